From an optimization exercise on the open Yosys and OpenROAD flow, aimed at small area, a short achievable clock period and few clock cycles per item; shortcuts taken in it are not production practice. The RTL was checked by simulation tests, not by an equivalence proof against the original design. Runs are listed by start time; runs that overlapped did not see each other's results, and the first one shown may already differ from the original design. Some runs may be left out. An edit can pass the tests and still lose a function that they never use.

File: flow/constraint.sdc
create_clock -name core_clock -period 13.0 [get_ports {clock}]
set_input_delay 2.6000 -clock core_clock [delete_from_list [all_inputs] [get_ports {clock}]]
set_output_delay 2.6000 -clock core_clock [all_outputs]
set_load 0.01 [all_outputs]
File: flow/config.mk
export PLATFORM = sky130hd
export DESIGN_NAME = clip_space_triangle_near_clipper
export DESIGN_NICKNAME = clip_space_triangle_near_clipper
export VERILOG_FILES = /design/flow/design.v
export SDC_FILE = /design/flow/constraint.sdc
export NUM_CORES = 4
export LEC_CHECK = 0
export CAP_MARGIN = 20
export CORE_MARGIN = 2
export CORE_UTILIZATION = 45
export SLEW_MARGIN = 20
File: flow/design.v
package ctnc_pkg;
   localparam int COORD_BITS = 32;
   localparam int FRAC_BITS  = 16;
   localparam int RGB_BITS   = 24;
   localparam int QBITS      = COORD_BITS + FRAC_BITS;
   localparam int DIV_STEPS  = QBITS;
   localparam int STEP_BITS  = $clog2(DIV_STEPS + 1);
   localparam int REQ_BYTES  = (4 * COORD_BITS + RGB_BITS + 7) / 8;
   localparam int RSP_BYTES  = (4 * COORD_BITS + RGB_BITS + 7) / 8;
   typedef logic signed [COORD_BITS-1:0] coord_type;
   typedef struct packed {
      coord_type x;
      coord_type y;
      coord_type z;
      coord_type w;
      logic [RGB_BITS-1:0] rgb;
   } vtx_type;
   localparam logic [2:0] SRC_V0 = 3'd0;
   localparam logic [2:0] SRC_V1 = 3'd1;
   localparam logic [2:0] SRC_V2 = 3'd2;
   localparam logic [2:0] SRC_C1 = 3'd3;
   localparam logic [2:0] SRC_C2 = 3'd4;
   typedef struct packed {
      logic       hold0;      
      logic       hold1;      
      logic       hold2;      
      logic       clip_go;    
      logic [1:0] clip_out;   
      logic [1:0] clip_in;    
      logic       clip_dst;   
      logic [2:0] src;        
      logic       emit;       
   } cmd_type;
   typedef struct packed {
      logic       clip_busy;
      logic       reject;
      logic [2:0] near_out;
   } sts_type;
endpackage
module ctnc_datapath (
   input  logic                clock,
   input  logic                reset,
   input  ctnc_pkg::vtx_type   in_vtx,
   input  ctnc_pkg::cmd_type   cmd,
   output ctnc_pkg::sts_type   sts,
   output ctnc_pkg::vtx_type   out_vtx
);
   localparam logic [2:0] CS_IDLE = 3'd0;
   localparam logic [2:0] CS_DIV  = 3'd1;
   localparam logic [2:0] CS_MUL  = 3'd2;
   localparam logic [2:0] CS_ADD  = 3'd3;
   localparam logic [2:0] CS_PRD  = 3'd4;
   localparam logic signed [ctnc_pkg::COORD_BITS+1:0] CMAX_X =
      (ctnc_pkg::COORD_BITS+2)'((65'sd1 <<< (ctnc_pkg::COORD_BITS-1)) - 65'sd1);
   localparam logic signed [ctnc_pkg::COORD_BITS+1:0] CMIN_X = -CMAX_X - 1;
   ctnc_pkg::vtx_type v0_ff, v1_ff, v2_ff, c1_ff, c2_ff;
   ctnc_pkg::vtx_type o_ff, i_ff;
   logic    dst_ff;
   logic [2:0]           cs_ff, cs_in;
   logic [ctnc_pkg::STEP_BITS-1:0] step_ff;
   logic [ctnc_pkg::QBITS-1:0]     q_ff, n_ff;
   logic [ctnc_pkg::COORD_BITS:0]  r_ff, d_ff;
   logic                 neg_ff;
   ctnc_pkg::coord_type            t_ff;
   logic [1:0]           k_ff;
   logic signed [ctnc_pkg::COORD_BITS:0]     diff_ff;
   logic signed [2*ctnc_pkg::COORD_BITS+1:0] prod_ff;
   ctnc_pkg::coord_type            res_ff [4];
   function automatic ctnc_pkg::vtx_type pick(input logic [1:0] s, input ctnc_pkg::vtx_type a,
                                    input ctnc_pkg::vtx_type b, input ctnc_pkg::vtx_type c);
      case (s)
         2'd0:    pick = a;
         2'd1:    pick = b;
         default: pick = c;
      endcase
   endfunction
   function automatic ctnc_pkg::coord_type comp(input ctnc_pkg::vtx_type v, input logic [1:0] k);
      case (k)
         2'd0:    comp = v.x;
         2'd1:    comp = v.y;
         2'd2:    comp = v.z;
         default: comp = v.w;
      endcase
   endfunction
   function automatic logic [5:0] planes(input ctnc_pkg::vtx_type v);
      logic signed [ctnc_pkg::COORD_BITS:0] nw;
      nw = -((ctnc_pkg::COORD_BITS+1)'(v.w));
      planes[0] = (ctnc_pkg::COORD_BITS+1)'(v.z) < nw;
      planes[1] = v.z > v.w;
      planes[2] = (ctnc_pkg::COORD_BITS+1)'(v.x) < nw;
      planes[3] = v.x > v.w;
      planes[4] = (ctnc_pkg::COORD_BITS+1)'(v.y) < nw;
      planes[5] = v.y > v.w;
   endfunction
   logic [2:0] nr, fr, lf, rt, bt, tp;
   logic [5:0] pl0, pl1, pl2;
   assign pl0 = planes(v0_ff);
   assign pl1 = planes(v1_ff);
   assign pl2 = planes(v2_ff);
   assign nr = {pl2[0], pl1[0], pl0[0]};
   assign fr = {pl2[1], pl1[1], pl0[1]};
   assign lf = {pl2[2], pl1[2], pl0[2]};
   assign rt = {pl2[3], pl1[3], pl0[3]};
   assign bt = {pl2[4], pl1[4], pl0[4]};
   assign tp = {pl2[5], pl1[5], pl0[5]};
   assign sts.near_out  = nr;
   assign sts.reject    = (&nr) | (&fr) | (&lf) | (&rt) | (&bt) | (&tp);
   assign sts.clip_busy = (cs_ff != CS_IDLE);
   always_ff @(posedge clock) begin
      if (cmd.hold0) v0_ff <= in_vtx;
      if (cmd.hold1) v1_ff <= in_vtx;
      if (cmd.hold2) v2_ff <= in_vtx;
   end
   logic signed [ctnc_pkg::COORD_BITS:0] num_s, den_s;
   ctnc_pkg::vtx_type oa, ia;
   always_comb begin
      oa = pick(cmd.clip_out, v0_ff, v1_ff, v2_ff);
      ia = pick(cmd.clip_in,  v0_ff, v1_ff, v2_ff);
      num_s = -((ctnc_pkg::COORD_BITS+1)'(oa.z));
      den_s = (ctnc_pkg::COORD_BITS+1)'(ia.z) - (ctnc_pkg::COORD_BITS+1)'(oa.z);
   end
   logic [ctnc_pkg::COORD_BITS:0] r_sh, r_sub;
   logic                r_ge;
   always_comb begin
      r_sh  = {r_ff[ctnc_pkg::COORD_BITS-1:0], n_ff[ctnc_pkg::QBITS-1]};
      r_ge  = ({1'b0, r_ff} << 1 | (ctnc_pkg::COORD_BITS+2)'(n_ff[ctnc_pkg::QBITS-1])) >=
              (ctnc_pkg::COORD_BITS+2)'(d_ff);
      r_sub = r_sh - d_ff;
   end
   logic [ctnc_pkg::QBITS-1:0] lim_q;
   assign lim_q = neg_ff ? ctnc_pkg::QBITS'(CMAX_X) + 1'b1 : ctnc_pkg::QBITS'(CMAX_X);
   logic [2*ctnc_pkg::COORD_BITS+1:0] pmag;
   logic [2*ctnc_pkg::COORD_BITS+1:0] psh;
   logic signed [ctnc_pkg::COORD_BITS+1:0] scl, sum;
   logic pneg;
   always_comb begin
      pneg = prod_ff[2*ctnc_pkg::COORD_BITS+1];
      pmag = pneg ? -prod_ff : prod_ff;
      psh  = pmag >> ctnc_pkg::FRAC_BITS;
      if (psh > (2*ctnc_pkg::COORD_BITS+2)'(CMAX_X) + (pneg ? 1 : 0))
         scl = pneg ? CMIN_X : CMAX_X;
      else
         scl = pneg ? -((ctnc_pkg::COORD_BITS+2)'(psh)) : (ctnc_pkg::COORD_BITS+2)'(psh);
      sum = (ctnc_pkg::COORD_BITS+2)'(comp(o_ff, k_ff)) + scl;
      if (sum > CMAX_X)      sum = CMAX_X;
      else if (sum < CMIN_X) sum = CMIN_X;
   end
   always_comb begin
      cs_in = cs_ff;
      case (cs_ff)
         CS_IDLE: if (cmd.clip_go) cs_in = CS_DIV;
         CS_DIV:  if (step_ff == ctnc_pkg::STEP_BITS'(0)) cs_in = CS_MUL;
         CS_MUL:  cs_in = CS_PRD;
         CS_PRD:  cs_in = CS_ADD;
         CS_ADD:  cs_in = (k_ff == 2'd3) ? CS_IDLE : CS_MUL;
         default: cs_in = CS_IDLE;
      endcase
   end
   always_ff @(posedge clock) begin
      if (reset) cs_ff <= CS_IDLE;
      else       cs_ff <= cs_in;
   end
   always_ff @(posedge clock) begin
      case (cs_ff)
         CS_IDLE: if (cmd.clip_go) begin
            o_ff    <= oa;
            i_ff    <= ia;
            dst_ff  <= cmd.clip_dst;
            neg_ff  <= num_s[ctnc_pkg::COORD_BITS] ^ den_s[ctnc_pkg::COORD_BITS];
            n_ff    <= ctnc_pkg::QBITS'({(num_s[ctnc_pkg::COORD_BITS] ? -num_s : num_s),
                               {ctnc_pkg::FRAC_BITS{1'b0}}});
            d_ff    <= den_s[ctnc_pkg::COORD_BITS] ? -den_s : den_s;
            r_ff    <= '0;
            q_ff    <= '0;
            step_ff <= ctnc_pkg::STEP_BITS'(ctnc_pkg::DIV_STEPS);
            k_ff    <= 2'd0;
         end
         CS_DIV: begin
            if (step_ff != ctnc_pkg::STEP_BITS'(0)) begin
               n_ff    <= n_ff << 1;
               r_ff    <= r_ge ? r_sub : r_sh;
               q_ff    <= {q_ff[ctnc_pkg::QBITS-2:0], r_ge};
               step_ff <= step_ff - 1'b1;
            end else begin
               if (o_ff.z == '0)       t_ff <= '0;
               else if (d_ff == '0)    t_ff <= neg_ff ? ctnc_pkg::coord_type'(CMIN_X)
                                                      : ctnc_pkg::coord_type'(CMAX_X);
               else if (q_ff > lim_q)  t_ff <= neg_ff ? ctnc_pkg::coord_type'(CMIN_X)
                                                      : ctnc_pkg::coord_type'(CMAX_X);
               else t_ff <= neg_ff ? -(ctnc_pkg::coord_type'(q_ff)) : ctnc_pkg::coord_type'(q_ff);
            end
         end
         CS_MUL: begin
            diff_ff <= (ctnc_pkg::COORD_BITS+1)'(comp(i_ff, k_ff))
                       - (ctnc_pkg::COORD_BITS+1)'(comp(o_ff, k_ff));
         end
         CS_ADD: begin
            res_ff[k_ff] <= ctnc_pkg::coord_type'(sum);
            k_ff <= k_ff + 1'b1;
            if (k_ff == 2'd3) begin
               if (dst_ff) c2_ff <= {res_ff[0], res_ff[1], res_ff[2],
                                     ctnc_pkg::coord_type'(sum), o_ff.rgb};
               else        c1_ff <= {res_ff[0], res_ff[1], res_ff[2],
                                     ctnc_pkg::coord_type'(sum), o_ff.rgb};
            end
         end
         default: ;
      endcase
   end
   always_ff @(posedge clock) begin
      prod_ff <= (2*ctnc_pkg::COORD_BITS+2)'(diff_ff) * (2*ctnc_pkg::COORD_BITS+2)'(t_ff);
   end
   always_ff @(posedge clock) begin
      if (cmd.emit) begin
         case (cmd.src)
            ctnc_pkg::SRC_V0:  out_vtx <= v0_ff;
            ctnc_pkg::SRC_V1:  out_vtx <= v1_ff;
            ctnc_pkg::SRC_V2:  out_vtx <= v2_ff;
            ctnc_pkg::SRC_C1:  out_vtx <= c1_ff;
            default: out_vtx <= c2_ff;
         endcase
      end
   end
endmodule
module ctnc_control (
   input  logic               clock,
   input  logic               reset,
   input  logic               in_valid,
   output logic               in_ready,
   output logic               out_valid,
   input  logic               out_ready,
   output logic               out_last,
   input  ctnc_pkg::sts_type  sts,
   output ctnc_pkg::cmd_type  cmd
);
   localparam logic [2:0] ST_IN   = 3'd0;
   localparam logic [2:0] ST_TEST = 3'd1;
   localparam logic [2:0] ST_CLIP = 3'd2;
   localparam logic [2:0] ST_WAIT = 3'd3;
   localparam logic [2:0] ST_EMIT = 3'd4;
   logic [2:0] state_ff, state_in;
   logic [1:0] slot_ff, slot_in;
   logic [2:0] idx_ff, idx_in;
   logic [2:0] cnt_ff, cnt_in;    
   logic       nclip_ff, nclip_in;  
   logic       valid_ff, valid_in, last_ff, last_in;
   logic [1:0] o1, o2, ii;        
   logic       two_ff, two_in;
   always_comb begin
      two_in = 1'b0; o1 = 2'd0; o2 = 2'd1; ii = 2'd2;
      if (sts.near_out[0] && sts.near_out[1]) begin
         two_in = 1'b1; o1 = 2'd0; o2 = 2'd1; ii = 2'd2;
      end else if (sts.near_out[1] && sts.near_out[2]) begin
         two_in = 1'b1; o1 = 2'd1; o2 = 2'd2; ii = 2'd0;
      end else if (sts.near_out[0] && sts.near_out[2]) begin
         two_in = 1'b1; o1 = 2'd2; o2 = 2'd0; ii = 2'd1;
      end else if (sts.near_out[0]) begin
         o1 = 2'd0; o2 = 2'd1; ii = 2'd2;
      end else if (sts.near_out[1]) begin
         o1 = 2'd1; o2 = 2'd2; ii = 2'd0;
      end else begin
         o1 = 2'd2; o2 = 2'd0; ii = 2'd1;
      end
   end
   logic [2:0] src_sel;
   always_comb begin
      src_sel = ctnc_pkg::SRC_V0;
      if (sts.near_out == 3'b000) begin
         src_sel = (idx_ff == 3'd0) ? ctnc_pkg::SRC_V0 : (idx_ff == 3'd1) ? ctnc_pkg::SRC_V1 : ctnc_pkg::SRC_V2;
      end else if (two_ff) begin
         case (idx_ff)
            3'd0:    src_sel = {1'b0, ii};
            3'd1:    src_sel = ctnc_pkg::SRC_C1;
            default: src_sel = ctnc_pkg::SRC_C2;
         endcase
      end else begin
         case (idx_ff)
            3'd0:    src_sel = {1'b0, o2};
            3'd1:    src_sel = {1'b0, ii};
            3'd2:    src_sel = ctnc_pkg::SRC_C2;
            3'd3:    src_sel = {1'b0, o2};
            3'd4:    src_sel = ctnc_pkg::SRC_C2;
            default: src_sel = ctnc_pkg::SRC_C1;
         endcase
      end
   end
   logic out_free;
   assign out_free = !valid_ff || out_ready;
   always_comb begin
      state_in = state_ff; slot_in = slot_ff; idx_in = idx_ff; cnt_in = cnt_ff;
      nclip_in = nclip_ff; valid_in = valid_ff && !out_ready; last_in = last_ff;
      cmd = '0;
      cmd.src = src_sel;
      in_ready = (state_ff == ST_IN);
      case (state_ff)
         ST_IN: if (in_valid) begin
            case (slot_ff)
               2'd0:    begin cmd.hold0 = 1'b1; slot_in = 2'd1; end
               2'd1:    begin cmd.hold1 = 1'b1; slot_in = 2'd2; end
               default: begin cmd.hold2 = 1'b1; slot_in = 2'd0; state_in = ST_TEST; end
            endcase
         end
         ST_TEST: begin
            idx_in = 3'd0; nclip_in = 1'b0;
            if (sts.reject)                  state_in = ST_IN;
            else if (sts.near_out == 3'b000) begin cnt_in = 3'd3; state_in = ST_EMIT; end
            else begin cnt_in = two_in ? 3'd3 : 3'd6; state_in = ST_CLIP; end
         end
         ST_CLIP: begin
            cmd.clip_go = 1'b1;
            if (two_ff) begin
               cmd.clip_out = nclip_ff ? o2 : o1; cmd.clip_in = ii;
            end else begin
               cmd.clip_out = o1; cmd.clip_in = nclip_ff ? ii : o2;
            end
            cmd.clip_dst = nclip_ff;
            state_in = ST_WAIT;
         end
         ST_WAIT: if (!sts.clip_busy) begin
            nclip_in = 1'b1;
            state_in = nclip_ff ? ST_EMIT : ST_CLIP;
         end
         ST_EMIT: if (out_free) begin
            cmd.emit = 1'b1;
            valid_in = 1'b1;
            last_in  = (idx_ff == cnt_ff - 3'd1);
            idx_in   = idx_ff + 3'd1;
            if (idx_ff == cnt_ff - 3'd1) state_in = ST_IN;
         end
         default: state_in = ST_IN;
      endcase
   end
   always_ff @(posedge clock) begin
      if (reset) begin
         state_ff <= ST_IN; slot_ff <= 2'd0; idx_ff <= 3'd0; cnt_ff <= 3'd0;
         nclip_ff <= 1'b0; valid_ff <= 1'b0; last_ff <= 1'b0; two_ff <= 1'b0;
      end else begin
         state_ff <= state_in; slot_ff <= slot_in; idx_ff <= idx_in; cnt_ff <= cnt_in;
         nclip_ff <= nclip_in; valid_ff <= valid_in; last_ff <= last_in;
         if (state_ff == ST_TEST) two_ff <= two_in;
      end
   end
   assign out_valid = valid_ff;
   assign out_last  = last_ff;
endmodule
module clip_space_triangle_near_clipper (
   input  logic         clock,
   input  logic         reset,
   input  logic         req_tvalid,
   output logic         req_tready,
   input  logic [ctnc_pkg::REQ_BYTES*8-1:0] req_tdata,
   output logic         rsp_tvalid,
   input  logic         rsp_tready,
   output logic [ctnc_pkg::RSP_BYTES*8-1:0] rsp_tdata,
   output logic         rsp_tlast
);
   ctnc_pkg::vtx_type in_vtx, out_vtx;
   ctnc_pkg::cmd_type cmd;
   ctnc_pkg::sts_type sts;
   assign in_vtx.x   = req_tdata[ctnc_pkg::COORD_BITS-1:0];
   assign in_vtx.y   = req_tdata[2*ctnc_pkg::COORD_BITS-1:ctnc_pkg::COORD_BITS];
   assign in_vtx.z   = req_tdata[3*ctnc_pkg::COORD_BITS-1:2*ctnc_pkg::COORD_BITS];
   assign in_vtx.w   = req_tdata[4*ctnc_pkg::COORD_BITS-1:3*ctnc_pkg::COORD_BITS];
   assign in_vtx.rgb = req_tdata[4*ctnc_pkg::COORD_BITS+ctnc_pkg::RGB_BITS-1:4*ctnc_pkg::COORD_BITS];
   assign rsp_tdata = (ctnc_pkg::RSP_BYTES*8)'({out_vtx.rgb, out_vtx.w, out_vtx.z,
                                      out_vtx.y, out_vtx.x});
   ctnc_control u_ctl (
      .clock(clock), .reset(reset),
      .in_valid(req_tvalid), .in_ready(req_tready),
      .out_valid(rsp_tvalid), .out_ready(rsp_tready), .out_last(rsp_tlast),
      .sts(sts), .cmd(cmd)
   );
   ctnc_datapath u_dp (
      .clock(clock), .reset(reset),
      .in_vtx(in_vtx), .cmd(cmd), .sts(sts), .out_vtx(out_vtx)
   );
endmodule
File: flow/run.sh
#!/bin/bash
# synth_recipe.tcl (not shown) runs the flow's synth.tcl, then flattens the netlist and writes it again
# the make line also repeats each setting of config.mk as NAME=value (left out here)
make -C /OpenROAD-flow-scripts/flow DESIGN_CONFIG=/design/flow/config.mk WORK_HOME=/design/flow/orfs CLKGATE_MAP_FILE= SYNTH_SCRIPT=/design/flow/synth_recipe.tcl finish
==> impl_summary.txt, run 1 <==
----------------------------------------------------
[Global route]
  Global-route wire length before repair ... 684 mm
  Antenna violations before repair ... 54
  Global-route usage over all layers ... around 33%
  Via count of the first global-routing pass ... between 90000 and 100k
  Largest net degree at the start of global routing ... 118
  Total gr overflow ... 0

[Cells and area]
  Fin nets ... roughly 14000
  Fraction of layout cells with a size suffix above 1 ... 8.30%
  Top library cells by usage in the layout, fill and taps aside ... sky130_fd_sc_hd__edfxtp_1 (1509), sky130_fd_sc_hd__inv_1 (1432), sky130_fd_sc_hd__nand2_1 (1405)
  Most common cell after layout, fill and taps aside ... sky130_fd_sc_hd__edfxtp_1
  Filler cells ... roughly 25000
  Relative area change from synthesis to final layout ... 11.2%

[Logic synthesis]
  Number of enable flip-flop cells after synthesis ... approximately 1500
  Register bit count reported by yosys ... 1592
  Synth top area cells ... sky130_fd_sc_hd__edfxtp_1 (36%), sky130_fd_sc_hd__fa_1 (18%), sky130_fd_sc_hd__ha_1 (9.3%), sky130_fd_sc_hd__inv_1 (4.3%), sky130_fd_sc_hd__nand2_1 (4.2%)
  Flip-flop cell with the highest count after synthesis ... sky130_fd_sc_hd__edfxtp_1
  Synthesized area ... 125000 sq um
  Instance count of the mapped netlist ... about 11000
  Syn nets ... roughly 14000
  Fraction of the yosys area taken by sequential cells ... 37.5%
  Total of warnings raised by yosys ... 2
  Mean Syn Cell Area ... roughly 11 sq um
  Cell type contributing the most total cell area after synthesis ... sky130_fd_sc_hd__edfxtp_1
  Share of flip-flops with an asynchronous set or reset after synthesis ... 0%
  Number of unique standard cell types used by synthesis ... 108
  Synth top area share ... between 30 and 40%

[Critical path]
  Critical path fanouts, max ... 6
  Largest delay share family, worst path ... simple AND/OR/NAND/NOR gates
  Largest stage delay on the critical path ... approximately 0.77 ns
  Count of buffer and inverter cells on the critical path ... 0
  Kind of critical path ... register to register
  Data required time at the worst endpoint ... 13.69 ns
  Type of destination of the critical path ... register
  Slowest cell on crit path ... sky130_fd_sc_hd__o31ai_1
  Worst endpoint data arrival time ... 13.13 ns
  Critical path startpoint category ... register

[STA]
  Clock Skews ... 0.0776 ns
  Slew at the pin with the worst max-slew slack ... between 1 and 1.5 ns
  Headroom to the max-slew limit ... 12.5%
  Max Clk Rate ... 0.0804 GHz
  Final count of hold timing violations ... 0
  Count of final max-slew check failures ... 0
  Total of endpoints with negative setup slack in the final report ... 0
  RSZ-0062 raised after global routing ... false
  Final TNS setup ... 0 ns
  Final period utilization ... between 90% and 100%
  Clock period minus final worst setup slack ... 12.44 ns

[Floorplan]
  Die Outline Area ... 282000 sq um
  Horizontal extent of the die ... 531 microns
  Overall die height ... approximately 530 microns
  Std cell rows ... between 150 and 200
  Placeable core area ... roughly 280000 sq um
  Number of top-level pins ... 311
  Initial Util ... a little under half

[Detailed routing]
  Total detailed-routing wirelength ... about 480 mm
  Post-detailed-route count of antenna-violating nets ... 0
  Count of unresolved DRC violations after routing ... 0
  Detailed-routing iteration count for the pre-antenna-repair pass ... 7
  Detailed-route wire length per cell ... slightly above 30 microns
  Iteration-0 DRC Markers ... 9835
  Number of vias after detailed routing ... slightly above 90000
  Via density per instance ... 6.00

[Clock tree]
  Worst-path clk slew ... 0.06 ns
  Number of setup buffers added after CTS ... 0
  Number of buffers added by the clock tree synthesis step ... 182
  Number of clock sinks seen by CTS ... 1592
  CTS resizes ... 0
  CTS root buffer ... sky130_fd_sc_hd__clkbuf_16
  Count of H-tree levels built during CTS ... 4
  Hold-fix buffers at CTS ... 0
  Deepest clock path buffer count ... 4
  Clock insertion delay at the later pin of the skew report ... between 0.9 and 1 ns
  Clock tree from TritonCTS ... built

[Place]
  Routability congestion estimate from global placement ... 1.00
  Detailed placer's ending HPWL ... roughly 370 mm
  Number of buffers inserted by port buffering ... 310

[Outcome]
  Result of the run ... timing/DRC/antenna clean

[Job]
  Maximum Capacitance Violations ... 0

[Worst hold path]
  Hold/Removal Path Class ... register to register

----------------------------------------------------
## layout make-up
type	count	area [sq um]	share of cell area, %
antenna	15	37.5	0.0270
clock buffer	220	4790	3.44
clock inverter	111	1150	0.824
inverter	1439	5410	3.89
multi-input combinational	7940	71100	51.1
sequential	1592	47000	33.8
tap	3705	4640	3.33
timing repair buffer	561	5110	3.67
## stage by stage
stage / hold slack, ns / cells / worst slack [ns] / util [%] / cell area (sq um)
floorplan: 0.421 / 11500 / 0.803 / - / 125000
global placement: 0.424 / 15200 / 0.791 / 48.1 / 133000
detailed placement: 0.430 / 15200 / 0.800 / 48.2 / 133000
CTS: 0.436 / 15600 / 0.773 / 50.3 / 139000
global route: 0.444 / 15600 / 0.0500 / 50.3 / 139000
finish: 0.437 / 15600 / 0.563 / 50.3 / 139000
## kinds of logic after synthesis
logic type,count (synthesis),share of synthesized area (%)
muxes,364,4.62
buffers and inverters,1956,5.91
xor gates and xnor gates,388,2.75
and+or+nand+nor,3202,12.0
DFF,1592,37.5
AOI/OAI and AO/OA,1932,9.96
adders and majority gates,2054,27.2
## sequential cells by signal, summed over array words and instances, names as in the netlist, 128 cells and up
register	count
u_dp.i_ff	128
u_dp.c1_ff	152
u_dp.c2_ff	152
u_dp.v0_ff	152
u_dp.out_vtx	152
u_dp.o_ff	152
u_dp.v1_ff	152
u_dp.v2_ff	152
## synthesized netlist by cell type (all sizes together), types with 26 or more instances
cell,instances
edfxtp,1509
inv,1437
nand2,1408
fa,1116
ha,933
nor2,548
a21oi,503
o21ai,456
clkbuf,454
xnor2,300
and2,293
a22oi,258
mux2,186
mux4,152
nand4,152
nand2b,147
nor3,137
nand3,131
nor2b,123
a21o,103
o21a,93
xor2,86
o22ai,85
dfxtp,83
nor4,71
buf,63
or3,56
and3,44
o221ai,42
a31oi,41
a211oi,40
o31ai,40
a222oi,33
a22o,27
mux2i,26
## worst paths after layout
kind / start / end / slack [ns] / cells after the start
hold reg to reg: u_dp.res_ff[0][16] / u_dp.c2_ff[136] / 0.44 / 0
setup reg to reg: u_dp.v1_ff[26] / u_dp.d_ff[32] / 0.56 / 38
setup / recovery: u_dp.v1_ff[26] / u_dp.d_ff[32] / 0.56 / 38
hold / removal: u_dp.res_ff[0][16] / u_dp.c2_ff[136] / 0.44 / 0
## metal layers
layer,wire (microns),GRT usage [%]
met1,192000,44.5
met2,219000,53.1
met3,39600,6.59
met4,24800,14.8
met5,265,0
Testbench counts, summed over its fixed seeds: cycles 14,819, triangles 256.
Power of run 1 is not shown: the default activity estimate is doubtful for this run.
==> run 2, diff against run 1 <==
==> flow/design.v (replaced) <==
package ctnc_pkg;
   localparam int COORD_BITS = 32;
   localparam int FRAC_BITS  = 16;
   localparam int RGB_BITS   = 24;
   localparam int QBITS      = COORD_BITS + FRAC_BITS;
   localparam int DIV_STEPS  = QBITS;
   localparam int STEP_BITS  = $clog2(DIV_STEPS + 1);
   localparam int REQ_BYTES  = (4 * COORD_BITS + RGB_BITS + 7) / 8;
   localparam int RSP_BYTES  = (4 * COORD_BITS + RGB_BITS + 7) / 8;
   typedef logic signed [COORD_BITS-1:0] coord_type;
   typedef struct packed {
      coord_type x;
      coord_type y;
      coord_type z;
      coord_type w;
      logic [RGB_BITS-1:0] rgb;
   } vtx_type;
   localparam logic [2:0] SRC_V0 = 3'd0;
   localparam logic [2:0] SRC_V1 = 3'd1;
   localparam logic [2:0] SRC_V2 = 3'd2;
   localparam logic [2:0] SRC_C1 = 3'd3;
   localparam logic [2:0] SRC_C2 = 3'd4;
   typedef struct packed {
      logic       hold0;      
      logic       hold1;      
      logic       hold2;      
      logic       clip_go;    
      logic [1:0] clip_out;   
      logic [1:0] clip_in;    
      logic       clip_dst;   
      logic [2:0] src;        
      logic       emit;       
   } cmd_type;
   typedef struct packed {
      logic       clip_busy;
      logic       reject;
      logic [2:0] near_out;
   } sts_type;
endpackage
module clip_space_triangle_near_clipper (
   input  logic         clock,
   input  logic         reset,
   input  logic         req_tvalid,
   output logic         req_tready,
   input  logic [ctnc_pkg::REQ_BYTES*8-1:0] req_tdata,
   output logic         rsp_tvalid,
   input  logic         rsp_tready,
   output logic [ctnc_pkg::RSP_BYTES*8-1:0] rsp_tdata,
   output logic         rsp_tlast
);
   localparam logic [1:0] TY_VIS = 2'd0;
   localparam logic [1:0] TY_TWO = 2'd1;
   localparam logic [1:0] TY_ONE = 2'd2;
   logic [151:0] slot0, slot1, slot2;
   logic [5:0]   fl0, fl1, fl2;           
   logic [2:0]   free_ff;
   logic [1:0]   wi_ff;
   logic         full_ff;
   logic         rdy_ff;
   logic         em_act_ff;
   logic [1:0]   typ_ff;
   logic [1:0]   ra_ff, rb_ff, rc_ff;
   logic [2:0]   idx_ff;
   logic [127:0] out_xyzw;
   logic [23:0]  out_rgb;
   logic         valid_ff, last_ff;
   logic [4:0]   cs_ff;
   logic [31:0]  nmag_ff, dmag_ff;
   logic         nz_ff, ng_ff;
   logic [31:0]  dd_ff;                   
   logic [33:0]  d3_ff;                   
   logic [31:0]  rr_ff;                   
   logic [31:0]  qn_ff;                   
   logic         sat_ff, zero_ff, neg_ff;
   logic [31:0]  tm_ff;                   
   logic         tn_ff;                   
   logic [31:0]  dm_ff;                   
   logic         ds_ff;                   
   logic [47:0]  acc_ff;
   logic         sg_ff;                   
   assign req_tready = rdy_ff;
   assign rsp_tvalid = valid_ff;
   assign rsp_tlast  = last_ff;
   assign rsp_tdata  = {out_rgb, out_xyzw};
   logic signed [32:0] ix, iy, iz, iw;
   logic [5:0] in_fl;
   always_comb begin
      ix = {req_tdata[31],  req_tdata[31:0]};
      iy = {req_tdata[63],  req_tdata[63:32]};
      iz = {req_tdata[95],  req_tdata[95:64]};
      iw = {req_tdata[127], req_tdata[127:96]};
      in_fl[0] = (iz + iw) < 0;           
      in_fl[1] = (iw - iz) < 0;           
      in_fl[2] = (ix + iw) < 0;           
      in_fl[3] = (iw - ix) < 0;           
      in_fl[4] = (iy + iw) < 0;           
      in_fl[5] = (iw - iy) < 0;           
   end
   logic       deciding;
   logic [2:0] nr;
   logic       reject;
   logic [1:0] typ_d, ra_d, rb_d, rc_d;
   always_comb begin
      deciding = full_ff && !em_act_ff;
      nr = {fl2[0], fl1[0], fl0[0]};
      reject = |(fl0 & fl1 & fl2);
      typ_d = TY_VIS; ra_d = 2'd0; rb_d = 2'd1; rc_d = 2'd2;
      if (nr[0] && nr[1]) begin
         typ_d = TY_TWO; ra_d = 2'd0; rb_d = 2'd1; rc_d = 2'd2;
      end else if (nr[1] && nr[2]) begin
         typ_d = TY_TWO; ra_d = 2'd1; rb_d = 2'd2; rc_d = 2'd0;
      end else if (nr[0] && nr[2]) begin
         typ_d = TY_TWO; ra_d = 2'd2; rb_d = 2'd0; rc_d = 2'd1;
      end else if (nr[0]) begin
         typ_d = TY_ONE; ra_d = 2'd0; rb_d = 2'd1; rc_d = 2'd2;
      end else if (nr[1]) begin
         typ_d = TY_ONE; ra_d = 2'd1; rb_d = 2'd2; rc_d = 2'd0;
      end else if (nr[2]) begin
         typ_d = TY_ONE; ra_d = 2'd2; rb_d = 2'd0; rc_d = 2'd1;
      end
   end
   logic       a_done, b_done;
   logic [1:0] typ_c, ra_c, rb_c, rc_c;
   logic [2:0] idx_c;
   logic       cand, e_rdy, e_last;
   logic [1:0] xs, cs_rgb;
   always_comb begin
      a_done = (cs_ff == 5'd0) || (cs_ff >= 5'd20);
      b_done = (cs_ff == 5'd0);
      if (deciding) begin
         typ_c = typ_d; ra_c = ra_d; rb_c = rb_d; rc_c = rc_d; idx_c = 3'd0;
         cand  = !reject;
      end else begin
         typ_c = typ_ff; ra_c = ra_ff; rb_c = rb_ff; rc_c = rc_ff; idx_c = idx_ff;
         cand  = em_act_ff;
      end
      xs = ra_c; cs_rgb = ra_c; e_rdy = 1'b1; e_last = 1'b0;
      case (typ_c)
         TY_TWO: begin
            case (idx_c)
               3'd0:    begin xs = rc_c; end
               3'd1:    begin xs = ra_c; e_rdy = a_done; end
               default: begin xs = rb_c; e_rdy = b_done; e_last = 1'b1; end
            endcase
            cs_rgb = xs;
         end
         TY_ONE: begin
            case (idx_c)
               3'd0:    begin xs = rb_c; cs_rgb = rb_c; end
               3'd1:    begin xs = rc_c; cs_rgb = rc_c; end
               3'd2:    begin xs = rc_c; cs_rgb = ra_c; e_rdy = a_done; end
               3'd3:    begin xs = rb_c; cs_rgb = rb_c; end
               3'd4:    begin xs = rc_c; cs_rgb = ra_c; end
               default: begin xs = ra_c; cs_rgb = ra_c; e_rdy = b_done; e_last = 1'b1; end
            endcase
         end
         default: begin
            case (idx_c)
               3'd0:    xs = ra_c;
               3'd1:    xs = rb_c;
               default: begin xs = rc_c; e_last = 1'b1; end
            endcase
            cs_rgb = xs;
         end
      endcase
   end
   logic out_free, em_go;
   assign out_free = !valid_ff || rsp_tready;
   assign em_go    = cand && e_rdy && out_free;
   logic [127:0] e_xyzw;
   logic [23:0]  e_rgb;
   always_comb begin
      case (xs)
         2'd0:    e_xyzw = slot0[127:0];
         2'd1:    e_xyzw = slot1[127:0];
         default: e_xyzw = slot2[127:0];
      endcase
      case (cs_rgb)
         2'd0:    e_rgb = slot0[151:128];
         2'd1:    e_rgb = slot1[151:128];
         default: e_rgb = slot2[151:128];
      endcase
   end
   logic [1:0] ja_o, ja_i, ja_w, jb_o, jb_i, jb_w;
   always_comb begin
      if (typ_ff == TY_TWO) begin
         ja_o = ra_ff; ja_i = rc_ff; ja_w = ra_ff;
         jb_o = rb_ff; jb_i = rc_ff; jb_w = rb_ff;
      end else begin
         ja_o = ra_ff; ja_i = rc_ff; ja_w = rc_ff;
         jb_o = ra_ff; jb_i = rb_ff; jb_w = ra_ff;
      end
   end
   logic stall, cen;
   assign stall = (cs_ff == 5'd13) && (typ_ff == TY_ONE) && (idx_ff < 3'd2);
   assign cen   = !stall;
   logic ds1, ds2, run, tload, ma, mbl, mbh, mc;
   logic ds_jb;                          
   logic [4:0] m_ma, m_mb, m_mc;         
   logic [4:0] c10, c11, c12, c13;
   always_comb begin
      ds1   = (cs_ff == 5'd1) || (cs_ff == 5'd9);
      ds2   = (cs_ff == 5'd2) || (cs_ff == 5'd10);
      ds_jb = cs_ff[3];
      run   = ((cs_ff >= 5'd3) && (cs_ff <= 5'd18));
      tload = (cs_ff == 5'd10) || (cs_ff == 5'd18);
      ma    = (cs_ff >= 5'd10) && (cs_ff <= 5'd24) && !cs_ff[0];
      mbl   = (cs_ff >= 5'd11) && (cs_ff <= 5'd25) &&  cs_ff[0];
      mbh   = (cs_ff >= 5'd12) && (cs_ff <= 5'd26) && !cs_ff[0];
      mc    = (cs_ff >= 5'd13) && (cs_ff <= 5'd27) &&  cs_ff[0];
      c10   = cs_ff - 5'd10;
      c11   = cs_ff - 5'd11;
      c12   = cs_ff - 5'd12;
      c13   = cs_ff - 5'd13;
      m_ma  = {1'b0, c10[4:1]};
      m_mb  = mbl ? {1'b0, c11[4:1]} : {1'b0, c12[4:1]};
      m_mc  = {1'b0, c13[4:1]};
   end
   function automatic logic [31:0] rd(input logic [1:0] s, input logic [1:0] k,
                                      input logic [151:0] a, input logic [151:0] b,
                                      input logic [151:0] c);
      logic [127:0] v;
      case (s)
         2'd0:    v = a[127:0];
         2'd1:    v = b[127:0];
         default: v = c[127:0];
      endcase
      case (k)
         2'd0:    rd = v[31:0];
         2'd1:    rd = v[63:32];
         2'd2:    rd = v[95:64];
         default: rd = v[127:96];
      endcase
   endfunction
   logic [1:0] p1_o, p1_i, p1_k;
   logic [31:0] p1_oc, p1_ic;
   logic [1:0] p2_o, p2_k, mc_w;
   logic [31:0] p2_oc;
   always_comb begin
      if (ds1) begin
         p1_o = ds_jb ? jb_o : ja_o;
         p1_i = ds_jb ? jb_i : ja_i;
         p1_k = 2'd2;
      end else begin
         p1_o = m_ma[2] ? jb_o : ja_o;
         p1_i = m_ma[2] ? jb_i : ja_i;
         p1_k = m_ma[1:0];
      end
      p1_oc = rd(p1_o, p1_k, slot0, slot1, slot2);
      p1_ic = rd(p1_i, p1_k, slot0, slot1, slot2);
      p2_o  = m_mc[2] ? jb_o : ja_o;
      mc_w  = m_mc[2] ? jb_w : ja_w;
      p2_k  = m_mc[1:0];
      p2_oc = rd(p2_o, p2_k, slot0, slot1, slot2);
   end
   logic signed [32:0] dz_p, dz_n;
   logic [31:0] nmag_c, dmag_c;
   logic        nz_c, ng_c;
   always_comb begin
      dz_p   = {p1_ic[31], p1_ic} - {p1_oc[31], p1_oc};
      dz_n   = {p1_oc[31], p1_oc} - {p1_ic[31], p1_ic};
      dmag_c = dz_p[32] ? dz_n[31:0] : dz_p[31:0];
      nmag_c = p1_oc[31] ? (32'd0 - p1_oc) : p1_oc;
      nz_c   = (p1_oc == 32'd0);
      ng_c   = (!p1_oc[31] && !nz_c) ^ dz_p[32];
   end
   logic [31:0] r1, r2;
   logic [1:0]  q1, q2;
   logic [31:0] qn_next;
   function automatic logic [33:0] r4(input logic [31:0] r, input logic [1:0] b,
                                      input logic [31:0] d, input logic [33:0] d3);
      logic [33:0] rp;
      logic [34:0] s1, s2, s3;
      rp = {r, b};
      s1 = {1'b0, rp} - {3'b0, d};
      s2 = {1'b0, rp} - {2'b0, d, 1'b0};
      s3 = {1'b0, rp} - {1'b0, d3};
      if (!s3[34])      r4 = {2'd3, s3[31:0]};
      else if (!s2[34]) r4 = {2'd2, s2[31:0]};
      else if (!s1[34]) r4 = {2'd1, s1[31:0]};
      else              r4 = {2'd0, rp[31:0]};
   endfunction
   logic [33:0] st1, st2;
   always_comb begin
      st1 = r4(rr_ff, qn_ff[31:30], dd_ff, d3_ff);
      q1 = st1[33:32]; r1 = st1[31:0];
      st2 = r4(r1, qn_ff[29:28], dd_ff, d3_ff);
      q2 = st2[33:32]; r2 = st2[31:0];
      qn_next = {qn_ff[27:0], q1, q2};
   end
   logic [31:0] tm_c;
   always_comb begin
      if (zero_ff)     tm_c = 32'd0;
      else if (sat_ff) tm_c = neg_ff ? 32'h8000_0000 : 32'h7FFF_FFFF;
      else             tm_c = qn_next;
   end
   logic signed [32:0] cd_p, cd_n;
   logic [31:0] dm_c;
   always_comb begin
      cd_p = {p1_ic[31], p1_ic} - {p1_oc[31], p1_oc};
      cd_n = {p1_oc[31], p1_oc} - {p1_ic[31], p1_ic};
      dm_c = cd_p[32] ? cd_n[31:0] : cd_p[31:0];
   end
   logic [15:0] th;
   logic [47:0] mul_c;
   always_comb begin
      th    = mbl ? tm_ff[15:0] : tm_ff[31:16];
      mul_c = {16'd0, dm_ff} * {32'd0, th} + (mbl ? 48'd0 : {16'd0, acc_ff[47:16]});
   end
   logic        big;
   logic [31:0] pm;
   logic [32:0] sum_c;
   logic [31:0] res_c;
   always_comb begin
      big = |acc_ff[47:31];
      if (sg_ff) pm = big ? 32'h8000_0000 : {1'b0, acc_ff[30:0]};
      else       pm = big ? 32'h7FFF_FFFF : {1'b0, acc_ff[30:0]};
      sum_c = {p2_oc[31], p2_oc} + ({1'b0, pm} ^ {33{sg_ff}}) + {32'd0, sg_ff};
      if (sum_c[32] != sum_c[31]) res_c = sum_c[32] ? 32'h8000_0000 : 32'h7FFF_FFFF;
      else                        res_c = sum_c[31:0];
   end
   logic acc_in;
   assign acc_in = req_tvalid && rdy_ff;
   logic [2:0] free_n;
   logic [1:0] wi_n;
   always_comb begin
      free_n = free_ff;
      wi_n   = wi_ff;
      if (acc_in) begin
         free_n[wi_ff] = 1'b0;
         wi_n = (wi_ff == 2'd2) ? 2'd0 : wi_ff + 2'd1;
      end
      if (deciding && reject) free_n = 3'b111;
      if (em_go) begin
         if (e_last && typ_c != TY_VIS) free_n = 3'b111;
         else if (typ_c == TY_VIS)      free_n[xs] = 1'b1;
      end
   end
   always_ff @(posedge clock) begin
      if (reset) begin
         free_ff   <= 3'b111;
         wi_ff     <= 2'd0;
         full_ff   <= 1'b0;
         rdy_ff    <= 1'b1;
         em_act_ff <= 1'b0;
         valid_ff  <= 1'b0;
         cs_ff     <= 5'd0;
      end else begin
         free_ff <= free_n;
         wi_ff   <= wi_n;
         rdy_ff  <= free_n[wi_n];
         if (acc_in && wi_ff == 2'd2) full_ff <= 1'b1;
         else if (deciding)           full_ff <= 1'b0;
         if (deciding && !reject)     em_act_ff <= !(em_go && e_last);
         else if (em_go && e_last)    em_act_ff <= 1'b0;
         if (em_go)         valid_ff <= 1'b1;
         else if (rsp_tready) valid_ff <= 1'b0;
         if (deciding && !reject && typ_d != TY_VIS) cs_ff <= 5'd1;
         else if (cs_ff == 5'd27)                    cs_ff <= 5'd0;
         else if (cs_ff != 5'd0 && cen)              cs_ff <= cs_ff + 5'd1;
      end
   end
   always_ff @(posedge clock) begin
      if (deciding && !reject) begin
         typ_ff <= typ_d; ra_ff <= ra_d; rb_ff <= rb_d; rc_ff <= rc_d;
      end
      if (em_go) idx_ff <= idx_c + 3'd1;
      else if (deciding) idx_ff <= 3'd0;
      if (em_go) begin
         out_xyzw <= e_xyzw;
         out_rgb  <= e_rgb;
         last_ff  <= e_last;
      end
   end
   always_ff @(posedge clock) begin
      if (acc_in && wi_ff == 2'd0) begin slot0 <= req_tdata; fl0 <= in_fl; end
      if (acc_in && wi_ff == 2'd1) begin slot1 <= req_tdata; fl1 <= in_fl; end
      if (acc_in && wi_ff == 2'd2) begin slot2 <= req_tdata; fl2 <= in_fl; end
      if (mc && cen) begin
         case (mc_w)
            2'd0: slot0[32*p2_k +: 32] <= res_c;
            2'd1: slot1[32*p2_k +: 32] <= res_c;
            default: slot2[32*p2_k +: 32] <= res_c;
         endcase
      end
   end
   always_ff @(posedge clock) begin
      if (cen) begin
         if (ds1) begin
            nmag_ff <= nmag_c; dmag_ff <= dmag_c; nz_ff <= nz_c; ng_ff <= ng_c;
         end
         if (tload) begin
            tm_ff <= tm_c; tn_ff <= neg_ff;
         end
         if (ds2) begin
            dd_ff   <= dmag_ff;
            d3_ff   <= {2'b0, dmag_ff} + {1'b0, dmag_ff, 1'b0};
            rr_ff   <= {16'd0, nmag_ff[31:16]};
            qn_ff   <= {nmag_ff[15:0], 16'd0};
            sat_ff  <= ({15'd0, nmag_ff[31:15]} >= dmag_ff);
            zero_ff <= nz_ff;
            neg_ff  <= ng_ff;
         end else if (run) begin
            rr_ff <= r2;
            qn_ff <= qn_next;
         end
         if (ma) begin
            dm_ff <= dm_c; ds_ff <= cd_p[32];
         end
         if (mbl || mbh) acc_ff <= mul_c;
         if (mbh) sg_ff <= ds_ff ^ tn_ff;
      end
   end
endmodule
==> impl_summary.txt, run 2 <==
----------------------------------------------------
[Logic synthesis]
  Number of enable flip-flop cells after synthesis ... 489 (-68%)
  Flip-flop cell with the highest count after synthesis ... sky130_fd_sc_hd__edfxtp_1
  Share of flip-flops with an asynchronous set or reset after synthesis ... 0% (unchanged)
  Multiplexer share of the synthesized area ... 7.97% (+3.3 points)
  Fraction of the mapped netlist area in compound gates ... 20.0% (+10 points)
  Total of warnings raised by yosys ... 1 (-1)
  Synthesized area ... 88900 sq um (-29%)
  Share of the synthesized netlist area taken by xor and xnor gates ... 3.41% (+0.66 points)
  Number of unique standard cell types used by synthesis ... 106 (-1.9%)
  Cell type contributing the most total cell area after synthesis ... sky130_fd_sc_hd__edfxtp_1
  Mean Syn Cell Area ... 8.53 sq um (-22%)
  Syn nets ... 11700 (-14%)
  Register bit count reported by yosys ... 962 (-40%)
  Synth top area share ... 16.5% (-20 points)
  Main combinational cell family by area after synthesis ... compound AO/OA/AOI/OAI gates
  Instance count of the mapped netlist ... 10400 (-9.2%)
  Most frequently used cell type in the post-synthesis netlist ... sky130_fd_sc_hd__nand2_1
  Post-synthesis adder-cell area fraction ... 19.9% (-7.3 points)
  Synth top area cells ... sky130_fd_sc_hd__edfxtp_1 (17%), sky130_fd_sc_hd__dfxtp_1 (11%), sky130_fd_sc_hd__fa_1 (10%), sky130_fd_sc_hd__ha_1 (9.6%), sky130_fd_sc_hd__mux2i_1 (7.5%)
  Synthesized-area fraction occupied by and/or/nand/nor cells ... 14.8% (+2.8 points)
  Most frequent cells after synthesis ... sky130_fd_sc_hd__nand2_1 (1217), sky130_fd_sc_hd__inv_1 (900), sky130_fd_sc_hd__nor2_1 (781), sky130_fd_sc_hd__a21oi_1 (701), sky130_fd_sc_hd__ha_1 (679)
  Fraction of the yosys area taken by sequential cells ... 27.2% (-10 points)

[Global route]
  Global-route usage over all layers ... 35.8% (+2.4 points)
  Global-route wire length before repair ... 537 mm (-22%)
  Antenna violations before repair ... 18 (-67%)
  Largest net degree at the start of global routing ... 129 (+9.3%)
  Via count of the first global-routing pass ... 81000 (-14%)
  Total gr overflow ... 0 (unchanged)

[Floorplan]
  Placeable core area ... 197000 sq um (-29%)
  Die Outline Area ... 201000 sq um (-29%)
  Std cell rows ... 163 (-16%)
  Overall die height ... 448 microns (-16%)
  Number of top-level pins ... 311 (unchanged)
  Initial Util ... 45.2% (-0.082 points)
  Horizontal extent of the die ... 448 microns (-16%)

[Critical path]
  Largest stage delay on the critical path ... 0.86 ns (+0.09 ns)
  Worst endpoint data arrival time ... 10.84 ns (-2.29 ns)
  Setup slack, reg-to-reg ... 2.67 ns (+2.11 ns)
  Slowest cell on crit path ... sky130_fd_sc_hd__o41ai_1
  Data required time at the worst endpoint ... 13.52 ns (-0.17 ns)
  Critical path startpoint category ... register
  Type of destination of the critical path ... register
  Kind of critical path ... register to register
  Critical path fanouts, max ... 49 (+43)

[STA]
  Final count of hold timing violations ... 0 (unchanged)
  Headroom to the max-slew limit ... 17.1% (+4.7 points)
  Total of endpoints with negative setup slack in the final report ... 0 (unchanged)
  Count of final max-slew check failures ... 0 (unchanged)
  RSZ-0062 raised after global routing ... false
  Clock period minus final worst setup slack ... 10.33 ns (-2.11 ns)
  Final TNS setup ... 0 ns (unchanged)
  Max Clk Rate ... 0.0968 GHz (+20%)
  Worst Slack Setup Final ... 2.67 ns (+2.11 ns)
  Clock Skews ... 0.108 ns (+0.0300 ns)
  Slew at the pin with the worst max-slew slack ... 1.24 ns (-0.0618 ns)
  Final period utilization ... 79.4% (-16 points)

[Clock tree]
  Number of clock sinks seen by CTS ... 962 (-40%)
  Clock tree from TritonCTS ... built
  Number of setup buffers added after CTS ... 0 (unchanged)
  CTS resizes ... 0 (unchanged)
  Count of H-tree levels built during CTS ... 3 (-1)
  Worst-path clk slew ... 0.06 ns (about the same)
  Number of buffers added by the clock tree synthesis step ... 113 (-38%)
  CTS root buffer ... sky130_fd_sc_hd__clkbuf_16
  Hold-fix buffers at CTS ... 0 (unchanged)
  Clock insertion delay at the later pin of the skew report ... 0.86 ns (-0.05 ns)
  Deepest clock path buffer count ... 3 (-1)

[Job]
  Maximum Capacitance Violations ... 0 (unchanged)

[Detailed routing]
  Detailed-routing iteration count for the pre-antenna-repair pass ... 7 (unchanged)
  Via density per instance ... 6.36 (+5.9%)
  Number of vias after detailed routing ... 83300 (-11%)
  Post-detailed-route count of antenna-violating nets ... 0 (unchanged)
  Iteration-0 DRC Markers ... 9685 (-1.5%)
  Total detailed-routing wirelength ... 368 mm (-23%)
  Count of unresolved DRC violations after routing ... 0 (unchanged)
  Detailed-route wire length per cell ... 28.1 microns (-7.9%)

[Cells and area]
  Relative area change from synthesis to final layout ... 10.4%
  Largest registers in the final layout ... slot0 (152), slot1 (152), slot2 (152)
  Fraction of layout cells with a size suffix above 1 ... 4.72% (-3.6 points)
  Fin nets ... 11600 (-16%)
  Most common cell after layout, fill and taps aside ... sky130_fd_sc_hd__nand2_1
  Top library cells by usage in the layout, fill and taps aside ... sky130_fd_sc_hd__nand2_1 (1211), sky130_fd_sc_hd__inv_1 (900), sky130_fd_sc_hd__nor2_1 (774)

[Place]
  Detailed placer's ending HPWL ... 264 mm (-28%)
  Routability congestion estimate from global placement ... 0.981 (-2.1%)
  Pre-CTS setup slack ... 2.74 ns (+1.94 ns)
  Number of buffers inserted by port buffering ... 310 (unchanged)

[Worst hold path]
  Hold/Removal Path Class ... register to register

[Outcome]
  Result of the run ... timing/DRC/antenna clean

----------------------------------------------------
[run 2: changes by cell type after synthesis, sizes merged, moves of 254 or more]
cell,change
o22ai,+439
inv,-533
edfxtp,-1020
mux2i,+643
dfxtp,+390
ha,-254
fa,-656
[run 2: kinds of logic (layout without fill, tap and decap cells)]
kind of cell    Yosys count  in the layout
flops                   962            962
buf+inv                1554           1581
simple gates           2911           2911
mux                     703            703
xor+xnor                346            346
other cells               0              8
fa+ha+maj              1140           1140
compound gates         2811           2811
[run 2: cell type report]
type | count | area (sq um)
inverters | 907 | 3420
well taps | 2640 | 3300
multi-input cells | 7911 | 59100
clock buffers | 151 | 3100
clock inverters | 64 | 802
flip-flops and latches | 962 | 24200
repair buffers | 459 | 4260
fillers | 18600 | 98700
diodes | 8 | 20.0
[run 2: routing by layer]
layer  global-route usage, %  share of wire (%)  routed length, microns  vias to the layer above
met5                       0              0.028                     104                        -
li1                        -                  -                       -                    36600
met3                    7.68                9.9                   36500                     1342
met2                    55.6                 44                  161000                     4880
met4                    24.5                8.1                   29800                       16
met1                    44.6                 38                  141000                    40400
[run 2: worst paths after layout]
| kind | from | to | cells past startpoint |
|---|---|---|---|
| setup / recovery | cs_ff[1] | acc_ff[47] | 33 |
| hold / removal | ng_ff | neg_ff | 0 |
| setup reg to reg | cs_ff[1] | acc_ff[47] | 33 |
| hold reg to reg | ng_ff | neg_ff | 0 |
[run 2: worst max-delay path, delay by kind of cell, from the launching register on]
family,cells,cell delay (ns)
AOI/OAI and AO/OA,11,2.78
xor gates and xnor gates,1,0.08
adders and majority gates,8,3.80
buffers and inverters,8,1.38
DFF,1,0.65
muxes,1,0.80
and+or+nand+nor,4,0.50
[run 2: through the flow]
step                      std cells  hold WS, ns  area, sq um  util (%)
after floorplan               10400        0.400        88900         -
after global placement        12900        0.407        94200      47.8
after detailed placement      12900        0.410        94200      47.9
after CTS                     13100        0.423        98100      49.9
after global routing          13100        0.439        98100      49.9
final                         13100        0.419        98200      49.9
Testbench counts for the RTL of run 2, summed over its fixed seeds: cycles 3,888, triangles 256.
Power of run 2 is not shown: the default activity estimate is doubtful for this run.
==> run 3, diff against run 2 <==
==> flow/design.v (replaced) <==
package ctnc_pkg;
   localparam int COORD_BITS = 32;
   localparam int FRAC_BITS  = 16;
   localparam int RGB_BITS   = 24;
   localparam int QBITS      = COORD_BITS + FRAC_BITS;
   localparam int DIV_STEPS  = QBITS;
   localparam int STEP_BITS  = $clog2(DIV_STEPS + 1);
   localparam int REQ_BYTES  = (4 * COORD_BITS + RGB_BITS + 7) / 8;
   localparam int RSP_BYTES  = (4 * COORD_BITS + RGB_BITS + 7) / 8;
   typedef logic signed [COORD_BITS-1:0] coord_type;
   typedef struct packed {
      coord_type x;
      coord_type y;
      coord_type z;
      coord_type w;
      logic [RGB_BITS-1:0] rgb;
   } vtx_type;
   localparam logic [2:0] SRC_V0 = 3'd0;
   localparam logic [2:0] SRC_V1 = 3'd1;
   localparam logic [2:0] SRC_V2 = 3'd2;
   localparam logic [2:0] SRC_C1 = 3'd3;
   localparam logic [2:0] SRC_C2 = 3'd4;
   typedef struct packed {
      logic       hold0;      
      logic       hold1;      
      logic       hold2;      
      logic       clip_go;    
      logic [1:0] clip_out;   
      logic [1:0] clip_in;    
      logic       clip_dst;   
      logic [2:0] src;        
      logic       emit;       
   } cmd_type;
   typedef struct packed {
      logic       clip_busy;
      logic       reject;
      logic [2:0] near_out;
   } sts_type;
endpackage
module clip_space_triangle_near_clipper (
   input  logic         clock,
   input  logic         reset,
   input  logic         req_tvalid,
   output logic         req_tready,
   input  logic [ctnc_pkg::REQ_BYTES*8-1:0] req_tdata,
   output logic         rsp_tvalid,
   input  logic         rsp_tready,
   output logic [ctnc_pkg::RSP_BYTES*8-1:0] rsp_tdata,
   output logic         rsp_tlast
);
   localparam logic [1:0] TY_VIS = 2'd0;
   localparam logic [1:0] TY_TWO = 2'd1;
   localparam logic [1:0] TY_ONE = 2'd2;
   localparam logic [1:0] DV_IDLE = 2'd0;
   localparam logic [1:0] DV_DS2  = 2'd1;
   localparam logic [1:0] DV_RUN  = 2'd2;
   localparam logic [1:0] DV_DONE = 2'd3;
   logic [151:0] slot0, slot1, slot2;
   logic [5:0]   fl0, fl1, fl2;           
   logic [2:0]   free_ff;
   logic [1:0]   wi_ff;
   logic         full_ff;
   logic         rdy_ff;
   logic         em_act_ff;
   logic [1:0]   typ_ff;
   logic [1:0]   ra_ff, rb_ff, rc_ff;
   logic [2:0]   idx_ff;
   logic [127:0] out_xyzw;
   logic [23:0]  out_rgb;
   logic         valid_ff, last_ff;
   logic         adone_ff, bdone_ff;
   logic [1:0]   dv_ff;
   logic         dvj_ff;                  
   logic [31:0]  nmag_ff, dmag_ff;
   logic         nz_ff, ng_ff;
   logic [31:0]  dd_ff;                   
   logic [33:0]  d3_ff;                   
   logic [31:0]  rr_ff;                   
   logic [31:0]  qn_ff;                   
   logic [2:0]   cnt_ff;
   logic         sat_ff, zero_ff, neg_ff;
   logic         mact_ff;                 
   logic         mj_ff;                   
   logic [2:0]   mk_ff;                   
   logic [31:0]  tm_ff;                   
   logic         tn_ff;                   
   logic         t1_ff;                   
   logic [31:0]  dm_ff;                   
   logic         ds_ff;                   
   logic         mbv_ff, mbph_ff;
   logic [1:0]   mbk_ff;
   logic         mbj_ff;
   logic [47:0]  acc_ff;
   logic         mcv_ff, mcj_ff, mcsh_ff;
   logic [1:0]   mck_ff;
   logic         sg_ff;                   
   assign req_tready = rdy_ff;
   assign rsp_tvalid = valid_ff;
   assign rsp_tlast  = last_ff;
   assign rsp_tdata  = {out_rgb, out_xyzw};
   logic signed [32:0] ix, iy, iz, iw;
   logic [5:0] in_fl;
   always_comb begin
      ix = {req_tdata[31],  req_tdata[31:0]};
      iy = {req_tdata[63],  req_tdata[63:32]};
      iz = {req_tdata[95],  req_tdata[95:64]};
      iw = {req_tdata[127], req_tdata[127:96]};
      in_fl[0] = (iz + iw) < 0;           
      in_fl[1] = (iw - iz) < 0;           
      in_fl[2] = (ix + iw) < 0;           
      in_fl[3] = (iw - ix) < 0;           
      in_fl[4] = (iy + iw) < 0;           
      in_fl[5] = (iw - iy) < 0;           
   end
   logic       deciding;
   logic [2:0] nr;
   logic       reject;
   logic [1:0] typ_d, ra_d, rb_d, rc_d;
   always_comb begin
      deciding = full_ff && !em_act_ff;
      nr = {fl2[0], fl1[0], fl0[0]};
      reject = |(fl0 & fl1 & fl2);
      typ_d = TY_VIS; ra_d = 2'd0; rb_d = 2'd1; rc_d = 2'd2;
      if (nr[0] && nr[1]) begin
         typ_d = TY_TWO; ra_d = 2'd0; rb_d = 2'd1; rc_d = 2'd2;
      end else if (nr[1] && nr[2]) begin
         typ_d = TY_TWO; ra_d = 2'd1; rb_d = 2'd2; rc_d = 2'd0;
      end else if (nr[0] && nr[2]) begin
         typ_d = TY_TWO; ra_d = 2'd2; rb_d = 2'd0; rc_d = 2'd1;
      end else if (nr[0]) begin
         typ_d = TY_ONE; ra_d = 2'd0; rb_d = 2'd1; rc_d = 2'd2;
      end else if (nr[1]) begin
         typ_d = TY_ONE; ra_d = 2'd1; rb_d = 2'd2; rc_d = 2'd0;
      end else if (nr[2]) begin
         typ_d = TY_ONE; ra_d = 2'd2; rb_d = 2'd0; rc_d = 2'd1;
      end
   end
   logic clip_go;
   assign clip_go = deciding && !reject && (typ_d != TY_VIS);
   logic [1:0] ja_o, ja_i, ja_w, jb_o, jb_i, jb_w;
   always_comb begin
      if (typ_ff == TY_TWO) begin
         ja_o = ra_ff; ja_i = rc_ff; ja_w = ra_ff;
         jb_o = rb_ff; jb_i = rc_ff; jb_w = rb_ff;
      end else begin
         ja_o = ra_ff; ja_i = rc_ff; ja_w = rc_ff;
         jb_o = ra_ff; jb_i = rb_ff; jb_w = ra_ff;
      end
   end
   function automatic logic [31:0] rd(input logic [1:0] s, input logic [1:0] k,
                                      input logic [151:0] a, input logic [151:0] b,
                                      input logic [151:0] c);
      logic [127:0] v;
      case (s)
         2'd0:    v = a[127:0];
         2'd1:    v = b[127:0];
         default: v = c[127:0];
      endcase
      case (k)
         2'd0:    rd = v[31:0];
         2'd1:    rd = v[63:32];
         2'd2:    rd = v[95:64];
         default: rd = v[127:96];
      endcase
   endfunction
   logic [1:0]  p2_o, mc_w;
   logic [31:0] p2_oc;
   logic [47:0] pp;
   logic        big;
   logic [31:0] pm;
   logic [32:0] sum_c;
   logic [31:0] res_c;
   always_comb begin
      p2_o  = mcj_ff ? jb_o : ja_o;
      mc_w  = mcj_ff ? jb_w : ja_w;
      p2_oc = rd(p2_o, mck_ff, slot0, slot1, slot2);
      pp    = mcsh_ff ? {16'd0, acc_ff[47:16]} : acc_ff;
      big   = |pp[47:31];
      if (sg_ff) pm = big ? 32'h8000_0000 : {1'b0, pp[30:0]};
      else       pm = big ? 32'h7FFF_FFFF : {1'b0, pp[30:0]};
      sum_c = {p2_oc[31], p2_oc} + ({1'b0, pm} ^ {33{sg_ff}}) + {32'd0, sg_ff};
      if (sum_c[32] != sum_c[31]) res_c = sum_c[32] ? 32'h8000_0000 : 32'h7FFF_FFFF;
      else                        res_c = sum_c[31:0];
   end
   logic a_fin, b_fin;
   assign a_fin = mcv_ff && !mcj_ff && (mck_ff == 2'd3);
   assign b_fin = mcv_ff &&  mcj_ff && (mck_ff == 2'd3);
   logic [1:0] typ_c, ra_c, rb_c, rc_c;
   logic [2:0] idx_c;
   logic       cand, e_rdy, e_last, e_byp;
   logic [1:0] xs, cs_rgb;
   always_comb begin
      if (deciding) begin
         typ_c = typ_d; ra_c = ra_d; rb_c = rb_d; rc_c = rc_d; idx_c = 3'd0;
         cand  = !reject;
      end else begin
         typ_c = typ_ff; ra_c = ra_ff; rb_c = rb_ff; rc_c = rc_ff; idx_c = idx_ff;
         cand  = em_act_ff;
      end
      xs = ra_c; cs_rgb = ra_c; e_rdy = 1'b1; e_last = 1'b0; e_byp = 1'b0;
      case (typ_c)
         TY_TWO: begin
            case (idx_c)
               3'd0:    begin xs = rc_c; end
               3'd1:    begin xs = ra_c; e_rdy = adone_ff || a_fin; e_byp = a_fin; end
               default: begin xs = rb_c; e_rdy = bdone_ff || b_fin; e_byp = b_fin;
                              e_last = 1'b1; end
            endcase
            cs_rgb = xs;
         end
         TY_ONE: begin
            case (idx_c)
               3'd0:    begin xs = rb_c; cs_rgb = rb_c; end
               3'd1:    begin xs = rc_c; cs_rgb = rc_c; end
               3'd2:    begin xs = rc_c; cs_rgb = ra_c; e_rdy = adone_ff || a_fin;
                              e_byp = a_fin; end
               3'd3:    begin xs = rb_c; cs_rgb = rb_c; end
               3'd4:    begin xs = rc_c; cs_rgb = ra_c; end
               default: begin xs = ra_c; cs_rgb = ra_c; e_rdy = bdone_ff || b_fin;
                              e_byp = b_fin; e_last = 1'b1; end
            endcase
         end
         default: begin
            case (idx_c)
               3'd0:    xs = ra_c;
               3'd1:    xs = rb_c;
               default: begin xs = rc_c; e_last = 1'b1; end
            endcase
            cs_rgb = xs;
         end
      endcase
   end
   logic out_free, em_go;
   assign out_free = !valid_ff || rsp_tready;
   assign em_go    = cand && e_rdy && out_free;
   logic [127:0] e_xyzw;
   logic [23:0]  e_rgb;
   always_comb begin
      case (xs)
         2'd0:    e_xyzw = slot0[127:0];
         2'd1:    e_xyzw = slot1[127:0];
         default: e_xyzw = slot2[127:0];
      endcase
      if (e_byp) e_xyzw[127:96] = res_c;
      case (cs_rgb)
         2'd0:    e_rgb = slot0[151:128];
         2'd1:    e_rgb = slot1[151:128];
         default: e_rgb = slot2[151:128];
      endcase
   end
   logic mb_fin, mb_free, m_free, take, ma_go;
   logic        ds1_a, ds1_b;
   logic [1:0]  p1_o, p1_i, p1_k;
   logic [31:0] p1_oc, p1_ic;
   always_comb begin
      ds1_a = clip_go;
      ds1_b = (dv_ff == DV_DS2);
      if (ds1_a) begin
         p1_o = ra_d;
         p1_i = rc_d;
         p1_k = 2'd2;
      end else if (ds1_b) begin
         p1_o = jb_o;
         p1_i = jb_i;
         p1_k = 2'd2;
      end else begin
         p1_o = (take ? dvj_ff : mj_ff) ? jb_o : ja_o;
         p1_i = (take ? dvj_ff : mj_ff) ? jb_i : ja_i;
         p1_k = take ? 2'd0 : mk_ff[1:0];
      end
      p1_oc = rd(p1_o, p1_k, slot0, slot1, slot2);
      p1_ic = rd(p1_i, p1_k, slot0, slot1, slot2);
   end
   logic signed [32:0] df_p, df_n;
   logic [31:0] dmag_c, nmag_c;
   logic        nz_c, ng_c;
   always_comb begin
      df_p   = {p1_ic[31], p1_ic} - {p1_oc[31], p1_oc};
      df_n   = {p1_oc[31], p1_oc} - {p1_ic[31], p1_ic};
      dmag_c = df_p[32] ? df_n[31:0] : df_p[31:0];
      nmag_c = p1_oc[31] ? (32'd0 - p1_oc) : p1_oc;
      nz_c   = (p1_oc == 32'd0);
      ng_c   = (!p1_oc[31] && !nz_c) ^ df_p[32];
   end
   logic [31:0] ds2_r, ds2_q;
   logic [2:0]  ds2_cnt;
   logic        ds2_sat;
   logic        lt0, lt4, lt8, lt12;
   always_comb begin
      ds2_sat = ({15'd0, nmag_ff[31:15]} >= dmag_ff);
      lt0  = (nmag_ff < dmag_ff);
      lt4  = ({4'd0, nmag_ff[31:4]} < dmag_ff);
      lt8  = ({8'd0, nmag_ff[31:8]} < dmag_ff);
      lt12 = ({12'd0, nmag_ff[31:12]} < dmag_ff);
      if (nz_ff || ds2_sat) begin
         ds2_cnt = 3'd0; ds2_r = '0; ds2_q = '0;
      end else if (lt0) begin
         ds2_cnt = 3'd3; ds2_r = nmag_ff; ds2_q = '0;
      end else if (lt4) begin
         ds2_cnt = 3'd4; ds2_r = {4'd0, nmag_ff[31:4]}; ds2_q = {nmag_ff[3:0], 28'd0};
      end else if (lt8) begin
         ds2_cnt = 3'd5; ds2_r = {8'd0, nmag_ff[31:8]}; ds2_q = {nmag_ff[7:0], 24'd0};
      end else if (lt12) begin
         ds2_cnt = 3'd6; ds2_r = {12'd0, nmag_ff[31:12]}; ds2_q = {nmag_ff[11:0], 20'd0};
      end else begin
         ds2_cnt = 3'd7; ds2_r = {16'd0, nmag_ff[31:16]}; ds2_q = {nmag_ff[15:0], 16'd0};
      end
   end
   function automatic logic [33:0] r4(input logic [31:0] r, input logic [1:0] b,
                                      input logic [31:0] d, input logic [33:0] d3);
      logic [33:0] rp;
      logic [34:0] s1, s2, s3;
      rp = {r, b};
      s1 = {1'b0, rp} - {3'b0, d};
      s2 = {1'b0, rp} - {2'b0, d, 1'b0};
      s3 = {1'b0, rp} - {1'b0, d3};
      if (!s3[34])      r4 = {2'd3, s3[31:0]};
      else if (!s2[34]) r4 = {2'd2, s2[31:0]};
      else if (!s1[34]) r4 = {2'd1, s1[31:0]};
      else              r4 = {2'd0, rp[31:0]};
   endfunction
   logic [33:0] st1, st2;
   logic [31:0] r2, qn_next;
   always_comb begin
      st1 = r4(rr_ff, qn_ff[31:30], dd_ff, d3_ff);
      st2 = r4(st1[31:0], qn_ff[29:28], dd_ff, d3_ff);
      r2  = st2[31:0];
      qn_next = {qn_ff[27:0], st1[33:32], st2[33:32]};
   end
   logic        dv_last, dv_res;
   logic [31:0] qsel, tm_c;
   always_comb begin
      dv_last = (dv_ff == DV_RUN) && (cnt_ff == 3'd0);
      dv_res  = dv_last || (dv_ff == DV_DONE);
      qsel    = (dv_ff == DV_DONE) ? qn_ff : qn_next;
      if (zero_ff)     tm_c = 32'd0;
      else if (sat_ff) tm_c = neg_ff ? 32'h8000_0000 : 32'h7FFF_FFFF;
      else             tm_c = qsel;
   end
   always_comb begin
      mb_fin  = mbv_ff && (t1_ff || mbph_ff);
      mb_free = !mbv_ff || mb_fin;
      m_free  = !mact_ff || (mk_ff[2] && mb_free);
      take    = dv_res && m_free &&
                !(!dvj_ff && typ_ff == TY_ONE && idx_ff < 3'd2);
      ma_go   = take || (mact_ff && !mk_ff[2] && mb_free);
   end
   logic [15:0] th;
   logic [47:0] mul_c;
   always_comb begin
      th    = mbph_ff ? tm_ff[31:16] : tm_ff[15:0];
      mul_c = {16'd0, dm_ff} * {32'd0, th} + (mbph_ff ? {16'd0, acc_ff[47:16]} : 48'd0);
   end
   logic acc_in;
   assign acc_in = req_tvalid && rdy_ff;
   logic [2:0] free_n;
   logic [1:0] wi_n;
   always_comb begin
      free_n = free_ff;
      wi_n   = wi_ff;
      if (acc_in) begin
         free_n[wi_ff] = 1'b0;
         wi_n = (wi_ff == 2'd2) ? 2'd0 : wi_ff + 2'd1;
      end
      if (deciding && reject) free_n = 3'b111;
      if (em_go) begin
         if (e_last && typ_c != TY_VIS) free_n = 3'b111;
         else if (typ_c == TY_VIS)      free_n[xs] = 1'b1;
      end
   end
   always_ff @(posedge clock) begin
      if (reset) begin
         free_ff   <= 3'b111;
         wi_ff     <= 2'd0;
         full_ff   <= 1'b0;
         rdy_ff    <= 1'b1;
         em_act_ff <= 1'b0;
         valid_ff  <= 1'b0;
         dv_ff     <= DV_IDLE;
         mact_ff   <= 1'b0;
         mbv_ff    <= 1'b0;
         mcv_ff    <= 1'b0;
      end else begin
         free_ff <= free_n;
         wi_ff   <= wi_n;
         rdy_ff  <= free_n[wi_n];
         if (acc_in && wi_ff == 2'd2) full_ff <= 1'b1;
         else if (deciding)           full_ff <= 1'b0;
         if (deciding && !reject)     em_act_ff <= !(em_go && e_last);
         else if (em_go && e_last)    em_act_ff <= 1'b0;
         if (em_go)           valid_ff <= 1'b1;
         else if (rsp_tready) valid_ff <= 1'b0;
         case (dv_ff)
            DV_IDLE: if (clip_go) dv_ff <= DV_DS2;
            DV_DS2:  dv_ff <= DV_RUN;
            DV_RUN:  if (dv_last) begin
               if (!take)       dv_ff <= DV_DONE;
               else if (dvj_ff) dv_ff <= DV_IDLE;
            end
            default: if (take) dv_ff <= dvj_ff ? DV_IDLE : DV_RUN;
         endcase
         if (take)                       mact_ff <= 1'b1;
         else if (mk_ff[2] && mb_free)   mact_ff <= 1'b0;
         if (ma_go)       mbv_ff <= 1'b1;
         else if (mb_fin) mbv_ff <= 1'b0;
         mcv_ff <= mb_fin;
      end
   end
   always_ff @(posedge clock) begin
      if (deciding && !reject) begin
         typ_ff <= typ_d; ra_ff <= ra_d; rb_ff <= rb_d; rc_ff <= rc_d;
      end
      if (em_go) idx_ff <= idx_c + 3'd1;
      else if (deciding) idx_ff <= 3'd0;
      if (em_go) begin
         out_xyzw <= e_xyzw;
         out_rgb  <= e_rgb;
         last_ff  <= e_last;
      end
      if (clip_go) begin
         adone_ff <= 1'b0; bdone_ff <= 1'b0;
      end else begin
         if (a_fin) adone_ff <= 1'b1;
         if (b_fin) bdone_ff <= 1'b1;
      end
   end
   always_ff @(posedge clock) begin
      if (acc_in && wi_ff == 2'd0) begin slot0 <= req_tdata; fl0 <= in_fl; end
      if (acc_in && wi_ff == 2'd1) begin slot1 <= req_tdata; fl1 <= in_fl; end
      if (acc_in && wi_ff == 2'd2) begin slot2 <= req_tdata; fl2 <= in_fl; end
      if (mcv_ff) begin
         case (mc_w)
            2'd0: slot0[32*mck_ff +: 32] <= res_c;
            2'd1: slot1[32*mck_ff +: 32] <= res_c;
            default: slot2[32*mck_ff +: 32] <= res_c;
         endcase
      end
   end
   always_ff @(posedge clock) begin
      if (ds1_a || ds1_b) begin
         nmag_ff <= nmag_c; dmag_ff <= dmag_c; nz_ff <= nz_c; ng_ff <= ng_c;
      end
      if ((dv_ff == DV_DS2) || (take && !dvj_ff)) begin
         dd_ff   <= dmag_ff;
         d3_ff   <= {2'b0, dmag_ff} + {1'b0, dmag_ff, 1'b0};
         rr_ff   <= ds2_r;
         qn_ff   <= ds2_q;
         cnt_ff  <= ds2_cnt;
         sat_ff  <= ds2_sat;
         zero_ff <= nz_ff;
         neg_ff  <= ng_ff;
         dvj_ff  <= (dv_ff != DV_DS2);
      end else if (dv_ff == DV_RUN) begin
         rr_ff  <= r2;
         qn_ff  <= qn_next;
         cnt_ff <= cnt_ff - 3'd1;
      end
   end
   always_ff @(posedge clock) begin
      if (take) begin
         tm_ff <= tm_c;
         tn_ff <= neg_ff;
         t1_ff <= (tm_c[31:16] == 16'd0);
         mj_ff <= dvj_ff;
      end
      if (ma_go) begin
         dm_ff   <= dmag_c;
         ds_ff   <= df_p[32];
         mbk_ff  <= take ? 2'd0 : mk_ff[1:0];
         mbj_ff  <= take ? dvj_ff : mj_ff;
         mk_ff   <= take ? 3'd1 : mk_ff + 3'd1;
         mbph_ff <= 1'b0;
      end else if (mbv_ff && !mb_fin) begin
         mbph_ff <= 1'b1;
      end
      if (mbv_ff) acc_ff <= mul_c;
      if (mb_fin) begin
         sg_ff   <= ds_ff ^ tn_ff;
         mck_ff  <= mbk_ff;
         mcj_ff  <= mbj_ff;
         mcsh_ff <= t1_ff;
      end
   end
endmodule
==> impl_summary.txt, run 3 <==
----------------------------------------------------
[Global route]
  Global-route wire length before repair ... 596 mm (+11%)
  Met3 routing resource usage after global routing ... 8.40% (+0.73 points)
  Global-route usage over all layers ... 37.9% (+2.1 points)
  Total gr overflow ... 0 (unchanged)
  Met1 layer usage reported by global route ... 48.2% (+3.6 points)
  Via count of the first global-routing pass ... 87200 (+7.7%)
  GRT met2 Usage ... 57.9% (+2.3 points)
  Peak-usage layer in the global routing report ... met2
  Largest net degree at the start of global routing ... 191 (+48%)
  Antenna violations before repair ... 18 (unchanged)

[Place]
  Number of buffers inserted by port buffering ... 310 (unchanged)
  Routability congestion estimate from global placement ... 1.01 (+3.1%)
  Detailed placer's ending HPWL ... 299 mm (+13%)
  Pre-CTS setup slack ... 2.72 ns (-0.0182 ns)

[STA]
  Clock period minus final worst setup slack ... 10.13 ns (-0.195 ns)
  Worst Slack Setup Final ... 2.87 ns (+0.195 ns)
  Count of final max-slew check failures ... 0 (unchanged)
  RSZ-0062 raised after global routing ... false
  Final TNS setup ... 0 ns (unchanged)
  Final count of hold timing violations ... 0 (unchanged)
  Total of endpoints with negative setup slack in the final report ... 0 (unchanged)
  Headroom to the max-slew limit ... 16.4% (-0.71 points)
  Final period utilization ... 77.9% (-1.5 points)
  Clock Skews ... 0.112 ns (+0.00455 ns)
  Slew at the pin with the worst max-slew slack ... 1.25 ns (+0.0150 ns)
  Max Clk Rate ... 0.0987 GHz (+1.9%)

[Cells and area]
  Fin nets ... 12400 (+6.7%)
  Largest registers in the final layout ... slot0 (152), slot1 (152), slot2 (152)
  Top library cells by usage in the layout, fill and taps aside ... sky130_fd_sc_hd__nand2_1 (1222), sky130_fd_sc_hd__inv_1 (1034), sky130_fd_sc_hd__a21oi_1 (840)
  Sequential cell area ... 24700 sq um (+2.2%)
  Filler cells ... 19500 (+4.9%)
  Most common cell after layout, fill and taps aside ... sky130_fd_sc_hd__nand2_1
  Multi-input gate area in the final layout ... 62600 sq um (+5.9%)
  Fraction of layout cells with a size suffix above 1 ... 5.21% (+0.49 points)
  Relative area change from synthesis to final layout ... 10.3% (about the same)

[Critical path]
  Kind of critical path ... register to register
  Critical path fanouts, max ... 50 (+2.0%)
  Critical path startpoint category ... register
  Slowest cell on crit path ... sky130_fd_sc_hd__o311ai_0
  Largest stage delay on the critical path ... 0.91 ns (+0.05 ns)
  Largest delay share family, worst path ... compound AO/OA/AOI/OAI gates
  Data required time at the worst endpoint ... 13.54 ns (+0.02 ns)
  Worst endpoint data arrival time ... 10.68 ns (-0.16 ns)
  Type of destination of the critical path ... register
  Count of buffer and inverter cells on the critical path ... 2 (-6)

[Logic synthesis]
  Instance count of the mapped netlist ... 11100 (+6.5%)
  Register bit count reported by yosys ... 981 (+2.0%)
  Most frequent cells after synthesis ... sky130_fd_sc_hd__nand2_1 (1229), sky130_fd_sc_hd__inv_1 (1038), sky130_fd_sc_hd__a21oi_1 (846), sky130_fd_sc_hd__nor2_1 (842), sky130_fd_sc_hd__ha_1 (771)
  Synthesized area ... 93300 sq um (+4.9%)
  Synth top area share ... 16.2% (-0.29 points)
  Share of flip-flops with an asynchronous set or reset after synthesis ... 0% (unchanged)
  Number of enable flip-flop cells after synthesis ... 504 (+3.1%)
  Most frequently used cell type in the post-synthesis netlist ... sky130_fd_sc_hd__nand2_1
  Total of warnings raised by yosys ... 1 (unchanged)
  Flip-flop cell with the highest count after synthesis ... sky130_fd_sc_hd__edfxtp_1
  Cell type contributing the most total cell area after synthesis ... sky130_fd_sc_hd__edfxtp_1
  Syn nets ... 12500 (+6.6%)
  Synth top area cells ... sky130_fd_sc_hd__edfxtp_1 (16%), sky130_fd_sc_hd__ha_1 (10%), sky130_fd_sc_hd__dfxtp_1 (10%), sky130_fd_sc_hd__fa_1 (9.9%), sky130_fd_sc_hd__mux2i_1 (5.4%)
  Number of unique standard cell types used by synthesis ... 102 (-3.8%)
  Mean Syn Cell Area ... 8.40 sq um (-1.5%)
  Fraction of the yosys area taken by sequential cells ... 26.5% (-0.70 points)

[Detailed routing]
  Detailed-route wire length per cell ... 29.8 microns (+6.0%)
  Detailed-routing iteration count for the pre-antenna-repair pass ... 7 (unchanged)
  Count of unresolved DRC violations after routing ... 0 (unchanged)
  Iteration-0 DRC Markers ... 11300 (+17%)
  Total detailed-routing wirelength ... 412 mm (+12%)
  Number of vias after detailed routing ... 90300 (+8.4%)
  Via density per instance ... 6.52 (+2.6%)
  Post-detailed-route count of antenna-violating nets ... 0 (unchanged)

[Clock tree]
  Worst-path clk slew ... 0.06 ns (about the same)
  Hold-fix buffers at CTS ... 0 (unchanged)
  Deepest clock path buffer count ... 3 (unchanged)
  Count of H-tree levels built during CTS ... 3 (unchanged)
  Number of buffers added by the clock tree synthesis step ... 112 (-0.88%)
  Clock tree from TritonCTS ... built
  Number of clock sinks seen by CTS ... 981 (+2.0%)
  CTS root buffer ... sky130_fd_sc_hd__clkbuf_16
  CTS resizes ... 0 (unchanged)
  Clock insertion delay at the later pin of the skew report ... 0.83 ns (-0.03 ns)
  Number of setup buffers added after CTS ... 0 (unchanged)

[Floorplan]
  Std cell rows ... 167 (+2.5%)
  Horizontal extent of the die ... 459 microns (+2.4%)
  Die Outline Area ... 211000 sq um (+4.9%)
  Overall die height ... 459 microns (+2.4%)
  Initial Util ... 45.1% (about the same)
  Placeable core area ... 207000 sq um (+5.0%)
  Number of top-level pins ... 311 (unchanged)

[Job]
  Maximum Capacitance Violations ... 0 (unchanged)

[Worst hold path]
  Hold/Removal Path Class ... register to register

[Outcome]
  Result of the run ... timing/DRC/antenna clean

----------------------------------------------------
## run 3: changes by cell type after synthesis, moves of 43 or more
cell	delta
sky130_fd_sc_hd__o22ai_1	+76
sky130_fd_sc_hd__a21oi_1	+145
sky130_fd_sc_hd__nor2_1	+61
sky130_fd_sc_hd__o21ai_0	+46
sky130_fd_sc_hd__a311oi_1	+52
sky130_fd_sc_hd__o221ai_1	+86
sky130_fd_sc_hd__inv_1	+138
sky130_fd_sc_hd__nor3_1	+43
sky130_fd_sc_hd__mux2i_1	-168
sky130_fd_sc_hd__ha_1	+92
## run 3: cells by family (layout without fill, tap and decap cells)
| kind of cell | count (synthesis) | in the layout | synth area share, % |
|---|---|---|---|
| DFF | 981 | 981 | 26.5 |
| muxes | 541 | 541 | 5.86 |
| adders and majority gates | 1238 | 1238 | 20.3 |
| buffers and inverters | 1710 | 1736 | 7.04 |
| xor gates and xnor gates | 323 | 323 | 3.03 |
| AOI/OAI and AO/OA | 3299 | 3299 | 22.6 |
| other | 0 | 8 | 0 |
| and+or+nand+nor | 3015 | 3015 | 14.7 |
## run 3: area by class of cell
type                       count  share of cell area (%)
inverter                    1043                    3.82
sequential                   981                    24.0
tap                         2704                    3.29
clock inverter                73                   0.759
antenna                        8                  0.0195
multi-input combinational   8416                    60.8
clock buffer                 136                    2.93
timing repair buffer         484                    4.39
## run 3: path summary, 6_finish.rpt
path                to      start  slack [ns]  depth (start not counted)
max          dm_ff[26]     mbv_ff        2.87                         25
min          mck_ff[0]  mbk_ff[0]        0.39                          0
max reg2reg  dm_ff[26]     mbv_ff        2.87                         25
min reg2reg  mck_ff[0]  mbk_ff[0]        0.39                          0
## run 3: layer usage
metal,up-vias,wire (microns)
li1,39500,-
met1,44000,161000
met2,5444,178000
met3,1339,41700
met4,24,31500
met5,-,151
## run 3: stage by stage
step	hold WS (ns)	cells	instance area, sq um	utilization [%]
detailed placement	0.406	13600	99000	47.9
floorplan	0.400	11100	93300	-
finish	0.390	13800	103000	49.8
global route	0.420	13800	103000	49.8
CTS	0.399	13800	103000	49.8
global placement	0.404	13600	99000	47.9
Testbench counts for the RTL of run 3, summed over its fixed seeds: cycles 2,847, triangles 256.
Power of run 3 is not shown: the default activity estimate is doubtful for this run.
==> run 4, diff against run 3 <==
--- a/flow/config.mk
+++ b/flow/config.mk
@@ -8,4 +8,6 @@
 export CAP_MARGIN = 20
 export CORE_MARGIN = 2
 export CORE_UTILIZATION = 45
+export SETUP_SLACK_MARGIN = 5
 export SLEW_MARGIN = 20
+export TNS_END_PERCENT = 100
==> impl_summary.txt, run 4 <==
----------------------------------------------------
[Outcome]
  Result of the run ... timing/DRC/antenna clean

[STA]
  Final period utilization ... 62.0% (-16 points)
  Max Clk Rate ... 0.124 GHz (+26%)
  Worst hold-check slack ... 0.424 ns (+0.0338 ns)
  Total of endpoints with negative setup slack in the final report ... 0 (unchanged)
  Clock Skews ... 0.123 ns (+0.0105 ns)
  Final count of hold timing violations ... 0 (unchanged)
  Headroom to the max-slew limit ... 13.9% (-2.5 points)
  Slew at the pin with the worst max-slew slack ... 1.28 ns (+0.0322 ns)
  RSZ-0062 raised after global routing ... false
  Final TNS setup ... 0 ns (unchanged)
  Worst Slack Setup Final ... 4.94 ns (+2.07 ns)
  Count of final max-slew check failures ... 0 (unchanged)
  Clock period minus final worst setup slack ... 8.06 ns (-2.07 ns)

[Floorplan]
  Number of top-level pins ... 311 (unchanged)
  Placeable core area ... 207000 sq um (unchanged)
  Std cell rows ... 167 (unchanged)
  Overall die height ... 459 microns (unchanged)
  Initial Util ... 45.1% (unchanged)
  Die Outline Area ... 211000 sq um (unchanged)
  Horizontal extent of the die ... 459 microns (unchanged)

[Place]
  Number of buffers inserted by port buffering ... 310 (unchanged)
  Routability congestion estimate from global placement ... 1.03 (+1.6%)
  Detailed placer's ending HPWL ... 299 mm (+0.11%)
  Pre-CTS setup slack ... 3.05 ns (+0.323 ns)

[Global route]
  Total gr overflow ... 0 (unchanged)
  Largest net degree at the start of global routing ... 191 (unchanged)
  Antenna violations before repair ... 20 (+2)
  Global-route wire length before repair ... 600 mm (+0.67%)
  Global-route usage over all layers ... 38.3% (+0.32 points)
  Via count of the first global-routing pass ... 87200 (-0.030%)

[Logic synthesis]
  Most frequent cells after synthesis ... sky130_fd_sc_hd__nand2_1 (1229), sky130_fd_sc_hd__inv_1 (1038), sky130_fd_sc_hd__a21oi_1 (846), sky130_fd_sc_hd__nor2_1 (842), sky130_fd_sc_hd__ha_1 (771)
  Post-synthesis adder-cell area fraction ... 20.3% (unchanged)
  Synthesized area ... 93300 sq um (unchanged)
  Synth top area share ... 16.2% (unchanged)
  Share of the synthesized netlist area taken by xor and xnor gates ... 3.03% (unchanged)
  Syn nets ... 12500 (unchanged)
  Most frequently used cell type in the post-synthesis netlist ... sky130_fd_sc_hd__nand2_1
  Synthesized-area fraction occupied by and/or/nand/nor cells ... 14.7% (unchanged)
  Share of flip-flops with an asynchronous set or reset after synthesis ... 0% (unchanged)
  Register bit count reported by yosys ... 981 (unchanged)
  Fraction of the mapped netlist area in compound gates ... 22.6% (unchanged)
  Main combinational cell family by area after synthesis ... compound AO/OA/AOI/OAI gates
  Mean Syn Cell Area ... 8.40 sq um (unchanged)
  Number of enable flip-flop cells after synthesis ... 504 (unchanged)
  Cell type contributing the most total cell area after synthesis ... sky130_fd_sc_hd__edfxtp_1
  Synth top area cells ... sky130_fd_sc_hd__edfxtp_1 (16%), sky130_fd_sc_hd__ha_1 (10%), sky130_fd_sc_hd__dfxtp_1 (10%), sky130_fd_sc_hd__fa_1 (9.9%), sky130_fd_sc_hd__mux2i_1 (5.4%)
  Total of warnings raised by yosys ... 1 (unchanged)
  Number of unique standard cell types used by synthesis ... 102 (unchanged)
  Fraction of the yosys area taken by sequential cells ... 26.5% (unchanged)
  Multiplexer share of the synthesized area ... 5.86% (unchanged)
  Flip-flop cell with the highest count after synthesis ... sky130_fd_sc_hd__edfxtp_1
  Instance count of the mapped netlist ... 11100 (unchanged)

[Job]
  Maximum Capacitance Violations ... 0 (unchanged)

[Critical path]
  Crit Reg-Reg Startpoint ... mck_ff[0]
  Worst setup path end ... out_xyzw[115]
  Setup slack, reg-to-reg ... 4.94 ns (+2.07 ns)
  Worst endpoint data arrival time ... 8.61 ns (-2.07 ns)
  FF-to-FF End ... out_xyzw[115]
  Critical path, cell by cell ... ha_2, clkinv_1, o21ai_0, nor3_1, a21oi_1, ha_1, inv_1, or4_1, or3_1, o2111a_1, a21oi_1, o211ai_1, mux2i_1, nand2_2, nand2_1, buf_4, nand2_1, buf_4, o22ai_1
  Slowest cell on crit path ... sky130_fd_sc_hd__clkinv_1
  Logic depth of the worst register-to-register path ... 19 (-24%)
  Critical path fanouts, max ... 23 (-54%)
  Critical path startpoint category ... register
  Type of destination of the critical path ... register
  Data required time at the worst endpoint ... 13.56 ns (+0.02 ns)
  Largest stage delay on the critical path ... 0.81 ns (-0.10 ns)
  First element of the critical path ... mck_ff[0]
  Kind of critical path ... register to register

[Clock tree]
  Count of H-tree levels built during CTS ... 3 (unchanged)
  Number of clock sinks seen by CTS ... 981 (unchanged)
  Clock tree from TritonCTS ... built
  Clock insertion delay at the later pin of the skew report ... 0.85 ns (+0.02 ns)
  Hold-fix buffers at CTS ... 0 (unchanged)
  Deepest clock path buffer count ... 3 (unchanged)
  Number of buffers added by the clock tree synthesis step ... 113 (+0.89%)
  Worst-path clk slew ... 0.07 ns (about the same)
  CTS root buffer ... sky130_fd_sc_hd__clkbuf_16

[Detailed routing]
  Via density per instance ... 6.57 (+0.68%)
  Total detailed-routing wirelength ... 421 mm (+2.1%)
  Count of unresolved DRC violations after routing ... 0 (unchanged)
  Number of vias after detailed routing ... 91600 (+1.5%)
  Iteration-0 DRC Markers ... 12300 (+8.7%)
  Detailed-route wire length per cell ... 30.2 microns (+1.3%)
  Detailed-routing iteration count for the pre-antenna-repair pass ... 15 (+8)
  Post-detailed-route count of antenna-violating nets ... 0 (unchanged)

[Cells and area]
  Fraction of layout cells with a size suffix above 1 ... 6.61% (+1.4 points)
  Fin nets ... 12500 (+0.76%)
  Most common cell after layout, fill and taps aside ... sky130_fd_sc_hd__nand2_1
  Relative area change from synthesis to final layout ... 12.6%
  Largest registers in the final layout ... slot0 (152), slot1 (152), slot2 (152)
  Top library cells by usage in the layout, fill and taps aside ... sky130_fd_sc_hd__nand2_1 (1219), sky130_fd_sc_hd__inv_1 (1033), sky130_fd_sc_hd__a21oi_1 (833)

[Worst hold path]
  Hold/Removal Path Class ... register to register

----------------------------------------------------
==> run 4: critical path: cells and delay by family (launching register included) <==
kind | cells | cell delay, ns
AO/OA/AOI/OAI | 6 | 2.27
AND/OR/NAND/NOR | 6 | 1.70
buffers and inverters | 4 | 1.68
adder cells (fa/ha/maj) | 2 | 1.06
flip-flops | 1 | 0.60
multiplexers | 1 | 0.40
==> run 4: repair_timing <==
action / in CTS / in global routing
setup buffers: 16 / 53
gates cloned: 9 / 11
setup endpoints to repair: 506 / 463
gates resized for setup: 98 / 70
pin swaps: 3 / 4
==> run 4: kinds of logic after synthesis <==
logic type,after synthesis
AOI/OAI and AO/OA,3299
xor gates and xnor gates,323
adders and majority gates,1238
buffers and inverters,1710
DFF,981
muxes,541
and+or+nand+nor,3015
==> run 4: per-layer routing <==
| layer | wire, microns | track usage, % |
|---|---|---|
| met1 | 161000 | 48.3 |
| met2 | 182000 | 58.5 |
| met3 | 45500 | 9.14 |
| met4 | 32000 | 24.9 |
| met5 | 123 | 0 |
==> run 4: worst min path at each step <==
stage / slack [ns] / start / to / cells past startpoint
floorplan: 0.40 / mbj_ff / mcj_ff / 0
global placement: 0.40 / mbk_ff[1] / mck_ff[1] / 0
detailed placement: 0.41 / mbj_ff / mcj_ff / 0
CTS: 0.42 / ng_ff / neg_ff / 0
global route: 0.43 / mbj_ff / mcj_ff / 0
finish: 0.42 / ng_ff / neg_ff / 0
==> run 4: cell type report <==
class	count	area, sq um
clock inverter	62	893
sequential	981	24700
multi-input combinational	8431	63500
antenna	19	47.5
timing repair buffer	562	5460
inverter	1043	3930
tap	2704	3380
clock buffer	153	3150
fill	19300	102000
==> run 4: through the flow <==
stage	instance area (sq um)	util, %	cells
2_1_floorplan	93300	-	11100
3_3_place_gp	99000	47.9	13600
3_5_place_dp	99000	47.9	13600
4_1_cts	104000	50.3	13900
5_1_grt	105000	50.8	13900
6_report	105000	50.8	14000
Power of run 4 is not shown: the default activity estimate is doubtful for this run.
==> run 5, diff against run 4 <==
--- a/flow/design.v
+++ b/flow/design.v
@@ -48,6 +48,7 @@
    output logic [ctnc_pkg::RSP_BYTES*8-1:0] rsp_tdata,
    output logic         rsp_tlast
 );
+   localparam int ND = 1;                 
    localparam logic [1:0] TY_VIS = 2'd0;
    localparam logic [1:0] TY_TWO = 2'd1;
    localparam logic [1:0] TY_ONE = 2'd2;
@@ -56,12 +57,13 @@
    localparam logic [1:0] DV_RUN  = 2'd2;
    localparam logic [1:0] DV_DONE = 2'd3;
    logic [151:0] slot0, slot1, slot2;
-   logic [5:0]   fl0, fl1, fl2;           
+   logic [5:0]   fl0, fl1;                
    logic [2:0]   free_ff;
    logic [1:0]   wi_ff;
    logic         full_ff;
    logic         rdy_ff;
    logic         em_act_ff;
+   logic         rej_ff;
    logic [1:0]   typ_ff;
    logic [1:0]   ra_ff, rb_ff, rc_ff;
    logic [2:0]   idx_ff;
@@ -77,8 +79,8 @@
    logic [33:0]  d3_ff;                   
    logic [31:0]  rr_ff;                   
    logic [31:0]  qn_ff;                   
-   logic [2:0]   cnt_ff;
-   logic         sat_ff, zero_ff, neg_ff;
+   logic [3:0]   cnt_ff;
+   logic         sat_ff, zero_ff, neg_ff, one_ff;
    logic         mact_ff;                 
    logic         mj_ff;                   
    logic [2:0]   mk_ff;                   
@@ -87,13 +89,19 @@
    logic         t1_ff;                   
    logic [31:0]  dm_ff;                   
    logic         ds_ff;                   
+   logic [15:0]  th_ff;                   
    logic         mbv_ff, mbph_ff;
    logic [1:0]   mbk_ff;
    logic         mbj_ff;
+   logic [47:0]  css_ff, csc_ff;          
+   logic         m2v_ff, m2ph_ff, m2fin_ff, m2j_ff, m2sg_ff, m2sh_ff;
+   logic [1:0]   m2k_ff;
    logic [47:0]  acc_ff;
-   logic         mcv_ff, mcj_ff, mcsh_ff;
-   logic [1:0]   mck_ff;
-   logic         sg_ff;                   
+   logic         c1v_ff, c1j_ff, c1sg_ff, c1sh_ff;
+   logic [1:0]   c1k_ff;
+   logic [31:0]  pm_ff, oc_ff;
+   logic         c2v_ff, c2j_ff, c2sg_ff;
+   logic [1:0]   c2k_ff;
    assign req_tready = rdy_ff;
    assign rsp_tvalid = valid_ff;
    assign rsp_tlast  = last_ff;
@@ -112,14 +120,12 @@
       in_fl[4] = (iy + iw) < 0;           
       in_fl[5] = (iw - iy) < 0;           
    end
-   logic       deciding;
    logic [2:0] nr;
-   logic       reject;
+   logic       rej_d;
    logic [1:0] typ_d, ra_d, rb_d, rc_d;
    always_comb begin
-      deciding = full_ff && !em_act_ff;
-      nr = {fl2[0], fl1[0], fl0[0]};
-      reject = |(fl0 & fl1 & fl2);
+      nr = {in_fl[0], fl1[0], fl0[0]};
+      rej_d = |(fl0 & fl1 & in_fl);
       typ_d = TY_VIS; ra_d = 2'd0; rb_d = 2'd1; rc_d = 2'd2;
       if (nr[0] && nr[1]) begin
          typ_d = TY_TWO; ra_d = 2'd0; rb_d = 2'd1; rc_d = 2'd2;
@@ -135,8 +141,9 @@
          typ_d = TY_ONE; ra_d = 2'd2; rb_d = 2'd0; rc_d = 2'd1;
       end
    end
-   logic clip_go;
-   assign clip_go = deciding && !reject && (typ_d != TY_VIS);
+   logic deciding, clip_go;
+   assign deciding = full_ff && !em_act_ff;
+   assign clip_go  = deciding && !rej_ff && (typ_ff != TY_VIS);
    logic [1:0] ja_o, ja_i, ja_w, jb_o, jb_i, jb_w;
    always_comb begin
       if (typ_ff == TY_TWO) begin
@@ -163,68 +170,50 @@
          default: rd = v[127:96];
       endcase
    endfunction
-   logic [1:0]  p2_o, mc_w;
-   logic [31:0] p2_oc;
-   logic [47:0] pp;
-   logic        big;
-   logic [31:0] pm;
+   logic [1:0]  mc_w;
    logic [32:0] sum_c;
    logic [31:0] res_c;
    always_comb begin
-      p2_o  = mcj_ff ? jb_o : ja_o;
-      mc_w  = mcj_ff ? jb_w : ja_w;
-      p2_oc = rd(p2_o, mck_ff, slot0, slot1, slot2);
-      pp    = mcsh_ff ? {16'd0, acc_ff[47:16]} : acc_ff;
-      big   = |pp[47:31];
-      if (sg_ff) pm = big ? 32'h8000_0000 : {1'b0, pp[30:0]};
-      else       pm = big ? 32'h7FFF_FFFF : {1'b0, pp[30:0]};
-      sum_c = {p2_oc[31], p2_oc} + ({1'b0, pm} ^ {33{sg_ff}}) + {32'd0, sg_ff};
+      mc_w  = c2j_ff ? jb_w : ja_w;
+      sum_c = {oc_ff[31], oc_ff} + ({1'b0, pm_ff} ^ {33{c2sg_ff}}) + {32'd0, c2sg_ff};
       if (sum_c[32] != sum_c[31]) res_c = sum_c[32] ? 32'h8000_0000 : 32'h7FFF_FFFF;
       else                        res_c = sum_c[31:0];
    end
    logic a_fin, b_fin;
-   assign a_fin = mcv_ff && !mcj_ff && (mck_ff == 2'd3);
-   assign b_fin = mcv_ff &&  mcj_ff && (mck_ff == 2'd3);
-   logic [1:0] typ_c, ra_c, rb_c, rc_c;
-   logic [2:0] idx_c;
+   assign a_fin = c2v_ff && !c2j_ff && (c2k_ff == 2'd3);
+   assign b_fin = c2v_ff &&  c2j_ff && (c2k_ff == 2'd3);
    logic       cand, e_rdy, e_last, e_byp;
    logic [1:0] xs, cs_rgb;
    always_comb begin
-      if (deciding) begin
-         typ_c = typ_d; ra_c = ra_d; rb_c = rb_d; rc_c = rc_d; idx_c = 3'd0;
-         cand  = !reject;
-      end else begin
-         typ_c = typ_ff; ra_c = ra_ff; rb_c = rb_ff; rc_c = rc_ff; idx_c = idx_ff;
-         cand  = em_act_ff;
-      end
-      xs = ra_c; cs_rgb = ra_c; e_rdy = 1'b1; e_last = 1'b0; e_byp = 1'b0;
-      case (typ_c)
+      cand = em_act_ff || (deciding && !rej_ff);
+      xs = ra_ff; cs_rgb = ra_ff; e_rdy = 1'b1; e_last = 1'b0; e_byp = 1'b0;
+      case (typ_ff)
          TY_TWO: begin
-            case (idx_c)
-               3'd0:    begin xs = rc_c; end
-               3'd1:    begin xs = ra_c; e_rdy = adone_ff || a_fin; e_byp = a_fin; end
-               default: begin xs = rb_c; e_rdy = bdone_ff || b_fin; e_byp = b_fin;
+            case (idx_ff)
+               3'd0:    begin xs = rc_ff; end
+               3'd1:    begin xs = ra_ff; e_rdy = adone_ff || a_fin; e_byp = a_fin; end
+               default: begin xs = rb_ff; e_rdy = bdone_ff || b_fin; e_byp = b_fin;
                               e_last = 1'b1; end
             endcase
             cs_rgb = xs;
          end
          TY_ONE: begin
-            case (idx_c)
-               3'd0:    begin xs = rb_c; cs_rgb = rb_c; end
-               3'd1:    begin xs = rc_c; cs_rgb = rc_c; end
-               3'd2:    begin xs = rc_c; cs_rgb = ra_c; e_rdy = adone_ff || a_fin;
+            case (idx_ff)
+               3'd0:    begin xs = rb_ff; cs_rgb = rb_ff; end
+               3'd1:    begin xs = rc_ff; cs_rgb = rc_ff; end
+               3'd2:    begin xs = rc_ff; cs_rgb = ra_ff; e_rdy = adone_ff || a_fin;
                               e_byp = a_fin; end
-               3'd3:    begin xs = rb_c; cs_rgb = rb_c; end
-               3'd4:    begin xs = rc_c; cs_rgb = ra_c; end
-               default: begin xs = ra_c; cs_rgb = ra_c; e_rdy = bdone_ff || b_fin;
+               3'd3:    begin xs = rb_ff; cs_rgb = rb_ff; end
+               3'd4:    begin xs = rc_ff; cs_rgb = ra_ff; end
+               default: begin xs = ra_ff; cs_rgb = ra_ff; e_rdy = bdone_ff || b_fin;
                               e_byp = b_fin; e_last = 1'b1; end
             endcase
          end
          default: begin
-            case (idx_c)
-               3'd0:    xs = ra_c;
-               3'd1:    xs = rb_c;
-               default: begin xs = rc_c; e_last = 1'b1; end
+            case (idx_ff)
+               3'd0:    xs = ra_ff;
+               3'd1:    xs = rb_ff;
+               default: begin xs = rc_ff; e_last = 1'b1; end
             endcase
             cs_rgb = xs;
          end
@@ -248,25 +237,21 @@
          default: e_rgb = slot2[151:128];
       endcase
    end
-   logic mb_fin, mb_free, m_free, take, ma_go;
-   logic        ds1_a, ds1_b;
+   logic        ds1_a, ds1_b, sel_new;
    logic [1:0]  p1_o, p1_i, p1_k;
    logic [31:0] p1_oc, p1_ic;
    always_comb begin
-      ds1_a = clip_go;
-      ds1_b = (dv_ff == DV_DS2);
+      ds1_a   = clip_go;
+      ds1_b   = (dv_ff == DV_DS2);
+      sel_new = !mact_ff || mk_ff[2];
       if (ds1_a) begin
-         p1_o = ra_d;
-         p1_i = rc_d;
-         p1_k = 2'd2;
+         p1_o = ja_o; p1_i = ja_i; p1_k = 2'd2;
       end else if (ds1_b) begin
-         p1_o = jb_o;
-         p1_i = jb_i;
-         p1_k = 2'd2;
+         p1_o = jb_o; p1_i = jb_i; p1_k = 2'd2;
       end else begin
-         p1_o = (take ? dvj_ff : mj_ff) ? jb_o : ja_o;
-         p1_i = (take ? dvj_ff : mj_ff) ? jb_i : ja_i;
-         p1_k = take ? 2'd0 : mk_ff[1:0];
+         p1_o = (sel_new ? dvj_ff : mj_ff) ? jb_o : ja_o;
+         p1_i = (sel_new ? dvj_ff : mj_ff) ? jb_i : ja_i;
+         p1_k = sel_new ? 2'd0 : mk_ff[1:0];
       end
       p1_oc = rd(p1_o, p1_k, slot0, slot1, slot2);
       p1_ic = rd(p1_i, p1_k, slot0, slot1, slot2);
@@ -283,27 +268,31 @@
       ng_c   = (!p1_oc[31] && !nz_c) ^ df_p[32];
    end
    logic [31:0] ds2_r, ds2_q;
-   logic [2:0]  ds2_cnt;
-   logic        ds2_sat;
-   logic        lt0, lt4, lt8, lt12;
+   logic [3:0]  ds2_cnt;
+   logic        ds2_sat, ds2_one;
+   logic        lt0, lt2, lt4, lt8, lt12;
    always_comb begin
       ds2_sat = ({15'd0, nmag_ff[31:15]} >= dmag_ff);
       lt0  = (nmag_ff < dmag_ff);
+      lt2  = ({2'd0, nmag_ff[31:2]} < dmag_ff) && (ND == 1);
       lt4  = ({4'd0, nmag_ff[31:4]} < dmag_ff);
       lt8  = ({8'd0, nmag_ff[31:8]} < dmag_ff);
       lt12 = ({12'd0, nmag_ff[31:12]} < dmag_ff);
+      ds2_one = nz_ff || (!ds2_sat && lt0);
       if (nz_ff || ds2_sat) begin
-         ds2_cnt = 3'd0; ds2_r = '0; ds2_q = '0;
+         ds2_cnt = 4'd0; ds2_r = '0; ds2_q = '0;
       end else if (lt0) begin
-         ds2_cnt = 3'd3; ds2_r = nmag_ff; ds2_q = '0;
+         ds2_cnt = 4'(16/(2*ND) - 1); ds2_r = nmag_ff; ds2_q = '0;
+      end else if (lt2) begin
+         ds2_cnt = 4'(18/(2*ND) - 1); ds2_r = {2'd0, nmag_ff[31:2]}; ds2_q = {nmag_ff[1:0], 30'd0};
       end else if (lt4) begin
-         ds2_cnt = 3'd4; ds2_r = {4'd0, nmag_ff[31:4]}; ds2_q = {nmag_ff[3:0], 28'd0};
+         ds2_cnt = 4'(20/(2*ND) - 1); ds2_r = {4'd0, nmag_ff[31:4]}; ds2_q = {nmag_ff[3:0], 28'd0};
       end else if (lt8) begin
-         ds2_cnt = 3'd5; ds2_r = {8'd0, nmag_ff[31:8]}; ds2_q = {nmag_ff[7:0], 24'd0};
+         ds2_cnt = 4'(24/(2*ND) - 1); ds2_r = {8'd0, nmag_ff[31:8]}; ds2_q = {nmag_ff[7:0], 24'd0};
       end else if (lt12) begin
-         ds2_cnt = 3'd6; ds2_r = {12'd0, nmag_ff[31:12]}; ds2_q = {nmag_ff[11:0], 20'd0};
+         ds2_cnt = 4'(28/(2*ND) - 1); ds2_r = {12'd0, nmag_ff[31:12]}; ds2_q = {nmag_ff[11:0], 20'd0};
       end else begin
-         ds2_cnt = 3'd7; ds2_r = {16'd0, nmag_ff[31:16]}; ds2_q = {nmag_ff[15:0], 16'd0};
+         ds2_cnt = 4'(32/(2*ND) - 1); ds2_r = {16'd0, nmag_ff[31:16]}; ds2_q = {nmag_ff[15:0], 16'd0};
       end
    end
    function automatic logic [33:0] r4(input logic [31:0] r, input logic [1:0] b,
@@ -320,23 +309,30 @@
       else              r4 = {2'd0, rp[31:0]};
    endfunction
    logic [33:0] st1, st2;
-   logic [31:0] r2, qn_next;
+   logic [31:0] r_next, qn_next;
    always_comb begin
       st1 = r4(rr_ff, qn_ff[31:30], dd_ff, d3_ff);
-      st2 = r4(st1[31:0], qn_ff[29:28], dd_ff, d3_ff);
-      r2  = st2[31:0];
-      qn_next = {qn_ff[27:0], st1[33:32], st2[33:32]};
+      if (ND == 2) begin
+         st2     = r4(st1[31:0], qn_ff[29:28], dd_ff, d3_ff);
+         r_next  = st2[31:0];
+         qn_next = {qn_ff[27:0], st1[33:32], st2[33:32]};
+      end else begin
+         st2     = st1;
+         r_next  = st1[31:0];
+         qn_next = {qn_ff[29:0], st1[33:32]};
+      end
    end
    logic        dv_last, dv_res;
    logic [31:0] qsel, tm_c;
    always_comb begin
-      dv_last = (dv_ff == DV_RUN) && (cnt_ff == 3'd0);
+      dv_last = (dv_ff == DV_RUN) && (cnt_ff == 4'd0);
       dv_res  = dv_last || (dv_ff == DV_DONE);
       qsel    = (dv_ff == DV_DONE) ? qn_ff : qn_next;
       if (zero_ff)     tm_c = 32'd0;
       else if (sat_ff) tm_c = neg_ff ? 32'h8000_0000 : 32'h7FFF_FFFF;
       else             tm_c = qsel;
    end
+   logic mb_fin, mb_free, m_free, take, ma_go;
    always_comb begin
       mb_fin  = mbv_ff && (t1_ff || mbph_ff);
       mb_free = !mbv_ff || mb_fin;
@@ -345,11 +341,52 @@
                 !(!dvj_ff && typ_ff == TY_ONE && idx_ff < 3'd2);
       ma_go   = take || (mact_ff && !mk_ff[2] && mb_free);
    end
-   logic [15:0] th;
-   logic [47:0] mul_c;
+   function automatic logic [95:0] csa(input logic [47:0] a, input logic [47:0] b,
+                                       input logic [47:0] c);
+      logic [47:0] s, y;
+      s = a ^ b ^ c;
+      y = (a & b) | (a & c) | (b & c);
+      csa = {s, y[46:0], 1'b0};
+   endfunction
+   logic [47:0] pp [16];
+   logic [47:0] l1 [11];
+   logic [47:0] l2 [8];
+   logic [47:0] l3 [6];
+   logic [47:0] l4 [4];
+   logic [47:0] l5 [3];
+   logic [47:0] tr_s, tr_c;
+   always_comb begin
+      for (int i = 0; i < 16; i++)
+         pp[i] = th_ff[i] ? ({16'd0, dm_ff} << i) : 48'd0;
+      for (int g = 0; g < 5; g++)
+         {l1[2*g], l1[2*g+1]} = csa(pp[3*g], pp[3*g+1], pp[3*g+2]);
+      l1[10] = pp[15];
+      for (int g = 0; g < 3; g++)
+         {l2[2*g], l2[2*g+1]} = csa(l1[3*g], l1[3*g+1], l1[3*g+2]);
+      l2[6] = l1[9]; l2[7] = l1[10];
+      for (int g = 0; g < 2; g++)
+         {l3[2*g], l3[2*g+1]} = csa(l2[3*g], l2[3*g+1], l2[3*g+2]);
+      l3[4] = l2[6]; l3[5] = l2[7];
+      for (int g = 0; g < 2; g++)
+         {l4[2*g], l4[2*g+1]} = csa(l3[3*g], l3[3*g+1], l3[3*g+2]);
+      {l5[0], l5[1]} = csa(l4[0], l4[1], l4[2]);
+      l5[2] = l4[3];
+      {tr_s, tr_c} = csa(l5[0], l5[1], l5[2]);
+   end
+   logic [47:0] m2_s, m2_c, acc_c;
+   always_comb begin
+      {m2_s, m2_c} = csa(css_ff, csc_ff, m2ph_ff ? {16'd0, acc_ff[47:16]} : 48'd0);
+      acc_c = m2_s + m2_c;
+   end
+   logic [47:0] pp1;
+   logic        big;
+   logic [31:0] pm_c, oc_c;
    always_comb begin
-      th    = mbph_ff ? tm_ff[31:16] : tm_ff[15:0];
-      mul_c = {16'd0, dm_ff} * {32'd0, th} + (mbph_ff ? {16'd0, acc_ff[47:16]} : 48'd0);
+      pp1  = c1sh_ff ? {16'd0, acc_ff[47:16]} : acc_ff;
+      big  = |pp1[47:31];
+      if (c1sg_ff) pm_c = big ? 32'h8000_0000 : {1'b0, pp1[30:0]};
+      else         pm_c = big ? 32'h7FFF_FFFF : {1'b0, pp1[30:0]};
+      oc_c = rd(c1j_ff ? jb_o : ja_o, c1k_ff, slot0, slot1, slot2);
    end
    logic acc_in;
    assign acc_in = req_tvalid && rdy_ff;
@@ -362,10 +399,10 @@
          free_n[wi_ff] = 1'b0;
          wi_n = (wi_ff == 2'd2) ? 2'd0 : wi_ff + 2'd1;
       end
-      if (deciding && reject) free_n = 3'b111;
+      if (deciding && rej_ff) free_n = 3'b111;
       if (em_go) begin
-         if (e_last && typ_c != TY_VIS) free_n = 3'b111;
-         else if (typ_c == TY_VIS)      free_n[xs] = 1'b1;
+         if (e_last && typ_ff != TY_VIS) free_n = 3'b111;
+         else if (typ_ff == TY_VIS)      free_n[xs] = 1'b1;
       end
    end
    always_ff @(posedge clock) begin
@@ -375,19 +412,23 @@
          full_ff   <= 1'b0;
          rdy_ff    <= 1'b1;
          em_act_ff <= 1'b0;
+         idx_ff    <= 3'd0;
          valid_ff  <= 1'b0;
          dv_ff     <= DV_IDLE;
          mact_ff   <= 1'b0;
          mbv_ff    <= 1'b0;
-         mcv_ff    <= 1'b0;
+         m2v_ff    <= 1'b0;
+         c1v_ff    <= 1'b0;
+         c2v_ff    <= 1'b0;
       end else begin
          free_ff <= free_n;
          wi_ff   <= wi_n;
          rdy_ff  <= free_n[wi_n];
          if (acc_in && wi_ff == 2'd2) full_ff <= 1'b1;
          else if (deciding)           full_ff <= 1'b0;
-         if (deciding && !reject)     em_act_ff <= !(em_go && e_last);
+         if (deciding && !rej_ff)     em_act_ff <= 1'b1;
          else if (em_go && e_last)    em_act_ff <= 1'b0;
+         if (em_go) idx_ff <= e_last ? 3'd0 : idx_ff + 3'd1;
          if (em_go)           valid_ff <= 1'b1;
          else if (rsp_tready) valid_ff <= 1'b0;
          case (dv_ff)
@@ -403,15 +444,16 @@
          else if (mk_ff[2] && mb_free)   mact_ff <= 1'b0;
          if (ma_go)       mbv_ff <= 1'b1;
          else if (mb_fin) mbv_ff <= 1'b0;
-         mcv_ff <= mb_fin;
+         m2v_ff <= mbv_ff;
+         c1v_ff <= m2v_ff && m2fin_ff;
+         c2v_ff <= c1v_ff;
       end
    end
    always_ff @(posedge clock) begin
-      if (deciding && !reject) begin
+      if (acc_in && wi_ff == 2'd2) begin
+         rej_ff <= rej_d;
          typ_ff <= typ_d; ra_ff <= ra_d; rb_ff <= rb_d; rc_ff <= rc_d;
       end
-      if (em_go) idx_ff <= idx_c + 3'd1;
-      else if (deciding) idx_ff <= 3'd0;
       if (em_go) begin
          out_xyzw <= e_xyzw;
          out_rgb  <= e_rgb;
@@ -427,12 +469,12 @@
    always_ff @(posedge clock) begin
       if (acc_in && wi_ff == 2'd0) begin slot0 <= req_tdata; fl0 <= in_fl; end
       if (acc_in && wi_ff == 2'd1) begin slot1 <= req_tdata; fl1 <= in_fl; end
-      if (acc_in && wi_ff == 2'd2) begin slot2 <= req_tdata; fl2 <= in_fl; end
-      if (mcv_ff) begin
+      if (acc_in && wi_ff == 2'd2) slot2 <= req_tdata;
+      if (c2v_ff) begin
          case (mc_w)
-            2'd0: slot0[32*mck_ff +: 32] <= res_c;
-            2'd1: slot1[32*mck_ff +: 32] <= res_c;
-            default: slot2[32*mck_ff +: 32] <= res_c;
+            2'd0: slot0[32*c2k_ff +: 32] <= res_c;
+            2'd1: slot1[32*c2k_ff +: 32] <= res_c;
+            default: slot2[32*c2k_ff +: 32] <= res_c;
          endcase
       end
    end
@@ -449,36 +491,50 @@
          sat_ff  <= ds2_sat;
          zero_ff <= nz_ff;
          neg_ff  <= ng_ff;
+         one_ff  <= ds2_one;
          dvj_ff  <= (dv_ff != DV_DS2);
       end else if (dv_ff == DV_RUN) begin
-         rr_ff  <= r2;
+         rr_ff  <= r_next;
          qn_ff  <= qn_next;
-         cnt_ff <= cnt_ff - 3'd1;
+         cnt_ff <= cnt_ff - 4'd1;
       end
    end
    always_ff @(posedge clock) begin
       if (take) begin
          tm_ff <= tm_c;
          tn_ff <= neg_ff;
-         t1_ff <= (tm_c[31:16] == 16'd0);
+         t1_ff <= one_ff;
          mj_ff <= dvj_ff;
       end
       if (ma_go) begin
          dm_ff   <= dmag_c;
          ds_ff   <= df_p[32];
+         th_ff   <= take ? tm_c[15:0] : tm_ff[15:0];
          mbk_ff  <= take ? 2'd0 : mk_ff[1:0];
          mbj_ff  <= take ? dvj_ff : mj_ff;
          mk_ff   <= take ? 3'd1 : mk_ff + 3'd1;
          mbph_ff <= 1'b0;
       end else if (mbv_ff && !mb_fin) begin
+         th_ff   <= tm_ff[31:16];
          mbph_ff <= 1'b1;
       end
-      if (mbv_ff) acc_ff <= mul_c;
-      if (mb_fin) begin
-         sg_ff   <= ds_ff ^ tn_ff;
-         mck_ff  <= mbk_ff;
-         mcj_ff  <= mbj_ff;
-         mcsh_ff <= t1_ff;
-      end
+      css_ff   <= tr_s;
+      csc_ff   <= tr_c;
+      m2ph_ff  <= mbph_ff;
+      m2fin_ff <= mb_fin;
+      m2k_ff   <= mbk_ff;
+      m2j_ff   <= mbj_ff;
+      m2sg_ff  <= ds_ff ^ tn_ff;
+      m2sh_ff  <= t1_ff;
+      if (m2v_ff) acc_ff <= acc_c;
+      c1k_ff  <= m2k_ff;
+      c1j_ff  <= m2j_ff;
+      c1sg_ff <= m2sg_ff;
+      c1sh_ff <= m2sh_ff;
+      pm_ff   <= pm_c;
+      oc_ff   <= oc_c;
+      c2k_ff  <= c1k_ff;
+      c2j_ff  <= c1j_ff;
+      c2sg_ff <= c1sg_ff;
    end
 endmodule
--- a/flow/config.mk
+++ b/flow/config.mk
@@ -8,6 +8,4 @@
 export CAP_MARGIN = 20
 export CORE_MARGIN = 2
 export CORE_UTILIZATION = 45
-export SETUP_SLACK_MARGIN = 5
 export SLEW_MARGIN = 20
-export TNS_END_PERCENT = 100
==> impl_summary.txt, run 5 <==
----------------------------------------------------
[Outcome]
  Result of the run ... timing/DRC/antenna clean

[Detailed routing]
  Number of vias after detailed routing ... 83700 (-8.6%)
  Iteration-0 DRC Markers ... 10200 (-17%)
  Detailed-routing iteration count for the pre-antenna-repair pass ... 8 (-7)
  Post-detailed-route count of antenna-violating nets ... 0 (unchanged)
  Detailed-route wire length per cell ... 29.3 microns (-3.0%)
  Total detailed-routing wirelength ... 382 mm (-9.3%)
  Via density per instance ... 6.42 (-2.2%)
  Count of unresolved DRC violations after routing ... 0 (unchanged)

[STA]
  Slew at the pin with the worst max-slew slack ... 1.24 ns (-0.0396 ns)
  Final count of hold timing violations ... 0 (unchanged)
  Total of endpoints with negative setup slack in the final report ... 0 (unchanged)
  Count of final max-slew check failures ... 0 (unchanged)
  Clock period minus final worst setup slack ... 8.50 ns (+0.444 ns)
  Headroom to the max-slew limit ... 16.1% (+2.2 points)
  Max Clk Rate ... 0.118 GHz (-5.2%)
  Final TNS setup ... 0 ns (unchanged)
  RSZ-0062 raised after global routing ... false
  Final period utilization ... 65.4% (+3.4 points)
  Clock Skews ... 0.0450 ns (-0.0778 ns)

[Critical path]
  Type of destination of the critical path ... register
  Kind of critical path ... register to register
  Count of buffer and inverter cells on the critical path ... 3 (-1)
  Data required time at the worst endpoint ... 13.61 ns (+0.05 ns)
  Slowest cell on crit path ... sky130_fd_sc_hd__nand2_4
  Critical path startpoint category ... register
  Critical path fanouts, max ... 70 (+200%)
  Critical path, cell by cell ... inv_1, ha_1, or4b_1, nand2_4, nor2_1, nand2_4, buf_4, a31oi_1, or4_1, ha_1, a21oi_1, o21ai_0, a2111oi_0, o21bai_1, o41a_1, a41oi_1, o21ai_0, a41oi_4, buf_4, a211oi_1, a31oi_1, xor2_1
  Largest stage delay on the critical path ... 0.78 ns (-0.03 ns)
  Worst endpoint data arrival time ... 9.12 ns (+0.51 ns)
  Largest delay share family, worst path ... simple AND/OR/NAND/NOR gates

[Logic synthesis]
  Multiplexer share of the synthesized area ... 8.18% (+2.3 points)
  Share of flip-flops with an asynchronous set or reset after synthesis ... 0% (unchanged)
  Main combinational cell family by area after synthesis ... compound AO/OA/AOI/OAI gates
  Total of warnings raised by yosys ... 7 (+6)
  Fraction of the yosys area taken by sequential cells ... 30.4% (+3.9 points)
  Instance count of the mapped netlist ... 10300 (-7.5%)
  Register bit count reported by yosys ... 1159 (+18%)
  Synthesized area ... 93100 sq um (-0.14%)
  Synthesized-area fraction occupied by and/or/nand/nor cells ... 13.6% (-1.0 points)
  Syn nets ... 11600 (-7.2%)
  Number of unique standard cell types used by synthesis ... 106 (+3.9%)
  Flip-flop cell with the highest count after synthesis ... sky130_fd_sc_hd__dfxtp_1
  Synth top area cells ... sky130_fd_sc_hd__edfxtp_1 (17%), sky130_fd_sc_hd__dfxtp_1 (14%), sky130_fd_sc_hd__fa_1 (9.8%), sky130_fd_sc_hd__ha_1 (9.5%), sky130_fd_sc_hd__mux2i_1 (7.3%)
  Most frequent cells after synthesis ... sky130_fd_sc_hd__a21oi_1 (963), sky130_fd_sc_hd__nor2_1 (794), sky130_fd_sc_hd__inv_1 (776), sky130_fd_sc_hd__ha_1 (705), sky130_fd_sc_hd__mux2i_1 (680)
  Synth top area share ... 16.5% (+0.28 points)
  Fraction of the mapped netlist area in compound gates ... 19.9% (-2.8 points)
  Number of enable flip-flop cells after synthesis ... 512 (+1.6%)
  Share of the synthesized netlist area taken by xor and xnor gates ... 2.55% (-0.48 points)
  Most frequently used cell type in the post-synthesis netlist ... sky130_fd_sc_hd__a21oi_1
  Post-synthesis adder-cell area fraction ... 19.3% (-1.0 points)
  Cell type contributing the most total cell area after synthesis ... sky130_fd_sc_hd__edfxtp_1
  Mean Syn Cell Area ... 9.06 sq um (+7.9%)

[Clock tree]
  Number of buffers added by the clock tree synthesis step ... 138 (+22%)
  CTS root buffer ... sky130_fd_sc_hd__clkbuf_16
  Worst-path clk slew ... 0.07 ns (about the same)
  Hold-fix buffers at CTS ... 0 (unchanged)
  Clock tree from TritonCTS ... built
  Number of setup buffers added after CTS ... 0 (-16)
  Clock insertion delay at the later pin of the skew report ... 0.83 ns (-0.02 ns)
  Number of clock sinks seen by CTS ... 1159 (+18%)
  Deepest clock path buffer count ... 3 (unchanged)
  Count of H-tree levels built during CTS ... 4 (+1)
  CTS resizes ... 0 (-100%)

[Global route]
  Antenna violations before repair ... 21 (+5.0%)
  Global-route wire length before repair ... 554 mm (-7.6%)
  Largest net degree at the start of global routing ... 105 (-45%)
  Via count of the first global-routing pass ... 81400 (-6.7%)
  Met1 layer usage reported by global route ... 46.0% (-2.3 points)
  Global-route usage over all layers ... 35.3% (-3.0 points)
  GRT met2 Usage ... 53.5% (-4.9 points)
  Total gr overflow ... 0 (unchanged)
  Met3 routing resource usage after global routing ... 8.09% (-1.0 points)
  Peak-usage layer in the global routing report ... met2

[Place]
  Detailed placer's ending HPWL ... 275 mm (-8.0%)
  Placed cells ... 12800 (-6.2%)
  Number of buffers inserted by port buffering ... 310 (unchanged)
  Routability congestion estimate from global placement ... 0.983 (-4.4%)

[Floorplan]
  Horizontal extent of the die ... 459 microns (about the same)
  Overall die height ... 459 microns (about the same)
  Die Outline Area ... 211000 sq um (-0.14%)
  Std cell rows ... 166 (-0.60%)
  Number of top-level pins ... 311 (unchanged)
  Placeable core area ... 205000 sq um (-0.70%)
  Initial Util ... 45.4% (+0.25 points)

[Cells and area]
  Fraction of layout cells with a size suffix above 1 ... 5.80% (-0.81 points)
  Non-filler cells, final ... 13000 (-6.5%)
  Largest registers in the final layout ... slot0 (152), slot1 (152), slot2 (152)
  Multi-input gate area in the final layout ... 59600 sq um (-6.1%)
  Top library cells by usage in the layout, fill and taps aside ... sky130_fd_sc_hd__a21oi_1 (943), sky130_fd_sc_hd__nor2_1 (791), sky130_fd_sc_hd__inv_1 (774)
  Filler cells ... 19100 (-1.2%)
  Fin nets ... 11600 (-7.7%)
  Most common cell after layout, fill and taps aside ... sky130_fd_sc_hd__a21oi_1
  Fraction of the core area covered by cells at the end of the flow ... 50.4% (-0.45 points)
  Relative area change from synthesis to final layout ... 11.0%
  Sequential cell area ... 28300 sq um (+15%)

[Job]
  Maximum Capacitance Violations ... 0 (unchanged)

[Worst hold path]
  Hold/Removal Path Class ... register to register

----------------------------------------------------
[run 5: cell count changes after synthesis, moves of 88 or more]
| cell | before | now |
|---|---|---|
| sky130_fd_sc_hd__a31oi_1 | 218 | 42 |
| sky130_fd_sc_hd__o22ai_1 | 600 | 482 |
| sky130_fd_sc_hd__and2_1 | 229 | 484 |
| sky130_fd_sc_hd__inv_1 | 1038 | 776 |
| sky130_fd_sc_hd__nand2_1 | 1229 | 673 |
| sky130_fd_sc_hd__dfxtp_1 | 477 | 647 |
| sky130_fd_sc_hd__a21oi_1 | 846 | 963 |
| sky130_fd_sc_hd__mux2i_1 | 500 | 680 |
| sky130_fd_sc_hd__o21ai_0 | 505 | 417 |
| sky130_fd_sc_hd__o221ai_1 | 125 | 25 |
[run 5: worst reg2reg max path, stage by stage (launching register included)]
cell	delay (ns)
sky130_fd_sc_hd__edfxtp_1	0.39
sky130_fd_sc_hd__inv_1	0.09
sky130_fd_sc_hd__ha_1	0.29
sky130_fd_sc_hd__or4b_1	0.73
sky130_fd_sc_hd__nand2_4	0.78
sky130_fd_sc_hd__nor2_1	0.28
sky130_fd_sc_hd__nand2_4	0.39
sky130_fd_sc_hd__buf_4	0.72
sky130_fd_sc_hd__a31oi_1	0.12
sky130_fd_sc_hd__or4_1	0.70
sky130_fd_sc_hd__ha_1	0.45
sky130_fd_sc_hd__a21oi_1	0.19
sky130_fd_sc_hd__o21ai_0	0.11
sky130_fd_sc_hd__a2111oi_0	0.45
sky130_fd_sc_hd__o21bai_1	0.19
sky130_fd_sc_hd__o41a_1	0.41
sky130_fd_sc_hd__a41oi_1	0.33
sky130_fd_sc_hd__o21ai_0	0.25
sky130_fd_sc_hd__a41oi_4	0.36
sky130_fd_sc_hd__buf_4	0.49
sky130_fd_sc_hd__a211oi_1	0.14
sky130_fd_sc_hd__a31oi_1	0.20
sky130_fd_sc_hd__xor2_1	0.25
[run 5: stage by stage]
stage	hold slack (ns)	setup WS, ns	area, sq um
after floorplan	0.310	1.42	93100
after global placement	0.313	4.59	98600
after detailed placement	0.313	4.54	98700
after CTS	0.315	4.49	103000
after global routing	0.328	3.76	103000
final	0.308	4.50	103000
[run 5: layout make-up]
class	instances	area share (%)
tap	2688	3.25
inverter	779	2.83
multi-input combinational	7667	57.7
sequential	1159	27.4
clock inverter	71	0.791
timing repair buffer	490	4.32
antenna	9	0.0218
clock buffer	183	3.70
[run 5: kinds of logic after synthesis]
logic type / count (synthesis)
AO/OA/AOI/OAI: 2898
AND/OR/NAND/NOR: 2616
buffers and inverters: 1453
adder cells (fa/ha/maj): 1162
flip-flops: 1159
multiplexers: 720
XOR/XNOR: 271
[run 5: per-layer routing]
| metal | share of wire [%] | wire length, microns | vias up |
|---|---|---|---|
| met1 | 40 | 154000 | 41200 |
| met4 | 6.8 | 26100 | 8 |
| met2 | 43 | 165000 | 4742 |
| li1 | - | - | 36700 |
| met3 | 9.6 | 36800 | 1085 |
| met5 | 0.014 | 54 | - |
[run 5: worst paths after layout]
kind | startpoint | endpoint | slack [ns] | cells past startpoint
worst min register to register | m2sg_ff | c1sg_ff | 0.31 | 0
worst max-delay path | typ_ff[0] | dm_ff[14] | 4.50 | 22
worst max register to register | typ_ff[0] | dm_ff[14] | 4.50 | 22
worst min-delay path | m2sg_ff | c1sg_ff | 0.31 | 0
Testbench counts for the RTL of run 5, summed over its fixed seeds: cycles 3,732, triangles 256.
Power of run 5 is not shown: the default activity estimate is doubtful for this run.
==> run 6, diff against run 5 <==
==> flow/design.v (replaced) <==
package ctnc_pkg;
   localparam int COORD_BITS = 32;
   localparam int FRAC_BITS  = 16;
   localparam int RGB_BITS   = 24;
   localparam int QBITS      = COORD_BITS + FRAC_BITS;
   localparam int DIV_STEPS  = QBITS;
   localparam int STEP_BITS  = $clog2(DIV_STEPS + 1);
   localparam int REQ_BYTES  = (4 * COORD_BITS + RGB_BITS + 7) / 8;
   localparam int RSP_BYTES  = (4 * COORD_BITS + RGB_BITS + 7) / 8;
   typedef logic signed [COORD_BITS-1:0] coord_type;
   typedef struct packed {
      coord_type x;
      coord_type y;
      coord_type z;
      coord_type w;
      logic [RGB_BITS-1:0] rgb;
   } vtx_type;
   localparam logic [2:0] SRC_V0 = 3'd0;
   localparam logic [2:0] SRC_V1 = 3'd1;
   localparam logic [2:0] SRC_V2 = 3'd2;
   localparam logic [2:0] SRC_C1 = 3'd3;
   localparam logic [2:0] SRC_C2 = 3'd4;
   typedef struct packed {
      logic       hold0;      
      logic       hold1;      
      logic       hold2;      
      logic       clip_go;    
      logic [1:0] clip_out;   
      logic [1:0] clip_in;    
      logic       clip_dst;   
      logic [2:0] src;        
      logic       emit;       
   } cmd_type;
   typedef struct packed {
      logic       clip_busy;
      logic       reject;
      logic [2:0] near_out;
   } sts_type;
endpackage
module clip_space_triangle_near_clipper (
   input  logic         clock,
   input  logic         reset,
   input  logic         req_tvalid,
   output logic         req_tready,
   input  logic [ctnc_pkg::REQ_BYTES*8-1:0] req_tdata,
   output logic         rsp_tvalid,
   input  logic         rsp_tready,
   output logic [ctnc_pkg::RSP_BYTES*8-1:0] rsp_tdata,
   output logic         rsp_tlast
);
   localparam logic [1:0] TY_VIS = 2'd0;
   localparam logic [1:0] TY_TWO = 2'd1;
   localparam logic [1:0] TY_ONE = 2'd2;
   localparam logic [1:0] DV_IDLE = 2'd0;
   localparam logic [1:0] DV_DS2  = 2'd1;
   localparam logic [1:0] DV_RUN  = 2'd2;
   localparam logic [1:0] DV_DONE = 2'd3;
   logic [151:0] slot0, slot1, slot2;
   logic [5:0]   fl0, fl1;                
   logic         rej_ff;
   logic [2:0]   free_ff;
   logic         full_ff;
   logic         rdy_ff;
   logic         em_act_ff;
   logic [1:0]   typ_ff;
   logic [1:0]   ra_ff, rb_ff, rc_ff;
   logic [2:0]   idx_ff;
   logic [127:0] out_xyzw;
   logic [23:0]  out_rgb;
   logic         valid_ff, last_ff;
   logic         adone_ff, bdone_ff;
   logic [1:0]   dv_ff;
   logic         dvj_ff;                  
   logic [31:0]  nmag_ff, dmag_ff;
   logic         nz_ff, ng_ff;
   logic [31:0]  dd_ff;                   
   logic [33:0]  d3_ff;                   
   logic [31:0]  rr_ff;                   
   logic [31:0]  qn_ff;                   
   logic [2:0]   cnt_ff;
   logic         sat_ff, zero_ff, neg_ff, one_ff;
   logic         mact_ff;                 
   logic         mj_ff;                   
   logic [2:0]   mk_ff;                   
   logic [31:0]  tm_ff;                   
   logic         tn_ff;                   
   logic         t1_ff;                   
   logic [31:0]  dm_ff;                   
   logic         ds_ff;                   
   logic         mbv_ff, mbph_ff;
   logic [1:0]   mbk_ff;
   logic         mbj_ff;
   logic [51:0]  acc_ff;
   logic         mcv_ff, mcj_ff, mcsh_ff;
   logic [1:0]   mck_ff;
   logic         sg_ff;                   
   logic [2:0] rel;                       
   logic [1:0] wi_ff;
   assign req_tready = rdy_ff || rel[wi_ff];
   assign rsp_tvalid = valid_ff;
   assign rsp_tlast  = last_ff;
   assign rsp_tdata  = {out_rgb, out_xyzw};
   logic signed [32:0] ix, iy, iz, iw;
   logic [5:0] in_fl;
   always_comb begin
      ix = {req_tdata[31],  req_tdata[31:0]};
      iy = {req_tdata[63],  req_tdata[63:32]};
      iz = {req_tdata[95],  req_tdata[95:64]};
      iw = {req_tdata[127], req_tdata[127:96]};
      in_fl[0] = (iz + iw) < 0;           
      in_fl[1] = (iw - iz) < 0;           
      in_fl[2] = (ix + iw) < 0;           
      in_fl[3] = (iw - ix) < 0;           
      in_fl[4] = (iy + iw) < 0;           
      in_fl[5] = (iw - iy) < 0;           
   end
   logic       deciding, reject;
   logic [2:0] nr;
   logic       rej_d;
   logic [1:0] typ_d, ra_d, rb_d, rc_d;
   always_comb begin
      deciding = full_ff && !em_act_ff;
      reject = rej_ff;
      nr = {in_fl[0], fl1[0], fl0[0]};
      rej_d = |(fl0 & fl1 & in_fl);
      typ_d = TY_VIS; ra_d = 2'd0; rb_d = 2'd1; rc_d = 2'd2;
      if (nr[0] && nr[1]) begin
         typ_d = TY_TWO; ra_d = 2'd0; rb_d = 2'd1; rc_d = 2'd2;
      end else if (nr[1] && nr[2]) begin
         typ_d = TY_TWO; ra_d = 2'd1; rb_d = 2'd2; rc_d = 2'd0;
      end else if (nr[0] && nr[2]) begin
         typ_d = TY_TWO; ra_d = 2'd2; rb_d = 2'd0; rc_d = 2'd1;
      end else if (nr[0]) begin
         typ_d = TY_ONE; ra_d = 2'd0; rb_d = 2'd1; rc_d = 2'd2;
      end else if (nr[1]) begin
         typ_d = TY_ONE; ra_d = 2'd1; rb_d = 2'd2; rc_d = 2'd0;
      end else if (nr[2]) begin
         typ_d = TY_ONE; ra_d = 2'd2; rb_d = 2'd0; rc_d = 2'd1;
      end
   end
   logic clip_go;
   assign clip_go = deciding && !reject && (typ_ff != TY_VIS);
   logic [1:0] ja_o, ja_i, ja_w, jb_o, jb_i, jb_w;
   always_comb begin
      if (typ_ff == TY_TWO) begin
         ja_o = ra_ff; ja_i = rc_ff; ja_w = ra_ff;
         jb_o = rb_ff; jb_i = rc_ff; jb_w = rb_ff;
      end else begin
         ja_o = ra_ff; ja_i = rc_ff; ja_w = rc_ff;
         jb_o = ra_ff; jb_i = rb_ff; jb_w = ra_ff;
      end
   end
   function automatic logic [31:0] rd(input logic [1:0] s, input logic [1:0] k,
                                      input logic [151:0] a, input logic [151:0] b,
                                      input logic [151:0] c);
      logic [127:0] v;
      case (s)
         2'd0:    v = a[127:0];
         2'd1:    v = b[127:0];
         default: v = c[127:0];
      endcase
      case (k)
         2'd0:    rd = v[31:0];
         2'd1:    rd = v[63:32];
         2'd2:    rd = v[95:64];
         default: rd = v[127:96];
      endcase
   endfunction
   logic [1:0]  p2_o, mc_w;
   logic [31:0] p2_oc;
   logic [51:0] pp;
   logic        big;
   logic [31:0] pm;
   logic [32:0] sum_c;
   logic [31:0] res_c;
   always_comb begin
      p2_o  = mcj_ff ? jb_o : ja_o;
      mc_w  = mcj_ff ? jb_w : ja_w;
      p2_oc = rd(p2_o, mck_ff, slot0, slot1, slot2);
      pp    = mcsh_ff ? {16'd0, acc_ff[51:16]} : acc_ff;
      big   = |pp[51:31];
      if (sg_ff) pm = big ? 32'h8000_0000 : {1'b0, pp[30:0]};
      else       pm = big ? 32'h7FFF_FFFF : {1'b0, pp[30:0]};
      sum_c = {p2_oc[31], p2_oc} + ({1'b0, pm} ^ {33{sg_ff}}) + {32'd0, sg_ff};
      if (sum_c[32] != sum_c[31]) res_c = sum_c[32] ? 32'h8000_0000 : 32'h7FFF_FFFF;
      else                        res_c = sum_c[31:0];
   end
   logic a_fin, b_fin;
   assign a_fin = mcv_ff && !mcj_ff && (mck_ff == 2'd3);
   assign b_fin = mcv_ff &&  mcj_ff && (mck_ff == 2'd3);
   logic [1:0] typ_c, ra_c, rb_c, rc_c;
   logic [2:0] idx_c;
   logic       cand, e_rdy, e_last, e_byp;
   logic [1:0] xs, cs_rgb;
   always_comb begin
      typ_c = typ_ff; ra_c = ra_ff; rb_c = rb_ff; rc_c = rc_ff; idx_c = idx_ff;
      cand  = em_act_ff || (deciding && !reject);
      xs = ra_c; cs_rgb = ra_c; e_rdy = 1'b1; e_last = 1'b0; e_byp = 1'b0;
      case (typ_c)
         TY_TWO: begin
            case (idx_c)
               3'd0:    begin xs = rc_c; end
               3'd1:    begin xs = ra_c; e_rdy = adone_ff || a_fin; e_byp = a_fin; end
               default: begin xs = rb_c; e_rdy = bdone_ff || b_fin; e_byp = b_fin;
                              e_last = 1'b1; end
            endcase
            cs_rgb = xs;
         end
         TY_ONE: begin
            case (idx_c)
               3'd0:    begin xs = rb_c; cs_rgb = rb_c; end
               3'd1:    begin xs = rc_c; cs_rgb = rc_c; end
               3'd2:    begin xs = rc_c; cs_rgb = ra_c; e_rdy = adone_ff || a_fin;
                              e_byp = a_fin; end
               3'd3:    begin xs = rb_c; cs_rgb = rb_c; end
               3'd4:    begin xs = rc_c; cs_rgb = ra_c; end
               default: begin xs = ra_c; cs_rgb = ra_c; e_rdy = bdone_ff || b_fin;
                              e_byp = b_fin; e_last = 1'b1; end
            endcase
         end
         default: begin
            case (idx_c)
               3'd0:    xs = ra_c;
               3'd1:    xs = rb_c;
               default: begin xs = rc_c; e_last = 1'b1; end
            endcase
            cs_rgb = xs;
         end
      endcase
   end
   logic out_free, em_go;
   assign out_free = !valid_ff || rsp_tready;
   assign em_go    = cand && e_rdy && out_free;
   logic [127:0] e_xyzw;
   logic [23:0]  e_rgb;
   always_comb begin
      case (xs)
         2'd0:    e_xyzw = slot0[127:0];
         2'd1:    e_xyzw = slot1[127:0];
         default: e_xyzw = slot2[127:0];
      endcase
      if (e_byp) e_xyzw[127:96] = res_c;
      case (cs_rgb)
         2'd0:    e_rgb = slot0[151:128];
         2'd1:    e_rgb = slot1[151:128];
         default: e_rgb = slot2[151:128];
      endcase
   end
   logic mb_fin, mb_free, m_free, take, ma_go;
   logic        ds1_a, ds1_b;
   logic [1:0]  p1_o, p1_i, p1_k;
   logic [31:0] p1_oc, p1_ic;
   always_comb begin
      ds1_a = clip_go;
      ds1_b = (dv_ff == DV_DS2);
      if (ds1_a) begin
         p1_o = ja_o;
         p1_i = ja_i;
         p1_k = 2'd2;
      end else if (ds1_b) begin
         p1_o = jb_o;
         p1_i = jb_i;
         p1_k = 2'd2;
      end else begin
         p1_o = ((!mact_ff || mk_ff[2]) ? dvj_ff : mj_ff) ? jb_o : ja_o;
         p1_i = ((!mact_ff || mk_ff[2]) ? dvj_ff : mj_ff) ? jb_i : ja_i;
         p1_k = (!mact_ff || mk_ff[2]) ? 2'd0 : mk_ff[1:0];
      end
      p1_oc = rd(p1_o, p1_k, slot0, slot1, slot2);
      p1_ic = rd(p1_i, p1_k, slot0, slot1, slot2);
   end
   logic signed [32:0] df_p, df_n;
   logic [31:0] dmag_c, nmag_c;
   logic        nz_c, ng_c;
   always_comb begin
      df_p   = {p1_ic[31], p1_ic} - {p1_oc[31], p1_oc};
      df_n   = {p1_oc[31], p1_oc} - {p1_ic[31], p1_ic};
      dmag_c = df_p[32] ? df_n[31:0] : df_p[31:0];
      nmag_c = p1_oc[31] ? (32'd0 - p1_oc) : p1_oc;
      nz_c   = (p1_oc == 32'd0);
      ng_c   = (!p1_oc[31] && !nz_c) ^ df_p[32];
   end
   logic [31:0] ds2_r, ds2_q;
   logic [2:0]  ds2_cnt;
   logic        ds2_sat;
   logic        lt0, lt4;
   always_comb begin
      ds2_sat = ({15'd0, nmag_ff[31:15]} >= dmag_ff);
      lt0  = (nmag_ff < dmag_ff);
      lt4  = ({4'd0, nmag_ff[31:4]} < dmag_ff);
      if (nz_ff || ds2_sat) begin
         ds2_cnt = 3'd0; ds2_r = '0; ds2_q = '0;
      end else if (lt0) begin
         ds2_cnt = 3'd3; ds2_r = nmag_ff; ds2_q = '0;
      end else if (lt4) begin
         ds2_cnt = 3'd4; ds2_r = {4'd0, nmag_ff[31:4]}; ds2_q = {nmag_ff[3:0], 28'd0};
      end else begin
         ds2_cnt = 3'd7; ds2_r = {16'd0, nmag_ff[31:16]}; ds2_q = {nmag_ff[15:0], 16'd0};
      end
   end
   function automatic logic [33:0] r4(input logic [31:0] r, input logic [1:0] b,
                                      input logic [31:0] d, input logic [33:0] d3);
      logic [33:0] rp;
      logic [34:0] s1, s2, s3;
      rp = {r, b};
      s1 = {1'b0, rp} - {3'b0, d};
      s2 = {1'b0, rp} - {2'b0, d, 1'b0};
      s3 = {1'b0, rp} - {1'b0, d3};
      if (!s3[34])      r4 = {2'd3, s3[31:0]};
      else if (!s2[34]) r4 = {2'd2, s2[31:0]};
      else if (!s1[34]) r4 = {2'd1, s1[31:0]};
      else              r4 = {2'd0, rp[31:0]};
   endfunction
   logic [33:0] st1, st2;
   logic [31:0] r2, qn_next;
   always_comb begin
      st1 = r4(rr_ff, qn_ff[31:30], dd_ff, d3_ff);
      st2 = r4(st1[31:0], qn_ff[29:28], dd_ff, d3_ff);
      r2  = st2[31:0];
      qn_next = {qn_ff[27:0], st1[33:32], st2[33:32]};
   end
   logic        dv_last, dv_res;
   logic [31:0] qsel, tm_c;
   always_comb begin
      dv_last = (dv_ff == DV_RUN) && (cnt_ff == 3'd0);
      dv_res  = dv_last || (dv_ff == DV_DONE);
      qsel    = (dv_ff == DV_DONE) ? qn_ff : qn_next;
      if (zero_ff)     tm_c = 32'd0;
      else if (sat_ff) tm_c = neg_ff ? 32'h8000_0000 : 32'h7FFF_FFFF;
      else             tm_c = qsel;
   end
   always_comb begin
      mb_fin  = mbv_ff && (t1_ff || mbph_ff);
      mb_free = !mbv_ff || mb_fin;
      m_free  = !mact_ff || (mk_ff[2] && mb_free);
      take    = dv_res && m_free &&
                !(!dvj_ff && typ_ff == TY_ONE && idx_ff < 3'd2);
      ma_go   = take || (mact_ff && !mk_ff[2] && mb_free);
   end
   logic [19:0] th;
   logic [51:0] mul_c;
   always_comb begin
      th    = mbph_ff ? {4'd0, tm_ff[31:20], 4'd0} : tm_ff[19:0];
      mul_c = {20'd0, dm_ff} * {32'd0, th} + (mbph_ff ? {16'd0, acc_ff[51:16]} : 52'd0);
   end
   logic acc_in;
   assign acc_in = req_tvalid && req_tready;
   logic [2:0] free_n;
   logic [1:0] wi_n;
   always_comb begin
      rel = 3'b000;
      if (deciding && reject) rel = 3'b111;
      if (em_go) begin
         if (e_last && typ_c != TY_VIS) rel = 3'b111;
         else if (typ_c == TY_VIS)      rel[xs] = 1'b1;
      end
      free_n = free_ff | rel;
      wi_n   = wi_ff;
      if (acc_in) begin
         free_n[wi_ff] = 1'b0;
         wi_n = (wi_ff == 2'd2) ? 2'd0 : wi_ff + 2'd1;
      end
   end
   always_ff @(posedge clock) begin
      if (reset) begin
         free_ff   <= 3'b111;
         wi_ff     <= 2'd0;
         full_ff   <= 1'b0;
         rdy_ff    <= 1'b1;
         em_act_ff <= 1'b0;
         idx_ff    <= 3'd0;
         valid_ff  <= 1'b0;
         dv_ff     <= DV_IDLE;
         mact_ff   <= 1'b0;
         mbv_ff    <= 1'b0;
         mcv_ff    <= 1'b0;
      end else begin
         free_ff <= free_n;
         wi_ff   <= wi_n;
         rdy_ff  <= free_n[wi_n];
         if (acc_in && wi_ff == 2'd2) full_ff <= 1'b1;
         else if (deciding)           full_ff <= 1'b0;
         if (deciding && !reject)     em_act_ff <= 1'b1;
         else if (em_go && e_last)    em_act_ff <= 1'b0;
         if (em_go) idx_ff <= e_last ? 3'd0 : idx_ff + 3'd1;
         if (em_go)           valid_ff <= 1'b1;
         else if (rsp_tready) valid_ff <= 1'b0;
         case (dv_ff)
            DV_IDLE: if (clip_go) dv_ff <= DV_DS2;
            DV_DS2:  dv_ff <= DV_RUN;
            DV_RUN:  if (dv_last) begin
               if (!take)       dv_ff <= DV_DONE;
               else if (dvj_ff) dv_ff <= DV_IDLE;
            end
            default: if (take) dv_ff <= dvj_ff ? DV_IDLE : DV_RUN;
         endcase
         if (take)                       mact_ff <= 1'b1;
         else if (mk_ff[2] && mb_free)   mact_ff <= 1'b0;
         if (ma_go)       mbv_ff <= 1'b1;
         else if (mb_fin) mbv_ff <= 1'b0;
         mcv_ff <= mb_fin;
      end
   end
   always_ff @(posedge clock) begin
      if (acc_in && wi_ff == 2'd2) begin
         rej_ff <= rej_d;
         typ_ff <= typ_d; ra_ff <= ra_d; rb_ff <= rb_d; rc_ff <= rc_d;
      end
      if (em_go) begin
         out_xyzw <= e_xyzw;
         out_rgb  <= e_rgb;
         last_ff  <= e_last;
      end
      if (clip_go) begin
         adone_ff <= 1'b0; bdone_ff <= 1'b0;
      end else begin
         if (a_fin) adone_ff <= 1'b1;
         if (b_fin) bdone_ff <= 1'b1;
      end
   end
   always_ff @(posedge clock) begin
      if (mcv_ff) begin
         case (mc_w)
            2'd0: slot0[32*mck_ff +: 32] <= res_c;
            2'd1: slot1[32*mck_ff +: 32] <= res_c;
            default: slot2[32*mck_ff +: 32] <= res_c;
         endcase
      end
      if (acc_in && wi_ff == 2'd0) begin slot0 <= req_tdata; fl0 <= in_fl; end
      if (acc_in && wi_ff == 2'd1) begin slot1 <= req_tdata; fl1 <= in_fl; end
      if (acc_in && wi_ff == 2'd2) slot2 <= req_tdata;
   end
   always_ff @(posedge clock) begin
      if (ds1_a || ds1_b) begin
         nmag_ff <= nmag_c; dmag_ff <= dmag_c; nz_ff <= nz_c; ng_ff <= ng_c;
      end
      if ((dv_ff == DV_DS2) || (take && !dvj_ff)) begin
         dd_ff   <= dmag_ff;
         d3_ff   <= {2'b0, dmag_ff} + {1'b0, dmag_ff, 1'b0};
         rr_ff   <= ds2_r;
         qn_ff   <= ds2_q;
         cnt_ff  <= ds2_cnt;
         sat_ff  <= ds2_sat;
         zero_ff <= nz_ff;
         neg_ff  <= ng_ff;
         one_ff  <= nz_ff || (!ds2_sat && lt4);
         dvj_ff  <= (dv_ff != DV_DS2);
      end else if (dv_ff == DV_RUN) begin
         rr_ff  <= r2;
         qn_ff  <= qn_next;
         cnt_ff <= cnt_ff - 3'd1;
      end
   end
   always_ff @(posedge clock) begin
      if (take) begin
         tm_ff <= tm_c;
         tn_ff <= neg_ff;
         t1_ff <= one_ff;
         mj_ff <= dvj_ff;
      end
      if (ma_go) begin
         dm_ff   <= dmag_c;
         ds_ff   <= df_p[32];
         mbk_ff  <= take ? 2'd0 : mk_ff[1:0];
         mbj_ff  <= take ? dvj_ff : mj_ff;
         mk_ff   <= take ? 3'd1 : mk_ff + 3'd1;
         mbph_ff <= 1'b0;
      end else if (mbv_ff && !mb_fin) begin
         mbph_ff <= 1'b1;
      end
      if (mbv_ff) acc_ff <= mul_c;
      if (mb_fin) begin
         sg_ff   <= ds_ff ^ tn_ff;
         mck_ff  <= mbk_ff;
         mcj_ff  <= mbj_ff;
         mcsh_ff <= t1_ff;
      end
   end
endmodule
--- a/flow/config.mk
+++ b/flow/config.mk
@@ -8,4 +8,6 @@
 export CAP_MARGIN = 20
 export CORE_MARGIN = 2
 export CORE_UTILIZATION = 45
+export SETUP_SLACK_MARGIN = 5
 export SLEW_MARGIN = 20
+export TNS_END_PERCENT = 100
==> impl_summary.txt, run 6 <==
----------------------------------------------------
[Outcome]
  Result of the run ... timing/DRC/antenna clean

[Cells and area]
  Filler cells ... 20300 (+6.3%)
  Relative area change from synthesis to final layout ... 12.6%
  Most common cell after layout, fill and taps aside ... sky130_fd_sc_hd__nand2_1
  Top library cells by usage in the layout, fill and taps aside ... sky130_fd_sc_hd__nand2_1 (1217), sky130_fd_sc_hd__inv_1 (1044), sky130_fd_sc_hd__edfxtp_1 (960)
  Largest registers in the final layout ... slot0 (152), slot1 (152), slot2 (152)
  Fin nets ... 12800 (+10%)
  Fraction of layout cells with a size suffix above 1 ... 7.17% (+1.4 points)

[Logic synthesis]
  Synthesized-area fraction occupied by and/or/nand/nor cells ... 14.5% (+0.86 points)
  Synth top area share ... 28.9% (+12 points)
  Main combinational cell family by area after synthesis ... compound AO/OA/AOI/OAI gates
  Flip-flop cell with the highest count after synthesis ... sky130_fd_sc_hd__edfxtp_1
  Multiplexer share of the synthesized area ... 3.54% (-4.6 points)
  Instance count of the mapped netlist ... 11200 (+9.1%)
  Mean Syn Cell Area ... 8.89 sq um (-1.8%)
  Share of the synthesized netlist area taken by xor and xnor gates ... 3.19% (+0.64 points)
  Number of enable flip-flop cells after synthesis ... 960 (+88%)
  Fraction of the yosys area taken by sequential cells ... 29.3% (-1.1 points)
  Cell type contributing the most total cell area after synthesis ... sky130_fd_sc_hd__edfxtp_1
  Total of warnings raised by yosys ... 1 (-6)
  Most frequent cells after synthesis ... sky130_fd_sc_hd__nand2_1 (1230), sky130_fd_sc_hd__inv_1 (1056), sky130_fd_sc_hd__edfxtp_1 (960), sky130_fd_sc_hd__a21oi_1 (957), sky130_fd_sc_hd__nor2_1 (782)
  Synth top area cells ... sky130_fd_sc_hd__edfxtp_1 (29%), sky130_fd_sc_hd__fa_1 (12%), sky130_fd_sc_hd__ha_1 (9.6%), sky130_fd_sc_hd__a21oi_1 (4.8%), sky130_fd_sc_hd__nand2_1 (4.6%)
  Syn nets ... 12700 (+9.7%)
  Post-synthesis adder-cell area fraction ... 21.4% (+2.1 points)
  Most frequently used cell type in the post-synthesis netlist ... sky130_fd_sc_hd__nand2_1
  Synthesized area ... 99800 sq um (+7.1%)
  Share of flip-flops with an asynchronous set or reset after synthesis ... 0% (unchanged)
  Fraction of the mapped netlist area in compound gates ... 21.4% (+1.5 points)
  Register bit count reported by yosys ... 981 (-15%)
  Number of unique standard cell types used by synthesis ... 93 (-12%)

[Detailed routing]
  Number of vias after detailed routing ... 91700 (+9.5%)
  Detailed-route wire length per cell ... 29.7 microns (+1.6%)
  Total detailed-routing wirelength ... 426 mm (+12%)
  Via density per instance ... 6.40 (-0.33%)
  Detailed-routing iteration count for the pre-antenna-repair pass ... 9 (+1)
  Post-detailed-route count of antenna-violating nets ... 0 (unchanged)
  Count of unresolved DRC violations after routing ... 0 (unchanged)
  Iteration-0 DRC Markers ... 11800 (+16%)

[Critical path]
  Critical path startpoint category ... register
  Worst endpoint data arrival time ... 8.55 ns (-0.57 ns)
  Kind of critical path ... register to register
  Critical path fanouts, max ... 8 (-89%)
  Data required time at the worst endpoint ... 13.52 ns (-0.09 ns)
  Setup slack, reg-to-reg ... 4.98 ns (+0.48 ns)
  Most used cell along the critical path ... sky130_fd_sc_hd__fa_1
  Slowest cell on crit path ... sky130_fd_sc_hd__fa_1
  Type of destination of the critical path ... register
  Largest delay share family, worst path ... adder cells
  Count of buffer and inverter cells on the critical path ... 4 (+1)
  Largest stage delay on the critical path ... 0.61 ns (-0.17 ns)

[Clock tree]
  Deepest clock path buffer count ... 3 (unchanged)
  Clock tree from TritonCTS ... built
  Number of buffers added by the clock tree synthesis step ... 114 (-17%)
  Worst-path clk slew ... 0.07 ns (about the same)
  Hold-fix buffers at CTS ... 0 (unchanged)
  Clock insertion delay at the later pin of the skew report ... 0.84 ns (about the same)
  Number of clock sinks seen by CTS ... 981 (-15%)
  Count of H-tree levels built during CTS ... 3 (-1)
  CTS root buffer ... sky130_fd_sc_hd__clkbuf_16

[STA]
  Clock Skews ... 0.0745 ns (+0.0295 ns)
  Total of endpoints with negative setup slack in the final report ... 0 (unchanged)
  Max Clk Rate ... 0.125 GHz (+6.0%)
  Count of final max-slew check failures ... 0 (unchanged)
  Final period utilization ... 61.7% (-3.7 points)
  Headroom to the max-slew limit ... 10.8% (-5.3 points)
  RSZ-0062 raised after global routing ... true
  Final count of hold timing violations ... 0 (unchanged)
  Clock period minus final worst setup slack ... 8.02 ns (-0.478 ns)
  Slew at the pin with the worst max-slew slack ... 1.34 ns (+0.0933 ns)
  Final TNS setup ... 0 ns (unchanged)

[Global route]
  Global-route usage over all layers ... 36.5% (+1.2 points)
  GRT met2 Usage ... 56.2% (+2.7 points)
  Global-route wire length before repair ... 605 mm (+9.1%)
  Met1 layer usage reported by global route ... 45.6% (-0.38 points)
  Total gr overflow ... 0 (unchanged)
  Peak-usage layer in the global routing report ... met2
  Via count of the first global-routing pass ... 87600 (+7.6%)
  Antenna violations before repair ... 32 (+52%)
  Met3 routing resource usage after global routing ... 7.43% (-0.66 points)
  Largest net degree at the start of global routing ... 170 (+62%)

[Floorplan]
  Initial Util ... 45.3% (-0.060 points)
  Overall die height ... 475 microns (+3.5%)
  Std cell rows ... 172 (+3.6%)
  Placeable core area ... 220000 sq um (+7.3%)
  Number of top-level pins ... 311 (unchanged)
  Horizontal extent of the die ... 475 microns (+3.5%)
  Die Outline Area ... 226000 sq um (+7.1%)

[Place]
  Number of buffers inserted by port buffering ... 310 (unchanged)
  Routability congestion estimate from global placement ... 0.991 (+0.82%)
  Detailed placer's ending HPWL ... 300 mm (+8.9%)

[Job]
  Maximum Capacitance Violations ... 0 (unchanged)

[Worst hold path]
  Hold/Removal Path Class ... register to register

----------------------------------------------------
==> run 6: cell types whose count changed after synthesis, sizes merged, moves of 87 or more <==
cell	delta
a221oi	+113
a22oi	+87
dfxtp	-626
edfxtp	+448
fa	+125
inv	+285
mux2i	-353
nand2	+554
o21ai	+264
o22ai	-353
==> run 6: per-stage QoR <==
stage                     instances  util, %  worst slack, ns  hold WS (ns)  area [sq um]
after floorplan               11200        -             5.11         0.400         99800
after global placement        14000     48.0             3.74         0.404        106000
after detailed placement      14000     48.0             3.59         0.410        106000
after CTS                     14200     50.4             5.00         0.425        111000
after global routing          14300     51.0             4.86         0.426        112000
final                         14300     51.0             4.98         0.421        112000
==> run 6: repair_timing <==
| action | in CTS | in global routing |
|---|---|---|
| gates resized for setup | 121 | 145 |
| endpoints found under the setup margin | 600 | 491 |
| pin swaps | 10 | 40 |
| gates cloned | 25 | 8 |
| setup buffers | 35 | 63 |
| hold endpoints to repair | 0 | 0 |
==> run 6: worst paths after layout <==
| path | start | to | depth (start not counted) |
|---|---|---|---|
| setup / recovery | mbph_ff | acc_ff[45] | 27 |
| hold / removal | ng_ff | neg_ff | 0 |
| setup reg to reg | mbph_ff | acc_ff[45] | 27 |
| hold reg to reg | ng_ff | neg_ff | 0 |
==> run 6: area by class of cell <==
type	count	area, sq um	area share, %
clock inverter	88	1070	0.953
clock buffer	128	2910	2.59
multi-input combinational	8518	65600	58.4
antenna	16	40.0	0.0356
sequential	981	29300	26.0
timing repair buffer	577	5750	5.12
inverter	1067	4040	3.59
tap	2958	3700	3.29
==> run 6: cell families (layout without fill, tap and decap cells) <==
group	after synthesis	in the layout
flip-flops	981	981
multiplexers	350	368
XOR/XNOR	363	363
AND/OR/NAND/NOR	3129	3136
adder cells (fa/ha/maj)	1356	1356
AO/OA/AOI/OAI	3294	3295
buffers and inverters	1746	1860
other	0	16
==> run 6: per-layer routing <==
layer	vias to the layer above	share of wire, %
met5	-	0.019
met4	12	8.8
met3	1247	10
met2	5473	44
met1	45000	37
li1	40000	-
Testbench counts for the RTL of run 6, summed over its fixed seeds: cycles 2,314, triangles 256.
Power of run 6 is not shown: the default activity estimate is doubtful for this run.
==> run 7, diff against run 6 <==
==> flow/flow/run.sh (new file) <==
#!/bin/bash
# The standard layout, with timing repair aimed below the clock period:
# repair_timing works on every path slower than 13 - 7 = 6 ns. The SDC,
# the clock period and all else are the standard flow's.
set -euo pipefail
export SETUP_SLACK_MARGIN=7
bash standard.sh > standard_flow.log 2>&1
==> flow/standard.sh (new file) <==
#!/bin/bash
# synth_recipe.tcl (not shown) runs the flow's synth.tcl, then flattens the netlist and writes it again
# the make line also repeats each setting of config.mk as NAME=value (left out here)
make -C /OpenROAD-flow-scripts/flow DESIGN_CONFIG=/design/flow/config.mk WORK_HOME=/design/flow/orfs CLKGATE_MAP_FILE= SYNTH_SCRIPT=/design/flow/synth_recipe.tcl "${@:-finish}"
--- a/flow/config.mk
+++ b/flow/config.mk
@@ -8,6 +8,4 @@
 export CAP_MARGIN = 20
 export CORE_MARGIN = 2
 export CORE_UTILIZATION = 45
-export SETUP_SLACK_MARGIN = 5
 export SLEW_MARGIN = 20
-export TNS_END_PERCENT = 100
removed: flow/run.sh
==> impl_summary.txt, run 7 <==
----------------------------------------------------
[Critical path]
  Crit Reg-Reg Startpoint ... mbph_ff
  Critical path fanouts, max ... 7 (-1)
  Logic depth of the worst register-to-register path ... 28 (+3.7%)
  Largest stage delay on the critical path ... 0.58 ns (-0.03 ns)
  Data required time at the worst endpoint ... 13.54 ns (+0.02 ns)
  Kind of critical path ... register to register
  Most used cell along the critical path ... sky130_fd_sc_hd__fa_1
  Critical path startpoint category ... register
  Setup slack, reg-to-reg ... 5.03 ns (+0.05 ns)
  Type of destination of the critical path ... register
  Worst endpoint data arrival time ... 8.51 ns (-0.04 ns)
  FF-to-FF End ... acc_ff[45]
  Slowest cell on crit path ... sky130_fd_sc_hd__fa_1

[Cells and area]
  Filler cells ... 18200 (-10%)
  Top library cells by usage in the layout, fill and taps aside ... sky130_fd_sc_hd__nand2_1 (1155), sky130_fd_sc_hd__inv_1 (1010), sky130_fd_sc_hd__edfxtp_1 (960)
  Most common cell after layout, fill and taps aside ... sky130_fd_sc_hd__nand2_1
  Fin nets ... 13500 (+5.8%)
  Fraction of layout cells with a size suffix above 1 ... 22.6% (+15 points)
  Final instance area ... 131000 sq um (+16%)
  Sequential cell area ... 29300 sq um (about the same)
  Relative area change from synthesis to final layout ... 30.8%
  Multi-input gate area in the final layout ... 74200 sq um (+13%)
  Largest registers in the final layout ... slot0 (152), slot1 (152), slot2 (152)

[Global route]
  Global-route usage over all layers ... 41.3% (+4.8 points)
  Via count of the first global-routing pass ... 95100 (+8.6%)
  Global-route wire length before repair ... 677 mm (+12%)
  Total gr overflow ... 0 (unchanged)
  Antenna violations before repair ... 35 (+9.4%)
  Largest net degree at the start of global routing ... 172 (+1.2%)

[STA]
  Slew at the pin with the worst max-slew slack ... 2.02 ns (+0.682 ns)
  Count of final max-slew check failures ... 6 (+6)
  Clock period minus final worst setup slack ... 7.97 ns (-0.0525 ns)
  Final count of hold timing violations ... 0 (unchanged)
  Final TNS setup ... 0 ns (unchanged)
  Clock Skews ... 0.102 ns (+0.0279 ns)
  RSZ-0062 raised after global routing ... true
  Headroom to the max-slew limit ... -35.6% (-46 points)
  Worst hold-check slack ... 0.402 ns (-0.0186 ns)
  Final period utilization ... 61.3% (-0.40 points)
  Worst Slack Setup Final ... 5.03 ns (+0.0525 ns)
  Max Clk Rate ... 0.125 GHz (+0.66%)
  Total of endpoints with negative setup slack in the final report ... 0 (unchanged)

[Detailed routing]
  Count of unresolved DRC violations after routing ... 0 (unchanged)
  Detailed-route wire length per cell ... 32.4 microns (+8.9%)
  Iteration-0 DRC Markers ... 14000 (+19%)
  Total detailed-routing wirelength ... 488 mm (+14%)
  Via density per instance ... 6.59 (+3.1%)
  Post-detailed-route count of antenna-violating nets ... 0 (unchanged)
  Number of vias after detailed routing ... 99400 (+8.4%)
  Detailed-routing iteration count for the pre-antenna-repair pass ... 13 (+4)

[Logic synthesis]
  Flip-flop cell with the highest count after synthesis ... sky130_fd_sc_hd__edfxtp_1
  Most frequent cells after synthesis ... sky130_fd_sc_hd__nand2_1 (1230), sky130_fd_sc_hd__inv_1 (1056), sky130_fd_sc_hd__edfxtp_1 (960), sky130_fd_sc_hd__a21oi_1 (957), sky130_fd_sc_hd__nor2_1 (782)
  Cell type contributing the most total cell area after synthesis ... sky130_fd_sc_hd__edfxtp_1
  Register bit count reported by yosys ... 981 (unchanged)
  Synth top area cells ... sky130_fd_sc_hd__edfxtp_1 (29%), sky130_fd_sc_hd__fa_1 (12%), sky130_fd_sc_hd__ha_1 (9.6%), sky130_fd_sc_hd__a21oi_1 (4.8%), sky130_fd_sc_hd__nand2_1 (4.6%)
  Synthesized area ... 99800 sq um (unchanged)
  Total of warnings raised by yosys ... 1 (unchanged)
  Fraction of the yosys area taken by sequential cells ... 29.3% (unchanged)
  Number of enable flip-flop cells after synthesis ... 960 (unchanged)
  Synth top area share ... 28.9% (unchanged)
  Instance count of the mapped netlist ... 11200 (unchanged)
  Mean Syn Cell Area ... 8.89 sq um (unchanged)
  Share of flip-flops with an asynchronous set or reset after synthesis ... 0% (unchanged)
  Number of unique standard cell types used by synthesis ... 93 (unchanged)
  Most frequently used cell type in the post-synthesis netlist ... sky130_fd_sc_hd__nand2_1
  Syn nets ... 12700 (unchanged)

[Clock tree]
  Deepest clock path buffer count ... 3 (unchanged)
  CTS root buffer ... sky130_fd_sc_hd__clkbuf_16
  Hold-fix buffers at CTS ... 0 (unchanged)
  Worst-path clk slew ... 0.06 ns (about the same)
  Clock insertion delay at the later pin of the skew report ... 0.89 ns (+0.05 ns)
  Number of clock sinks seen by CTS ... 981 (unchanged)
  Clock tree from TritonCTS ... built
  Number of buffers added by the clock tree synthesis step ... 117 (+2.6%)
  Count of H-tree levels built during CTS ... 3 (unchanged)

[Place]
  Routability congestion estimate from global placement ... 0.986 (-0.50%)
  Detailed placer's ending HPWL ... 302 mm (+0.84%)
  Number of buffers inserted by port buffering ... 310 (unchanged)
  Pre-CTS setup slack ... 3.54 ns (-0.0438 ns)
  Placed instance area ... 106000 sq um (+0.65%)

[Floorplan]
  Overall die height ... 475 microns (unchanged)
  Std cell rows ... 172 (unchanged)
  Number of top-level pins ... 311 (unchanged)
  Die Outline Area ... 226000 sq um (unchanged)
  Initial Util ... 45.3% (unchanged)
  Placeable core area ... 220000 sq um (unchanged)
  Horizontal extent of the die ... 475 microns (unchanged)

[Worst hold path]
  Hold/Removal Path Class ... register to register
  Hold path startpoint ... mbj_ff
  Hold endpoint ... mcj_ff
  Worst hold path stage count ... 0 (unchanged)

[Outcome]
  List of failed layout checks ..... max-capacitance violations, max-slew violations
  Result of the run ... failed layout checks

[Job]
  Maximum Capacitance Violations ... 2 (+2)

----------------------------------------------------
[run 7: cell counts after synthesis]
No cell type changed its count.
[run 7: cell families (layout without fill, tap and decap cells)]
| family | count (synthesis) | in the layout | share of synthesized area [%] |
|---|---|---|---|
| AND/OR/NAND/NOR | 3129 | 3144 | 14.5 |
| flip-flops | 981 | 981 | 29.3 |
| adder cells (fa/ha/maj) | 1356 | 1357 | 21.4 |
| multiplexers | 350 | 365 | 3.54 |
| buffers and inverters | 1746 | 2589 | 6.66 |
| other | 0 | 14 | 0 |
| XOR/XNOR | 363 | 363 | 3.19 |
| AO/OA/AOI/OAI | 3294 | 3298 | 21.4 |
[run 7: metrics by stage]
step                      utilization [%]  std cells
after detailed placement             48.3      14000
after floorplan                         -      11200
after CTS                            56.3      14800
final                                59.3      15100
after global placement               48.3      14000
after global routing                 59.3      15100
[run 7: timing repair]
action	4_1_cts	5_1_grt
gates resized for setup	1532	919
pin swaps	425	514
endpoints found under the hold margin	0	0
cloned	93	16
endpoints found under the setup margin	703	633
setup buffers	509	231
[run 7: layout make-up]
type	count	area share (%)
Antenna cell	14	0.0268
Multi-Input combinational cell	8527	56.9
Sequential cell	981	22.4
Inverter	1067	3.12
Clock inverter	87	0.873
Timing Repair Buffer	1303	11.6
Clock buffer	132	2.29
Tap cell	2958	2.83
[run 7: worst max path at each step]
stage	to	slack, ns	cells past startpoint	start
2_1_floorplan	acc_ff[45]	5.70	30	mbph_ff
3_3_place_gp	dmag_ff[16]	3.27	24	typ_ff[1]
3_5_place_dp	dmag_ff[16]	3.54	27	typ_ff[1]
4_1_cts	acc_ff[45]	5.16	29	mbph_ff
5_1_grt	acc_ff[45]	4.82	28	mbph_ff
6_report	acc_ff[45]	5.03	28	mbph_ff
[run 7: layer usage]
layer  up-vias  GRT usage [%]  share of wire [%]
li1      41600              -                  -
met1     48200           48.7                 34
met2      7200           60.5                 41
met3      2351           14.9                 13
met4        29           33.0                 11
met5         -          0.303              0.089
[run 7: critical path, delay by kind of cell (launching register included)]
family	cells	cell delay, ns
buffers and inverters	6	0.49
adder cells (fa/ha/maj)	8	3.89
multiplexers	1	0.39
flip-flops	1	0.43
AO/OA/AOI/OAI	8	1.74
XOR/XNOR	1	0.10
AND/OR/NAND/NOR	4	0.62
Power of run 7 is not shown: the default activity estimate is doubtful for this run.
==> run 8, diff against run 7 <==
--- a/flow/design.v
+++ b/flow/design.v
@@ -166,17 +166,16 @@
          default: rd = v[127:96];
       endcase
    endfunction
-   logic [1:0]  p2_o, mc_w;
-   logic [31:0] p2_oc;
+   logic [1:0]  mc_w;
+   logic [31:0] p2_oc, oc_ff;             
    logic [51:0] pp;
    logic        big;
    logic [31:0] pm;
    logic [32:0] sum_c;
    logic [31:0] res_c;
    always_comb begin
-      p2_o  = mcj_ff ? jb_o : ja_o;
       mc_w  = mcj_ff ? jb_w : ja_w;
-      p2_oc = rd(p2_o, mck_ff, slot0, slot1, slot2);
+      p2_oc = oc_ff;
       pp    = mcsh_ff ? {16'd0, acc_ff[51:16]} : acc_ff;
       big   = |pp[51:31];
       if (sg_ff) pm = big ? 32'h8000_0000 : {1'b0, pp[30:0]};
@@ -337,11 +336,52 @@
                 !(!dvj_ff && typ_ff == TY_ONE && idx_ff < 3'd2);
       ma_go   = take || (mact_ff && !mk_ff[2] && mb_free);
    end
-   logic [19:0] th;
-   logic [51:0] mul_c;
-   always_comb begin
-      th    = mbph_ff ? {4'd0, tm_ff[31:20], 4'd0} : tm_ff[19:0];
-      mul_c = {20'd0, dm_ff} * {32'd0, th} + (mbph_ff ? {16'd0, acc_ff[51:16]} : 52'd0);
+   function automatic logic [103:0] csa(input logic [51:0] a, input logic [51:0] b,
+                                        input logic [51:0] e);
+      logic [51:0] t, u;
+      t = a ^ b ^ e;
+      u = (a & b) | (a & e) | (b & e);
+      csa = {t, u[50:0], 1'b0};
+   endfunction
+   logic [19:0] th, th_ff;                
+   logic [21:0] yy;
+   logic [51:0] br [13];
+   logic [51:0] bl1 [9];
+   logic [51:0] bl2 [6];
+   logic [51:0] bl3 [4];
+   logic [51:0] bl4 [3];
+   logic [51:0] negs, bs, bc, mul_c;
+   always_comb begin
+      th   = th_ff;
+      yy   = {2'b00, th};
+      negs = 52'h5555600000000;
+      for (int i = 0; i < 11; i++) begin
+         logic [2:0]  tr;
+         logic        ng, one, two;
+         logic [32:0] mag;
+         logic [33:0] row;
+         tr  = {yy[2*i+1], yy[2*i], (i == 0) ? 1'b0 : yy[2*i-1]};
+         ng  = tr[2] && !(tr[1] && tr[0]);
+         one = tr[1] ^ tr[0];
+         two = (tr == 3'b011) || (tr == 3'b100);
+         mag = one ? {1'b0, dm_ff} : (two ? {dm_ff, 1'b0} : 33'd0);
+         row = {1'b0, mag} ^ {34{ng}};
+         br[i] = 52'({~row[33], row[32:0]}) << (2*i);
+         negs[2*i] = ng;
+      end
+      br[11] = negs;
+      br[12] = mbph_ff ? {16'd0, acc_ff[51:16]} : 52'd0;
+      for (int g = 0; g < 4; g++)
+         {bl1[2*g], bl1[2*g+1]} = csa(br[3*g], br[3*g+1], br[3*g+2]);
+      bl1[8] = br[12];
+      for (int g = 0; g < 3; g++)
+         {bl2[2*g], bl2[2*g+1]} = csa(bl1[3*g], bl1[3*g+1], bl1[3*g+2]);
+      for (int g = 0; g < 2; g++)
+         {bl3[2*g], bl3[2*g+1]} = csa(bl2[3*g], bl2[3*g+1], bl2[3*g+2]);
+      {bl4[0], bl4[1]} = csa(bl3[0], bl3[1], bl3[2]);
+      bl4[2] = bl3[3];
+      {bs, bc} = csa(bl4[0], bl4[1], bl4[2]);
+      mul_c = bs + bc;
    end
    logic acc_in;
    assign acc_in = req_tvalid && req_tready;
@@ -465,8 +505,10 @@
          mbj_ff  <= take ? dvj_ff : mj_ff;
          mk_ff   <= take ? 3'd1 : mk_ff + 3'd1;
          mbph_ff <= 1'b0;
+         th_ff   <= take ? tm_c[19:0] : tm_ff[19:0];
       end else if (mbv_ff && !mb_fin) begin
          mbph_ff <= 1'b1;
+         th_ff   <= {4'd0, tm_ff[31:20], 4'd0};
       end
       if (mbv_ff) acc_ff <= mul_c;
       if (mb_fin) begin
@@ -474,6 +516,7 @@
          mck_ff  <= mbk_ff;
          mcj_ff  <= mbj_ff;
          mcsh_ff <= t1_ff;
+         oc_ff   <= rd(mbj_ff ? jb_o : ja_o, mbk_ff, slot0, slot1, slot2);
       end
    end
 endmodule
==> impl_summary.txt, run 8 <==
----------------------------------------------------
[STA]
  Final count of hold timing violations ... 0 (unchanged)
  Slew at the pin with the worst max-slew slack ... 1.18 ns (-0.837 ns)
  Clock Skews ... 0.0902 ns (-0.0121 ns)
  Final TNS setup ... 0 ns (unchanged)
  RSZ-0062 raised after global routing ... true
  Final period utilization ... 53.5% (-7.8 points)
  Count of final max-slew check failures ... 0 (-6)
  Total of endpoints with negative setup slack in the final report ... 0 (unchanged)
  Clock period minus final worst setup slack ... 6.96 ns (-1.02 ns)
  Max Clk Rate ... 0.144 GHz (+15%)
  Headroom to the max-slew limit ... 21.1% (+57 points)

[Logic synthesis]
  Synth top area cells ... sky130_fd_sc_hd__edfxtp_1 (31%), sky130_fd_sc_hd__ha_1 (10%), sky130_fd_sc_hd__fa_1 (6.6%), sky130_fd_sc_hd__a21oi_1 (6.6%), sky130_fd_sc_hd__a22oi_1 (4.9%)
  Most frequently used cell type in the post-synthesis netlist ... sky130_fd_sc_hd__a21oi_1
  Synth top area share ... 31.1% (+2.3 points)
  Cell type contributing the most total cell area after synthesis ... sky130_fd_sc_hd__edfxtp_1
  Register bit count reported by yosys ... 1033 (+5.3%)
  Synthesized area ... 97600 sq um (-2.2%)
  Most frequent cells after synthesis ... sky130_fd_sc_hd__a21oi_1 (1289), sky130_fd_sc_hd__edfxtp_1 (1012), sky130_fd_sc_hd__inv_1 (934), sky130_fd_sc_hd__nor2_1 (837), sky130_fd_sc_hd__ha_1 (795)
  Flip-flop cell with the highest count after synthesis ... sky130_fd_sc_hd__edfxtp_1
  Instance count of the mapped netlist ... 10800 (-3.6%)
  Fraction of the yosys area taken by sequential cells ... 31.6% (+2.3 points)
  Mean Syn Cell Area ... 9.02 sq um (+1.4%)
  Number of enable flip-flop cells after synthesis ... 1012 (+5.4%)
  Share of flip-flops with an asynchronous set or reset after synthesis ... 0% (unchanged)
  Syn nets ... 12100 (-5.0%)
  Total of warnings raised by yosys ... 6 (+5)
  Number of unique standard cell types used by synthesis ... 103 (+11%)

[Clock tree]
  Number of clock sinks seen by CTS ... 1033 (+5.3%)
  Clock insertion delay at the later pin of the skew report ... 0.87 ns (-0.02 ns)
  Deepest clock path buffer count ... 3 (unchanged)
  Worst-path clk slew ... 0.07 ns (about the same)
  Number of buffers added by the clock tree synthesis step ... 121 (+3.4%)
  Clock tree from TritonCTS ... built
  Hold-fix buffers at CTS ... 0 (unchanged)
  CTS root buffer ... sky130_fd_sc_hd__clkbuf_16
  Count of H-tree levels built during CTS ... 3 (unchanged)

[Global route]
  Largest net degree at the start of global routing ... 162 (-5.8%)
  Met1 layer usage reported by global route ... 48.1% (-0.61 points)
  Total gr overflow ... 0 (unchanged)
  Global-route wire length before repair ... 611 mm (-9.7%)
  Global-route usage over all layers ... 36.9% (-4.3 points)
  Peak-usage layer in the global routing report ... met2
  Via count of the first global-routing pass ... 90300 (-5.1%)
  Antenna violations before repair ... 14 (-60%)
  Met3 routing resource usage after global routing ... 7.53% (-7.4 points)
  GRT met2 Usage ... 56.0% (-4.5 points)

[Cells and area]
  Fin nets ... 12700 (-6.1%)
  Relative area change from synthesis to final layout ... 24.8%
  Fraction of layout cells with a size suffix above 1 ... 18.1% (-4.5 points)
  Top library cells by usage in the layout, fill and taps aside ... sky130_fd_sc_hd__a21oi_1 (1183), sky130_fd_sc_hd__edfxtp_1 (1012), sky130_fd_sc_hd__inv_1 (886)
  Filler cells ... 18700 (+2.4%)
  Most common cell after layout, fill and taps aside ... sky130_fd_sc_hd__a21oi_1
  Largest registers in the final layout ... slot0 (152), slot1 (152), slot2 (152)

[Critical path]
  Critical path fanouts, max ... 17 (+10)
  Worst endpoint data arrival time ... 7.51 ns (-1.00 ns)
  Critical path startpoint category ... register
  Kind of critical path ... register to register
  Type of destination of the critical path ... register
  Data required time at the worst endpoint ... 13.55 ns (about the same)

[Place]
  Number of buffers inserted by port buffering ... 310 (unchanged)
  Routability congestion estimate from global placement ... 0.990 (+0.40%)
  Detailed placer's ending HPWL ... 280 mm (-7.3%)

[Floorplan]
  Initial Util ... 45.4% (about the same)
  Horizontal extent of the die ... 470 microns (-1.1%)
  Placeable core area ... 215000 sq um (-2.3%)
  Die Outline Area ... 221000 sq um (-2.2%)
  Std cell rows ... 170 (-1.2%)
  Overall die height ... 470 microns (-1.1%)
  Number of top-level pins ... 311 (unchanged)

[Detailed routing]
  Detailed-route wire length per cell ... 30.3 microns (-6.4%)
  Number of vias after detailed routing ... 94400 (-5.0%)
  Total detailed-routing wirelength ... 435 mm (-11%)
  Via density per instance ... 6.57 (-0.31%)
  Post-detailed-route count of antenna-violating nets ... 0 (unchanged)
  Detailed-routing iteration count for the pre-antenna-repair pass ... 8 (-5)
  Iteration-0 DRC Markers ... 13400 (-4.8%)
  Count of unresolved DRC violations after routing ... 0 (unchanged)

[Job]
  Maximum Capacitance Violations ... 0 (-2)

[Worst hold path]
  Hold/Removal Path Class ... register to register

[Outcome]
  Result of the run ... timing/DRC/antenna clean

----------------------------------------------------
-- run 8: changes by cell type in the layout (fill, tap and decap cells not counted), sizes merged, moves of 56 or more --
cell    before   now
a311oi     103    10
buf        962   772
and2       446    92
a221oi     136    22
fa         582   323
o21ai      690   513
xor2       115   201
a21oi      957  1289
inv       1067   950
xnor2      248   473
a22oi      118   641
nand2     1236   709
nor2       786   842
-- run 8: final timing paths --
check	startpoint	end	slack, ns	depth (start not counted)
max	th_ff[15]	acc_ff[50]	6.04	22
min	ng_ff	neg_ff	0.42	0
max reg2reg	th_ff[15]	acc_ff[50]	6.04	22
min reg2reg	ng_ff	neg_ff	0.42	0
-- run 8: cell type report --
cell class,instances,area (sq um),share of cell area (%)
Antenna cell,6,15.0,0.0123
Clock buffer,128,3060,2.52
Clock inverter,102,1290,1.06
Inverter,949,3710,3.05
Multi-Input combinational cell,8162,66700,54.8
Sequential cell,1033,30800,25.3
Tap cell,2838,3550,2.92
Timing Repair Buffer,1135,12500,10.3
Timing Repair inverter,4,50.0,0.0411
-- run 8: kinds of logic after synthesis --
logic type | Yosys count | share of synthesized area, %
compound gates | 3672 | 24.0
flops | 1033 | 31.6
mux | 399 | 4.55
simple gates | 2284 | 10.6
xor+xnor | 674 | 6.05
buf+inv | 1636 | 6.39
fa+ha+maj | 1118 | 16.8
-- run 8: what timing repair did --
item | CTS | global route
pin swaps | 268 | 290
setup buffers | 323 | 244
gates resized for setup | 820 | 650
endpoints found under the setup margin | 756 | 626
gates cloned | 51 | 28
endpoints found under the hold margin | 0 | 0
-- run 8: metrics by stage --
step / hold slack [ns] / worst slack [ns] / instance area (sq um) / std cells / util, %
finish: 0.425 / 6.04 / 122000 / 14400 / 56.6
global route: 0.438 / 5.83 / 122000 / 14400 / 56.6
CTS: 0.420 / 6.16 / 116000 / 14100 / 53.9
detailed placement: 0.405 / 4.14 / 104000 / 13500 / 48.3
global placement: 0.406 / 4.28 / 104000 / 13500 / 48.3
floorplan: 0.400 / 6.45 / 98100 / 10800 / -
-- run 8: worst max-delay path, stage by stage, from the launching register on --
cell	delay [ns]
sky130_fd_sc_hd__edfxtp_1	0.48
sky130_fd_sc_hd__ha_1	0.29
sky130_fd_sc_hd__nor2_2	0.15
sky130_fd_sc_hd__buf_12	0.18
sky130_fd_sc_hd__clkinvlp_4	0.16
sky130_fd_sc_hd__buf_6	0.22
sky130_fd_sc_hd__xnor2_1	0.18
sky130_fd_sc_hd__fa_1	0.59
sky130_fd_sc_hd__fa_1	0.46
sky130_fd_sc_hd__fa_1	0.56
sky130_fd_sc_hd__fa_1	0.51
sky130_fd_sc_hd__inv_1	0.06
sky130_fd_sc_hd__fa_1	0.62
sky130_fd_sc_hd__ha_4	0.27
sky130_fd_sc_hd__and3_1	0.17
sky130_fd_sc_hd__a211o_1	0.33
sky130_fd_sc_hd__a21oi_4	0.20
sky130_fd_sc_hd__nand3_4	0.16
sky130_fd_sc_hd__a221oi_4	0.30
sky130_fd_sc_hd__or3_4	0.18
sky130_fd_sc_hd__nand4b_1	0.17
sky130_fd_sc_hd__a2111oi_2	0.34
sky130_fd_sc_hd__nor3_1	0.07
-- run 8: layer usage --
| layer | vias up | routed length (microns) | part of all wire [%] |
|---|---|---|---|
| met5 | - | 63 | 0.014 |
| met4 | 10 | 34500 | 7.9 |
| met3 | 1577 | 50100 | 12 |
| met2 | 6515 | 187000 | 43 |
| met1 | 45600 | 163000 | 38 |
| li1 | 40700 | - | - |
Testbench counts for the RTL of run 8, summed over its fixed seeds: cycles 2,314, triangles 256.
Power of run 8 is not shown: the default activity estimate is doubtful for this run.
==> run 9, diff against run 8 <==
--- a/flow/design.v
+++ b/flow/design.v
@@ -248,23 +248,14 @@
    logic mb_fin, mb_free, m_free, take, ma_go;
    logic        ds1_a, ds1_b;
    logic [1:0]  p1_o, p1_i, p1_k;
+   logic [1:0]  p1o_ff, p1i_ff, p1k_ff;
    logic [31:0] p1_oc, p1_ic;
    always_comb begin
       ds1_a = clip_go;
       ds1_b = (dv_ff == DV_DS2);
-      if (ds1_a) begin
-         p1_o = ja_o;
-         p1_i = ja_i;
-         p1_k = 2'd2;
-      end else if (ds1_b) begin
-         p1_o = jb_o;
-         p1_i = jb_i;
-         p1_k = 2'd2;
-      end else begin
-         p1_o = ((!mact_ff || mk_ff[2]) ? dvj_ff : mj_ff) ? jb_o : ja_o;
-         p1_i = ((!mact_ff || mk_ff[2]) ? dvj_ff : mj_ff) ? jb_i : ja_i;
-         p1_k = (!mact_ff || mk_ff[2]) ? 2'd0 : mk_ff[1:0];
-      end
+      p1_o = p1o_ff;
+      p1_i = p1i_ff;
+      p1_k = p1k_ff;
       p1_oc = rd(p1_o, p1_k, slot0, slot1, slot2);
       p1_ic = rd(p1_i, p1_k, slot0, slot1, slot2);
    end
@@ -343,8 +334,20 @@
       u = (a & b) | (a & e) | (b & e);
       csa = {t, u[50:0], 1'b0};
    endfunction
-   logic [19:0] th, th_ff;                
-   logic [21:0] yy;
+   function automatic logic [32:0] benc(input logic [19:0] t);
+      logic [21:0] yy;
+      logic [2:0]  tr;
+      logic [10:0] ng, one, two;
+      yy = {2'b00, t};
+      for (int i = 0; i < 11; i++) begin
+         tr     = {yy[2*i+1], yy[2*i], (i == 0) ? 1'b0 : yy[2*i-1]};
+         ng[i]  = tr[2] && !(tr[1] && tr[0]);
+         one[i] = tr[1] ^ tr[0];
+         two[i] = (tr == 3'b011) || (tr == 3'b100);
+      end
+      benc = {ng, two, one};
+   endfunction
+   logic [32:0] be_ff;                    
    logic [51:0] br [13];
    logic [51:0] bl1 [9];
    logic [51:0] bl2 [6];
@@ -352,18 +355,14 @@
    logic [51:0] bl4 [3];
    logic [51:0] negs, bs, bc, mul_c;
    always_comb begin
-      th   = th_ff;
-      yy   = {2'b00, th};
       negs = 52'h5555600000000;
       for (int i = 0; i < 11; i++) begin
-         logic [2:0]  tr;
          logic        ng, one, two;
          logic [32:0] mag;
          logic [33:0] row;
-         tr  = {yy[2*i+1], yy[2*i], (i == 0) ? 1'b0 : yy[2*i-1]};
-         ng  = tr[2] && !(tr[1] && tr[0]);
-         one = tr[1] ^ tr[0];
-         two = (tr == 3'b011) || (tr == 3'b100);
+         ng  = be_ff[22+i];
+         two = be_ff[11+i];
+         one = be_ff[i];
          mag = one ? {1'b0, dm_ff} : (two ? {dm_ff, 1'b0} : 33'd0);
          row = {1'b0, mag} ^ {34{ng}};
          br[i] = 52'({~row[33], row[32:0]}) << (2*i);
@@ -470,6 +469,37 @@
       if (acc_in && wi_ff == 2'd1) begin slot1 <= req_tdata; fl1 <= in_fl; end
       if (acc_in && wi_ff == 2'd2) slot2 <= req_tdata;
    end
+   logic       third_c, full_nx, emact_nx, rej_nx, clipgo_nx;
+   logic [1:0] typ_nx, ra_nx, rc_nx;
+   logic       mact_nx, dvj_nx, mj_nx, selnew_nx, jsel_nx;
+   logic [2:0] mk_nx;
+   always_comb begin
+      third_c   = acc_in && (wi_ff == 2'd2);
+      full_nx   = third_c ? 1'b1 : (deciding ? 1'b0 : full_ff);
+      emact_nx  = (deciding && !reject) ? 1'b1 : ((em_go && e_last) ? 1'b0 : em_act_ff);
+      rej_nx    = third_c ? rej_d : rej_ff;
+      typ_nx    = third_c ? typ_d : typ_ff;
+      ra_nx     = third_c ? ra_d  : ra_ff;
+      rc_nx     = third_c ? rc_d  : rc_ff;
+      clipgo_nx = full_nx && !emact_nx && !rej_nx && (typ_nx != TY_VIS);
+      mact_nx   = take ? 1'b1 : ((mk_ff[2] && mb_free) ? 1'b0 : mact_ff);
+      mk_nx     = ma_go ? (take ? 3'd1 : mk_ff + 3'd1) : mk_ff;
+      dvj_nx    = ((dv_ff == DV_DS2) || (take && !dvj_ff)) ? (dv_ff != DV_DS2) : dvj_ff;
+      mj_nx     = take ? dvj_ff : mj_ff;
+      selnew_nx = !mact_nx || mk_nx[2];
+      jsel_nx   = selnew_nx ? dvj_nx : mj_nx;
+   end
+   always_ff @(posedge clock) begin
+      if (clipgo_nx) begin
+         p1o_ff <= ra_nx; p1i_ff <= rc_nx; p1k_ff <= 2'd2;
+      end else if (clip_go) begin
+         p1o_ff <= jb_o; p1i_ff <= jb_i; p1k_ff <= 2'd2;
+      end else begin
+         p1o_ff <= jsel_nx ? jb_o : ja_o;
+         p1i_ff <= jsel_nx ? jb_i : ja_i;
+         p1k_ff <= selnew_nx ? 2'd0 : mk_nx[1:0];
+      end
+   end
    always_ff @(posedge clock) begin
       if (ds1_a || ds1_b) begin
          nmag_ff <= nmag_c; dmag_ff <= dmag_c; nz_ff <= nz_c; ng_ff <= ng_c;
@@ -505,10 +535,10 @@
          mbj_ff  <= take ? dvj_ff : mj_ff;
          mk_ff   <= take ? 3'd1 : mk_ff + 3'd1;
          mbph_ff <= 1'b0;
-         th_ff   <= take ? tm_c[19:0] : tm_ff[19:0];
+         be_ff   <= benc(take ? tm_c[19:0] : tm_ff[19:0]);
       end else if (mbv_ff && !mb_fin) begin
          mbph_ff <= 1'b1;
-         th_ff   <= {4'd0, tm_ff[31:20], 4'd0};
+         be_ff   <= benc({4'd0, tm_ff[31:20], 4'd0});
       end
       if (mbv_ff) acc_ff <= mul_c;
       if (mb_fin) begin
==> flow/run.sh (new file) <==
#!/bin/bash
# synth_recipe.tcl (not shown) runs the flow's synth.tcl, then flattens the netlist and writes it again
# the make line also repeats each setting of config.mk as NAME=value (left out here)
make -C /OpenROAD-flow-scripts/flow DESIGN_CONFIG=/design/flow/config.mk WORK_HOME=/design/flow/orfs CLKGATE_MAP_FILE= SYNTH_SCRIPT=/design/flow/synth_recipe.tcl finish
--- a/flow/config.mk
+++ b/flow/config.mk
@@ -7,5 +7,6 @@
 export LEC_CHECK = 0
 export CAP_MARGIN = 20
 export CORE_MARGIN = 2
-export CORE_UTILIZATION = 45
+export CORE_UTILIZATION = 55
+export SETUP_SLACK_MARGIN = 5
 export SLEW_MARGIN = 20
removed: flow/flow/run.sh
removed: flow/standard.sh
==> impl_summary.txt, run 9 <==
----------------------------------------------------
[STA]
  Slew at the pin with the worst max-slew slack ... 1.29 ns (+0.110 ns)
  RSZ-0062 raised after global routing ... true
  Max Clk Rate ... 0.127 GHz (-11%)
  Clock Skews ... 0.0654 ns (-0.0249 ns)
  Total of endpoints with negative setup slack in the final report ... 0 (unchanged)
  Final count of hold timing violations ... 0 (unchanged)
  Final TNS setup ... 0 ns (unchanged)
  Final period utilization ... 60.4% (+6.8 points)
  Clock period minus final worst setup slack ... 7.85 ns (+0.889 ns)
  Headroom to the max-slew limit ... 13.8% (-7.3 points)
  Count of final max-slew check failures ... 0 (unchanged)

[Worst hold path]
  Hold endpoint ... dv_ff[1]
  Hold path startpoint ... dvj_ff
  Worst hold path stage count ... 1 (+1)
  Hold/Removal Path Class ... register to register

[Detailed routing]
  Detailed-route wire length per cell ... 28.3 microns (-6.6%)
  Detailed-routing iteration count for the pre-antenna-repair pass ... 7 (-1)
  Post-detailed-route count of antenna-violating nets ... 0 (unchanged)
  Total detailed-routing wirelength ... 375 mm (-14%)
  Count of unresolved DRC violations after routing ... 0 (unchanged)
  Iteration-0 DRC Markers ... 10300 (-23%)
  Number of vias after detailed routing ... 87300 (-7.5%)
  Via density per instance ... 6.58 (+0.13%)

[Floorplan]
  Horizontal extent of the die ... 432 microns (-8.0%)
  Overall die height ... 432 microns (-8.0%)
  Placeable core area ... 182000 sq um (-15%)
  Die Outline Area ... 187000 sq um (-15%)
  Std cell rows ... 157 (-7.6%)
  Initial Util ... 55.2% (+9.8 points)
  Number of top-level pins ... 311 (unchanged)

[Clock tree]
  Clock insertion delay at the later pin of the skew report ... 0.84 ns (-0.03 ns)
  Deepest clock path buffer count ... 3 (unchanged)
  Number of buffers added by the clock tree synthesis step ... 120 (-0.83%)
  CTS root buffer ... sky130_fd_sc_hd__clkbuf_16
  Worst-path clk slew ... 0.06 ns (about the same)
  Count of H-tree levels built during CTS ... 3 (unchanged)
  Clock tree from TritonCTS ... built
  Number of clock sinks seen by CTS ... 1053 (+1.9%)
  Hold-fix buffers at CTS ... 0 (unchanged)

[Logic synthesis]
  Register bit count reported by yosys ... 1053 (+1.9%)
  Synthesized area ... 101000 sq um (+3.3%)
  Fraction of the yosys area taken by sequential cells ... 31.0% (-0.58 points)
  Synth top area cells ... sky130_fd_sc_hd__edfxtp_1 (30%), sky130_fd_sc_hd__ha_1 (10%), sky130_fd_sc_hd__fa_1 (6.4%), sky130_fd_sc_hd__a21oi_1 (6.4%), sky130_fd_sc_hd__mux2i_1 (5.0%)
  Number of enable flip-flop cells after synthesis ... 1015 (+0.30%)
  Mean Syn Cell Area ... 9.30 sq um (+3.1%)
  Share of flip-flops with an asynchronous set or reset after synthesis ... 0% (unchanged)
  Most frequent cells after synthesis ... sky130_fd_sc_hd__a21oi_1 (1281), sky130_fd_sc_hd__edfxtp_1 (1015), sky130_fd_sc_hd__nand2_1 (856), sky130_fd_sc_hd__inv_1 (834), sky130_fd_sc_hd__nor2_1 (818)
  Most frequently used cell type in the post-synthesis netlist ... sky130_fd_sc_hd__a21oi_1
  Syn nets ... 12100 (+0.22%)
  Total of warnings raised by yosys ... 6 (unchanged)
  Number of unique standard cell types used by synthesis ... 97 (-5.8%)
  Cell type contributing the most total cell area after synthesis ... sky130_fd_sc_hd__edfxtp_1
  Flip-flop cell with the highest count after synthesis ... sky130_fd_sc_hd__edfxtp_1
  Synth top area share ... 30.2% (-0.90 points)
  Instance count of the mapped netlist ... 10800 (+0.16%)

[Cells and area]
  Fin nets ... 12100 (-5.0%)
  Fraction of layout cells with a size suffix above 1 ... 8.28% (-9.8 points)
  Largest registers in the final layout ... slot0 (152), slot1 (152), slot2 (152)
  Relative area change from synthesis to final layout ... 9.53%
  Most common cell after layout, fill and taps aside ... sky130_fd_sc_hd__a21oi_1
  Top library cells by usage in the layout, fill and taps aside ... sky130_fd_sc_hd__a21oi_1 (1279), sky130_fd_sc_hd__edfxtp_1 (1015), sky130_fd_sc_hd__nand2_1 (853)

[Global route]
  Global-route usage over all layers ... 39.3% (+2.4 points)
  Largest net degree at the start of global routing ... 183 (+13%)
  Global-route wire length before repair ... 551 mm (-9.9%)
  Via count of the first global-routing pass ... 82600 (-8.5%)
  Total gr overflow ... 0 (unchanged)
  Antenna violations before repair ... 11 (-3)

[Critical path]
  Critical path fanouts, max ... 11 (-6)
  Crit Reg-Reg Startpoint ... d3_ff[0]
  Type of destination of the critical path ... register
  FF-to-FF End ... be_ff[12]
  Worst endpoint data arrival time ... 8.36 ns (+0.85 ns)
  Largest stage delay on the critical path ... 0.48 ns (-0.14 ns)
  Largest delay share family, worst path ... compound AO/OA/AOI/OAI gates
  Slowest cell on crit path ... sky130_fd_sc_hd__edfxtp_1
  Kind of critical path ... register to register
  Setup slack, reg-to-reg ... 5.15 ns (-0.89 ns)
  Count of buffer and inverter cells on the critical path ... 3 (-1)
  Data required time at the worst endpoint ... 13.51 ns (-0.04 ns)
  Critical path startpoint category ... register
  Logic depth of the worst register-to-register path ... 30 (+36%)

[Outcome]
  Result of the run ... timing/DRC/antenna clean

[Place]
  Detailed placer's ending HPWL ... 269 mm (-4.1%)
  Routability congestion estimate from global placement ... 1.01 (+1.7%)
  Number of buffers inserted by port buffering ... 310 (unchanged)

[Job]
  Maximum Capacitance Violations ... 0 (unchanged)

----------------------------------------------------
-- run 9: changes by cell type after synthesis, moves of 59 or more --
cell                       delta
sky130_fd_sc_hd__nand2_1    +151
sky130_fd_sc_hd__clkbuf_1    -72
sky130_fd_sc_hd__mux4_2     +102
sky130_fd_sc_hd__mux2i_1    +166
sky130_fd_sc_hd__o22ai_1    -145
sky130_fd_sc_hd__a22oi_1    -183
sky130_fd_sc_hd__xnor2_1     +63
sky130_fd_sc_hd__xor2_1      -59
sky130_fd_sc_hd__o221ai_1    -73
sky130_fd_sc_hd__inv_1      -100
sky130_fd_sc_hd__o21ai_0     +62
sky130_fd_sc_hd__mux2_2     +198
-- run 9: how the worst max path moves through the flow --
stage               slack (ns)          to           start  depth (start not counted)
CTS                       5.00    slot1[9]      acc_ff[34]                         24
global route              4.86   be_ff[12]       qn_ff[30]                         31
global placement          3.30   p1o_ff[0]  req_tdata[111]                         11
finish                    5.15   be_ff[12]        d3_ff[0]                         30
floorplan                 5.42   p1o_ff[0]      rsp_tready                          8
detailed placement        4.34  acc_ff[50]       be_ff[13]                         21
-- run 9: cell type report --
cell class	instances	area (sq um)
Antenna cell	8	20.0
Clock buffer	150	3170
Clock inverter	80	908
Fill cell	15700	72100
Inverter	847	3220
Multi-Input combinational cell	8264	64200
Sequential cell	1053	31300
Tap cell	2385	2980
Timing Repair Buffer	479	4570
Timing Repair inverter	1	5.00
-- run 9: kinds of logic after synthesis --
logic type               share of synthesized area [%]
multiplexers                                      10.6
flip-flops                                        31.0
XOR/XNOR                                          5.89
AND/OR/NAND/NOR                                   10.3
adder cells (fa/ha/maj)                           16.4
buffers and inverters                             5.76
AO/OA/AOI/OAI                                     20.1
-- run 9: per-layer routing --
metal | part of all wire (%) | global-route usage [%] | vias to the layer above
met2 | 43 | 59.4 | 4939
met3 | 9.6 | 6.21 | 984
met4 | 7.2 | 24.1 | 8
met5 | 0.013 | 0 | -
met1 | 40 | 53.0 | 42300
li1 | - | - | 39100
-- run 9: timing repair --
item | CTS | global route
endpoints found under the setup margin | 76 | 444
pin swaps | 1 | 3
gates resized for setup | 23 | 56
gates cloned | 0 | 1
setup buffers | 7 | 15
-- run 9: stage by stage --
stage / util, % / std cells / hold WS, ns / setup slack, ns / instance area, sq um
2_1_floorplan: - / 10800 / 0.400 / 5.42 / 101000
3_3_place_gp: 57.9 / 13000 / 0.407 / 3.30 / 106000
3_5_place_dp: 57.9 / 13000 / 0.428 / 4.34 / 106000
4_1_cts: 60.2 / 13200 / 0.444 / 5.00 / 110000
5_1_grt: 60.5 / 13300 / 0.453 / 4.86 / 110000
6_report: 60.5 / 13300 / 0.447 / 5.15 / 110000
Testbench counts for the RTL of run 9, summed over its fixed seeds: cycles 2,314, triangles 256.
Power of run 9 is not shown: the default activity estimate is doubtful for this run.
==> run 10, diff against run 9 <==
==> flow/flow/run.sh (new file) <==
#!/bin/bash
# The standard layout, with timing repair aimed below the clock period:
# repair_timing works on every path slower than 13 - 7 = 6 ns. The SDC,
# the clock period and all else are the standard flow's.
set -euo pipefail
export SETUP_SLACK_MARGIN=7
bash standard.sh > standard_flow.log 2>&1
==> flow/standard.sh (new file) <==
#!/bin/bash
# synth_recipe.tcl (not shown) runs the flow's synth.tcl, then flattens the netlist and writes it again
# the make line also repeats each setting of config.mk as NAME=value (left out here)
make -C /OpenROAD-flow-scripts/flow DESIGN_CONFIG=/design/flow/config.mk WORK_HOME=/design/flow/orfs CLKGATE_MAP_FILE= SYNTH_SCRIPT=/design/flow/synth_recipe.tcl "${@:-finish}"
--- a/flow/config.mk
+++ b/flow/config.mk
@@ -8,5 +8,4 @@
 export CAP_MARGIN = 20
 export CORE_MARGIN = 2
 export CORE_UTILIZATION = 55
-export SETUP_SLACK_MARGIN = 5
 export SLEW_MARGIN = 20
removed: flow/run.sh
==> impl_summary.txt, run 10 <==
----------------------------------------------------
[STA]
  Final period utilization ... 53.1% (-7.3 points)
  Final TNS setup ... 0 ns (unchanged)
  Count of final max-slew check failures ... 0 (unchanged)
  Final count of hold timing violations ... 0 (unchanged)
  Headroom to the max-slew limit ... 21.4% (+7.6 points)
  Total of endpoints with negative setup slack in the final report ... 0 (unchanged)
  RSZ-0062 raised after global routing ... true
  Max Clk Rate ... 0.145 GHz (+14%)
  Clock period minus final worst setup slack ... 6.90 ns (-0.945 ns)
  Clock Skews ... 0.0527 ns (-0.0126 ns)
  Slew at the pin with the worst max-slew slack ... 1.18 ns (-0.114 ns)

[Global route]
  Total gr overflow ... 0 (unchanged)
  Global-route wire length before repair ... 592 mm (+7.5%)
  Antenna violations before repair ... 25 (+14)
  Largest net degree at the start of global routing ... 186 (+1.6%)
  Via count of the first global-routing pass ... 87200 (+5.6%)
  Global-route usage over all layers ... 43.0% (+3.7 points)

[Critical path]
  Logic depth of the worst register-to-register path ... 32 (+6.7%)
  Type of destination of the critical path ... register
  Kind of critical path ... register to register
  Data required time at the worst endpoint ... 13.66 ns (+0.15 ns)
  Slowest cell on crit path ... sky130_fd_sc_hd__edfxtp_1
  Critical path fanouts, max ... 8 (-3)
  Critical path startpoint category ... register
  Worst endpoint data arrival time ... 7.56 ns (-0.80 ns)
  Largest stage delay on the critical path ... 0.47 ns (about the same)

[Cells and area]
  Fin nets ... 12400 (+3.1%)
  Relative area change from synthesis to final layout ... 17.3%
  Multi-input gate area in the final layout ... 67100 sq um (+4.5%)
  Sequential cell area ... 31300 sq um (about the same)
  Most common cell after layout, fill and taps aside ... sky130_fd_sc_hd__a21oi_1
  Largest registers in the final layout ... slot0 (152), slot1 (152), slot2 (152)
  Top library cells by usage in the layout, fill and taps aside ... sky130_fd_sc_hd__a21oi_1 (1236), sky130_fd_sc_hd__edfxtp_1 (1015), sky130_fd_sc_hd__nand2_1 (836)
  Filler cells ... 14900 (-5.3%)
  Fraction of layout cells with a size suffix above 1 ... 14.9% (+6.7 points)

[Floorplan]
  Number of top-level pins ... 311 (unchanged)
  Horizontal extent of the die ... 432 microns (unchanged)
  Overall die height ... 432 microns (unchanged)
  Initial Util ... 55.2% (unchanged)
  Std cell rows ... 157 (unchanged)
  Placeable core area ... 182000 sq um (unchanged)
  Die Outline Area ... 187000 sq um (unchanged)

[Logic synthesis]
  Synthesized area ... 101000 sq um (unchanged)
  Flip-flop cell with the highest count after synthesis ... sky130_fd_sc_hd__edfxtp_1
  Most frequent cells after synthesis ... sky130_fd_sc_hd__a21oi_1 (1281), sky130_fd_sc_hd__edfxtp_1 (1015), sky130_fd_sc_hd__nand2_1 (856), sky130_fd_sc_hd__inv_1 (834), sky130_fd_sc_hd__nor2_1 (818)
  Synth top area share ... 30.2% (unchanged)
  Mean Syn Cell Area ... 9.30 sq um (unchanged)
  Synth top area cells ... sky130_fd_sc_hd__edfxtp_1 (30%), sky130_fd_sc_hd__ha_1 (10%), sky130_fd_sc_hd__fa_1 (6.4%), sky130_fd_sc_hd__a21oi_1 (6.4%), sky130_fd_sc_hd__mux2i_1 (5.0%)
  Cell type contributing the most total cell area after synthesis ... sky130_fd_sc_hd__edfxtp_1
  Number of unique standard cell types used by synthesis ... 97 (unchanged)
  Total of warnings raised by yosys ... 6 (unchanged)
  Fraction of the yosys area taken by sequential cells ... 31.0% (unchanged)
  Register bit count reported by yosys ... 1053 (unchanged)
  Instance count of the mapped netlist ... 10800 (unchanged)
  Number of enable flip-flop cells after synthesis ... 1015 (unchanged)
  Share of flip-flops with an asynchronous set or reset after synthesis ... 0% (unchanged)
  Syn nets ... 12100 (unchanged)
  Most frequently used cell type in the post-synthesis netlist ... sky130_fd_sc_hd__a21oi_1

[Detailed routing]
  Detailed-route wire length per cell ... 30.3 microns (+7.0%)
  Number of vias after detailed routing ... 91700 (+5.0%)
  Iteration-0 DRC Markers ... 12500 (+22%)
  Post-detailed-route count of antenna-violating nets ... 0 (unchanged)
  Count of unresolved DRC violations after routing ... 0 (unchanged)
  Via density per instance ... 6.72 (+2.1%)
  Detailed-routing iteration count for the pre-antenna-repair pass ... 8 (+1)
  Total detailed-routing wirelength ... 413 mm (+10%)

[Clock tree]
  Hold-fix buffers at CTS ... 0 (unchanged)
  Count of H-tree levels built during CTS ... 4 (+1)
  CTS root buffer ... sky130_fd_sc_hd__clkbuf_16
  Clock tree from TritonCTS ... built
  Worst-path clk slew ... 0.06 ns (about the same)
  Clock insertion delay at the later pin of the skew report ... 0.84 ns (about the same)
  Deepest clock path buffer count ... 3 (unchanged)
  Number of buffers added by the clock tree synthesis step ... 131 (+9.2%)
  Number of clock sinks seen by CTS ... 1053 (unchanged)

[Place]
  Routability congestion estimate from global placement ... 0.990 (-1.7%)
  Number of buffers inserted by port buffering ... 310 (unchanged)
  Detailed placer's ending HPWL ... 275 mm (+2.5%)

[Worst hold path]
  Worst hold path stage count ... 0 (-1)
  Hold/Removal Path Class ... register to register

[Outcome]
  Result of the run ... timing/DRC/antenna clean

[Job]
  Maximum Capacitance Violations ... 0 (unchanged)

----------------------------------------------------
## run 10: cells by family (layout without fill, tap and decap cells)
kind of cell | count (synthesis) | in the layout | share of synthesized area (%)
AO/OA/AOI/OAI | 3254 | 3256 | 20.1
XOR/XNOR | 678 | 678 | 5.89
adder cells (fa/ha/maj) | 1128 | 1128 | 16.4
buffers and inverters | 1516 | 1922 | 5.76
flip-flops | 1053 | 1053 | 31.0
multiplexers | 868 | 868 | 10.6
other | 0 | 18 | 0
AND/OR/NAND/NOR | 2336 | 2338 | 10.3
## run 10: cell type report
type / count / area share [%]
diodes: 18 / 0.0381
clock buffers: 165 / 2.93
clock inverters: 72 / 0.662
inverters: 847 / 2.77
multi-input cells: 8268 / 56.8
flip-flops and latches: 1053 / 26.5
well taps: 2385 / 2.53
repair buffers: 837 / 7.79
repair inverters: 1 / 0.00741
## run 10: worst max-delay path: cells and delay by family, from the launching register on
family	cells	cell delay (ns)
AOI/OAI and AO/OA	12	2.90
adders and majority gates	3	0.59
buffers and inverters	8	1.22
DFF	1	0.47
muxes	2	0.50
and+or+nand+nor	7	1.04
## run 10: stage by stage
stage	utilization [%]	area, sq um	hold slack (ns)	cells	setup WS, ns
floorplan	-	102000	0.400	10800	6.70
global placement	58.3	106000	0.401	13000	3.41
detailed placement	58.3	106000	0.405	13000	4.54
global route	64.7	118000	0.446	13600	5.92
finish	64.8	118000	0.419	13600	6.10
CTS	63.7	116000	0.419	13500	5.96
## run 10: worst paths after layout
kind | slack, ns | start | to
max | 6.10 | d3_ff[0] | rr_ff[17]
min | 0.42 | ng_ff | neg_ff
max reg2reg | 6.10 | d3_ff[0] | rr_ff[17]
min reg2reg | 0.42 | ng_ff | neg_ff
## run 10: per-layer routing
| layer | vias up | GRT usage [%] | share of wire, % |
|---|---|---|---|
| li1 | 39900 | - | - |
| met1 | 44300 | 56.2 | 38 |
| met3 | 1407 | 9.15 | 11 |
| met2 | 6133 | 62.9 | 42 |
| met4 | 18 | 31.8 | 8.6 |
| met5 | - | 0 | 0.038 |
## run 10: what timing repair did
action                                  4_1_cts  5_1_grt
setup buffers                               240       77
endpoints found under the hold margin         0        0
cloned                                       41        7
resized for setup                           540      248
pin swaps                                   226      127
endpoints found under the setup margin      735      679
Power of run 10 is not shown: the default activity estimate is doubtful for this run.
==> run 11, diff against run 10 <==
--- a/flow/config.mk
+++ b/flow/config.mk
@@ -7,5 +7,5 @@
 export LEC_CHECK = 0
 export CAP_MARGIN = 20
 export CORE_MARGIN = 2
-export CORE_UTILIZATION = 55
+export CORE_UTILIZATION = 65
 export SLEW_MARGIN = 20
==> impl_summary.txt, run 11 <==
----------------------------------------------------
[Global route]
  Global-route usage over all layers ... 48.8% (+5.8 points)
  Via count of the first global-routing pass ... 89600 (+2.8%)
  Antenna violations before repair ... 31 (+24%)
  Total gr overflow ... 0 (unchanged)
  Largest net degree at the start of global routing ... 171 (-8.1%)
  Global-route wire length before repair ... 577 mm (-2.5%)

[Critical path]
  Count of buffer and inverter cells on the critical path ... 6 (-2)
  Type of destination of the critical path ... register
  Logic depth of the worst register-to-register path ... 25 (-22%)
  Most used cell along the critical path ... sky130_fd_sc_hd__fa_1
  Kind of critical path ... register to register
  Largest stage delay on the critical path ... 0.57 ns (+0.10 ns)
  Largest delay share family, worst path ... adder cells
  Critical path startpoint category ... register
  Critical path fanouts, max ... 6 (-2)
  Slowest cell on crit path ... sky130_fd_sc_hd__fa_1
  Worst endpoint data arrival time ... 7.68 ns (+0.12 ns)
  Number of gates on the worst path with buffers counted ... 25 (-22%)
  Data required time at the worst endpoint ... 13.45 ns (-0.21 ns)

[Detailed routing]
  Detailed-route wire length per cell ... 30.1 microns (-0.68%)
  Total detailed-routing wirelength ... 400 mm (-3.2%)
  Via density per instance ... 7.08 (+5.3%)
  Count of unresolved DRC violations after routing ... 0 (unchanged)
  Post-detailed-route count of antenna-violating nets ... 0 (unchanged)
  Detailed-routing iteration count for the pre-antenna-repair pass ... 13 (+5)
  Iteration-0 DRC Markers ... 15200 (+22%)
  Number of vias after detailed routing ... 94200 (+2.7%)

[STA]
  Final count of hold timing violations ... 0 (unchanged)
  Max Clk Rate ... 0.138 GHz (-4.6%)
  Clock period minus final worst setup slack ... 7.23 ns (+0.330 ns)
  Final period utilization ... 55.6% (+2.5 points)
  Count of final max-slew check failures ... 0 (unchanged)
  Final TNS setup ... 0 ns (unchanged)
  Clock Skews ... 0.128 ns (+0.0755 ns)
  Worst Slack Setup Final ... 5.77 ns (-0.330 ns)
  Slew at the pin with the worst max-slew slack ... 1.22 ns (+0.0461 ns)
  RSZ-0062 raised after global routing ... true
  Total of endpoints with negative setup slack in the final report ... 0 (unchanged)
  Headroom to the max-slew limit ... 18.4% (-3.1 points)

[Cells and area]
  Fraction of layout cells with a size suffix above 1 ... 15.4% (+0.44 points)
  Largest registers in the final layout ... slot0 (152), slot1 (152), slot2 (152)
  Filler cells ... 10400 (-30%)
  Most common cell after layout, fill and taps aside ... sky130_fd_sc_hd__a21oi_1
  Relative area change from synthesis to final layout ... 16.9%
  Top library cells by usage in the layout, fill and taps aside ... sky130_fd_sc_hd__a21oi_1 (1226), sky130_fd_sc_hd__edfxtp_1 (1015), sky130_fd_sc_hd__nand2_1 (836)
  Non-filler cells, final ... 13300 (-2.6%)
  Fin nets ... 12400 (-0.032%)

[Place]
  Pre-CTS setup slack ... 4.26 ns (-0.276 ns)
  Number of buffers inserted by port buffering ... 310 (unchanged)
  Routability congestion estimate from global placement ... 1.01 (+2.4%)
  Placed cells ... 12700 (-2.7%)
  Detailed placer's ending HPWL ... 262 mm (-4.9%)

[Logic synthesis]
  Cell type contributing the most total cell area after synthesis ... sky130_fd_sc_hd__edfxtp_1
  Synth top area share ... 30.2% (unchanged)
  Synth top area cells ... sky130_fd_sc_hd__edfxtp_1 (30%), sky130_fd_sc_hd__ha_1 (10%), sky130_fd_sc_hd__fa_1 (6.4%), sky130_fd_sc_hd__a21oi_1 (6.4%), sky130_fd_sc_hd__mux2i_1 (5.0%)
  Total of warnings raised by yosys ... 6 (unchanged)
  Fraction of the yosys area taken by sequential cells ... 31.0% (unchanged)
  Most frequent cells after synthesis ... sky130_fd_sc_hd__a21oi_1 (1281), sky130_fd_sc_hd__edfxtp_1 (1015), sky130_fd_sc_hd__nand2_1 (856), sky130_fd_sc_hd__inv_1 (834), sky130_fd_sc_hd__nor2_1 (818)
  Flip-flop cell with the highest count after synthesis ... sky130_fd_sc_hd__edfxtp_1
  Instance count of the mapped netlist ... 10800 (unchanged)
  Register bit count reported by yosys ... 1053 (unchanged)
  Syn nets ... 12100 (unchanged)
  Most frequently used cell type in the post-synthesis netlist ... sky130_fd_sc_hd__a21oi_1
  Number of unique standard cell types used by synthesis ... 97 (unchanged)
  Synthesized area ... 101000 sq um (unchanged)
  Share of flip-flops with an asynchronous set or reset after synthesis ... 0% (unchanged)
  Mean Syn Cell Area ... 9.30 sq um (unchanged)
  Number of enable flip-flop cells after synthesis ... 1015 (unchanged)

[Clock tree]
  Deepest clock path buffer count ... 3 (unchanged)
  CTS root buffer ... sky130_fd_sc_hd__clkbuf_16
  Number of buffers added by the clock tree synthesis step ... 118 (-9.9%)
  Number of clock sinks seen by CTS ... 1053 (unchanged)
  Count of H-tree levels built during CTS ... 3 (-1)
  Clock insertion delay at the later pin of the skew report ... 0.82 ns (-0.02 ns)
  Clock tree from TritonCTS ... built
  Worst-path clk slew ... 0.07 ns (about the same)

[Worst hold path]
  Worst hold path stage count ... 1 (+1)
  Hold/Removal Path Class ... register to register

[Floorplan]
  Placeable core area ... 154000 sq um (-16%)
  Horizontal extent of the die ... 398 microns (-7.9%)
  Std cell rows ... 144 (-8.3%)
  Number of top-level pins ... 311 (unchanged)
  Die Outline Area ... 158000 sq um (-15%)
  Overall die height ... 398 microns (-7.9%)
  Initial Util ... 65.4% (+10 points)

[Outcome]
  Result of the run ... timing/DRC/antenna clean

[Job]
  Maximum Capacitance Violations ... 0 (unchanged)

----------------------------------------------------
[run 11: final timing paths]
| path | startpoint | endpoint | slack (ns) |
|---|---|---|---|
| hold reg to reg | dvj_ff | dv_ff[1] | 0.46 |
| setup reg to reg | be_ff[13] | acc_ff[44] | 5.77 |
| hold / removal | dvj_ff | dv_ff[1] | 0.46 |
| setup / recovery | be_ff[13] | acc_ff[44] | 5.77 |
[run 11: cells by family (layout without fill, tap and decap cells)]
kind of cell	after synthesis	after routing	share of synthesized area, %
adder cells (fa/ha/maj)	1128	1128	16.4
AO/OA/AOI/OAI	3254	3257	20.1
XOR/XNOR	678	678	5.89
AND/OR/NAND/NOR	2336	2339	10.3
buffers and inverters	1516	1914	5.76
multiplexers	868	868	10.6
flip-flops	1053	1053	31.0
other	0	17	0
[run 11: repair_timing]
item                                    CTS  global route
endpoints found under the setup margin  760           666
hold buffers                              0             0
setup buffers                           257            85
cloned                                   34             7
gates resized for setup                 554           313
pin swaps                               185           157
[run 11: worst reg2reg max path, stage by stage (launching register included)]
cell and delay, ns:
sky130_fd_sc_hd__edfxtp_1 0.56, sky130_fd_sc_hd__nor2b_4 0.29, sky130_fd_sc_hd__buf_12 0.16, sky130_fd_sc_hd__a22oi_2 0.07
sky130_fd_sc_hd__xnor2_1 0.23, sky130_fd_sc_hd__fa_1 0.45, sky130_fd_sc_hd__inv_1 0.26, sky130_fd_sc_hd__fa_1 0.53
sky130_fd_sc_hd__fa_1 0.57, sky130_fd_sc_hd__inv_2 0.05, sky130_fd_sc_hd__fa_1 0.50, sky130_fd_sc_hd__inv_2 0.05
sky130_fd_sc_hd__fa_1 0.52, sky130_fd_sc_hd__inv_2 0.05, sky130_fd_sc_hd__ha_4 0.27, sky130_fd_sc_hd__nand4_1 0.11
sky130_fd_sc_hd__o41a_1 0.49, sky130_fd_sc_hd__o21ai_2 0.20, sky130_fd_sc_hd__a21oi_2 0.12, sky130_fd_sc_hd__a311oi_4 0.46
sky130_fd_sc_hd__o21ai_2 0.14, sky130_fd_sc_hd__a311oi_2 0.27, sky130_fd_sc_hd__buf_4 0.18, sky130_fd_sc_hd__a21o_1 0.13
sky130_fd_sc_hd__a21oi_2 0.06, sky130_fd_sc_hd__xnor2_2 0.18
[run 11: stage by stage]
step / instance area, sq um / utilization, % / hold slack (ns)
finish: 118000 / 76.5 / 0.457
global route: 118000 / 76.5 / 0.477
CTS: 116000 / 75.0 / 0.455
detailed placement: 106000 / 68.7 / 0.416
global placement: 106000 / 68.7 / 0.408
floorplan: 102000 / - / 0.400
[run 11: cell type report]
class	instances	area, sq um	area share, %
clock buffer	134	3030	2.57
inverter	847	3270	2.77
multi-input combinational	8270	67500	57.3
antenna	17	42.5	0.0361
timing repair buffer	844	8990	7.63
clock inverter	88	1130	0.963
tap	2044	2560	2.17
timing repair inverter	1	7.51	0.00637
sequential	1053	31300	26.5
[run 11: per-layer routing]
metal | part of all wire, % | GRT usage [%] | vias to the layer above
met3 | 15 | 15.7 | 2141
met4 | 9.9 | 38.0 | 16
li1 | - | - | 39800
met2 | 41 | 70.3 | 7987
met5 | 0.052 | 0.454 | -
met1 | 34 | 60.7 | 44200
Power of run 11 is not shown: the default activity estimate is doubtful for this run.
==> run 12, diff against run 11 <==
==> flow/flow/run.sh (replaced) <==
#!/bin/bash
# The standard layout, with timing repair aimed below the clock period:
# repair_timing works on every path slower than 13 - 6.5 = 6.5 ns. The SDC,
# the clock period and all else are the standard flow's.
set -euo pipefail
export SETUP_SLACK_MARGIN=6.5
bash standard.sh > standard_flow.log 2>&1
--- a/flow/config.mk
+++ b/flow/config.mk
@@ -7,5 +7,5 @@
 export LEC_CHECK = 0
 export CAP_MARGIN = 20
 export CORE_MARGIN = 2
-export CORE_UTILIZATION = 65
+export CORE_UTILIZATION = 55
 export SLEW_MARGIN = 20
==> impl_summary.txt, run 12 <==
----------------------------------------------------
[Critical path]
  Type of destination of the critical path ... register
  Largest stage delay on the critical path ... 0.60 ns (+0.03 ns)
  Kind of critical path ... register to register
  Critical path fanouts, max ... 21 (+15)
  Count of buffer and inverter cells on the critical path ... 5 (-1)
  Slowest cell on crit path ... sky130_fd_sc_hd__ha_1
  Logic depth of the worst register-to-register path ... 22 (-12%)
  Number of gates on the worst path with buffers counted ... 22 (-12%)
  Most used cell along the critical path ... sky130_fd_sc_hd__fa_1
  Critical path startpoint category ... register
  Worst endpoint data arrival time ... 7.60 ns (-0.08 ns)
  Data required time at the worst endpoint ... 13.54 ns (+0.09 ns)
  Critical path, cell by cell ... buf_4, buf_4, buf_4, bufbuf_16, a22oi_1, xor2_1, fa_1, fa_1, fa_1, fa_1, inv_1, fa_1, ha_1, nand2_1, nor2_1, nand3_1, o211ai_1, a31oi_4, o41a_1, o21bai_1, a21oi_1, xnor2_1
  Largest delay share family, worst path ... adder cells

[Global route]
  Global-route wire length before repair ... 582 mm (+0.76%)
  Antenna violations before repair ... 15 (-52%)
  Largest net degree at the start of global routing ... 146 (-15%)
  Via count of the first global-routing pass ... 85900 (-4.1%)
  Global-route usage over all layers ... 41.9% (-6.9 points)
  Total gr overflow ... 0 (unchanged)

[STA]
  Total of endpoints with negative setup slack in the final report ... 0 (unchanged)
  Slew at the pin with the worst max-slew slack ... 1.24 ns (+0.0179 ns)
  Max Clk Rate ... 0.142 GHz (+2.5%)
  Clock Skews ... 0.0361 ns (-0.0922 ns)
  RSZ-0062 raised after global routing ... true
  Headroom to the max-slew limit ... 17.2% (-1.2 points)
  Count of final max-slew check failures ... 0 (unchanged)
  Final period utilization ... 54.3% (-1.4 points)
  Final TNS setup ... 0 ns (unchanged)
  Clock period minus final worst setup slack ... 7.05 ns (-0.177 ns)
  Final count of hold timing violations ... 0 (unchanged)

[Clock tree]
  Number of buffers added by the clock tree synthesis step ... 133 (+13%)
  Count of H-tree levels built during CTS ... 4 (+1)
  Number of clock sinks seen by CTS ... 1053 (unchanged)
  Worst-path clk slew ... 0.05 ns (-0.02 ns)
  Hold-fix buffers at CTS ... 0 (unchanged)
  CTS root buffer ... sky130_fd_sc_hd__clkbuf_16
  Clock insertion delay at the later pin of the skew report ... 0.82 ns (about the same)
  Clock tree from TritonCTS ... built
  Deepest clock path buffer count ... 3 (unchanged)

[Detailed routing]
  Detailed-route wire length per cell ... 29.7 microns (-1.3%)
  Count of unresolved DRC violations after routing ... 0 (unchanged)
  Total detailed-routing wirelength ... 403 mm (+0.78%)
  Iteration-0 DRC Markers ... 12000 (-21%)
  Detailed-routing iteration count for the pre-antenna-repair pass ... 9 (-4)
  Number of vias after detailed routing ... 90800 (-3.6%)
  Via density per instance ... 6.69 (-5.6%)
  Post-detailed-route count of antenna-violating nets ... 0 (unchanged)

[Cells and area]
  Largest registers in the final layout ... slot0 (152), slot1 (152), slot2 (152)
  Fraction of the core area covered by cells at the end of the flow ... 63.7% (-13 points)
  Most common cell after layout, fill and taps aside ... sky130_fd_sc_hd__a21oi_1
  Top library cells by usage in the layout, fill and taps aside ... sky130_fd_sc_hd__a21oi_1 (1246), sky130_fd_sc_hd__edfxtp_1 (1015), sky130_fd_sc_hd__nand2_1 (842)
  Relative area change from synthesis to final layout ... 15.3%
  Fraction of layout cells with a size suffix above 1 ... 13.3% (-2.1 points)
  Fin nets ... 12400 (-0.39%)

[Place]
  Detailed placer's ending HPWL ... 274 mm (+4.8%)
  Number of buffers inserted by port buffering ... 310 (unchanged)
  Routability congestion estimate from global placement ... 0.991 (-2.3%)

[Floorplan]
  Placeable core area ... 182000 sq um (+18%)
  Std cell rows ... 157 (+9.0%)
  Die Outline Area ... 187000 sq um (+18%)
  Number of top-level pins ... 311 (unchanged)
  Overall die height ... 432 microns (+8.6%)
  Initial Util ... 55.2% (-10 points)
  Horizontal extent of the die ... 432 microns (+8.6%)

[Logic synthesis]
  Syn nets ... 12100 (unchanged)
  Total of warnings raised by yosys ... 6 (unchanged)
  Most frequently used cell type in the post-synthesis netlist ... sky130_fd_sc_hd__a21oi_1
  Register bit count reported by yosys ... 1053 (unchanged)
  Mean Syn Cell Area ... 9.30 sq um (unchanged)
  Synthesized area ... 101000 sq um (unchanged)
  Number of unique standard cell types used by synthesis ... 97 (unchanged)
  Instance count of the mapped netlist ... 10800 (unchanged)
  Number of enable flip-flop cells after synthesis ... 1015 (unchanged)
  Share of flip-flops with an asynchronous set or reset after synthesis ... 0% (unchanged)
  Cell type contributing the most total cell area after synthesis ... sky130_fd_sc_hd__edfxtp_1
  Most frequent cells after synthesis ... sky130_fd_sc_hd__a21oi_1 (1281), sky130_fd_sc_hd__edfxtp_1 (1015), sky130_fd_sc_hd__nand2_1 (856), sky130_fd_sc_hd__inv_1 (834), sky130_fd_sc_hd__nor2_1 (818)
  Synth top area share ... 30.2% (unchanged)
  Fraction of the yosys area taken by sequential cells ... 31.0% (unchanged)
  Synth top area cells ... sky130_fd_sc_hd__edfxtp_1 (30%), sky130_fd_sc_hd__ha_1 (10%), sky130_fd_sc_hd__fa_1 (6.4%), sky130_fd_sc_hd__a21oi_1 (6.4%), sky130_fd_sc_hd__mux2i_1 (5.0%)
  Flip-flop cell with the highest count after synthesis ... sky130_fd_sc_hd__edfxtp_1

[Outcome]
  Result of the run ... timing/DRC/antenna clean

[Job]
  Maximum Capacitance Violations ... 0 (unchanged)

[Worst hold path]
  Worst hold path stage count ... 0 (-1)
  Hold/Removal Path Class ... register to register

----------------------------------------------------
==> run 12: cell families after synthesis <==
group	synth area share, %
buffers and inverters	5.76
DFF	31.0
AOI/OAI and AO/OA	20.1
xor gates and xnor gates	5.89
muxes	10.6
and+or+nand+nor	10.3
adders and majority gates	16.4
==> run 12: layout make-up <==
type / instances / area, sq um
tap: 2385 / 2980
multi-input combinational: 8265 / 66100
clock buffer: 163 / 3480
sequential: 1053 / 31300
timing repair buffer: 785 / 8230
antenna: 3 / 7.51
fill: 15200 / 66300
inverter: 847 / 3250
timing repair inverter: 2 / 17.5
clock inverter: 75 / 830
==> run 12: per-layer routing <==
| layer | vias to the layer above | global-route usage [%] | routed length [microns] | part of all wire (%) |
|---|---|---|---|---|
| li1 | 39700 | - | - | - |
| met1 | 44000 | 55.3 | 155000 | 38 |
| met2 | 5852 | 62.6 | 173000 | 43 |
| met3 | 1271 | 8.48 | 42600 | 11 |
| met4 | 18 | 27.3 | 32500 | 8.1 |
| met5 | - | 0.208 | 163 | 0.040 |
==> run 12: final timing paths <==
check            from          to  slack (ns)
max          be_ff[6]  acc_ff[47]        5.95
min             ng_ff      neg_ff        0.43
max reg2reg  be_ff[6]  acc_ff[47]        5.95
min reg2reg     ng_ff      neg_ff        0.43
==> run 12: stage by stage <==
stage          setup WS [ns]  instance area, sq um  hold slack (ns)  instances
2_1_floorplan           6.50                101000            0.400      10800
3_3_place_gp            4.26                106000            0.413      13000
3_5_place_dp            4.20                106000            0.412      13000
4_1_cts                 6.15                114000            0.425      13500
5_1_grt                 5.79                116000            0.428      13600
6_report                5.95                116000            0.429      13600
==> run 12: repair_timing <==
item                       CTS  global route
cloned                      24             5
setup endpoints to repair  632           595
setup buffers              206            79
pin swaps                  168           116
resized for setup          418           209
Power of run 12 is not shown: the default activity estimate is doubtful for this run.
==> run 13, diff against run 12 <==
--- a/flow/design.v
+++ b/flow/design.v
@@ -167,7 +167,7 @@
       endcase
    endfunction
    logic [1:0]  mc_w;
-   logic [31:0] p2_oc, oc_ff;             
+   logic [31:0] p2_oc, oc_ff, ocb_ff;     
    logic [51:0] pp;
    logic        big;
    logic [31:0] pm;
@@ -530,6 +530,7 @@
       end
       if (ma_go) begin
          dm_ff   <= dmag_c;
+         ocb_ff  <= p1_oc;
          ds_ff   <= df_p[32];
          mbk_ff  <= take ? 2'd0 : mk_ff[1:0];
          mbj_ff  <= take ? dvj_ff : mj_ff;
@@ -546,7 +547,7 @@
          mck_ff  <= mbk_ff;
          mcj_ff  <= mbj_ff;
          mcsh_ff <= t1_ff;
-         oc_ff   <= rd(mbj_ff ? jb_o : ja_o, mbk_ff, slot0, slot1, slot2);
+         oc_ff   <= ocb_ff;
       end
    end
 endmodule
==> flow/flow/run.sh (replaced) <==
#!/bin/bash
# The standard layout, with timing repair aimed below the clock period:
# repair_timing works on every path slower than 13 - 7 = 6 ns. The SDC,
# the clock period and all else are the standard flow's.
set -euo pipefail
export SETUP_SLACK_MARGIN=7
bash standard.sh > standard_flow.log 2>&1
==> impl_summary.txt, run 13 <==
----------------------------------------------------
[Outcome]
  Result of the run ... timing/DRC/antenna clean

[Clock tree]
  Number of buffers added by the clock tree synthesis step ... 131 (-1.5%)
  Clock insertion delay at the later pin of the skew report ... 0.83 ns (about the same)
  Count of H-tree levels built during CTS ... 4 (unchanged)
  CTS root buffer ... sky130_fd_sc_hd__clkbuf_16
  Worst-path clk slew ... 0.06 ns (about the same)
  Deepest clock path buffer count ... 3 (unchanged)
  Number of clock sinks seen by CTS ... 1085 (+3.0%)
  Clock tree from TritonCTS ... built

[Detailed routing]
  Detailed-route wire length per cell ... 29.1 microns (-1.8%)
  Number of vias after detailed routing ... 88200 (-2.8%)
  Total detailed-routing wirelength ... 390 mm (-3.2%)
  Detailed-routing iteration count for the pre-antenna-repair pass ... 7 (-2)
  Iteration-0 DRC Markers ... 11500 (-4.2%)
  Post-detailed-route count of antenna-violating nets ... 0 (unchanged)
  Count of unresolved DRC violations after routing ... 0 (unchanged)
  Via density per instance ... 6.59 (-1.4%)

[Logic synthesis]
  Synth top area cells ... sky130_fd_sc_hd__edfxtp_1 (32%), sky130_fd_sc_hd__ha_1 (10%), sky130_fd_sc_hd__fa_1 (6.5%), sky130_fd_sc_hd__a21oi_1 (5.2%), sky130_fd_sc_hd__xnor2_1 (4.2%)
  Synthesized area ... 98700 sq um (-2.0%)
  Mean Syn Cell Area ... 9.40 sq um (+1.1%)
  Register bit count reported by yosys ... 1085 (+3.0%)
  Number of enable flip-flop cells after synthesis ... 1047 (+3.2%)
  Share of flip-flops with an asynchronous set or reset after synthesis ... 0% (unchanged)
  Instance count of the mapped netlist ... 10500 (-3.1%)
  Flip-flop cell with the highest count after synthesis ... sky130_fd_sc_hd__edfxtp_1
  Most frequent cells after synthesis ... sky130_fd_sc_hd__edfxtp_1 (1047), sky130_fd_sc_hd__a21oi_1 (1032), sky130_fd_sc_hd__nand2_1 (963), sky130_fd_sc_hd__inv_1 (843), sky130_fd_sc_hd__ha_1 (805)
  Synth top area share ... 31.8% (+1.6 points)
  Number of unique standard cell types used by synthesis ... 116 (+20%)
  Cell type contributing the most total cell area after synthesis ... sky130_fd_sc_hd__edfxtp_1
  Syn nets ... 11800 (-2.8%)
  Most frequently used cell type in the post-synthesis netlist ... sky130_fd_sc_hd__edfxtp_1
  Fraction of the yosys area taken by sequential cells ... 32.6% (+1.6 points)
  Total of warnings raised by yosys ... 6 (unchanged)

[Critical path]
  Critical path startpoint category ... register
  Kind of critical path ... register to register
  Critical path, cell by cell ... buf_12, nor2b_4, a22oi_2, xnor2_2, fa_1, inv_2, fa_1, fa_1, fa_1, fa_1, inv_2, ha_4, and2_4, a221o_1, a221oi_4, o221ai_2, o21a_2, o41ai_4, o31ai_4, a221o_1, a21oi_4, nor2b_2, o41ai_2, xnor2_1
  Most used cell along the critical path ... sky130_fd_sc_hd__fa_1
  Critical path fanouts, max ... 8 (-62%)
  Largest delay share family, worst path ... adder cells
  Count of buffer and inverter cells on the critical path ... 3 (-2)
  Worst endpoint data arrival time ... 7.52 ns (-0.08 ns)
  Largest stage delay on the critical path ... 0.57 ns (-0.03 ns)
  Slowest cell on crit path ... sky130_fd_sc_hd__fa_1
  Data required time at the worst endpoint ... 13.54 ns (about the same)
  Type of destination of the critical path ... register

[STA]
  Max Clk Rate ... 0.143 GHz (+1.1%)
  Final count of hold timing violations ... 0 (unchanged)
  Clock period minus final worst setup slack ... 6.98 ns (-0.0745 ns)
  Count of final max-slew check failures ... 0 (unchanged)
  RSZ-0062 raised after global routing ... true
  Final period utilization ... 53.7% (-0.57 points)
  Headroom to the max-slew limit ... 15.2% (-1.9 points)
  Clock Skews ... 0.0429 ns (+0.00688 ns)
  Slew at the pin with the worst max-slew slack ... 1.26 ns (+0.0157 ns)
  Total of endpoints with negative setup slack in the final report ... 0 (unchanged)
  Final TNS setup ... 0 ns (unchanged)

[Global route]
  Total gr overflow ... 0 (unchanged)
  Antenna violations before repair ... 13 (-2)
  Via count of the first global-routing pass ... 84300 (-1.9%)
  Global-route wire length before repair ... 557 mm (-4.3%)
  Largest net degree at the start of global routing ... 123 (-16%)
  Global-route usage over all layers ... 41.1% (-0.82 points)

[Floorplan]
  Number of top-level pins ... 311 (unchanged)
  Overall die height ... 428 microns (-1.0%)
  Placeable core area ... 178000 sq um (-2.2%)
  Std cell rows ... 155 (-1.3%)
  Horizontal extent of the die ... 428 microns (-1.0%)
  Initial Util ... 55.3% (+0.12 points)
  Die Outline Area ... 183000 sq um (-2.0%)

[Cells and area]
  Most common cell after layout, fill and taps aside ... sky130_fd_sc_hd__edfxtp_1
  Top library cells by usage in the layout, fill and taps aside ... sky130_fd_sc_hd__edfxtp_1 (1047), sky130_fd_sc_hd__a21oi_1 (934), sky130_fd_sc_hd__nand2_1 (929)
  Fin nets ... 12200 (-1.4%)
  Final instance area ... 118000 sq um (+1.3%)
  Relative area change from synthesis to final layout ... 19.2%
  Fraction of the core area covered by cells at the end of the flow ... 65.9% (+2.3 points)
  Largest registers in the final layout ... slot0 (152), slot1 (152), slot2 (152)
  Fraction of layout cells with a size suffix above 1 ... 16.8% (+3.5 points)

[Place]
  Routability congestion estimate from global placement ... 0.969 (-2.2%)
  Placed instance area ... 104000 sq um (-1.8%)
  Detailed placer's ending HPWL ... 261 mm (-4.7%)
  Number of buffers inserted by port buffering ... 310 (unchanged)

[Job]
  Maximum Capacitance Violations ... 0 (unchanged)

[Worst hold path]
  Hold/Removal Path Class ... register to register

----------------------------------------------------
## run 13: path summary, 6_finish.rpt
path,start,to,slack [ns],cells after the start
setup / recovery,be_ff[5],acc_ff[44],6.02,24
hold / removal,mbk_ff[0],mck_ff[0],0.42,0
setup reg to reg,be_ff[5],acc_ff[44],6.02,24
hold reg to reg,mbk_ff[0],mck_ff[0],0.42,0
## run 13: routing by layer
| layer | wire, microns | global-route usage [%] | share of wire (%) | vias up |
|---|---|---|---|---|
| li1 | - | - | - | 38800 |
| met3 | 43400 | 10.2 | 11 | 1224 |
| met1 | 147000 | 53.0 | 38 | 42700 |
| met4 | 30300 | 27.1 | 7.8 | 6 |
| met5 | 36 | 0 | 0.0092 | - |
| met2 | 169000 | 61.3 | 43 | 5560 |
## run 13: cell families after synthesis
family | Yosys count | synth area share, %
AOI/OAI and AO/OA | 3092 | 19.7
and+or+nand+nor | 2355 | 10.8
buffers and inverters | 1491 | 5.84
adders and majority gates | 1128 | 16.8
DFF | 1085 | 32.6
muxes | 676 | 8.39
xor gates and xnor gates | 672 | 5.96
## run 13: through the flow
stage                     hold slack [ns]  setup slack (ns)  std cells
after floorplan                     0.400              6.45      10500
after global placement              0.402              4.98      12700
after detailed placement            0.405              4.96      12700
after CTS                           0.416              6.05      13200
after global routing                0.425              5.86      13400
final                               0.418              6.02      13400
## run 13: what timing repair did
item                       4_1_cts  5_1_grt
hold buffers                     0        0
pin swaps                      163      146
setup endpoints to repair      827      561
gates resized for setup        598      510
setup buffers                  303      119
gates cloned                    38        7
## run 13: worst reg2reg max path, delay by kind of cell, from the launching register on
| family | cells | cell delay, ns |
|---|---|---|
| flops | 1 | 0.43 |
| simple gates | 3 | 0.51 |
| buf+inv | 3 | 0.26 |
| fa+ha+maj | 6 | 2.80 |
| compound gates | 10 | 2.40 |
| xor+xnor | 2 | 0.32 |
## run 13: final cells by class
type / count / area [sq um]
Multi-Input combinational cell: 7933 / 65200
Fill cell: 14300 / 60800
Sequential cell: 1085 / 32200
Timing Repair Buffer: 907 / 9770
Clock buffer: 163 / 3480
Inverter: 857 / 3310
Tap cell: 2355 / 2950
Clock inverter: 70 / 669
Antenna cell: 11 / 27.5
Timing Repair inverter: 1 / 8.76
Testbench counts for the RTL of run 13, summed over its fixed seeds: cycles 2,314, triangles 256.
Power of run 13 is not shown: the default activity estimate is doubtful for this run.
==> run 14, diff against run 13 <==
--- a/flow/design.v
+++ b/flow/design.v
@@ -167,7 +167,7 @@
       endcase
    endfunction
    logic [1:0]  mc_w;
-   logic [31:0] p2_oc, oc_ff, ocb_ff;     
+   logic [31:0] p2_oc, oc_ff;             
    logic [51:0] pp;
    logic        big;
    logic [31:0] pm;
@@ -530,7 +530,6 @@
       end
       if (ma_go) begin
          dm_ff   <= dmag_c;
-         ocb_ff  <= p1_oc;
          ds_ff   <= df_p[32];
          mbk_ff  <= take ? 2'd0 : mk_ff[1:0];
          mbj_ff  <= take ? dvj_ff : mj_ff;
@@ -547,7 +546,7 @@
          mck_ff  <= mbk_ff;
          mcj_ff  <= mbj_ff;
          mcsh_ff <= t1_ff;
-         oc_ff   <= ocb_ff;
+         oc_ff   <= rd(mbj_ff ? jb_o : ja_o, mbk_ff, slot0, slot1, slot2);
       end
    end
 endmodule
--- a/flow/config.mk
+++ b/flow/config.mk
@@ -9,3 +9,4 @@
 export CORE_MARGIN = 2
 export CORE_UTILIZATION = 55
 export SLEW_MARGIN = 20
+export TNS_END_PERCENT = 10
==> impl_summary.txt, run 14 <==
----------------------------------------------------
[Logic synthesis]
  Syn nets ... 12100 (+2.8%)
  Instance count of the mapped netlist ... 10800 (+3.2%)
  Cell type contributing the most total cell area after synthesis ... sky130_fd_sc_hd__edfxtp_1
  Total of warnings raised by yosys ... 6 (unchanged)
  Number of enable flip-flop cells after synthesis ... 1015 (-3.1%)
  Synthesized area ... 101000 sq um (+2.1%)
  Most frequently used cell type in the post-synthesis netlist ... sky130_fd_sc_hd__a21oi_1
  Register bit count reported by yosys ... 1053 (-2.9%)
  Fraction of the yosys area taken by sequential cells ... 31.0% (-1.6 points)
  Flip-flop cell with the highest count after synthesis ... sky130_fd_sc_hd__edfxtp_1
  Synth top area share ... 30.2% (-1.6 points)
  Synth top area cells ... sky130_fd_sc_hd__edfxtp_1 (30%), sky130_fd_sc_hd__ha_1 (10%), sky130_fd_sc_hd__fa_1 (6.4%), sky130_fd_sc_hd__a21oi_1 (6.4%), sky130_fd_sc_hd__mux2i_1 (5.0%)
  Mean Syn Cell Area ... 9.30 sq um (-1.1%)
  Most frequent cells after synthesis ... sky130_fd_sc_hd__a21oi_1 (1281), sky130_fd_sc_hd__edfxtp_1 (1015), sky130_fd_sc_hd__nand2_1 (856), sky130_fd_sc_hd__inv_1 (834), sky130_fd_sc_hd__nor2_1 (818)
  Number of unique standard cell types used by synthesis ... 97 (-16%)
  Share of flip-flops with an asynchronous set or reset after synthesis ... 0% (unchanged)

[Clock tree]
  Clock tree from TritonCTS ... built
  Worst-path clk slew ... 0.08 ns (+0.02 ns)
  Hold-fix buffers at CTS ... 0 (unchanged)
  CTS root buffer ... sky130_fd_sc_hd__clkbuf_16
  Deepest clock path buffer count ... 3 (unchanged)
  Number of buffers added by the clock tree synthesis step ... 121 (-7.6%)
  Number of clock sinks seen by CTS ... 1053 (-2.9%)
  Clock insertion delay at the later pin of the skew report ... 0.83 ns (about the same)
  Count of H-tree levels built during CTS ... 3 (-1)

[Critical path]
  Type of destination of the critical path ... register
  Data required time at the worst endpoint ... 13.54 ns (about the same)
  Worst endpoint data arrival time ... 7.52 ns (about the same)
  Critical path startpoint category ... register
  Critical path fanouts, max ... 15 (+7)
  Kind of critical path ... register to register

[STA]
  Final count of hold timing violations ... 0 (unchanged)
  Headroom to the max-slew limit ... 18.0% (+2.8 points)
  Clock period minus final worst setup slack ... 6.98 ns (-0.00185 ns)
  Clock Skews ... 0.0757 ns (+0.0328 ns)
  Final TNS setup ... 0 ns (unchanged)
  Slew at the pin with the worst max-slew slack ... 1.23 ns (-0.0287 ns)
  Count of final max-slew check failures ... 0 (unchanged)
  Final period utilization ... 53.7% (about the same)
  Worst Slack Setup Final ... 6.02 ns (+0.00185 ns)
  Total of endpoints with negative setup slack in the final report ... 0 (unchanged)
  RSZ-0062 raised after global routing ... true
  Max Clk Rate ... 0.143 GHz (about the same)
  Worst hold-check slack ... 0.423 ns (+0.00526 ns)

[Detailed routing]
  Count of unresolved DRC violations after routing ... 0 (unchanged)
  Total detailed-routing wirelength ... 403 mm (+3.4%)
  Number of vias after detailed routing ... 90800 (+2.9%)
  Top Layer Used ... met5
  Detailed-routing iteration count for the pre-antenna-repair pass ... 6 (-1)
  Via density per instance ... 6.68 (+1.4%)
  Detailed-route wire length per cell ... 29.7 microns (+1.8%)
  Wire length on met1 ... 155 mm (+5.4%)
  Iteration-0 DRC Markers ... 12000 (+4.6%)
  Post-detailed-route count of antenna-violating nets ... 0 (unchanged)
  Routed wl met2 ... 173 mm (+2.4%)
  Met3 routed wirelength ... 42.4 mm (-2.3%)

[Global route]
  Global-route usage over all layers ... 42.0% (+0.88 points)
  Total gr overflow ... 0 (unchanged)
  Antenna violations before repair ... 7 (-6)
  Via count of the first global-routing pass ... 86500 (+2.6%)
  Global-route wire length before repair ... 583 mm (+4.8%)
  Largest net degree at the start of global routing ... 159 (+29%)

[Place]
  Pre-CTS setup slack ... 3.97 ns (-0.993 ns)
  Placed cells ... 13000 (+2.7%)
  Number of buffers inserted by port buffering ... 310 (unchanged)
  Routability congestion estimate from global placement ... 0.986 (+1.8%)
  Detailed placer's ending HPWL ... 273 mm (+4.5%)

[Cells and area]
  Fin nets ... 12400 (+1.5%)
  Largest registers in the final layout ... slot0 (152), slot1 (152), slot2 (152)
  Fraction of layout cells with a size suffix above 1 ... 13.2% (-3.5 points)
  Non-filler cells, final ... 13600 (+1.5%)
  Relative area change from synthesis to final layout ... 15.3%
  Top library cells by usage in the layout, fill and taps aside ... sky130_fd_sc_hd__a21oi_1 (1251), sky130_fd_sc_hd__edfxtp_1 (1015), sky130_fd_sc_hd__nand2_1 (842)
  Most common cell after layout, fill and taps aside ... sky130_fd_sc_hd__a21oi_1

[Outcome]
  Result of the run ... timing/DRC/antenna clean

[Floorplan]
  Placeable core area ... 182000 sq um (+2.3%)
  Overall die height ... 432 microns (+1.0%)
  Horizontal extent of the die ... 432 microns (+1.0%)
  Std cell rows ... 157 (+1.3%)
  Initial Util ... 55.2% (-0.12 points)
  Die Outline Area ... 187000 sq um (+2.0%)
  Number of top-level pins ... 311 (unchanged)

[Job]
  Maximum Capacitance Violations ... 0 (unchanged)

[Worst hold path]
  Hold/Removal Path Class ... register to register

----------------------------------------------------
==> run 14: changes by cell type after synthesis, moves of 46 or more <==
cell,delta
sky130_fd_sc_hd__o21ai_0,-113
sky130_fd_sc_hd__a22oi_1,+106
sky130_fd_sc_hd__a221oi_1,-46
sky130_fd_sc_hd__a21oi_1,+249
sky130_fd_sc_hd__xnor2_1,+61
sky130_fd_sc_hd__xor2_1,-55
sky130_fd_sc_hd__nand2_1,-107
sky130_fd_sc_hd__mux2i_1,+138
sky130_fd_sc_hd__nor2_1,+185
==> run 14: layout make-up <==
| class | instances | area, sq um |
|---|---|---|
| repair buffers | 808 | 8650 |
| clock buffers | 145 | 3150 |
| multi-input cells | 8266 | 65900 |
| fillers | 15100 | 66300 |
| flip-flops and latches | 1053 | 31300 |
| well taps | 2385 | 2980 |
| diodes | 4 | 10.0 |
| inverters | 847 | 3250 |
| clock inverters | 81 | 947 |
==> run 14: per-layer routing <==
| metal | up-vias | track usage [%] |
|---|---|---|
| met1 | 44300 | 55.1 |
| met3 | 1229 | 8.21 |
| met2 | 5613 | 63.0 |
| met5 | - | 0 |
| li1 | 39700 | - |
| met4 | 6 | 27.7 |
==> run 14: final timing paths <==
path                    end  slack, ns     start  cells past startpoint
setup / recovery  rr_ff[14]       6.02  d3_ff[0]                     27
hold / removal       neg_ff       0.42     ng_ff                      0
setup reg to reg  rr_ff[14]       6.02  d3_ff[0]                     27
hold reg to reg      neg_ff       0.42     ng_ff                      0
==> run 14: per-stage QoR <==
step	area [sq um]	util, %
finish	116000	63.7
global route	116000	63.6
CTS	115000	63.1
detailed placement	106000	58.0
global placement	106000	57.9
floorplan	101000	-
==> run 14: critical path, cell delays in order, from the launching register on <==
cell and delay [ns]:
sky130_fd_sc_hd__edfxtp_1 0.45, sky130_fd_sc_hd__ha_4 0.21, sky130_fd_sc_hd__buf_4 0.13, sky130_fd_sc_hd__fa_1 0.40, sky130_fd_sc_hd__nor2b_1 0.18, sky130_fd_sc_hd__o31a_1 0.26, sky130_fd_sc_hd__o311ai_4 0.16, sky130_fd_sc_hd__a2111oi_4 0.36
sky130_fd_sc_hd__buf_4 0.20, sky130_fd_sc_hd__o21ai_1 0.10, sky130_fd_sc_hd__and2_4 0.27, sky130_fd_sc_hd__or3_1 0.45, sky130_fd_sc_hd__o21ai_4 0.12, sky130_fd_sc_hd__buf_4 0.16, sky130_fd_sc_hd__ha_4 0.21, sky130_fd_sc_hd__a21o_1 0.20
sky130_fd_sc_hd__a221oi_4 0.34, sky130_fd_sc_hd__o22ai_2 0.13, sky130_fd_sc_hd__a211oi_2 0.30, sky130_fd_sc_hd__nand2_2 0.12, sky130_fd_sc_hd__a41o_1 0.28, sky130_fd_sc_hd__nand2_2 0.11, sky130_fd_sc_hd__o221ai_4 0.11, sky130_fd_sc_hd__a311o_2 0.47
sky130_fd_sc_hd__buf_12 0.15, sky130_fd_sc_hd__clkbuf_16 0.16, sky130_fd_sc_hd__mux2_2 0.27, sky130_fd_sc_hd__a221o_1 0.39
==> run 14: kinds of logic (layout without fill, tap and decap cells) <==
logic type | after synthesis | count (layout) | synth area share [%]
fa+ha+maj | 1128 | 1128 | 16.4
other cells | 0 | 4 | 0
compound gates | 3254 | 3255 | 20.1
flops | 1053 | 1053 | 31.0
mux | 868 | 868 | 10.6
simple gates | 2336 | 2337 | 10.3
xor+xnor | 678 | 678 | 5.89
buf+inv | 1516 | 1881 | 5.76
==> run 14: repair_timing <==
| item | 4_1_cts | 5_1_grt |
|---|---|---|
| pin swaps | 193 | 50 |
| gates cloned | 30 | 5 |
| setup buffers | 259 | 55 |
| setup endpoints to repair | 655 | 716 |
| gates resized for setup | 480 | 119 |
Testbench counts for the RTL of run 14, summed over its fixed seeds: cycles 2,314, triangles 256.
Power of run 14 is not shown: the default activity estimate is doubtful for this run.
==> run 15, diff against run 14 <==
--- a/flow/design.v
+++ b/flow/design.v
@@ -167,7 +167,7 @@
       endcase
    endfunction
    logic [1:0]  mc_w;
-   logic [31:0] p2_oc, oc_ff;             
+   logic [31:0] p2_oc, oc_ff, ocb_ff;     
    logic [51:0] pp;
    logic        big;
    logic [31:0] pm;
@@ -530,6 +530,7 @@
       end
       if (ma_go) begin
          dm_ff   <= dmag_c;
+         ocb_ff  <= p1_oc;
          ds_ff   <= df_p[32];
          mbk_ff  <= take ? 2'd0 : mk_ff[1:0];
          mbj_ff  <= take ? dvj_ff : mj_ff;
@@ -546,7 +547,7 @@
          mck_ff  <= mbk_ff;
          mcj_ff  <= mbj_ff;
          mcsh_ff <= t1_ff;
-         oc_ff   <= rd(mbj_ff ? jb_o : ja_o, mbk_ff, slot0, slot1, slot2);
+         oc_ff   <= ocb_ff;
       end
    end
 endmodule
==> impl_summary.txt, run 15 <==
----------------------------------------------------
[Outcome]
  Result of the run ... timing/DRC/antenna clean

[Cells and area]
  Fraction of layout cells with a size suffix above 1 ... 13.9% (+0.66 points)
  Sequential cell area ... 32200 sq um (+3.1%)
  Relative area change from synthesis to final layout ... 17.1%
  Most common cell after layout, fill and taps aside ... sky130_fd_sc_hd__edfxtp_1
  Top library cells by usage in the layout, fill and taps aside ... sky130_fd_sc_hd__edfxtp_1 (1047), sky130_fd_sc_hd__a21oi_1 (1001), sky130_fd_sc_hd__nand2_1 (949)
  Largest registers in the final layout ... slot0 (152), slot1 (152), slot2 (152)
  Multi-input gate area in the final layout ... 63800 sq um (-3.2%)
  Filler cells ... 14600 (-3.2%)
  Fin nets ... 12100 (-2.1%)

[Critical path]
  First element of the critical path ... rsp_tready
  Crit Reg-Reg Startpoint ... be_ff[5]
  Kind of critical path ... input port to output port
  Most used cell along the critical path ... sky130_fd_sc_hd__clkdlybuf4s50_1
  Slowest cell on crit path ... sky130_fd_sc_hd__clkdlybuf4s50_1
  Critical path fanouts, max ... 4 (-11)
  Critical path startpoint category ... input port
  Type of destination of the critical path ... output port
  Critical path, cell by cell ... clkdlybuf4s50_1, nand2b_2, o31a_1, o22ai_1, o21bai_2, clkdlybuf4s50_1
  Largest stage delay on the critical path ... 0.54 ns (+0.07 ns)
  Data required time at the worst endpoint ... 10.40 ns (-3.14 ns)
  Worst endpoint data arrival time ... 4.42 ns (-3.10 ns)

[STA]
  RSZ-0062 raised after global routing ... true
  Max Clk Rate ... 0.143 GHz (-0.56%)
  Final TNS setup ... 0 ns (unchanged)
  Count of final max-slew check failures ... 0 (unchanged)
  Total of endpoints with negative setup slack in the final report ... 0 (unchanged)
  Headroom to the max-slew limit ... 18.3% (+0.26 points)
  Clock Skews ... 0.0646 ns (-0.0111 ns)
  Final count of hold timing violations ... 0 (unchanged)
  Final period utilization ... 54.0% (+0.30 points)
  Slew at the pin with the worst max-slew slack ... 1.21 ns (-0.0166 ns)
  Clock period minus final worst setup slack ... 7.02 ns (+0.0391 ns)
  Worst Slack Setup Final ... 5.98 ns (-0.0391 ns)

[Detailed routing]
  Routed wl met2 ... 165 mm (-4.9%)
  Count of unresolved DRC violations after routing ... 0 (unchanged)
  Wire length on met1 ... 147 mm (-5.3%)
  Number of vias after detailed routing ... 86800 (-4.4%)
  Detailed-route wire length per cell ... 28.5 microns (-3.9%)
  Via density per instance ... 6.53 (-2.4%)
  Iteration-0 DRC Markers ... 11000 (-8.2%)
  Detailed-routing iteration count for the pre-antenna-repair pass ... 8 (+2)
  Post-detailed-route count of antenna-violating nets ... 0 (unchanged)
  Top Layer Used ... met5
  Met3 routed wirelength ... 39.7 mm (-6.2%)
  Total detailed-routing wirelength ... 380 mm (-5.9%)

[Logic synthesis]
  Most frequent cells after synthesis ... sky130_fd_sc_hd__edfxtp_1 (1047), sky130_fd_sc_hd__a21oi_1 (1032), sky130_fd_sc_hd__nand2_1 (963), sky130_fd_sc_hd__inv_1 (843), sky130_fd_sc_hd__ha_1 (805)
  Number of unique standard cell types used by synthesis ... 116 (+20%)
  Total of warnings raised by yosys ... 6 (unchanged)
  Syn nets ... 11800 (-2.8%)
  Mean Syn Cell Area ... 9.40 sq um (+1.1%)
  Cell type contributing the most total cell area after synthesis ... sky130_fd_sc_hd__edfxtp_1
  Register bit count reported by yosys ... 1085 (+3.0%)
  Fraction of the yosys area taken by sequential cells ... 32.6% (+1.6 points)
  Instance count of the mapped netlist ... 10500 (-3.1%)
  Most frequently used cell type in the post-synthesis netlist ... sky130_fd_sc_hd__edfxtp_1
  Number of enable flip-flop cells after synthesis ... 1047 (+3.2%)
  Synth top area cells ... sky130_fd_sc_hd__edfxtp_1 (32%), sky130_fd_sc_hd__ha_1 (10%), sky130_fd_sc_hd__fa_1 (6.5%), sky130_fd_sc_hd__a21oi_1 (5.2%), sky130_fd_sc_hd__xnor2_1 (4.2%)
  Flip-flop cell with the highest count after synthesis ... sky130_fd_sc_hd__edfxtp_1
  Synthesized area ... 98700 sq um (-2.0%)
  Synth top area share ... 31.8% (+1.6 points)
  Share of flip-flops with an asynchronous set or reset after synthesis ... 0% (unchanged)

[Global route]
  Global-route usage over all layers ... 40.3% (-1.6 points)
  Antenna violations before repair ... 10 (+3)
  Largest net degree at the start of global routing ... 154 (-3.1%)
  Global-route wire length before repair ... 548 mm (-6.1%)
  Via count of the first global-routing pass ... 82300 (-4.9%)
  Total gr overflow ... 0 (unchanged)

[Clock tree]
  Clock insertion delay at the later pin of the skew report ... 0.83 ns (about the same)
  Deepest clock path buffer count ... 3 (unchanged)
  Clock tree from TritonCTS ... built
  Hold-fix buffers at CTS ... 0 (unchanged)
  CTS root buffer ... sky130_fd_sc_hd__clkbuf_16
  Number of clock sinks seen by CTS ... 1085 (+3.0%)
  Number of buffers added by the clock tree synthesis step ... 131 (+8.3%)
  Count of H-tree levels built during CTS ... 4 (+1)
  Worst-path clk slew ... 0.06 ns (-0.02 ns)

[Floorplan]
  Std cell rows ... 155 (-1.3%)
  Horizontal extent of the die ... 428 microns (-1.0%)
  Overall die height ... 428 microns (-1.0%)
  Number of top-level pins ... 311 (unchanged)
  Initial Util ... 55.3% (+0.12 points)
  Placeable core area ... 178000 sq um (-2.2%)
  Die Outline Area ... 183000 sq um (-2.0%)

[Worst hold path]
  Hold/Removal Path Class ... register to register
  Hold path startpoint ... ocb_ff[21]

[Job]
  Maximum Capacitance Violations ... 0 (unchanged)

[Place]
  Number of buffers inserted by port buffering ... 310 (unchanged)
  Pre-CTS setup slack ... 4.84 ns (+0.873 ns)
  Detailed placer's ending HPWL ... 260 mm (-4.8%)
  Routability congestion estimate from global placement ... 0.974 (-1.2%)

----------------------------------------------------
==> run 15: cells by family (layout without fill, tap and decap cells) <==
| logic type | count (synthesis) | count (layout) | share of synthesized area, % |
|---|---|---|---|
| other cells | 0 | 10 | 0 |
| simple gates | 2355 | 2356 | 10.8 |
| mux | 676 | 676 | 8.39 |
| xor+xnor | 672 | 672 | 5.96 |
| buf+inv | 1491 | 1933 | 5.84 |
| flops | 1085 | 1085 | 32.6 |
| compound gates | 3092 | 3093 | 19.7 |
| fa+ha+maj | 1128 | 1128 | 16.8 |
==> run 15: timing repair <==
action	4_1_cts	5_1_grt
endpoints found under the setup margin	747	744
setup buffers	295	49
pin swaps	191	51
gates cloned	37	6
gates resized for setup	538	163
==> run 15: metrics by stage <==
stage | hold slack, ns | std cells | util (%) | instance area [sq um]
final | 0.417 | 13300 | 64.8 | 116000
after global routing | 0.421 | 13300 | 64.8 | 116000
after CTS | 0.417 | 13200 | 64.1 | 114000
after detailed placement | 0.405 | 12700 | 58.1 | 104000
after global placement | 0.401 | 12700 | 58.1 | 104000
after floorplan | 0.400 | 10500 | - | 98800
==> run 15: final cells by class <==
type / instances / share of cell area (%)
Multi-Input combinational cell: 7925 / 55.2
Sequential cell: 1085 / 27.9
Timing Repair Buffer: 837 / 7.88
Clock buffer: 160 / 3.00
Inverter: 857 / 2.86
Tap cell: 2355 / 2.55
Clock inverter: 78 / 0.651
Antenna cell: 10 / 0.0216
Timing Repair inverter: 1 / 0.00757
==> run 15: worst max-delay path, delay by kind of cell <==
kind / cells / cell delay [ns]
AOI/OAI and AO/OA: 3 / 0.64
buffers and inverters: 2 / 0.94
and+or+nand+nor: 1 / 0.23
==> run 15: path summary, 6_finish.rpt <==
kind | endpoint | slack, ns | cells past startpoint
min reg2reg | oc_ff[21] | 0.42 | 0
max | req_tready | 5.98 | 6
max reg2reg | acc_ff[51] | 6.09 | 25
min | oc_ff[21] | 0.42 | 0
==> run 15: routing by layer <==
metal,vias to the layer above,GRT usage (%)
li1,38600,-
met1,42000,52.9
met2,5090,60.1
met3,1081,9.33
met4,6,25.7
met5,-,0
Testbench counts for the RTL of run 15, summed over its fixed seeds: cycles 2,314, triangles 256.
Power of run 15 is not shown: the default activity estimate is doubtful for this run.
==> run 16, diff against run 15 <==
--- a/flow/config.mk
+++ b/flow/config.mk
@@ -9,4 +9,4 @@
 export CORE_MARGIN = 2
 export CORE_UTILIZATION = 55
 export SLEW_MARGIN = 20
-export TNS_END_PERCENT = 10
+export TNS_END_PERCENT = 0
==> impl_summary.txt, run 16 <==
----------------------------------------------------
[Logic synthesis]
  Number of unique standard cell types used by synthesis ... 116 (unchanged)
  Fraction of the yosys area taken by sequential cells ... 32.6% (unchanged)
  Synth top area share ... 31.8% (unchanged)
  Total of warnings raised by yosys ... 6 (unchanged)
  Number of enable flip-flop cells after synthesis ... 1047 (unchanged)
  Cell type contributing the most total cell area after synthesis ... sky130_fd_sc_hd__edfxtp_1
  Most frequently used cell type in the post-synthesis netlist ... sky130_fd_sc_hd__edfxtp_1
  Share of flip-flops with an asynchronous set or reset after synthesis ... 0% (unchanged)
  Flip-flop cell with the highest count after synthesis ... sky130_fd_sc_hd__edfxtp_1
  Most frequent cells after synthesis ... sky130_fd_sc_hd__edfxtp_1 (1047), sky130_fd_sc_hd__a21oi_1 (1032), sky130_fd_sc_hd__nand2_1 (963), sky130_fd_sc_hd__inv_1 (843), sky130_fd_sc_hd__ha_1 (805)
  Register bit count reported by yosys ... 1085 (unchanged)
  Synthesized area ... 98700 sq um (unchanged)
  Instance count of the mapped netlist ... 10500 (unchanged)
  Mean Syn Cell Area ... 9.40 sq um (unchanged)
  Synth top area cells ... sky130_fd_sc_hd__edfxtp_1 (32%), sky130_fd_sc_hd__ha_1 (10%), sky130_fd_sc_hd__fa_1 (6.5%), sky130_fd_sc_hd__a21oi_1 (5.2%), sky130_fd_sc_hd__xnor2_1 (4.2%)
  Syn nets ... 11800 (unchanged)

[Detailed routing]
  Post-detailed-route count of antenna-violating nets ... 0 (unchanged)
  Via density per instance ... 6.52 (about the same)
  Count of unresolved DRC violations after routing ... 0 (unchanged)
  Number of vias after detailed routing ... 85100 (-2.0%)
  Iteration-0 DRC Markers ... 10600 (-4.0%)
  Detailed-route wire length per cell ... 27.8 microns (-2.4%)
  Total detailed-routing wirelength ... 363 mm (-4.3%)
  Detailed-routing iteration count for the pre-antenna-repair pass ... 8 (unchanged)

[Critical path]
  Critical path startpoint category ... register
  Type of destination of the critical path ... register
  Data required time at the worst endpoint ... 13.47 ns (+3.07 ns)
  Crit Reg-Reg Startpoint ... dm_ff[10]
  FF-to-FF End ... acc_ff[44]
  Worst setup path end ... acc_ff[44]
  Worst endpoint data arrival time ... 7.66 ns (+3.24 ns)
  Kind of critical path ... register to register
  Setup slack, reg-to-reg ... 5.81 ns (-0.28 ns)
  First element of the critical path ... dm_ff[10]
  Logic depth of the worst register-to-register path ... 22 (-12%)
  Critical path fanouts, max ... 12 (+8)

[STA]
  Final TNS setup ... 0 ns (unchanged)
  Clock period minus final worst setup slack ... 7.19 ns (+0.172 ns)
  Final count of hold timing violations ... 0 (unchanged)
  Worst Slack Setup Final ... 5.81 ns (-0.172 ns)
  RSZ-0062 raised after global routing ... true
  Count of final max-slew check failures ... 0 (unchanged)
  Max Clk Rate ... 0.139 GHz (-2.4%)
  Headroom to the max-slew limit ... 8.03% (-10 points)
  Total of endpoints with negative setup slack in the final report ... 0 (unchanged)
  Clock Skews ... 0.103 ns (+0.0386 ns)
  Slew at the pin with the worst max-slew slack ... 1.37 ns (+0.152 ns)
  Final period utilization ... 55.3% (+1.3 points)

[Clock tree]
  Worst-path clk slew ... 0.06 ns (about the same)
  Clock tree from TritonCTS ... built
  Deepest clock path buffer count ... 3 (unchanged)
  Number of buffers added by the clock tree synthesis step ... 121 (-7.6%)
  Clock insertion delay at the later pin of the skew report ... 0.83 ns (about the same)
  CTS root buffer ... sky130_fd_sc_hd__clkbuf_16
  Number of clock sinks seen by CTS ... 1085 (unchanged)
  Count of H-tree levels built during CTS ... 3 (-1)

[Global route]
  Global-route wire length before repair ... 527 mm (-3.8%)
  Largest net degree at the start of global routing ... 163 (+5.8%)
  Global-route usage over all layers ... 38.5% (-1.9 points)
  Total gr overflow ... 0 (unchanged)
  Via count of the first global-routing pass ... 80200 (-2.5%)
  Antenna violations before repair ... 8 (-2)

[Floorplan]
  Std cell rows ... 155 (unchanged)
  Horizontal extent of the die ... 428 microns (unchanged)
  Number of top-level pins ... 311 (unchanged)
  Initial Util ... 55.3% (unchanged)
  Placeable core area ... 178000 sq um (unchanged)
  Die Outline Area ... 183000 sq um (unchanged)
  Overall die height ... 428 microns (unchanged)

[Place]
  Number of buffers inserted by port buffering ... 310 (unchanged)
  Pre-CTS setup slack ... 4.85 ns (+0.0111 ns)
  Detailed placer's ending HPWL ... 261 mm (+0.21%)
  Routability congestion estimate from global placement ... 0.967 (-0.68%)

[Cells and area]
  Most common cell after layout, fill and taps aside ... sky130_fd_sc_hd__edfxtp_1
  Top library cells by usage in the layout, fill and taps aside ... sky130_fd_sc_hd__edfxtp_1 (1047), sky130_fd_sc_hd__a21oi_1 (1020), sky130_fd_sc_hd__nand2_1 (960)
  Relative area change from synthesis to final layout ... 11.5%
  Fin nets ... 11900 (-2.2%)
  Largest registers in the final layout ... slot0 (152), slot1 (152), slot2 (152)
  Fraction of layout cells with a size suffix above 1 ... 9.25% (-4.7 points)
  Fraction of the core area covered by cells at the end of the flow ... 61.7% (-3.1 points)

[Worst hold path]
  Hold/Removal Path Class ... register to register

[Outcome]
  Result of the run ... timing/DRC/antenna clean

[Job]
  Maximum Capacitance Violations ... 0 (unchanged)

----------------------------------------------------
==> run 16: worst max-delay path, stage by stage, from the launching register on <==
cell	delay [ns]
sky130_fd_sc_hd__edfxtp_1	0.81
sky130_fd_sc_hd__a22oi_1	0.21
sky130_fd_sc_hd__xnor2_1	0.19
sky130_fd_sc_hd__fa_1	0.56
sky130_fd_sc_hd__inv_1	0.06
sky130_fd_sc_hd__fa_1	0.61
sky130_fd_sc_hd__fa_1	0.45
sky130_fd_sc_hd__fa_1	0.50
sky130_fd_sc_hd__inv_1	0.05
sky130_fd_sc_hd__fa_1	0.54
sky130_fd_sc_hd__ha_4	0.23
sky130_fd_sc_hd__and2_1	0.16
sky130_fd_sc_hd__a221o_1	0.33
sky130_fd_sc_hd__a221oi_2	0.31
sky130_fd_sc_hd__o221ai_1	0.16
sky130_fd_sc_hd__o21a_2	0.26
sky130_fd_sc_hd__o41ai_4	0.24
sky130_fd_sc_hd__o31ai_2	0.12
sky130_fd_sc_hd__a221o_1	0.35
sky130_fd_sc_hd__a21oi_2	0.15
sky130_fd_sc_hd__nor2b_1	0.08
sky130_fd_sc_hd__o41ai_2	0.37
sky130_fd_sc_hd__xnor2_1	0.10
==> run 16: cell families after synthesis <==
kind of cell / count (synthesis) / share of synthesized area, %
DFF: 1085 / 32.6
buffers and inverters: 1491 / 5.84
adders and majority gates: 1128 / 16.8
xor gates and xnor gates: 672 / 5.96
and+or+nand+nor: 2355 / 10.8
muxes: 676 / 8.39
AOI/OAI and AO/OA: 3092 / 19.7
==> run 16: cell type report <==
| type | count | area, sq um |
|---|---|---|
| Antenna cell | 3 | 7.51 |
| Clock buffer | 152 | 3220 |
| Clock inverter | 79 | 1000 |
| Fill cell | 15200 | 68400 |
| Inverter | 857 | 3280 |
| Multi-Input combinational cell | 7924 | 61600 |
| Sequential cell | 1085 | 32200 |
| Tap cell | 2355 | 2950 |
| Timing Repair Buffer | 587 | 5800 |
==> run 16: through the flow <==
| step | area, sq um | instances | hold slack (ns) |
|---|---|---|---|
| 2_1_floorplan | 98800 | 10500 | 0.400 |
| 3_3_place_gp | 104000 | 12700 | 0.404 |
| 3_5_place_dp | 104000 | 12700 | 0.405 |
| 4_1_cts | 109000 | 13000 | 0.416 |
| 5_1_grt | 110000 | 13000 | 0.427 |
| 6_report | 110000 | 13000 | 0.415 |
==> run 16: how the worst min path moves through the flow <==
stage,to,from,depth (start not counted),slack [ns]
3_5_place_dp,neg_ff,ng_ff,0,0.40
6_report,neg_ff,ng_ff,0,0.42
3_3_place_gp,oc_ff[31],ocb_ff[31],0,0.40
4_1_cts,neg_ff,ng_ff,0,0.42
2_1_floorplan,mcj_ff,mbj_ff,0,0.40
5_1_grt,oc_ff[18],ocb_ff[18],0,0.43
==> run 16: routing by layer <==
layer / up-vias / track usage [%] / share of wire (%)
met5: - / 0 / 0.023
met4: 12 / 20.0 / 6.2
met3: 860 / 7.64 / 10
met2: 4912 / 58.9 / 44
met1: 41300 / 51.7 / 39
li1: 38100 / - / -
==> run 16: repair_timing <==
| action | in CTS | in global routing |
|---|---|---|
| pin swaps | 8 | 24 |
| cloned | 2 | 3 |
| resized for setup | 94 | 101 |
| hold buffers | 0 | 0 |
| setup buffers | 72 | 52 |
| endpoints found under the setup margin | 730 | 794 |
Power of run 16 is not shown: the default activity estimate is doubtful for this run.
==> run 17, diff against run 16 <==
==> flow/flow/run.sh (replaced) <==
#!/bin/bash
# The standard layout, with timing repair aimed below the clock period:
# repair_timing works on every path slower than 13 - 8 = 5 ns. The SDC,
# the clock period and all else are the standard flow's.
set -euo pipefail
export SETUP_SLACK_MARGIN=8
bash standard.sh > standard_flow.log 2>&1
==> impl_summary.txt, run 17 <==
----------------------------------------------------
[Outcome]
  Result of the run ... timing/DRC/antenna clean

[Critical path]
  Critical path startpoint category ... register
  Type of destination of the critical path ... register
  Crit Reg-Reg Startpoint ... be_ff[5]
  Count of buffer and inverter cells on the critical path ... 3 (+1)
  Largest delay share family, worst path ... adder cells
  First element of the critical path ... be_ff[5]
  Slowest cell on crit path ... sky130_fd_sc_hd__fa_1
  Worst setup path end ... acc_ff[44]
  Worst endpoint data arrival time ... 7.88 ns (+0.22 ns)
  Largest stage delay on the critical path ... 0.55 ns (-0.26 ns)
  Setup slack, reg-to-reg ... 5.66 ns (-0.16 ns)
  Critical path fanouts, max ... 23 (+11)
  Number of gates on the worst path with buffers counted ... 24 (+9.1%)
  Data required time at the worst endpoint ... 13.54 ns (+0.07 ns)
  Kind of critical path ... register to register
  Critical path, cell by cell ... buf_12, nor2b_4, a22oi_1, xnor2_1, fa_1, inv_1, fa_1, fa_1, fa_1, inv_1, fa_1, ha_4, and2_1, a221o_1, a221oi_4, o221ai_1, o21a_2, o41ai_4, o31ai_4, a221o_1, a21oi_2, nor2b_1, o41ai_2, xnor2_1
  Most used cell along the critical path ... sky130_fd_sc_hd__fa_1
  FF-to-FF End ... acc_ff[44]
  Logic depth of the worst register-to-register path ... 24 (+9.1%)

[Floorplan]
  Die Outline Area ... 183000 sq um (unchanged)
  Placeable core area ... 178000 sq um (unchanged)
  Number of top-level pins ... 311 (unchanged)
  Horizontal extent of the die ... 428 microns (unchanged)
  Initial Util ... 55.3% (unchanged)
  Overall die height ... 428 microns (unchanged)
  Std cell rows ... 155 (unchanged)

[Cells and area]
  Fraction of layout cells with a size suffix above 1 ... 9.29% (+0.040 points)
  Top library cells by usage in the layout, fill and taps aside ... sky130_fd_sc_hd__edfxtp_1 (1047), sky130_fd_sc_hd__a21oi_1 (1018), sky130_fd_sc_hd__nand2_1 (960)
  Most common cell after layout, fill and taps aside ... sky130_fd_sc_hd__edfxtp_1
  Largest registers in the final layout ... slot0 (152), slot1 (152), slot2 (152)
  Final instance area ... 110000 sq um (+0.14%)
  Fin nets ... 11900 (+0.18%)
  Relative area change from synthesis to final layout ... 11.6%

[STA]
  Count of final max-slew check failures ... 0 (unchanged)
  Slew at the pin with the worst max-slew slack ... 1.28 ns (-0.0901 ns)
  Worst hold-check slack ... 0.402 ns (-0.0135 ns)
  Clock period minus final worst setup slack ... 7.34 ns (+0.156 ns)
  Headroom to the max-slew limit ... 14.1% (+6.1 points)
  Final period utilization ... 56.5% (+1.2 points)
  Clock Skews ... 0.0511 ns (-0.0521 ns)
  Final TNS setup ... 0 ns (unchanged)
  Max Clk Rate ... 0.136 GHz (-2.1%)
  RSZ-0062 raised after global routing ... true
  Total of endpoints with negative setup slack in the final report ... 0 (unchanged)
  Final count of hold timing violations ... 0 (unchanged)

[Clock tree]
  Number of buffers added by the clock tree synthesis step ... 131 (+8.3%)
  Number of clock sinks seen by CTS ... 1085 (unchanged)
  Hold-fix buffers at CTS ... 0 (unchanged)
  CTS root buffer ... sky130_fd_sc_hd__clkbuf_16
  Clock tree from TritonCTS ... built
  Clock insertion delay at the later pin of the skew report ... 0.83 ns (about the same)
  Worst-path clk slew ... 0.06 ns (about the same)
  Count of H-tree levels built during CTS ... 4 (+1)
  Deepest clock path buffer count ... 3 (unchanged)

[Global route]
  Antenna violations before repair ... 9 (+1)
  Global-route usage over all layers ... 38.4% (-0.067 points)
  Total gr overflow ... 0 (unchanged)
  Largest net degree at the start of global routing ... 131 (-20%)
  Global-route wire length before repair ... 525 mm (-0.39%)
  Via count of the first global-routing pass ... 80200 (-0.040%)

[Logic synthesis]
  Number of unique standard cell types used by synthesis ... 116 (unchanged)
  Syn nets ... 11800 (unchanged)
  Cell type contributing the most total cell area after synthesis ... sky130_fd_sc_hd__edfxtp_1
  Number of enable flip-flop cells after synthesis ... 1047 (unchanged)
  Flip-flop cell with the highest count after synthesis ... sky130_fd_sc_hd__edfxtp_1
  Synth top area cells ... sky130_fd_sc_hd__edfxtp_1 (32%), sky130_fd_sc_hd__ha_1 (10%), sky130_fd_sc_hd__fa_1 (6.5%), sky130_fd_sc_hd__a21oi_1 (5.2%), sky130_fd_sc_hd__xnor2_1 (4.2%)
  Synthesized area ... 98700 sq um (unchanged)
  Mean Syn Cell Area ... 9.40 sq um (unchanged)
  Total of warnings raised by yosys ... 6 (unchanged)
  Synth top area share ... 31.8% (unchanged)
  Most frequently used cell type in the post-synthesis netlist ... sky130_fd_sc_hd__edfxtp_1
  Instance count of the mapped netlist ... 10500 (unchanged)
  Register bit count reported by yosys ... 1085 (unchanged)
  Share of flip-flops with an asynchronous set or reset after synthesis ... 0% (unchanged)
  Fraction of the yosys area taken by sequential cells ... 32.6% (unchanged)
  Most frequent cells after synthesis ... sky130_fd_sc_hd__edfxtp_1 (1047), sky130_fd_sc_hd__a21oi_1 (1032), sky130_fd_sc_hd__nand2_1 (963), sky130_fd_sc_hd__inv_1 (843), sky130_fd_sc_hd__ha_1 (805)

[Job]
  Maximum Capacitance Violations ... 0 (unchanged)

[Detailed routing]
  Detailed-route wire length per cell ... 27.7 microns (-0.65%)
  Number of vias after detailed routing ... 85000 (-0.087%)
  Via density per instance ... 6.51 (-0.29%)
  Iteration-0 DRC Markers ... 10000 (-5.4%)
  Detailed-routing iteration count for the pre-antenna-repair pass ... 8 (unchanged)
  Post-detailed-route count of antenna-violating nets ... 0 (unchanged)
  Count of unresolved DRC violations after routing ... 0 (unchanged)
  Total detailed-routing wirelength ... 361 mm (-0.45%)

[Worst hold path]
  Hold/Removal Path Class ... register to register

[Place]
  Routability congestion estimate from global placement ... 0.947 (-2.1%)
  Number of buffers inserted by port buffering ... 310 (unchanged)
  Detailed placer's ending HPWL ... 259 mm (-0.76%)
  Placed instance area ... 104000 sq um (about the same)

----------------------------------------------------
## run 17: cell counts after synthesis
Identical to the previous run, type by type.
## run 17: how the worst min path moves through the flow
stage / slack (ns) / from / end / depth (start not counted)
floorplan: 0.40 / mbj_ff / mcj_ff / 0
global placement: 0.40 / ocb_ff[19] / oc_ff[19] / 0
detailed placement: 0.40 / ocb_ff[24] / oc_ff[24] / 0
CTS: 0.40 / ocb_ff[28] / oc_ff[28] / 0
global route: 0.41 / ocb_ff[26] / oc_ff[26] / 0
finish: 0.40 / ocb_ff[28] / oc_ff[28] / 0
## run 17: cell type report
| class | instances | area (sq um) |
|---|---|---|
| Antenna cell | 10 | 25.0 |
| Timing Repair Buffer | 597 | 5960 |
| Multi-Input combinational cell | 7925 | 61500 |
| Tap cell | 2355 | 2950 |
| Inverter | 857 | 3270 |
| Fill cell | 15100 | 68200 |
| Clock buffer | 157 | 3470 |
| Clock inverter | 82 | 800 |
| Sequential cell | 1085 | 32200 |
## run 17: cell families after synthesis
group / synth area share, %
fa+ha+maj: 16.8
mux: 8.39
flops: 32.6
xor+xnor: 5.96
compound gates: 19.7
buf+inv: 5.84
simple gates: 10.8
## run 17: metrics by stage
stage | utilization, % | cells | setup slack [ns]
after floorplan | - | 10500 | 6.40
after global placement | 58.1 | 12700 | 4.69
after detailed placement | 58.1 | 12700 | 4.63
after CTS | 61.3 | 13000 | 5.79
after global routing | 61.7 | 13100 | 5.44
final | 61.8 | 13100 | 5.66
## run 17: what timing repair did
item,in CTS,in global routing
setup buffers,79,46
endpoints found under the setup margin,1089,1174
pin swaps,12,24
gates resized for setup,109,58
gates cloned,6,6
## run 17: routing by layer
metal	up-vias	GRT usage (%)	share of wire (%)
li1	38100	-	-
met1	41100	51.0	39
met2	4866	57.9	44
met3	903	8.45	10
met4	2	22.0	6.5
met5	-	0	0.0036
Power of run 17 is not shown: the default activity estimate is doubtful for this run.
==> run 18, diff against run 17 <==
==> flow/flow/run.sh (replaced) <==
#!/bin/bash
# The standard layout, with timing repair aimed below the clock period:
# repair_timing works on every path slower than 13 - 7 = 6 ns. The SDC,
# the clock period and all else are the standard flow's.
set -euo pipefail
export SETUP_SLACK_MARGIN=7
bash standard.sh > standard_flow.log 2>&1
--- a/flow/config.mk
+++ b/flow/config.mk
@@ -9,4 +9,4 @@
 export CORE_MARGIN = 2
 export CORE_UTILIZATION = 55
 export SLEW_MARGIN = 20
-export TNS_END_PERCENT = 0
+export TNS_END_PERCENT = 5
==> impl_summary.txt, run 18 <==
----------------------------------------------------
[Worst hold path]
  Hold/Removal Path Class ... register to register
  Hold path startpoint ... ocb_ff[15]
  Worst hold path stage count ... 0 (unchanged)
  Hold endpoint ... oc_ff[15]

[Detailed routing]
  Detailed-routing iteration count for the pre-antenna-repair pass ... 6 (-2)
  Count of unresolved DRC violations after routing ... 0 (unchanged)
  Via density per instance ... 6.54 (+0.60%)
  Routed wl met2 ... 166 mm (+4.4%)
  Wire length on met1 ... 146 mm (+2.8%)
  Top Layer Used ... met5
  Iteration-0 DRC Markers ... 10900 (+8.9%)
  Total detailed-routing wirelength ... 380 mm (+5.2%)
  Number of vias after detailed routing ... 87000 (+2.4%)
  Post-detailed-route count of antenna-violating nets ... 0 (unchanged)
  Detailed-route wire length per cell ... 28.6 microns (+3.4%)
  Met3 routed wirelength ... 40.5 mm (+8.1%)

[STA]
  Final period utilization ... 54.0% (-2.5 points)
  Headroom to the max-slew limit ... 9.04% (-5.1 points)
  Final TNS setup ... 0 ns (unchanged)
  Count of final max-slew check failures ... 0 (unchanged)
  Final count of hold timing violations ... 0 (unchanged)
  Clock Skews ... 0.0585 ns (+0.00745 ns)
  Slew at the pin with the worst max-slew slack ... 1.35 ns (+0.0750 ns)
  Total of endpoints with negative setup slack in the final report ... 0 (unchanged)
  Max Clk Rate ... 0.143 GHz (+4.7%)
  RSZ-0062 raised after global routing ... true
  Clock period minus final worst setup slack ... 7.02 ns (-0.329 ns)

[Logic synthesis]
  Most frequently used cell type in the post-synthesis netlist ... sky130_fd_sc_hd__edfxtp_1
  Mean Syn Cell Area ... 9.40 sq um (unchanged)
  Number of enable flip-flop cells after synthesis ... 1047 (unchanged)
  Cell type contributing the most total cell area after synthesis ... sky130_fd_sc_hd__edfxtp_1
  Total of warnings raised by yosys ... 6 (unchanged)
  Register bit count reported by yosys ... 1085 (unchanged)
  Syn nets ... 11800 (unchanged)
  Most frequent cells after synthesis ... sky130_fd_sc_hd__edfxtp_1 (1047), sky130_fd_sc_hd__a21oi_1 (1032), sky130_fd_sc_hd__nand2_1 (963), sky130_fd_sc_hd__inv_1 (843), sky130_fd_sc_hd__ha_1 (805)
  Synth top area share ... 31.8% (unchanged)
  Synth top area cells ... sky130_fd_sc_hd__edfxtp_1 (32%), sky130_fd_sc_hd__ha_1 (10%), sky130_fd_sc_hd__fa_1 (6.5%), sky130_fd_sc_hd__a21oi_1 (5.2%), sky130_fd_sc_hd__xnor2_1 (4.2%)
  Instance count of the mapped netlist ... 10500 (unchanged)
  Share of flip-flops with an asynchronous set or reset after synthesis ... 0% (unchanged)
  Fraction of the yosys area taken by sequential cells ... 32.6% (unchanged)
  Synthesized area ... 98700 sq um (unchanged)
  Flip-flop cell with the highest count after synthesis ... sky130_fd_sc_hd__edfxtp_1
  Number of unique standard cell types used by synthesis ... 116 (unchanged)

[Clock tree]
  Worst-path clk slew ... 0.06 ns (about the same)
  Number of clock sinks seen by CTS ... 1085 (unchanged)
  Clock tree from TritonCTS ... built
  Number of buffers added by the clock tree synthesis step ... 131 (unchanged)
  CTS root buffer ... sky130_fd_sc_hd__clkbuf_16
  Count of H-tree levels built during CTS ... 4 (unchanged)
  Deepest clock path buffer count ... 3 (unchanged)
  Clock insertion delay at the later pin of the skew report ... 0.82 ns (about the same)

[Cells and area]
  Fraction of layout cells with a size suffix above 1 ... 13.4% (+4.1 points)
  Filler cells ... 14600 (-3.3%)
  Most common cell after layout, fill and taps aside ... sky130_fd_sc_hd__edfxtp_1
  Fraction of the core area covered by cells at the end of the flow ... 64.7% (+2.9 points)
  Relative area change from synthesis to final layout ... 16.9%
  Top library cells by usage in the layout, fill and taps aside ... sky130_fd_sc_hd__edfxtp_1 (1047), sky130_fd_sc_hd__a21oi_1 (1003), sky130_fd_sc_hd__nand2_1 (951)
  Fin nets ... 12100 (+2.0%)
  Largest registers in the final layout ... slot0 (152), slot1 (152), slot2 (152)

[Critical path]
  Worst endpoint data arrival time ... 4.42 ns (-3.46 ns)
  Logic depth of the worst register-to-register path ... 24 (unchanged)
  Data required time at the worst endpoint ... 10.40 ns (-3.14 ns)
  Critical path, cell by cell ... clkdlybuf4s50_1, nand2b_2, o31a_1, o22ai_1, o21bai_2, clkdlybuf4s50_1
  Largest delay share family, worst path ... buffers and inverters
  Count of buffer and inverter cells on the critical path ... 2 (-1)
  Slowest cell on crit path ... sky130_fd_sc_hd__clkdlybuf4s50_1
  Critical path startpoint category ... input port
  Largest stage delay on the critical path ... 0.54 ns (about the same)
  Critical path fanouts, max ... 4 (-83%)
  FF-to-FF End ... acc_ff[44]
  Kind of critical path ... input port to output port
  Crit Reg-Reg Startpoint ... be_ff[17]
  Type of destination of the critical path ... output port
  Setup slack, reg-to-reg ... 6.11 ns (+0.45 ns)
  Most used cell along the critical path ... sky130_fd_sc_hd__clkdlybuf4s50_1

[Global route]
  Antenna violations before repair ... 10 (+1)
  Global-route usage over all layers ... 40.1% (+1.7 points)
  Largest net degree at the start of global routing ... 154 (+18%)
  Via count of the first global-routing pass ... 82000 (+2.3%)
  Total gr overflow ... 0 (unchanged)
  Global-route wire length before repair ... 545 mm (+3.9%)

[Floorplan]
  Die Outline Area ... 183000 sq um (unchanged)
  Placeable core area ... 178000 sq um (unchanged)
  Horizontal extent of the die ... 428 microns (unchanged)
  Number of top-level pins ... 311 (unchanged)
  Overall die height ... 428 microns (unchanged)
  Initial Util ... 55.3% (unchanged)
  Std cell rows ... 155 (unchanged)

[Place]
  Number of buffers inserted by port buffering ... 310 (unchanged)
  Detailed placer's ending HPWL ... 260 mm (+0.56%)
  Routability congestion estimate from global placement ... 0.974 (+2.8%)

[Outcome]
  Result of the run ... timing/DRC/antenna clean

[Job]
  Maximum Capacitance Violations ... 0 (unchanged)

----------------------------------------------------
==> run 18: changes by cell type in the layout (fill, tap and decap cells not counted), sizes merged, moves of 2 or more <==
cell | previous run | this run
buf | 278 | 488
bufbuf | 4 | 27
clkinvlp | 6 | 15
clkinv | 63 | 56
diode | 10 | 4
clkbuf | 162 | 166
inv | 861 | 858
bufinv | 9 | 7
==> run 18: kinds of logic (layout without fill, tap and decap cells) <==
| family | after synthesis | after routing | synth area share [%] |
|---|---|---|---|
| XOR/XNOR | 672 | 672 | 5.96 |
| multiplexers | 676 | 676 | 8.39 |
| AND/OR/NAND/NOR | 2355 | 2356 | 10.8 |
| other | 0 | 4 | 0 |
| buffers and inverters | 1491 | 1927 | 5.84 |
| flip-flops | 1085 | 1085 | 32.6 |
| AO/OA/AOI/OAI | 3092 | 3093 | 19.7 |
| adder cells (fa/ha/maj) | 1128 | 1128 | 16.8 |
==> run 18: worst max path at each step <==
stage / from / end / slack, ns / depth (start not counted)
after floorplan: be_ff[17] / acc_ff[48] / 6.37 / 24
after global placement: be_ff[0] / acc_ff[50] / 4.59 / 25
after detailed placement: d3_ff[0] / rr_ff[9] / 4.84 / 26
after CTS: acc_ff[42] / slot2[83] / 5.94 / 27
after global routing: be_ff[17] / acc_ff[44] / 5.85 / 24
final: rsp_tready / req_tready / 5.98 / 6
==> run 18: layout make-up <==
type	instances	area (sq um)	share of cell area [%]
repair buffers	831	9120	7.90
repair inverters	1	11.3	0.00976
inverters	857	3300	2.86
well taps	2355	2950	2.55
diodes	4	10.0	0.00868
multi-input cells	7925	63500	55.1
clock buffers	160	3470	3.01
flip-flops and latches	1085	32200	27.9
clock inverters	78	753	0.653
==> run 18: layer usage <==
layer	global-route usage (%)	up-vias
met2	59.9	5126
met4	25.0	8
met1	52.8	42300
met3	8.98	1014
met5	0.365	-
li1	-	38600
==> run 18: through the flow <==
step / instance area [sq um] / instances / setup slack [ns] / hold slack [ns]
global placement: 104000 / 12700 / 4.59 / 0.401
detailed placement: 104000 / 12700 / 4.84 / 0.405
CTS: 114000 / 13200 / 5.94 / 0.417
floorplan: 98800 / 10500 / 6.37 / 0.400
finish: 115000 / 13300 / 5.98 / 0.408
global route: 115000 / 13300 / 5.85 / 0.422
==> run 18: repair_timing <==
action                                  4_1_cts  5_1_grt
resized for setup                           485      157
setup buffers                               286       49
hold buffers                                  0        0
endpoints found under the setup margin      747      748
gates cloned                                 34       11
pin swaps                                   177       24
Power of run 18 is not shown: the default activity estimate is doubtful for this run.

==> port drivers added, routing unchanged <==
The results above use ideal ports. As a check the final layouts listed here were re-extracted and re-timed, cells and wires unchanged.
Step 1: set_driving_cell puts a clkbuf_16 on clock and a buf_2 on each other input, an assumption about the parent block.
Step 2 times the ports against the registers' clock, not the clock port: input delays grow and output delays shrink by t, the midpoint of the rising clock arrivals with the driver on.
a / b / c = ideal ports / drivers / drivers and shift; a / b = the first two.
run	t, ns	setup slack, ns	worst register clock-pin slew, ns
run 1	0.977	0.563 / 0.563 / 0.563	0.07 / 0.07
run 2	0.896	2.672 / 2.672 / 2.672	0.07 / 0.07
run 3	0.876	2.867 / 2.867 / 2.867	0.07 / 0.07
run 4	0.868	4.941 / 4.941 / 4.941	0.08 / 0.08
run 5	0.913	4.498 / 4.498 / 4.498	0.07 / 0.07
run 6	0.894	4.975 / 4.975 / 4.975	0.07 / 0.07
run 7	0.936	5.028 / 5.028 / 5.028	0.08 / 0.08
run 8	0.921	6.044 / 6.044 / 6.006	0.08 / 0.08
run 9	0.899	5.155 / 5.155 / 5.109	0.07 / 0.07
run 10	0.911	6.100 / 6.100 / 6.077	0.07 / 0.07
run 11	0.846	5.770 / 5.770 / 5.770	0.07 / 0.07
run 12	0.896	5.947 / 5.947 / 5.574	0.07 / 0.07
run 13	0.901	6.021 / 6.021 / 6.021	0.09 / 0.09
run 14	0.889	6.023 / 5.990 / 5.203	0.08 / 0.08
run 15	0.899	5.984 / 5.962 / 5.184	0.07 / 0.07
run 16	0.867	5.812 / 5.812 / 5.176	0.07 / 0.07
run 17	0.903	5.656 / 5.656 / 5.008	0.07 / 0.07
run 18	0.895	5.985 / 5.963 / 5.169	0.07 / 0.07
The setup slack of run 14, which loses most, moves by -0.033 ns with the drivers and by -0.820 ns with both steps.
